Source: an optimization exercise on an open RTL-to-GDS flow (aim: small area, a short achievable clock period and few clock cycles per item). Production flows keep margins and buffers that such runs may drop.
RTL that was checked went through simulation tests only; none was proved equivalent to the original.
The runs stand in the order in which they began. Some may have run side by side, so a run need not build on the results above it, and the first need not be the original design.
Not every run is shown, and edits may drop behaviour that the tests do not exercise.
Function not checked in run 3: the RTL went through the layout flow alone.

`design.v`:
```
`timescale 1ns / 1ps
module packet_timestamp_interpolator
(
    input  logic         clk,
    input  logic         rst_n,
    input  logic         cfg_valid,
    output logic         cfg_ready,
    input  logic [1:0]   cfg_index,
    input  logic [63:0]  cfg_data,
    input  logic         in_valid,
    output logic         in_ready,
    input  logic [15:0]  packet_length,
    input  logic [63:0]  cycle_count,
    output logic         out_valid,
    input  logic         out_ready,
    output logic [63:0]  timestamp,
    output logic         recalibrated
);
    function automatic [4:0] bitlen17(input [16:0] v);
        integer i;
        begin
            bitlen17 = 5'd0;
            for (i = 0; i < 17; i = i + 1)
                if (v[i]) bitlen17 = 5'(i + 1);
        end
    endfunction
    function automatic [4:0] bitlen23(input [22:0] v);
        integer i;
        begin
            bitlen23 = 5'd0;
            for (i = 0; i < 23; i = i + 1)
                if (v[i]) bitlen23 = 5'(i + 1);
        end
    endfunction
    localparam logic [3:0] W_IDLE = 4'd0,
                           W_SUB  = 4'd1,
                           W_MUL  = 4'd2,
                           W_DIV  = 4'd3,
                           W_NOW  = 4'd4,
                           W_UPD  = 4'd5,
                           W_SDIV = 4'd6,
                           W_SFIN = 4'd7;
    assign cfg_ready = 1'b1;
    logic [33:0] tick;
    logic [63:0] base_cycles, base_time, anchor;
    logic [6:0]  items;
    logic [22:0] bytes, speed, q, r;
    logic [4:0]  bls;                  
    logic        ib_v, ib_rc, ib_wait;
    logic [16:0] ib_add;
    logic [4:0]  ib_bla;
    logic        s2_v, s2_rc;
    logic [16:0] s2_x, s2_q;
    logic [17:0] s2_d;
    logic [3:0]  s2_cnt;
    logic        rr_v, rr_rc;
    logic [16:0] rr_ra, rr_qa;
    logic [1:0]  qcnt;
    logic [22:0] e0_q, e1_q;
    logic        e0_rc, e1_rc;
    logic        ov, o_rc;
    logic [63:0] ts;
    logic [3:0]  wst;
    logic [87:0] wn;
    logic [33:0] wr;
    logic [6:0]  wcnt;
    logic        keep;
    logic accept, is_cal;
    logic s2_fin, rr_cons, s2_done_ok, s2_load, pop;
    assign is_cal     = (items == 7'd64);
    assign rr_cons    = rr_v && (qcnt != 2'd2);
    assign s2_fin     = s2_v && (s2_cnt <= 4'd1);
    assign s2_done_ok = s2_fin && (!rr_v || rr_cons);
    assign s2_load    = ib_v && !ib_wait && (!s2_v || s2_done_ok);
    assign in_ready   = !ib_v || s2_load;
    assign accept     = in_valid && in_ready;
    assign pop        = (qcnt != 2'd0) && (!ov || out_ready);
    logic [4:0]  ld_j, ld_jp;
    logic        ld_fast1, ld_fast0;
    logic [40:0] ld_sh;
    logic [17:0] x18, x1, x2, d1;
    logic [18:0] x1d, x2d;
    logic        ge1, ge2;
    assign ld_fast1 = (bls == 5'd1);
    assign ld_fast0 = (ib_bla < bls);
    assign ld_j     = ib_bla - bls;
    assign ld_jp    = ld_j | 5'd1;
    assign ld_sh    = {18'd0, speed} << ld_jp;
    assign x18 = {1'b0, s2_x};
    assign x1d = {1'b0, x18} - {1'b0, s2_d};
    assign ge1 = !x1d[18];
    assign x1  = ge1 ? x1d[17:0] : x18;
    assign d1  = {1'b0, s2_d[17:1]};
    assign x2d = {1'b0, x1} - {1'b0, d1};
    assign ge2 = !x2d[18];
    assign x2  = ge2 ? x2d[17:0] : x1;
    logic [23:0] s3_t, s3_td;
    logic        s3_c;
    logic [22:0] s3_q;
    assign s3_t  = {1'b0, r} + {7'd0, rr_ra};
    assign s3_td = s3_t - {1'b0, speed};
    assign s3_c  = !s3_td[23];
    assign s3_q  = q + {6'd0, rr_qa} + {22'd0, s3_c};
    logic [22:0] ts_in;
    logic [63:0] ts_sum;
    assign ts_in  = (qcnt == 2'd0) ? q : e0_q;
    assign ts_sum = anchor + {41'd0, ts_in};
    logic [81:0] wa_b, wa_s;
    logic        wa_cin;
    always_comb
    begin
        wa_cin = 1'b0;
        case (wst)
            W_SUB:   begin wa_b = {17'h1ffff, ~base_cycles, 1'b1}; wa_cin = 1'b1; end
            W_MUL:   wa_b = {wn[79:0], 2'b00};
            W_NOW:   wa_b = {18'd0, base_time};
            default: begin wa_b = {18'h3ffff, ~anchor}; wa_cin = 1'b1; end
        endcase
    end
    assign wa_s = wn[81:0] + wa_b + {81'd0, wa_cin};
    logic [33:0] dv;
    logic [33:0] dv_sm;
    logic        zin, skip, wdone;
    logic        b1, b2, wge1, wge2;
    logic [34:0] wr1, wr1s, wr2, wr2s;
    logic [35:0] wr1d, wr2d;
    assign dv = (wst == W_SDIV) ? {11'd0, r} : tick;
    always_comb
    begin
        dv_sm[33] = dv[33];
        for (int i = 32; i >= 0; i--)
            dv_sm[i] = dv_sm[i+1] | dv[i];
    end
    assign zin  = (wst == W_DIV) && (wcnt <= 7'd6);
    assign skip = (wcnt >= ((wst == W_DIV) ? 7'd14 : 7'd8))
                  && ((dv_sm[8] && ((wr & ~{9'd0, dv_sm[33:9]}) == 34'd0))
                      || (dv_sm[0] && wr == 34'd0 && wn[87:80] == 8'd0));
    assign wdone = skip ? (wcnt == 7'd8) : (wcnt == 7'd2);
    assign b1   = zin ? 1'b0 : wn[87];
    assign b2   = zin ? 1'b0 : wn[86];
    assign wr1  = {wr, b1};
    assign wr1d = {1'b0, wr1} - {2'b0, dv};
    assign wge1 = !wr1d[35];
    assign wr1s = wge1 ? wr1d[34:0] : wr1;
    assign wr2  = {wr1s[33:0], b2};
    assign wr2d = {1'b0, wr2} - {2'b0, dv};
    assign wge2 = !wr2d[35];
    assign wr2s = wge2 ? wr2d[34:0] : wr2;
    logic [63:0] now_v;
    logic        est_lt;
    logic [22:0] new_speed;
    assign now_v     = wn[63:0];
    assign est_lt    = (ts_sum < now_v);
    assign new_speed = (wn[22:0] == 23'd0) ? 23'd1 : wn[22:0];
    logic upd_go;
    assign upd_go = (wst == W_UPD) && !s2_v && !rr_v && (qcnt == 2'd0);
    always_ff @(posedge clk or negedge rst_n)
    begin
        if (!rst_n)
        begin
            tick        <= 34'd1000000000;
            base_cycles <= '0;
            base_time   <= '0;
            anchor      <= '0;
            items       <= '0;
            bytes       <= '0;
            speed       <= 23'd1250;
            bls         <= 5'd11;
            q           <= '0;
            r           <= '0;
            ib_v        <= 1'b0;
            ib_wait     <= 1'b0;
            s2_v        <= 1'b0;
            rr_v        <= 1'b0;
            qcnt        <= '0;
            ov          <= 1'b0;
            wst         <= W_IDLE;
        end
        else
        begin
            if (cfg_valid)
            begin
                case (cfg_index)
                    2'd0: tick        <= cfg_data[33:0];
                    2'd1: base_cycles <= cfg_data;
                    2'd2: base_time   <= cfg_data;
                    default: ;
                endcase
            end
            if (cfg_valid && cfg_index == 2'd2)
                anchor <= cfg_data;
            else if (upd_go && est_lt)
                anchor <= now_v;
            if (accept)
            begin
                ib_v    <= 1'b1;
                ib_wait <= is_cal;
                items   <= is_cal ? 7'd1 : items + 7'd1;
            end
            else if (s2_load)
                ib_v <= 1'b0;
            if (wst == W_SFIN)
                bytes <= '0;
            else if (s2_load)
                bytes <= bytes + {6'd0, ib_add};
            if (s2_load)
                s2_v <= 1'b1;
            else if (s2_done_ok)
                s2_v <= 1'b0;
            if (s2_done_ok)
                rr_v <= 1'b1;
            else if (rr_cons)
                rr_v <= 1'b0;
            if (wst == W_SFIN)
            begin
                q <= '0;
                r <= '0;
            end
            else if (upd_go)
                r <= (|wa_s[63:23]) ? 23'd1 : wa_s[22:0];
            else if (rr_cons)
            begin
                q <= s3_q;
                r <= s3_c ? s3_td[22:0] : s3_t[22:0];
            end
            case ({rr_cons, pop})
                2'b10:   qcnt <= qcnt + 2'd1;
                2'b01:   qcnt <= qcnt - 2'd1;
                default: ;
            endcase
            if (pop)
                ov <= 1'b1;
            else if (out_ready)
                ov <= 1'b0;
            case (wst)
                W_IDLE: if (accept && is_cal) wst <= W_SUB;
                W_SUB:  wst <= W_MUL;
                W_MUL:  if (wcnt == 7'd1) wst <= W_DIV;
                W_DIV:  if (wdone) wst <= W_NOW;
                W_NOW:  wst <= W_UPD;
                W_UPD:  if (upd_go) wst <= W_SDIV;
                W_SDIV: if (wdone) wst <= W_SFIN;
                default:
                begin
                    wst     <= W_IDLE;
                    ib_wait <= 1'b0;
                    if (!keep)
                    begin
                        speed <= new_speed;
                        bls   <= bitlen23(new_speed);
                    end
                end
            endcase
        end
    end
    always_ff @(posedge clk)
    begin
        if (accept)
        begin
            ib_add <= {1'b0, packet_length} + 17'd24;
            ib_bla <= bitlen17({1'b0, packet_length} + 17'd24);
            ib_rc  <= is_cal;
        end
        if (s2_load)
        begin
            s2_rc  <= ib_rc;
            s2_d   <= ld_sh[17:0];
            s2_x   <= ld_fast1 ? 17'd0 : ib_add;
            s2_q   <= ld_fast1 ? ib_add : 17'd0;
            s2_cnt <= (ld_fast1 || ld_fast0) ? 4'd0 : ({1'b0, ld_j[3:1]} + 4'd1);
        end
        else if (s2_v && !s2_fin)
        begin
            s2_x   <= x2[16:0];
            s2_q   <= {s2_q[14:0], ge1, ge2};
            s2_d   <= {2'b00, s2_d[17:2]};
            s2_cnt <= s2_cnt - 4'd1;
        end
        if (s2_done_ok)
        begin
            rr_rc <= s2_rc;
            if (s2_cnt == 4'd0)
            begin
                rr_ra <= s2_x;
                rr_qa <= s2_q;
            end
            else
            begin
                rr_ra <= x2[16:0];
                rr_qa <= {s2_q[14:0], ge1, ge2};
            end
        end
        if (rr_cons && (qcnt == 2'd0 || (qcnt == 2'd1 && pop)))
        begin
            e0_q  <= s3_q;
            e0_rc <= rr_rc;
        end
        else if (pop)
        begin
            e0_q  <= e1_q;
            e0_rc <= e1_rc;
        end
        if (rr_cons && ((qcnt == 2'd1 && !pop) || qcnt == 2'd2))
        begin
            e1_q  <= s3_q;
            e1_rc <= rr_rc;
        end
        if (pop)
        begin
            ts   <= ts_sum;
            o_rc <= e0_rc;
        end
        case (wst)
            W_IDLE:
                if (accept && is_cal)
                    wn <= {23'd0, cycle_count, 1'b0};
            W_SUB:
            begin
                wn   <= {23'd0, wa_s[64:0]};
                wcnt <= 7'd7;
            end
            W_MUL:
            begin
                wn[81:0] <= wa_s;
                wcnt     <= (wcnt == 7'd1) ? 7'd94 : wcnt - 7'd1;
                wr       <= '0;
            end
            W_DIV, W_SDIV:
                if (skip)
                begin
                    wr   <= {wr[25:0], wn[87:80]};
                    wn   <= {wn[79:0], 8'd0};
                    wcnt <= wcnt - 7'd8;
                end
                else
                begin
                    wr   <= wr2s[33:0];
                    wn   <= {wn[85:0], wge1, wge2};
                    wcnt <= wcnt - 7'd2;
                end
            W_NOW:
                wn[63:0] <= wa_s[63:0];
            W_UPD:
                if (upd_go)
                begin
                    wn   <= (|wa_s[63:23]) ? 88'd0 : {1'b0, bytes, 64'd0};
                    wr   <= '0;
                    wcnt <= 7'd24;
                    keep <= (wa_s[63:0] == 64'd0);
                end
            default: ;
        endcase
    end
    assign out_valid    = ov;
    assign timestamp    = ts;
    assign recalibrated = o_rc;
endmodule
```
`run.sh`:
```
#!/bin/bash
# synth_recipe.tcl (not shown) runs the flow's synth.tcl, then flattens the netlist and writes it again
# the make line also repeats each setting of config.mk as NAME=value (left out here)
make -C /OpenROAD-flow-scripts/flow DESIGN_CONFIG=/design/flow/config.mk WORK_HOME=/design/flow/orfs CLKGATE_MAP_FILE= SYNTH_SCRIPT=/design/flow/synth_recipe.tcl finish
```
`config.mk`:
```
export PLATFORM = sky130hd
export DESIGN_NAME = packet_timestamp_interpolator
export DESIGN_NICKNAME = packet_timestamp_interpolator
export VERILOG_FILES = /design/flow/design.v
export SDC_FILE = /design/flow/constraint.sdc
export NUM_CORES = 4
export LEC_CHECK = 0
export CAP_MARGIN = 35
export CORE_MARGIN = 2
export CORE_UTILIZATION = 40
export SLEW_MARGIN = 35
```
`constraint.sdc`:
```
create_clock -name core_clock -period 8.0 [get_ports {clk}]
set_input_delay 1.6000 -clock core_clock [delete_from_list [all_inputs] [get_ports {clk}]]
set_output_delay 1.6000 -clock core_clock [all_outputs]
set_load 0.01 [all_outputs]
```
==> results of run 1 <==
## worst paths after layout
path | cells past startpoint | to | from | slack (ns)
max | 31 | e0_q[22] | r[0] | 0.36
min | 0 | o_rc | e0_rc | 0.42
max reg2reg | 31 | e0_q[22] | r[0] | 0.36
min reg2reg | 0 | o_rc | e0_rc | 0.42
max in group asynchronous | 2 | tick[12] | rst_n | 5.79
min in group asynchronous | 1 | base_time[53] | rst_n | 0.88
## cells in the final DEF, fill, tap and decap left out, types with 21 or more instances in the layout
| cell type | instances |
|---|---|
| clkdlybuf4s50_1 | 216 |
| nand2b_1 | 35 |
| o21a_1 | 65 |
| edfxtp_1 | 358 |
| xor2_1 | 100 |
| nor2b_1 | 49 |
| inv_1 | 258 |
| o21ai_0 | 531 |
| o22ai_1 | 29 |
| clkbuf_16 | 88 |
| nor2_1 | 418 |
| nor4_1 | 30 |
| ha_1 | 366 |
| and2_1 | 23 |
| mux2_2 | 188 |
| a22oi_1 | 94 |
| o21bai_1 | 31 |
| xnor2_1 | 192 |
| buf_4 | 225 |
| nor3_1 | 102 |
| o211ai_1 | 43 |
| a31oi_1 | 32 |
| dfstp_2 | 21 |
| a21o_1 | 119 |
| nand3_1 | 123 |
| a211oi_1 | 41 |
| or3_1 | 41 |
| o221ai_1 | 23 |
| mux2i_1 | 150 |
| dfrtp_1 | 318 |
| and3_1 | 43 |
| a21oi_1 | 455 |
| nand2_1 | 769 |
| nand4_1 | 55 |
## logic make-up (layout without fill, tap and decap cells)
kind of cell             after synthesis  count (layout)  share of synthesized area, %
AND/OR/NAND/NOR                     1785            1785                          15.8
AO/OA/AOI/OAI                       1694            1694                          20.6
flip-flops                           698             698                          37.8
buffers and inverters                521             872                          3.93
adder cells (fa/ha/maj)              381             381                          9.53
multiplexers                         342             342                          7.27
XOR/XNOR                             295             295                          5.06
other                                  1               7                       0.00735
## registers in the layout, indices dropped and copies added, names as in the netlist, 18 cells and up
name / cells
base_time: 64
e0_q: 23
e1_q: 23
speed: 23
s2_d: 18
wn: 88
r: 23
q: 23
anchor: 64
bytes: 23
ts: 64
tick: 34
base_cycles: 64
wr: 34
## metrics by stage
| step | util, % | hold WS, ns | area [µm²] |
|---|---|---|---|
| finish | 46.7 | 0.423 | 59400 |
| global route | 46.7 | 0.445 | 59400 |
| CTS | 46.6 | 0.425 | 59200 |
| detailed placement | 44.3 | 0.412 | 56300 |
| global placement | 44.3 | 0.405 | 56300 |
| floorplan | - | 0.400 | 51000 |
## per-layer routing
layer / vias to the layer above / GRT usage [%] / share of wire [%]
li1: 21400 / - / -
met1: 22500 / 40.1 / 44
met2: 1898 / 43.2 / 44
met3: 355 / 4.98 / 8.6
met4: 6 / 10.7 / 3.8
met5: - / 0 / 0.018
## cells in the mapped netlist, drive strengths merged, types with 19 or more instances
| cell | count |
|---|---|
| a21o | 119 |
| dfrtp | 319 |
| and3 | 44 |
| nand2 | 772 |
| o21a | 65 |
| clkbuf | 199 |
| nand2b | 36 |
| nor2 | 428 |
| edfxtp | 358 |
| and2 | 24 |
| mux2 | 188 |
| o211ai | 43 |
| o21ai | 549 |
| xor2 | 103 |
| a31oi | 35 |
| o221ai | 25 |
| nor3 | 104 |
| inv | 261 |
| o31ai | 23 |
| nor4 | 34 |
| ha | 368 |
| or2 | 19 |
| nand3 | 124 |
| o22ai | 29 |
| dfstp | 21 |
| a21oi | 464 |
| buf | 60 |
| a211oi | 46 |
| a22oi | 94 |
| nand4 | 56 |
| or3 | 43 |
| xnor2 | 192 |
| o21bai | 31 |
| nor2b | 51 |
| mux2i | 150 |
## area by class of cell
cell class              instances  area [µm²]  area share (%)
clock inverters                43         478           0.805
multi-input cells            4498       30100            50.7
diodes                          6        15.0          0.0253
well taps                    1662        2080            3.50
flip-flops and latches        698       19300            32.5
repair buffers                452        4060            6.84
inverters                     262         983            1.66
clock buffers                 115        2370            4.00
## what timing repair did
item                       4_1_cts  5_1_grt
gates resized for setup          3       28
setup endpoints to repair        5       92
pin swaps                        0        4
hold endpoints to repair         0        0
setup buffers                    0        6
## worst max-delay path: cells and delay by family, from the launching register on
kind,cells,cell delay [ns]
adders and majority gates,5,1.44
buffers and inverters,2,0.23
muxes,1,0.27
xor gates and xnor gates,3,0.49
and+or+nand+nor,3,0.86
AOI/OAI and AO/OA,17,3.69
DFF,1,0.41
==> results.sh, run 1 <==
export IMPL_outcome="complete, no violations"
export IMPL_crit_type="flop to flop"
export IMPL_totalWireLength_um=190000
export IMPL_holdBufCountCts=0
export IMPL_rsz0062_at_grt="no"
export IMPL_cts_buffers=84
export IMPL_cp_arrival_ns=8.09
export IMPL_clk_pin_slew_ns=0.06
export IMPL_synth_async_reset_ratio_pct=48.7
export IMPL_maxSlewViolCount=0
export IMPL_core_um2=127000
export IMPL_avgSynthCellArea_um2=8.93
export IMPL_grt_use_total_pct=28.4
export IMPL_slowest_delay_ns=0.41
export IMPL_drt_initial_drc_count=4738
export IMPL_worstMarginPinSlew_ns=0.977
export IMPL_synth_ff_type="edfxtp_1"
export IMPL_tns_ns=0
export IMPL_critPathMostFrequentCell="a21oi_2"
export IMPL_synth_area_leaders="edfxtp_1, dfrtp_1, ha_1"
export IMPL_cp_end_kind="flop"
export IMPL_ant_nets=0
export IMPL_rows=131
export IMPL_hold_violations=0
export IMPL_cts_tree="done"
export IMPL_synthToLayoutAreaGrowth_pct=16.3
export IMPL_die_h_um=361
export IMPL_fillers=12100
export IMPL_synth_seq_cells=698
export IMPL_antenna_found_initial=12
export IMPL_required_ns=8.45
export IMPL_clock_skew_ns=0.0385
export IMPL_grt_pass1_vias=44000
export IMPL_syn_area_um2=51000
export IMPL_htreeDepth=3
export IMPL_fin_nets=6528
export IMPL_setup_viol_count_final=0
export IMPL_cap_violations=0
export IMPL_cts_root_buf="clkbuf_16"
export IMPL_io_pins=219
export IMPL_stdcell_count=7736
export IMPL_yosysTopAreaCell="edfxtp_1"
export IMPL_die_w_um=361
export IMPL_min_period_ns=7.64
export IMPL_yosysSeqAreaShare_pct=37.8
export IMPL_grt_max_degree=125
export IMPL_vias=46200
export IMPL_synth_top_area_share_pct=21.1
export IMPL_place_hpwl_um=146000
export IMPL_drive_above_1_share_pct=11.6
export IMPL_syn_nets=6249
export IMPL_worst_setup_path_start_kind="flop"
export IMPL_fmax_ghz=0.131
export IMPL_gp_congestion=0.996
export IMPL_wl_per_cell_um=24.5
export IMPL_fin_crit_sh_pct=95.5
export IMPL_port_buffers=217
export IMPL_die_area_um2=130000
export IMPL_synth_edf_count=358
export IMPL_ys_warn_count=1
export IMPL_clock_sinks=698
export IMPL_synthCells=5717
export IMPL_pre_cts_ws_ns=-0.0506
export IMPL_drc=0
export IMPL_postLayoutSetupSlackWorst_ns=0.362
export IMPL_crit_path_max_fanout=5
export IMPL_viasPerCell=5.97
export IMPL_yosysUniqueCellTypes=106
export IMPL_clk_latency_ns=0.71
export IMPL_clock_path_buffers=3
export IMPL_slew_headroom_pct=34.6
export IMPL_slowest_stage="dfrtp_1"
export IMPL_dp_cells=7565
export IMPL_grt_first_pass_wirelength_um=282000
export IMPL_dr_pass1_iters=6
export IMPL_start_util_pct=40.2
export IMPL_min_path_type="flop to flop"
export IMPL_grt_overflow_total=0
Testbench counts, summed over its fixed seeds: cycles 5,933, items 2,560.
Power of run 1 is not shown: the default activity estimate is doubtful for this run.
==> run 2, diff against run 1 <==
--- a/design.v
+++ b/design.v
@@ -1,2 +1,93 @@
 `timescale 1ns / 1ps
+module pti_unit
+(
+    input  logic        clk,
+    input  logic        rst_n,
+    input  logic        load,
+    input  logic [16:0] ld_x,
+    input  logic [16:0] ld_q,
+    input  logic [17:0] ld_d,
+    input  logic [3:0]  ld_cnt,
+    input  logic        ld_rc,
+    input  logic        take,         
+    output logic        can_load,
+    output logic        busy,
+    output logic        rr_v,
+    output logic        rr_rc,
+    output logic [16:0] rr_ra,
+    output logic [16:0] rr_qa
+);
+    logic        v, rc;
+    logic [16:0] x, qq;
+    logic [17:0] d;
+    logic [3:0]  cnt;
+    logic        fin, done_ok;
+    logic [17:0] x18, x1, x2, d1;
+    logic [18:0] x1d, x2d;
+    logic        ge1, ge2;
+    assign x18 = {1'b0, x};
+    assign x1d = {1'b0, x18} - {1'b0, d};
+    assign ge1 = !x1d[18];
+    assign x1  = ge1 ? x1d[17:0] : x18;
+    assign d1  = {1'b0, d[17:1]};
+    assign x2d = {1'b0, x1} - {1'b0, d1};
+    assign ge2 = !x2d[18];
+    assign x2  = ge2 ? x2d[17:0] : x1;
+    assign fin      = v && (cnt <= 4'd1);
+    assign done_ok  = fin && (!rr_v || take);
+    assign can_load = !v || done_ok;
+    assign busy     = v;
+    always_ff @(posedge clk or negedge rst_n)
+    begin
+        if (!rst_n)
+        begin
+            v    <= 1'b0;
+            rr_v <= 1'b0;
+        end
+        else
+        begin
+            if (load)
+                v <= 1'b1;
+            else if (done_ok)
+                v <= 1'b0;
+            if (done_ok)
+                rr_v <= 1'b1;
+            else if (take)
+                rr_v <= 1'b0;
+        end
+    end
+    always_ff @(posedge clk)
+    begin
+        if (load)
+        begin
+            rc  <= ld_rc;
+            d   <= ld_d;
+            x   <= ld_x;
+            qq  <= ld_q;
+            cnt <= ld_cnt;
+        end
+        else if (v && !fin)
+        begin
+            x   <= x2[16:0];
+            qq  <= {qq[14:0], ge1, ge2};
+            d   <= {2'b00, d[17:2]};
+            cnt <= cnt - 4'd1;
+        end
+        if (done_ok)
+        begin
+            rr_rc <= rc;
+            if (cnt == 4'd0)
+            begin
+                rr_ra <= x;
+                rr_qa <= qq;
+            end
+            else
+            begin
+                rr_ra <= x2[16:0];
+                rr_qa <= {qq[14:0], ge1, ge2};
+            end
+        end
+    end
+endmodule
+`timescale 1ns / 1ps
 module packet_timestamp_interpolator
@@ -51,6 +142,7 @@
     logic [4:0]  ib_bla;
-    logic        s2_v, s2_rc;
-    logic [16:0] s2_x, s2_q;
-    logic [17:0] s2_d;
-    logic [3:0]  s2_cnt;
+    logic        dsel, csel;
+    logic        ua_can, ub_can, ua_busy, ub_busy;
+    logic        ua_rv, ub_rv, ua_rc, ub_rc;
+    logic [16:0] ua_ra, ub_ra, ua_qa, ub_qa;
+    logic        ua_load, ub_load, ua_take, ub_take;
     logic        rr_v, rr_rc;
@@ -68,8 +160,14 @@
     logic accept, is_cal;
-    logic s2_fin, rr_cons, s2_done_ok, s2_load, pop;
+    logic rr_cons, s2_load, pop;
     assign is_cal     = (items == 7'd64);
+    assign rr_v       = csel ? ub_rv : ua_rv;
+    assign rr_rc      = csel ? ub_rc : ua_rc;
+    assign rr_ra      = csel ? ub_ra : ua_ra;
+    assign rr_qa      = csel ? ub_qa : ua_qa;
     assign rr_cons    = rr_v && (qcnt != 2'd2);
-    assign s2_fin     = s2_v && (s2_cnt <= 4'd1);
-    assign s2_done_ok = s2_fin && (!rr_v || rr_cons);
-    assign s2_load    = ib_v && !ib_wait && (!s2_v || s2_done_ok);
+    assign ua_take    = rr_cons && !csel;
+    assign ub_take    = rr_cons && csel;
+    assign ua_load    = ib_v && !ib_wait && !dsel && ua_can;
+    assign ub_load    = ib_v && !ib_wait && dsel && ub_can;
+    assign s2_load    = ua_load || ub_load;
     assign in_ready   = !ib_v || s2_load;
@@ -80,5 +178,4 @@
     logic [40:0] ld_sh;
-    logic [17:0] x18, x1, x2, d1;
-    logic [18:0] x1d, x2d;
-    logic        ge1, ge2;
+    logic [16:0] ld_x, ld_q;
+    logic [3:0]  ld_cnt;
     assign ld_fast1 = (bls == 5'd1);
@@ -88,10 +185,19 @@
     assign ld_sh    = {18'd0, speed} << ld_jp;
-    assign x18 = {1'b0, s2_x};
-    assign x1d = {1'b0, x18} - {1'b0, s2_d};
-    assign ge1 = !x1d[18];
-    assign x1  = ge1 ? x1d[17:0] : x18;
-    assign d1  = {1'b0, s2_d[17:1]};
-    assign x2d = {1'b0, x1} - {1'b0, d1};
-    assign ge2 = !x2d[18];
-    assign x2  = ge2 ? x2d[17:0] : x1;
+    assign ld_x   = ld_fast1 ? 17'd0 : ib_add;
+    assign ld_q   = ld_fast1 ? ib_add : 17'd0;
+    assign ld_cnt = (ld_fast1 || ld_fast0) ? 4'd0 : ({1'b0, ld_j[3:1]} + 4'd1);
+    pti_unit u_a
+    (
+        .clk (clk), .rst_n (rst_n), .load (ua_load),
+        .ld_x (ld_x), .ld_q (ld_q), .ld_d (ld_sh[17:0]), .ld_cnt (ld_cnt), .ld_rc (ib_rc),
+        .take (ua_take), .can_load (ua_can), .busy (ua_busy),
+        .rr_v (ua_rv), .rr_rc (ua_rc), .rr_ra (ua_ra), .rr_qa (ua_qa)
+    );
+    pti_unit u_b
+    (
+        .clk (clk), .rst_n (rst_n), .load (ub_load),
+        .ld_x (ld_x), .ld_q (ld_q), .ld_d (ld_sh[17:0]), .ld_cnt (ld_cnt), .ld_rc (ib_rc),
+        .take (ub_take), .can_load (ub_can), .busy (ub_busy),
+        .rr_v (ub_rv), .rr_rc (ub_rc), .rr_ra (ub_ra), .rr_qa (ub_qa)
+    );
     logic [23:0] s3_t, s3_td;
@@ -155,3 +261,3 @@
     logic upd_go;
-    assign upd_go = (wst == W_UPD) && !s2_v && !rr_v && (qcnt == 2'd0);
+    assign upd_go = (wst == W_UPD) && !ua_busy && !ub_busy && !ua_rv && !ub_rv && (qcnt == 2'd0);
     always_ff @(posedge clk or negedge rst_n)
@@ -172,4 +278,4 @@
             ib_wait     <= 1'b0;
-            s2_v        <= 1'b0;
-            rr_v        <= 1'b0;
+            dsel        <= 1'b0;
+            csel        <= 1'b0;
             qcnt        <= '0;
@@ -206,9 +312,5 @@
             if (s2_load)
-                s2_v <= 1'b1;
-            else if (s2_done_ok)
-                s2_v <= 1'b0;
-            if (s2_done_ok)
-                rr_v <= 1'b1;
-            else if (rr_cons)
-                rr_v <= 1'b0;
+                dsel <= !dsel;
+            if (rr_cons)
+                csel <= !csel;
             if (wst == W_SFIN)
@@ -263,31 +365,2 @@
         end
-        if (s2_load)
-        begin
-            s2_rc  <= ib_rc;
-            s2_d   <= ld_sh[17:0];
-            s2_x   <= ld_fast1 ? 17'd0 : ib_add;
-            s2_q   <= ld_fast1 ? ib_add : 17'd0;
-            s2_cnt <= (ld_fast1 || ld_fast0) ? 4'd0 : ({1'b0, ld_j[3:1]} + 4'd1);
-        end
-        else if (s2_v && !s2_fin)
-        begin
-            s2_x   <= x2[16:0];
-            s2_q   <= {s2_q[14:0], ge1, ge2};
-            s2_d   <= {2'b00, s2_d[17:2]};
-            s2_cnt <= s2_cnt - 4'd1;
-        end
-        if (s2_done_ok)
-        begin
-            rr_rc <= s2_rc;
-            if (s2_cnt == 4'd0)
-            begin
-                rr_ra <= s2_x;
-                rr_qa <= s2_q;
-            end
-            else
-            begin
-                rr_ra <= x2[16:0];
-                rr_qa <= {s2_q[14:0], ge1, ge2};
-            end
-        end
         if (rr_cons && (qcnt == 2'd0 || (qcnt == 2'd1 && pop)))
==> run 2 against run 1 <==
  * Hold slack lost 0.0079 ns
  * Global-route usage shrank 0.61 points
  * Critical endpoint is now wn[66]
  * Synthesized cell count grew 12%
  * Final cell count grew 11%
  * Core utilization shrank 0.42 points
  * Critical path type unchanged
  * Sequential share of layout area grew 1.3 points
  * Still clean
  * Area after synthesis grew 12%
==> results.sh, run 2 <==
export IMPL_fmax_ghz=0.131
export IMPL_clk_pin_slew_ns=0.06
export IMPL_setup_viol_count_final=0
export IMPL_slew_headroom_pct=33.3
export IMPL_min_period_ns=7.66
export IMPL_die_w_um=382
export IMPL_final_cell_mix="nand2_1, a21oi_1, nor2_1"
export IMPL_maxSlewViolCount=0
export IMPL_final_common_cell="nand2_1"
export IMPL_largest_reg_flops=88
export IMPL_synth_ff_type="edfxtp_1"
export IMPL_syn_nets=6973
export IMPL_die_area_um2=146000
export IMPL_vias=50700
export IMPL_cp_arrival_ns=8.23
export IMPL_largest_register="wn"
export IMPL_synth_common_cells="nand2_1, a21oi_1, nor2_1, o21ai_0, edfxtp_1"
export IMPL_worst_setup_path_start_kind="flop"
export IMPL_synth_edf_count=450
export IMPL_grt_first_pass_wirelength_um=309000
export IMPL_worstReg2RegEnd="wn[66]"
export IMPL_ant_nets=0
export IMPL_htreeDepth=3
export IMPL_crit_family="simple AND/OR/NAND/NOR gates"
export IMPL_cap_violations=0
export IMPL_yosysUniqueCellTypes=92
export IMPL_drc=0
export IMPL_totalWireLength_um=208000
export IMPL_crit_path_max_fanout=47
export IMPL_fin_crit_sh_pct=95.8
export IMPL_cts_tree="done"
export IMPL_place_hpwl_um=156000
export IMPL_viasPerCell=5.90
export IMPL_grt_max_degree=166
export IMPL_dr_pass1_iters=6
export IMPL_yosysTopAreaCell="edfxtp_1"
export IMPL_antenna_found_initial=12
export IMPL_grt_overflow_total=0
export IMPL_outcome="complete, no violations"
export IMPL_holdPathEnd="u_b.rr_rc"
export IMPL_drive_above_1_share_pct=10.7
export IMPL_worstMarginPinSlew_ns=1.00
export IMPL_cp_buffers_inverters=5
export IMPL_crit_type="flop to flop"
export IMPL_hold_violations=0
export IMPL_synth_top_area_share_pct=23.7
export IMPL_synth_async_reset_ratio_pct=43.3
export IMPL_synth_seq_cells=794
export IMPL_timing_rr_start="wst[1]"
export IMPL_cp_end_kind="flop"
export IMPL_reg2reg_depth=22
export IMPL_start_util_pct=40.3
export IMPL_hp_start="u_b.rc"
export IMPL_crit_chain="buf_4, nor2b_1, nand2_1, o21ai_4, buf_12, buf_4, o21ai_0, ha_1, nand4_1, nor4_1, buf_4, nand3_1, o21ai_0, o21ai_0, o31ai_1, a21boi_0, xnor2_1, or3_1, nor4_4, nand3_2, buf_4, o221ai_1"
export IMPL_cts_buffers=95
export IMPL_clock_path_buffers=3
export IMPL_critPathMostFrequentCell="buf_4"
export IMPL_clock_sinks=794
export IMPL_syn_area_um2=57000
export IMPL_wl_per_cell_um=24.2
export IMPL_r2r_slack_ns=0.34
export IMPL_yosysSeqAreaShare_pct=38.8
export IMPL_port_buffers=217
export IMPL_rows=138
export IMPL_required_ns=8.57
export IMPL_synth_area_leaders="edfxtp_1, dfrtp_1, ha_1"
export IMPL_grt_use_total_pct=27.8
export IMPL_ys_warn_count=2
export IMPL_synthCells=6402
export IMPL_yosys_cell_count_top_type="nand2_1"
export IMPL_cts_root_buf="clkbuf_16"
export IMPL_tns_ns=0
export IMPL_die_h_um=382
export IMPL_min_path_cells=0
export IMPL_grt_pass1_vias=48600
export IMPL_holdBufCountCts=0
export IMPL_clock_skew_ns=0.0231
export IMPL_io_pins=219
export IMPL_drt_initial_drc_count=5493
export IMPL_core_um2=142000
export IMPL_synthToLayoutAreaGrowth_pct=15.0
export IMPL_gp_congestion=0.983
export IMPL_min_path_type="flop to flop"
export IMPL_slowest_stage="o31ai_1"
export IMPL_avgSynthCellArea_um2=8.91
export IMPL_fin_nets=7183
export IMPL_slowest_delay_ns=0.55
export IMPL_clk_latency_ns=0.74
run 2: cell types whose count changed after synthesis, sizes merged, moves of 52 or more:
cell    delta
a21oi    +173
a22oi     -62
clkbuf    +52
edfxtp    +92
nand2    +107
nor2     +143
run 2: repair_timing:
action | CTS | global route
gates resized for setup | 0 | 30
setup buffers | 0 | 4
setup endpoints to repair | 0 | 145
run 2: cell families (layout without fill, tap and decap cells):
group,Yosys count,in the layout,share of synthesized area [%]
AND/OR/NAND/NOR,2048,2048,15.9
AO/OA/AOI/OAI,1813,1813,19.4
flip-flops,794,794,38.8
buffers and inverters,612,903,4.11
adder cells (fa/ha/maj),420,420,9.41
multiplexers,368,368,7.04
XOR/XNOR,346,346,5.31
other,1,7,0.00657
run 2: final cells by class:
cell class	instances	area, µm²
antenna	6	15.0
clock inverter	59	534
multi-input combinational	4996	32900
timing repair buffer	407	3770
inverter	318	1200
clock buffer	119	2640
sequential	794	22200
fill	13700	76000
tap	1890	2360
run 2: how the worst max path moves through the flow:
stage           start        to  slack (ns)  cells after the start
6_report       wst[1]    wn[66]        0.34                     22
4_1_cts          csel  e0_q[20]        0.01                     35
3_3_place_gp     csel  e0_q[20]        0.13                     35
5_1_grt          csel  e0_q[20]       -0.02                     35
3_5_place_dp     csel  e0_q[20]        0.06                     35
2_1_floorplan    csel  e0_q[20]       0.002                     37
run 2: metrics by stage:
stage,utilization (%),std cells,hold slack (ns),area [µm²],setup slack (ns)
after floorplan,-,6402,0.400,57100,0.00233
after global placement,43.9,8398,0.407,62100,0.134
after detailed placement,43.9,8399,0.405,62200,0.0578
after CTS,46.2,8577,0.413,65400,0.00992
after global routing,46.3,8583,0.419,65600,-0.0175
final,46.3,8589,0.415,65600,0.339
run 2: per-layer routing:
| layer | up-vias | GRT usage [%] | wire [µm] |
|---|---|---|---|
| met1 | 24800 | 37.9 | 90600 |
| met3 | 423 | 5.50 | 16200 |
| met2 | 1879 | 42.7 | 90800 |
| met5 | - | 0 | 47 |
| li1 | 23600 | - | - |
| met4 | 6 | 11.9 | 10100 |
Testbench counts for the RTL of run 2, summed over its fixed seeds: cycles 4,650, items 2,560.
Power of run 2 is not shown: the default activity estimate is doubtful for this run.
==> run 3, diff against run 2 <==
--- a/design.v
+++ b/design.v
@@ -28,9 +28,9 @@
     assign x18 = {1'b0, x};
-    assign x1d = {1'b0, x18} - {1'b0, d};
-    assign ge1 = !x1d[18];
-    assign x1  = ge1 ? x1d[17:0] : x18;
     assign d1  = {1'b0, d[17:1]};
-    assign x2d = {1'b0, x1} - {1'b0, d1};
-    assign ge2 = !x2d[18];
+    pti_add #(18) u_r1 (.a (x18), .b (~d),  .cin (1'b1), .s (x1d[17:0]), .cout (ge1));
+    assign x1  = ge1 ? x1d[17:0] : x18;
+    pti_add #(18) u_r2 (.a (x1),  .b (~d1), .cin (1'b1), .s (x2d[17:0]), .cout (ge2));
     assign x2  = ge2 ? x2d[17:0] : x1;
+    assign x1d[18] = 1'b0;
+    assign x2d[18] = 1'b0;
     assign fin      = v && (cnt <= 4'd1);
@@ -92,2 +92,36 @@
 `timescale 1ns / 1ps
+module pti_add #(parameter int W = 8)
+(
+    input  logic [W-1:0] a,
+    input  logic [W-1:0] b,
+    input  logic         cin,
+    output logic [W-1:0] s,
+    output logic         cout
+);
+    localparam int N = W + 1;
+    localparam int L = $clog2(N);
+    logic [(L+1)*N-1:0] g, p;
+    assign g[N-1:0] = {a & b, cin};
+    assign p[N-1:0] = {a ^ b, 1'b0};
+    for (genvar l = 0; l < L; l++)
+    begin : lvl
+        for (genvar i = 0; i < N; i++)
+        begin : pos
+            if (((i >> l) & 1) == 1)
+            begin : comb
+                localparam int J = ((i >> l) << l) - 1;
+                assign g[(l+1)*N+i] = g[l*N+i] | (p[l*N+i] & g[l*N+J]);
+                assign p[(l+1)*N+i] = p[l*N+i] & p[l*N+J];
+            end
+            else
+            begin : pass
+                assign g[(l+1)*N+i] = g[l*N+i];
+                assign p[(l+1)*N+i] = p[l*N+i];
+            end
+        end
+    end
+    assign s    = p[W:1] ^ g[L*N+W-1:L*N];
+    assign cout = g[L*N+W];
+endmodule
+`timescale 1ns / 1ps
 module packet_timestamp_interpolator
@@ -137,3 +171,4 @@
     logic [6:0]  items;
-    logic [22:0] bytes, speed, q, r;
+    logic [22:0] bytes, speed, qs, r;
+    logic        qc;                   
     logic [4:0]  bls;                  
@@ -151,3 +186,3 @@
     logic [22:0] e0_q, e1_q;
-    logic        e0_rc, e1_rc;
+    logic        e0_c, e1_c, e0_rc, e1_rc;
     logic        ov, o_rc;
@@ -175,2 +210,6 @@
     assign pop        = (qcnt != 2'd0) && (!ov || out_ready);
+    logic [16:0] in_add;
+    logic [22:0] bytes_add;
+    pti_add #(17) u_inadd (.a ({1'b0, packet_length}), .b (17'd24), .cin (1'b0), .s (in_add), .cout ());
+    pti_add #(23) u_bytes (.a (bytes), .b ({6'd0, ib_add}), .cin (1'b0), .s (bytes_add), .cout ());
     logic [4:0]  ld_j, ld_jp;
@@ -202,13 +241,21 @@
     );
-    logic [23:0] s3_t, s3_td;
+    logic [23:0] s3_t, s3_a, s3_b, s3_cc, s3_x, s3_y;
+    logic [24:0] s3_t2;
     logic        s3_c;
     logic [22:0] s3_q;
-    assign s3_t  = {1'b0, r} + {7'd0, rr_ra};
-    assign s3_td = s3_t - {1'b0, speed};
-    assign s3_c  = !s3_td[23];
-    assign s3_q  = q + {6'd0, rr_qa} + {22'd0, s3_c};
+    assign s3_a  = {1'b0, r};
+    assign s3_b  = {7'd0, rr_ra};
+    assign s3_cc = ~{1'b0, speed};
+    assign s3_x  = s3_a ^ s3_b ^ s3_cc;
+    assign s3_y  = (s3_a & s3_b) | (s3_a & s3_cc) | (s3_b & s3_cc);
+    pti_add #(24) u_s3t  (.a (s3_a), .b (s3_b), .cin (1'b0), .s (s3_t), .cout ());
+    pti_add #(25) u_s3t2 (.a ({1'b0, s3_x}), .b ({s3_y, 1'b0}), .cin (1'b1), .s (s3_t2), .cout ());
+    assign s3_c  = s3_t2[24];
+    pti_add #(23) u_s3q  (.a (qs), .b ({6'd0, rr_qa}), .cin (qc), .s (s3_q), .cout ());
     logic [22:0] ts_in;
+    logic        ts_cin;
     logic [63:0] ts_sum;
-    assign ts_in  = (qcnt == 2'd0) ? q : e0_q;
-    assign ts_sum = anchor + {41'd0, ts_in};
+    assign ts_in  = (qcnt == 2'd0) ? qs : e0_q;
+    assign ts_cin = (qcnt == 2'd0) ? qc : e0_c;
+    pti_add #(64) u_ts (.a (anchor), .b ({41'd0, ts_in}), .cin (ts_cin), .s (ts_sum), .cout ());
     logic [81:0] wa_b, wa_s;
@@ -225,3 +272,3 @@
     end
-    assign wa_s = wn[81:0] + wa_b + {81'd0, wa_cin};
+    pti_add #(82) u_wa (.a (wn[81:0]), .b (wa_b), .cin (wa_cin), .s (wa_s), .cout ());
     logic [33:0] dv;
@@ -247,8 +294,8 @@
     assign wr1  = {wr, b1};
-    assign wr1d = {1'b0, wr1} - {2'b0, dv};
-    assign wge1 = !wr1d[35];
+    pti_add #(35) u_w1 (.a (wr1), .b (~{1'b0, dv}), .cin (1'b1), .s (wr1d[34:0]), .cout (wge1));
+    assign wr1d[35] = 1'b0;
     assign wr1s = wge1 ? wr1d[34:0] : wr1;
     assign wr2  = {wr1s[33:0], b2};
-    assign wr2d = {1'b0, wr2} - {2'b0, dv};
-    assign wge2 = !wr2d[35];
+    pti_add #(35) u_w2 (.a (wr2), .b (~{1'b0, dv}), .cin (1'b1), .s (wr2d[34:0]), .cout (wge2));
+    assign wr2d[35] = 1'b0;
     assign wr2s = wge2 ? wr2d[34:0] : wr2;
@@ -258,3 +305,3 @@
     assign now_v     = wn[63:0];
-    assign est_lt    = (ts_sum < now_v);
+    pti_add #(64) u_lt (.a (now_v), .b (~ts_sum), .cin (1'b0), .s (), .cout (est_lt));
     assign new_speed = (wn[22:0] == 23'd0) ? 23'd1 : wn[22:0];
@@ -274,3 +321,4 @@
             bls         <= 5'd11;
-            q           <= '0;
+            qs          <= '0;
+            qc          <= 1'b0;
             r           <= '0;
@@ -310,3 +358,3 @@
             else if (s2_load)
-                bytes <= bytes + {6'd0, ib_add};
+                bytes <= bytes_add;
             if (s2_load)
@@ -317,4 +365,5 @@
             begin
-                q <= '0;
-                r <= '0;
+                qs <= '0;
+                qc <= 1'b0;
+                r  <= '0;
             end
@@ -324,4 +373,5 @@
             begin
-                q <= s3_q;
-                r <= s3_c ? s3_td[22:0] : s3_t[22:0];
+                qs <= s3_q;
+                qc <= s3_c;
+                r  <= s3_c ? s3_t2[22:0] : s3_t[22:0];
             end
@@ -361,4 +411,4 @@
         begin
-            ib_add <= {1'b0, packet_length} + 17'd24;
-            ib_bla <= bitlen17({1'b0, packet_length} + 17'd24);
+            ib_add <= in_add;
+            ib_bla <= bitlen17(in_add);
             ib_rc  <= is_cal;
@@ -368,2 +418,3 @@
             e0_q  <= s3_q;
+            e0_c  <= s3_c;
             e0_rc <= rr_rc;
@@ -373,2 +424,3 @@
             e0_q  <= e1_q;
+            e0_c  <= e1_c;
             e0_rc <= e1_rc;
@@ -378,2 +430,3 @@
             e1_q  <= s3_q;
+            e1_c  <= s3_c;
             e1_rc <= rr_rc;
--- a/config.mk
+++ b/config.mk
@@ -10,2 +10,4 @@
 export CORE_UTILIZATION = 40
+export SETUP_SLACK_MARGIN = 4.0
 export SLEW_MARGIN = 35
+export TNS_END_PERCENT = 100
==> run 3 against run 2 <==
  * Final cell count grew 1.5%
  * Clock-buffer cell count grew 7
  * Synthesized cell count shrank 2.6%
  * Still clean on timing, DRC and antenna
==> results.sh, run 3 <==
export IMPL_core_um2=141000
export IMPL_dr_pass1_iters=6
export IMPL_syn_area_um2=57000
export IMPL_yosys_cell_count_top_type="nand2_1"
export IMPL_vias=52200
export IMPL_cp_end_kind="flop"
export IMPL_grt_max_degree=143
export IMPL_cts_tree="done"
export IMPL_synth_xor_area_share_pct=4.70
export IMPL_crit_path_max_fanout=7
export IMPL_timing_rr_start="wst[0]"
export IMPL_holdBufCountCts=0
export IMPL_drive_above_1_share_pct=22.5
export IMPL_final_cell_mix="nand2_1, nor2_1, a21oi_1, edfxtp_1, o21ai_0"
export IMPL_clk_pin_slew_ns=0.07
export IMPL_crit_type="flop to flop"
export IMPL_syn_nets=6871
export IMPL_synth_top_area_share_pct=23.8
export IMPL_yosysSeqAreaShare_pct=39.0
export IMPL_grt_use_total_pct=28.0
export IMPL_clk_latency_ns=0.75
export IMPL_synth_comb_area_leader="compound AO/OA/AOI/OAI gates"
export IMPL_pre_cts_ws_ns=-0.107
export IMPL_holdPathEnd="o_rc"
export IMPL_slew_headroom_pct=20.5
export IMPL_fin_nets=7378
export IMPL_final_common_cell="nand2_1"
export IMPL_tns_ns=0
export IMPL_multiInputGateArea_um2=36300
export IMPL_totalWireLength_um=219000
export IMPL_worst_setup_path_start_kind="flop"
export IMPL_reg2reg_depth=32
export IMPL_r2r_slack_ns=1.12
export IMPL_wl_per_cell_um=25.1
export IMPL_start_util_pct=40.3
export IMPL_die_area_um2=146000
export IMPL_antenna_found_initial=4
export IMPL_yosys_mux_area_fraction_pct=6.64
export IMPL_cp_arrival_ns=7.33
export IMPL_hp_start="e0_rc"
export IMPL_viasPerCell=5.99
export IMPL_die_w_um=381
export IMPL_final_util_pct=51.8
export IMPL_clock_skew_ns=0.0386
export IMPL_synth_compound_area_share_pct=17.7
export IMPL_outcome="complete, no violations"
export IMPL_avgSynthCellArea_um2=9.14
export IMPL_synth_edf_count=452
export IMPL_fillers=12600
export IMPL_synth_fa_ha_area_share_pct=11.7
export IMPL_die_h_um=381
export IMPL_hold_violations=0
export IMPL_slowest_delay_ns=0.50
export IMPL_grt_overflow_total=0
export IMPL_io_pins=219
export IMPL_grt_first_pass_wirelength_um=312000
export IMPL_synth_area_leaders="edfxtp_1, dfrtp_1, ha_1"
export IMPL_port_buffers=217
export IMPL_rows=138
export IMPL_worstReg2RegEnd="wr[26]"
export IMPL_rsz0062_at_grt="yes"
export IMPL_yosysTopAreaCell="edfxtp_1"
export IMPL_required_ns=8.45
export IMPL_synthSimpleGateAreaFrac_pct=15.9
export IMPL_synth_ff_type="edfxtp_1"
export IMPL_yosysUniqueCellTypes=109
export IMPL_place_hpwl_um=148000
export IMPL_synthToLayoutAreaGrowth_pct=28.5
export IMPL_largest_reg_flops=88
export IMPL_clock_sinks=797
export IMPL_seq_area_um2=22200
export IMPL_gp_congestion=0.987
export IMPL_slowest_stage="o41a_1"
export IMPL_critPathMostFrequentCell="buf_6"
export IMPL_fin_crit_sh_pct=86.0
export IMPL_clock_path_buffers=3
export IMPL_cts_root_buf="clkbuf_16"
export IMPL_synth_common_cells="nand2_1, nor2_1, a21oi_1, o21ai_0, edfxtp_1"
export IMPL_worstMarginPinSlew_ns=1.18
export IMPL_htreeDepth=3
export IMPL_drc=0
export IMPL_synthCells=6233
export IMPL_largest_register="wn"
export IMPL_min_path_type="flop to flop"
export IMPL_fmax_ghz=0.145
export IMPL_synth_async_reset_ratio_pct=43.3
export IMPL_ys_warn_count=2
export IMPL_cp_startpoint="wst[0]"
export IMPL_setup_viol_count_final=0
export IMPL_grt_pass1_vias=48500
export IMPL_maxSlewViolCount=0
export IMPL_cap_violations=0
export IMPL_ant_nets=0
export IMPL_min_period_ns=6.88
export IMPL_cts_buffers=97
export IMPL_drt_initial_drc_count=5451
export IMPL_min_path_cells=0
export IMPL_postLayoutSetupSlackWorst_ns=1.12
export IMPL_synth_seq_cells=797
[run 3: cell count changes after synthesis, moves of 21 or more]
| cell | delta |
|---|---|
| a21oi_1 | -99 |
| o311a_1 | +64 |
| fa_1 | +58 |
| xnor2_1 | -56 |
| nand3b_1 | +55 |
| nand2_1 | -38 |
| o211ai_1 | -36 |
| o21ai_0 | -27 |
| nand4_1 | -21 |
[run 3: layer usage]
metal  global-route usage (%)  vias to the layer above  routed length [µm]
met3                     6.10                      586               21400
met2                     43.5                     2591               97300
li1                         -                    23400                   -
met4                     11.7                        8               11400
met1                     37.8                    25700               88800
met5                        0                        -                  46
[run 3: cell type report]
type / count / area share (%)
Timing Repair inverter: 2 / 0.0171
Sequential cell: 797 / 30.4
Inverter: 328 / 1.73
Timing Repair Buffer: 723 / 10.4
Clock inverter: 57 / 0.967
Tap cell: 1890 / 3.23
Clock buffer: 126 / 3.72
Antenna cell: 1 / 0.00342
Multi-Input combinational cell: 4791 / 49.6
[run 3: repair_timing]
action / in CTS / in global routing
resized for setup: 176 / 698
pin swaps: 68 / 229
gates cloned: 19 / 20
setup buffers: 105 / 226
endpoints found under the setup margin: 476 / 477
[run 3: through the flow]
step                area [µm²]  cells  hold slack [ns]
floorplan                57800   6233            0.400
global placement         62100   8156            0.404
detailed placement       62200   8159            0.407
CTS                      67900   8466            0.419
global route             73200   8714            0.443
finish                   73200   8715            0.421
[run 3: worst max path at each step]
| stage | end | cells after the start |
|---|---|---|
| final | wr[26] | 32 |
| after global routing | wr[6] | 33 |
| after CTS | wr[11] | 29 |
| after detailed placement | anchor[25] | 27 |
| after global placement | anchor[26] | 27 |
| after floorplan | wr[17] | 31 |
[run 3: worst max-delay path: cells and delay by family (launching register included)]
kind,cells,cell delay [ns]
adders and majority gates,2,0.54
AOI/OAI and AO/OA,14,2.93
xor gates and xnor gates,1,0.09
DFF,1,0.44
and+or+nand+nor,5,0.83
muxes,3,0.67
buffers and inverters,7,1.06
[run 3: cells by family (layout without fill, tap and decap cells)]
family	Yosys count	in the layout
compound gates	1618	1618
xor+xnor	306	306
fa+ha+maj	487	487
buf+inv	648	1236
flops	797	797
mux	351	351
other cells	1	2
simple gates	2025	2028
Power of run 3 is not shown: the default activity estimate is doubtful for this run.
==> run 4, diff against run 3 <==
==> design.v (replaced) <==
`timescale 1ns / 1ps
module pti_unit
(
    input  logic        clk,
    input  logic        rst_n,
    input  logic        load,
    input  logic [16:0] ld_x,
    input  logic [16:0] ld_q,
    input  logic [16:0] ld_d1,
    input  logic [18:0] ld_d3,
    input  logic [3:0]  ld_cnt,
    input  logic        ld_rc,
    input  logic        take,         
    output logic        can_load,
    output logic        busy,
    output logic        rr_v,
    output logic        rr_rc,
    output logic [16:0] rr_ra,
    output logic [16:0] rr_qa
);
    logic        v, rc;
    logic [16:0] x, qq, d1;
    logic [18:0] d3;
    logic [3:0]  cnt;
    logic        fin, done_ok;
    logic [16:0] s1;
    logic [17:0] s2;
    logic [18:0] s3;
    logic        c1, c2, c3;
    logic [16:0] xn;
    logic [1:0]  dig;
    pti_add #(17) u_c1 (.a (x),                 .b (~d1),          .cin (1'b1), .s (s1), .cout (c1));
    pti_add #(18) u_c2 (.a ({1'b0, x}),         .b (~{d1, 1'b0}),  .cin (1'b1), .s (s2), .cout (c2));
    pti_add #(19) u_c3 (.a ({2'b00, x}),        .b (~d3),          .cin (1'b1), .s (s3), .cout (c3));
    assign dig = {c2, c3 | (c1 & !c2)};
    assign xn  = c3 ? s3[16:0] : (c2 ? s2[16:0] : (c1 ? s1 : x));
    assign fin      = v && (cnt <= 4'd1);
    assign done_ok  = fin && (!rr_v || take);
    assign can_load = !v || done_ok;
    assign busy     = v;
    always_ff @(posedge clk or negedge rst_n)
    begin
        if (!rst_n)
        begin
            v    <= 1'b0;
            rr_v <= 1'b0;
        end
        else
        begin
            if (load)
                v <= 1'b1;
            else if (done_ok)
                v <= 1'b0;
            if (done_ok)
                rr_v <= 1'b1;
            else if (take)
                rr_v <= 1'b0;
        end
    end
    always_ff @(posedge clk)
    begin
        if (load)
        begin
            rc  <= ld_rc;
            d1  <= ld_d1;
            d3  <= ld_d3;
            x   <= ld_x;
            qq  <= ld_q;
            cnt <= ld_cnt;
        end
        else if (v && !fin)
        begin
            x   <= xn;
            qq  <= {qq[14:0], dig};
            d1  <= {2'b00, d1[16:2]};
            d3  <= {2'b00, d3[18:2]};
            cnt <= cnt - 4'd1;
        end
        if (done_ok)
        begin
            rr_rc <= rc;
            if (cnt == 4'd0)
            begin
                rr_ra <= x;
                rr_qa <= qq;
            end
            else
            begin
                rr_ra <= xn;
                rr_qa <= {qq[14:0], dig};
            end
        end
    end
endmodule
`timescale 1ns / 1ps
module pti_add #(parameter int W = 8)
(
    input  logic [W-1:0] a,
    input  logic [W-1:0] b,
    input  logic         cin,
    output logic [W-1:0] s,
    output logic         cout
);
    localparam int N = W + 1;
    localparam int L = $clog2(N);
    logic [(L+1)*N-1:0] g, p;
    assign g[N-1:0] = {a & b, cin};
    assign p[N-1:0] = {a ^ b, 1'b0};
    for (genvar l = 0; l < L; l++)
    begin : lvl
        for (genvar i = 0; i < N; i++)
        begin : pos
            if (((i >> l) & 1) == 1)
            begin : comb
                localparam int J = ((i >> l) << l) - 1;
                assign g[(l+1)*N+i] = g[l*N+i] | (p[l*N+i] & g[l*N+J]);
                assign p[(l+1)*N+i] = p[l*N+i] & p[l*N+J];
            end
            else
            begin : pass
                assign g[(l+1)*N+i] = g[l*N+i];
                assign p[(l+1)*N+i] = p[l*N+i];
            end
        end
    end
    assign s    = p[W:1] ^ g[L*N+W-1:L*N];
    assign cout = g[L*N+W];
endmodule
`timescale 1ns / 1ps
module packet_timestamp_interpolator
(
    input  logic         clk,
    input  logic         rst_n,
    input  logic         cfg_valid,
    output logic         cfg_ready,
    input  logic [1:0]   cfg_index,
    input  logic [63:0]  cfg_data,
    input  logic         in_valid,
    output logic         in_ready,
    input  logic [15:0]  packet_length,
    input  logic [63:0]  cycle_count,
    output logic         out_valid,
    input  logic         out_ready,
    output logic [63:0]  timestamp,
    output logic         recalibrated
);
    function automatic [4:0] bitlen17(input [16:0] v);
        integer i;
        begin
            bitlen17 = 5'd0;
            for (i = 0; i < 17; i = i + 1)
                if (v[i]) bitlen17 = 5'(i + 1);
        end
    endfunction
    function automatic [4:0] bitlen23(input [22:0] v);
        integer i;
        begin
            bitlen23 = 5'd0;
            for (i = 0; i < 23; i = i + 1)
                if (v[i]) bitlen23 = 5'(i + 1);
        end
    endfunction
    localparam int W_IDLE = 0,
                   W_SUB  = 1,    
                   W_MUL  = 2,    
                   W_DIV  = 3,    
                   W_NOW  = 4,    
                   W_UPD  = 5,    
                   W_E    = 6,    
                   W_LT   = 7,    
                   W_SDIV = 8,    
                   W_SFIN = 9,    
                   W_SF2  = 10;   
    localparam int NW = 11;
    assign cfg_ready = 1'b1;
    logic [33:0] tick;
    logic [63:0] base_cycles, base_time, anchor;
    logic [6:0]  items;
    logic [22:0] bytes, speed, qs, r;
    logic        qc;                   
    logic [4:0]  bls;                  
    logic [35:0] m3;                   
    logic        ib0_v, ib1_v, ib0_w, ib1_w, ib0_rc, ib1_rc, ib_full;
    logic [16:0] ib0_add, ib1_add;
    logic [4:0]  ib0_bla, ib1_bla;
    logic [2:0]  dsel, csel;
    logic        ua_can, ub_can, uc_can, ua_busy, ub_busy, uc_busy;
    logic        ua_rv, ub_rv, uc_rv, ua_rc, ub_rc, uc_rc;
    logic [16:0] ua_ra, ub_ra, uc_ra, ua_qa, ub_qa, uc_qa;
    logic        ua_load, ub_load, uc_load, ua_take, ub_take, uc_take;
    logic        rr_v, rr_rc;
    logic [16:0] rr_ra, rr_qa;
    logic [1:0]  qcnt;
    logic [22:0] e0_q, e1_q;
    logic        e0_c, e1_c, e0_rc, e1_rc;
    logic        ov, o_rc;
    logic [63:0] ts;
    logic [NW-1:0] st;
    logic [81:0] wn;
    logic [33:0] wr, dv;
    logic [6:0]  wcnt;
    logic        keep, big, nb, zin;    
    logic accept, is_cal;
    logic rr_cons, s2_load, pop;
    assign is_cal     = (items == 7'd64);
    assign rr_v       = (csel[0] && ua_rv) || (csel[1] && ub_rv) || (csel[2] && uc_rv);
    assign rr_rc      = (csel[0] && ua_rc) || (csel[1] && ub_rc) || (csel[2] && uc_rc);
    assign rr_ra      = ({17{csel[0]}} & ua_ra) | ({17{csel[1]}} & ub_ra) | ({17{csel[2]}} & uc_ra);
    assign rr_qa      = ({17{csel[0]}} & ua_qa) | ({17{csel[1]}} & ub_qa) | ({17{csel[2]}} & uc_qa);
    assign rr_cons    = rr_v && (qcnt != 2'd2);
    assign ua_take    = rr_cons && csel[0];
    assign ub_take    = rr_cons && csel[1];
    assign uc_take    = rr_cons && csel[2];
    assign ua_load    = ib0_v && !ib0_w && dsel[0] && ua_can;
    assign ub_load    = ib0_v && !ib0_w && dsel[1] && ub_can;
    assign uc_load    = ib0_v && !ib0_w && dsel[2] && uc_can;
    assign s2_load    = ua_load || ub_load || uc_load;
    assign in_ready   = !ib_full;
    assign accept     = in_valid && !ib_full;
    assign pop        = (qcnt != 2'd0) && (!ov || out_ready);
    logic [16:0] in_add;
    logic [22:0] bytes_add;
    pti_add #(17) u_inadd (.a ({1'b0, packet_length}), .b (17'd24), .cin (1'b0), .s (in_add), .cout ());
    pti_add #(23) u_bytes (.a (bytes), .b ({6'd0, ib0_add}), .cin (1'b0), .s (bytes_add), .cout ());
    logic [4:0]  ld_j;
    logic [3:0]  ld_k;
    logic        ld_fast1, ld_fast0;
    logic [39:0] ld_sh1;
    logic [41:0] ld_sh3;
    logic [16:0] ld_x, ld_q;
    logic [3:0]  ld_cnt;
    assign ld_fast1 = (bls == 5'd1);
    assign ld_fast0 = (ib0_bla < bls);
    assign ld_j     = ib0_bla - bls;
    assign ld_k     = {ld_j[3:1], 1'b0};
    assign ld_sh1   = {17'd0, speed} << ld_k;
    assign ld_sh3   = {17'd0, m3[24:0]} << ld_k;
    assign ld_x     = ld_fast1 ? 17'd0 : ib0_add;
    assign ld_q     = ld_fast1 ? ib0_add : 17'd0;
    assign ld_cnt   = (ld_fast1 || ld_fast0) ? 4'd0 : ({1'b0, ld_j[3:1]} + 4'd1);
    pti_unit u_a
    (
        .clk (clk), .rst_n (rst_n), .load (ua_load),
        .ld_x (ld_x), .ld_q (ld_q), .ld_d1 (ld_sh1[16:0]), .ld_d3 (ld_sh3[18:0]),
        .ld_cnt (ld_cnt), .ld_rc (ib0_rc),
        .take (ua_take), .can_load (ua_can), .busy (ua_busy),
        .rr_v (ua_rv), .rr_rc (ua_rc), .rr_ra (ua_ra), .rr_qa (ua_qa)
    );
    pti_unit u_b
    (
        .clk (clk), .rst_n (rst_n), .load (ub_load),
        .ld_x (ld_x), .ld_q (ld_q), .ld_d1 (ld_sh1[16:0]), .ld_d3 (ld_sh3[18:0]),
        .ld_cnt (ld_cnt), .ld_rc (ib0_rc),
        .take (ub_take), .can_load (ub_can), .busy (ub_busy),
        .rr_v (ub_rv), .rr_rc (ub_rc), .rr_ra (ub_ra), .rr_qa (ub_qa)
    );
    pti_unit u_c
    (
        .clk (clk), .rst_n (rst_n), .load (uc_load),
        .ld_x (ld_x), .ld_q (ld_q), .ld_d1 (ld_sh1[16:0]), .ld_d3 (ld_sh3[18:0]),
        .ld_cnt (ld_cnt), .ld_rc (ib0_rc),
        .take (uc_take), .can_load (uc_can), .busy (uc_busy),
        .rr_v (uc_rv), .rr_rc (uc_rc), .rr_ra (uc_ra), .rr_qa (uc_qa)
    );
    logic [23:0] s3_t, s3_a, s3_b, s3_cc, s3_x, s3_y;
    logic [24:0] s3_t2;
    logic        s3_c;
    logic [22:0] s3_q;
    logic [16:0] s3_qa;
    assign s3_a  = {1'b0, r};
    assign s3_b  = {7'd0, rr_ra};
    assign s3_cc = ~{1'b0, speed};
    assign s3_x  = s3_a ^ s3_b ^ s3_cc;
    assign s3_y  = (s3_a & s3_b) | (s3_a & s3_cc) | (s3_b & s3_cc);
    pti_add #(24) u_s3t  (.a (s3_a), .b (s3_b), .cin (1'b0), .s (s3_t), .cout ());
    pti_add #(25) u_s3t2 (.a ({1'b0, s3_x}), .b ({s3_y, 1'b0}), .cin (1'b1), .s (s3_t2), .cout ());
    assign s3_c  = s3_t2[24];
    assign s3_qa = st[W_E] ? 17'd0 : rr_qa;
    pti_add #(23) u_s3q  (.a (qs), .b ({6'd0, s3_qa}), .cin (qc), .s (s3_q), .cout ());
    logic [63:0] ts_sum;
    pti_add #(64) u_ts (.a (anchor), .b ({41'd0, e0_q}), .cin (e0_c), .s (ts_sum), .cout ());
    logic [81:0] wa_b, wa_s;
    logic        wa_cin;
    assign wa_b   = ({82{st[W_SUB]}} & {17'h1ffff, ~base_cycles, 1'b1})
                  | ({82{st[W_MUL]}} & {wn[79:0], 2'b00})
                  | ({82{st[W_NOW]}} & {18'd0, base_time})
                  | ({82{st[W_E]}}   & {18'h3ffff, ~anchor});
    assign wa_cin = st[W_SUB] || st[W_E];
    pti_add #(82) u_wa (.a (wn), .b (wa_b), .cin (wa_cin), .s (wa_s), .cout ());
    logic [22:0] new_speed, speed_next, e_div;
    logic [33:0] m3_x;
    logic [35:0] m3_s;
    assign new_speed  = (wn[22:0] == 23'd0) ? 23'd1 : wn[22:0];
    assign speed_next = keep ? speed : new_speed;
    assign big        = (wr != 34'd0) || (dv[6:0] != 7'd0);
    assign e_div      = big ? 23'd1 : r;
    assign m3_x       = st[W_MUL] ? tick : {11'd0, (st[W_LT] ? e_div : speed)};
    pti_add #(36) u_m3 (.a ({2'b00, m3_x}), .b ({1'b0, m3_x, 1'b0}), .cin (1'b0), .s (m3_s), .cout ());
    logic [33:0] dv_sm;
    logic        skip, wdone;
    logic        b1, b2, wc1, wc2, wc3;
    logic [35:0] wr4, ws1, ws2, ws3, wrn;
    always_comb
    begin
        dv_sm[33] = dv[33];
        for (int i = 32; i >= 0; i--)
            dv_sm[i] = dv_sm[i+1] | dv[i];
    end
    assign skip = (wcnt >= (st[W_DIV] ? 7'd14 : 7'd8))
                  && ((dv_sm[8] && ((wr & ~{9'd0, dv_sm[33:9]}) == 34'd0))
                      || (dv_sm[0] && wr == 34'd0 && wn[81:74] == 8'd0));
    assign wdone = skip ? (wcnt == 7'd8) : (wcnt == 7'd2);
    assign b1  = !zin && wn[81];
    assign b2  = !zin && wn[80];
    assign wr4 = {wr, b1, b2};
    pti_add #(36) u_w1 (.a (wr4), .b (~{2'b00, dv}),       .cin (1'b1), .s (ws1), .cout (wc1));
    pti_add #(36) u_w2 (.a (wr4), .b (~{1'b0, dv, 1'b0}),  .cin (1'b1), .s (ws2), .cout (wc2));
    pti_add #(36) u_w3 (.a (wr4), .b (~m3),                .cin (1'b1), .s (ws3), .cout (wc3));
    assign wrn = wc3 ? ws3 : (wc2 ? ws2 : (wc1 ? ws1 : wr4));
    logic       mul_last;
    assign mul_last = st[W_MUL] && (wcnt == 7'd1) && ib0_v && ib0_w;
    logic [6:0] wcnt_dn;
    assign wcnt_dn = wcnt - (skip ? 7'd8 : 7'd2);
    logic [63:0] ela;
    assign ela = wa_s[63:0];
    logic        upd_go, lo_c, ovf, q_ge_r, q_lt_e, est_lt;
    assign upd_go = st[W_UPD] && ib0_v && ib0_w && !ua_busy && !ub_busy && !uc_busy && !ua_rv && !ub_rv && !uc_rv && (qcnt == 2'd0);
    pti_add #(23) u_ovf (.a (anchor[22:0]), .b (qs), .cin (1'b0), .s (), .cout (lo_c));
    pti_add #(23) u_qge (.a (qs), .b (~r), .cin (1'b1), .s (), .cout (q_ge_r));
    assign ovf    = lo_c && (&anchor[63:23]);
    assign q_lt_e = big || !q_ge_r;
    assign est_lt = (nb != ovf) ? q_lt_e : nb;
    always_ff @(posedge clk or negedge rst_n)
    begin
        if (!rst_n)
        begin
            tick        <= 34'd1000000000;
            base_cycles <= '0;
            base_time   <= '0;
            anchor      <= '0;
            items       <= '0;
            bytes       <= '0;
            speed       <= 23'd1250;
            bls         <= 5'd11;
            m3          <= 36'd3750;
            qs          <= '0;
            qc          <= 1'b0;
            r           <= '0;
            ib0_v       <= 1'b0;
            ib1_v       <= 1'b0;
            ib_full     <= 1'b0;
            dsel        <= 3'b001;
            csel        <= 3'b001;
            qcnt        <= '0;
            ov          <= 1'b0;
            st          <= NW'(1);
        end
        else
        begin
            if (cfg_valid)
            begin
                case (cfg_index)
                    2'd0: tick        <= cfg_data[33:0];
                    2'd1: base_cycles <= cfg_data;
                    2'd2: base_time   <= cfg_data;
                    default: ;
                endcase
            end
            if (cfg_valid && cfg_index == 2'd2)
                anchor <= cfg_data;
            else if (st[W_LT] && est_lt)
                anchor <= wn[63:0];
            if (accept)
                items <= is_cal ? 7'd1 : items + 7'd1;
            case ({accept, s2_load})
                2'b10:
                begin
                    ib0_v   <= 1'b1;
                    ib1_v   <= ib0_v;
                    ib_full <= ib0_v;
                end
                2'b01:
                begin
                    ib0_v   <= ib1_v;
                    ib1_v   <= 1'b0;
                    ib_full <= 1'b0;
                end
                default: ;
            endcase
            if (st[W_SFIN])
                bytes <= '0;
            else if (s2_load)
                bytes <= bytes_add;
            if (s2_load)
                dsel <= {dsel[1:0], dsel[2]};
            if (rr_cons)
                csel <= {csel[1:0], csel[2]};
            if (st[W_SFIN])
            begin
                qs <= '0;
                qc <= 1'b0;
                r  <= '0;
            end
            else if (st[W_E])
            begin
                qs <= s3_q;
                qc <= 1'b0;
                r  <= ela[22:0];
            end
            else if (rr_cons)
            begin
                qs <= s3_q;
                qc <= s3_c;
                r  <= s3_c ? s3_t2[22:0] : s3_t[22:0];
            end
            if (mul_last || st[W_LT] || st[W_SF2])
                m3 <= m3_s;
            case ({rr_cons, pop})
                2'b10:   qcnt <= qcnt + 2'd1;
                2'b01:   qcnt <= qcnt - 2'd1;
                default: ;
            endcase
            if (pop)
                ov <= 1'b1;
            else if (out_ready)
                ov <= 1'b0;
            if (st[W_IDLE] && accept && is_cal) st <= NW'(1) << W_SUB;
            if (st[W_SUB])                      st <= NW'(1) << W_MUL;
            if (mul_last)                       st <= NW'(1) << W_DIV;
            if (st[W_DIV] && wdone)             st <= NW'(1) << W_NOW;
            if (st[W_NOW])                      st <= NW'(1) << W_UPD;
            if (upd_go)                         st <= NW'(1) << W_E;
            if (st[W_E])                        st <= NW'(1) << W_LT;
            if (st[W_LT])                       st <= NW'(1) << W_SDIV;
            if (st[W_SDIV] && wdone)            st <= NW'(1) << W_SFIN;
            if (st[W_SFIN])                     st <= NW'(1) << W_SF2;
            if (st[W_SF2])                      st <= NW'(1) << W_IDLE;
            if (st[W_SFIN])
            begin
                speed <= speed_next;
                bls   <= bitlen23(speed_next);
            end
        end
    end
    always_ff @(posedge clk)
    begin
        if (accept && (!ib0_v || (s2_load && !ib1_v)))
        begin
            ib0_add <= in_add;
            ib0_bla <= bitlen17(in_add);
            ib0_rc  <= is_cal;
            ib0_w   <= is_cal;
        end
        else if (s2_load)
        begin
            ib0_add <= ib1_add;
            ib0_bla <= ib1_bla;
            ib0_rc  <= ib1_rc;
            ib0_w   <= ib1_w;
        end
        else if (st[W_SF2])
            ib0_w   <= 1'b0;
        if (accept && ib0_v && !(s2_load && !ib1_v))
        begin
            ib1_add <= in_add;
            ib1_bla <= bitlen17(in_add);
            ib1_rc  <= is_cal;
            ib1_w   <= is_cal;
        end
        if (rr_cons && (qcnt == 2'd0 || (qcnt == 2'd1 && pop)))
        begin
            e0_q  <= s3_q;
            e0_c  <= s3_c;
            e0_rc <= rr_rc;
        end
        else if (pop)
        begin
            e0_q  <= e1_q;
            e0_c  <= e1_c;
            e0_rc <= e1_rc;
        end
        if (rr_cons && qcnt == 2'd1 && !pop)
        begin
            e1_q  <= s3_q;
            e1_c  <= s3_c;
            e1_rc <= rr_rc;
        end
        if (pop)
        begin
            ts   <= ts_sum;
            o_rc <= e0_rc;
        end
        if (st[W_IDLE] && accept && is_cal)
            wn <= {17'd0, cycle_count, 1'b0};
        if (st[W_SUB])
        begin
            wn   <= {17'd0, wa_s[64:0]};
            wcnt <= 7'd7;
            dv   <= tick;
        end
        if (st[W_MUL] && (wcnt != 7'd1 || mul_last))
        begin
            wn   <= wa_s;
            wcnt <= (wcnt == 7'd1) ? 7'd88 : wcnt - 7'd1;
            wr   <= '0;
            zin  <= 1'b0;
        end
        if (st[W_DIV] || st[W_SDIV])
        begin
            if (skip)
            begin
                wr <= {wr[25:0], wn[81:74]};
                wn <= {wn[73:0], 8'd0};
            end
            else
            begin
                wr <= wrn[33:0];
                wn <= {wn[79:0], wc2, wc3 | (wc1 & !wc2)};
            end
            wcnt <= wcnt_dn;
            zin  <= st[W_DIV] && (wcnt_dn <= 7'd6);
        end
        if (st[W_NOW])
            wn <= {18'd0, wa_s[63:0]};
        if (st[W_E])
        begin
            wr      <= ela[56:23];
            dv[6:0] <= ela[63:57];
            nb      <= !wa_s[64];
        end
        if (st[W_LT])
        begin
            keep <= !big && (r == 23'd0);
            wn   <= big ? 82'd0 : {1'b0, bytes, 58'd0};
            wr   <= '0;
            wcnt <= 7'd24;
            dv   <= {11'd0, e_div};
            zin  <= 1'b0;
        end
    end
    assign out_valid    = ov;
    assign timestamp    = ts;
    assign recalibrated = o_rc;
endmodule
--- a/config.mk
+++ b/config.mk
@@ -10,3 +10,3 @@
 export CORE_UTILIZATION = 40
-export SETUP_SLACK_MARGIN = 4.0
+export SETUP_SLACK_MARGIN = 4.5
 export SLEW_MARGIN = 35
==> run 4 against run 3 <==
  * Still clean on timing, DRC and antenna
  * Worst setup slack gained 1.6 ns
  * First-iteration DRC count grew 73%
  * Area after synthesis grew 26%
  * Clock skew grew 0.0067 ns
  * Hold slack gained 0.0040 ns
  * Non-clock buffer count grew 372
  * Maximum frequency grew 31%
  * Final cell count grew 28%
  * Final area grew 34%
  * Sequential cell count grew 250
  * Critical path depth shrank 7
  * Critical endpoint is now m3[31]
  * Largest cell class unchanged
==> results.sh, run 4 <==
export IMPL_synth_comb_area_leader="compound AO/OA/AOI/OAI gates"
export IMPL_clock_skew_ns=0.0454
export IMPL_hold_violations=0
export IMPL_synth_ff_type="edfxtp_1"
export IMPL_wl_per_cell_um=29.5
export IMPL_worstMarginPinSlew_ns=1.06
export IMPL_syn_nets=8593
export IMPL_outcome="complete, no violations"
export IMPL_drive_above_1_share_pct=27.8
export IMPL_final_common_cell="nand2_1"
export IMPL_min_period_ns=5.25
export IMPL_clock_path_buffers=3
export IMPL_gp_congestion=1.02
export IMPL_hp_start="u_a.rc"
export IMPL_worst_setup_path_start_kind="flop"
export IMPL_grt_pass1_vias=66100
export IMPL_grt_overflow_total=0
export IMPL_pre_cts_ws_ns=1.44
export IMPL_cp_end_kind="flop"
export IMPL_die_area_um2=183000
export IMPL_clock_sinks=1047
export IMPL_ant_nets=0
export IMPL_setup_viol_count_final=0
export IMPL_vias=69600
export IMPL_synth_edf_count=599
export IMPL_grt_use_met3_pct=7.38
export IMPL_synth_async_reset_ratio_pct=37.7
export IMPL_grt_util_met1_pct=44.5
export IMPL_port_buffers=217
export IMPL_synthToLayoutAreaGrowth_pct=36.3
export IMPL_yosysUniqueCellTypes=97
export IMPL_rsz0062_at_grt="yes"
export IMPL_synthCells=7792
export IMPL_totalWireLength_um=328000
export IMPL_viasPerCell=6.26
export IMPL_maxSlewViolCount=0
export IMPL_synth_fa_ha_area_share_pct=12.4
export IMPL_cts_root_buf="clkbuf_16"
export IMPL_synth_seq_cells=1047
export IMPL_grt_first_pass_wirelength_um=457000
export IMPL_clk_pin_slew_ns=0.06
export IMPL_required_ns=8.67
export IMPL_r2r_slack_ns=2.75
export IMPL_cp_arrival_ns=5.92
export IMPL_ys_warn_count=2
export IMPL_antenna_found_initial=15
export IMPL_synth_common_cells="nand2_1, nor2_1, edfxtp_1, o21ai_0, ha_1"
export IMPL_yosys_cell_count_top_type="nand2_1"
export IMPL_cts_buffers=130
export IMPL_final_cell_mix="nand2_1, edfxtp_1, nor2_1"
export IMPL_io_pins=219
export IMPL_slew_headroom_pct=29.4
export IMPL_avgSynthCellArea_um2=9.21
export IMPL_yosysTopAreaCell="edfxtp_1"
export IMPL_grt_busiest_layer="met2"
export IMPL_drt_initial_drc_count=9436
export IMPL_fmax_ghz=0.191
export IMPL_timing_rr_start="wr[19]"
export IMPL_fillers=15200
export IMPL_fin_nets=9457
export IMPL_synth_xor_area_share_pct=4.77
export IMPL_globalRouteMet2Util_pct=50.7
export IMPL_final_area_um2=97800
export IMPL_start_util_pct=40.2
export IMPL_fin_crit_sh_pct=65.6
export IMPL_synth_compound_area_share_pct=19.4
export IMPL_cap_violations=0
export IMPL_core_um2=178000
export IMPL_postLayoutSetupSlackWorst_ns=2.75
export IMPL_dr_pass1_iters=7
export IMPL_tns_ns=0
export IMPL_synth_area_leaders="edfxtp_1, dfrtp_1, ha_1"
export IMPL_htreeDepth=4
export IMPL_place_area_um2=77700
export IMPL_die_w_um=428
export IMPL_grt_use_total_pct=34.0
export IMPL_worstReg2RegEnd="m3[31]"
export IMPL_cts_tree="done"
export IMPL_min_path_type="flop to flop"
export IMPL_drc=0
export IMPL_reg2reg_depth=25
export IMPL_synth_top_area_share_pct=25.1
export IMPL_yosys_mux_area_fraction_pct=3.59
export IMPL_rows=155
export IMPL_grt_max_degree=138
export IMPL_yosysSeqAreaShare_pct=40.4
export IMPL_place_hpwl_um=215000
export IMPL_syn_area_um2=71800
export IMPL_synthSimpleGateAreaFrac_pct=14.7
export IMPL_crit_type="flop to flop"
export IMPL_clk_latency_ns=0.82
export IMPL_die_h_um=428
export IMPL_holdPathEnd="u_a.rr_rc"
export IMPL_min_path_cells=0
export IMPL_largest_register="wn"
export IMPL_largest_reg_flops=82
export IMPL_crit_path_max_fanout=3
export IMPL_timing_hold_ws_ns=0.425
## run 4: cell count changes in the layout (fill, tap and decap cells not counted), moves of 82 or more
cell | previous run | this run
ha_1 | 366 | 470
nand2_1 | 803 | 1079
buf_4 | 345 | 503
mux2_2 | 194 | 109
inv_1 | 306 | 500
edfxtp_1 | 452 | 599
buf_6 | 67 | 232
a211oi_2 | 3 | 85
a21oi_1 | 452 | 335
## run 4: cell families (layout without fill, tap and decap cells)
group,after synthesis,in the layout
simple gates,2434,2449
compound gates,2133,2133
flops,1047,1047
buf+inv,913,1869
fa+ha+maj,650,650
xor+xnor,391,391
mux,223,223
other cells,1,10
## run 4: metrics by stage
step | utilization, % | std cells
finish | 54.8 | 11100
global route | 54.8 | 11100
CTS | 51.9 | 10900
detailed placement | 43.5 | 10100
global placement | 43.4 | 10100
floorplan | - | 7792
## run 4: worst max-delay path, stage by stage (launching register included)
cell and delay, ns:
dfxtp_4 0.37, nor4_4 0.28, nand4_1 0.23, nor3_4 0.32, and2_4 0.25, buf_6 0.10
buf_6 0.09, buf_6 0.09, nand3_2 0.07, a21boi_2 0.19, o21ai_2 0.17, ha_2 0.20
inv_2 0.04, fa_2 0.36, nor2b_1 0.12, o21a_1 0.19, o21ai_2 0.09, a21oi_2 0.20
o2111ai_4 0.20, and3_4 0.24, or2_4 0.25, o311ai_4 0.31, and2_4 0.19, fa_2 0.42
nand2_1 0.07, o21ai_1 0.06
## run 4: worst max-delay path by stage
stage	slack [ns]	startpoint	cells after the start	endpoint
floorplan	3.32	wr[9]	24	m3[32]
global placement	1.33	wr[19]	22	m3[32]
detailed placement	1.44	wr[19]	22	m3[32]
CTS	2.79	wr[1]	22	m3[32]
global route	2.60	wr[19]	25	m3[31]
finish	2.75	wr[19]	25	m3[31]
## run 4: layout make-up
cell class | count | area (µm²) | share of cell area, %
clock inverter | 66 | 707 | 0.723
inverter | 533 | 2080 | 2.12
multi-input combinational | 5847 | 47600 | 48.7
timing repair buffer | 1095 | 11800 | 12.0
tap | 2355 | 2950 | 3.01
clock buffer | 173 | 3590 | 3.67
sequential | 1047 | 29100 | 29.7
antenna | 9 | 22.5 | 0.0230
timing repair inverter | 2 | 10.0 | 0.0102
## run 4: layer usage
| layer | wire [µm] | share of wire, % |
|---|---|---|
| met1 | 125000 | 38 |
| met2 | 140000 | 43 |
| met3 | 35700 | 11 |
| met4 | 27400 | 8.4 |
| met5 | 44 | 0.013 |
## run 4: timing repair
item                                    in CTS  in global routing
gates cloned                                57                 11
pin swaps                                  483                452
gates resized for setup                   1211                660
setup buffers                              466                237
endpoints found under the setup margin     739                687
hold buffers                                 0                  0
Testbench counts for the RTL of run 4, summed over its fixed seeds: cycles 4,239, items 2,560.
Power of run 4 is not shown: the default activity estimate is doubtful for this run.
==> run 5, diff against run 4 <==
--- a/config.mk
+++ b/config.mk
@@ -10,3 +10,3 @@
 export CORE_UTILIZATION = 40
-export SETUP_SLACK_MARGIN = 4.5
+export SETUP_SLACK_MARGIN = 2.5
 export SLEW_MARGIN = 35
==> run 5 against run 4 <==
  * Via count shrank 9.5%
  * Die area did not move
  * Clock-buffer cell count down 17
  * Critical path type unchanged
  * Maximum frequency down 4.7%
  * Largest cell class unchanged
  * Highest routed layer unchanged
  * Sequential share of layout area is 5.8 points higher
  * Register-to-register slack lost 0.26 ns
  * Core utilization down 9.0 points
  * First-iteration DRC count fell by 23%
==> results.sh, run 5 <==
export IMPL_outcome="complete, no violations"
export IMPL_ys_warn_count=2
export IMPL_setup_viol_count_final=0
export IMPL_holdBufCountCts=0
export IMPL_largest_reg_flops=82
export IMPL_avgSynthCellArea_um2=9.21
export IMPL_cp_arrival_ns=6.16
export IMPL_dr_pass1_iters=10
export IMPL_hold_violations=0
export IMPL_antenna_found_initial=9
export IMPL_cp_end_kind="flop"
export IMPL_synth_async_reset_ratio_pct=37.7
export IMPL_timing_rr_start="wr[6]"
export IMPL_clock_skew_ns=0.0505
export IMPL_yosys_cell_count_top_type="nand2_1"
export IMPL_cts_root_buf="clkbuf_16"
export IMPL_min_path_type="flop to flop"
export IMPL_place_area_um2=76800
export IMPL_drc=0
export IMPL_r2r_slack_ns=2.50
export IMPL_io_pins=219
export IMPL_yosysSeqAreaShare_pct=40.4
export IMPL_rsz0062_at_grt="yes"
export IMPL_fmax_ghz=0.182
export IMPL_clk_pin_slew_ns=0.07
export IMPL_viasPerCell=6.07
export IMPL_synthCells=7792
export IMPL_final_common_cell="nand2_1"
export IMPL_required_ns=8.65
export IMPL_die_area_um2=183000
export IMPL_largest_register="wn"
export IMPL_yosysTopAreaCell="edfxtp_1"
export IMPL_grt_overflow_total=0
export IMPL_cap_violations=0
export IMPL_synthToLayoutAreaGrowth_pct=14.0
export IMPL_place_hpwl_um=213000
export IMPL_grt_first_pass_wirelength_um=414000
export IMPL_min_period_ns=5.50
export IMPL_synth_common_cells="nand2_1, nor2_1, edfxtp_1, o21ai_0, ha_1"
export IMPL_synth_top_area_share_pct=25.1
export IMPL_synth_edf_count=599
export IMPL_fin_nets=8709
export IMPL_die_h_um=428
export IMPL_final_cell_mix="nand2_1, edfxtp_1, nor2_1"
export IMPL_cp_startpoint="wr[6]"
export IMPL_gp_congestion=1.02
export IMPL_slew_headroom_pct=30.0
export IMPL_crit_end="m3[32]"
export IMPL_syn_nets=8593
export IMPL_yosysUniqueCellTypes=97
export IMPL_synth_area_leaders="edfxtp_1, dfrtp_1, ha_1"
export IMPL_drt_initial_drc_count=7238
export IMPL_ant_nets=0
export IMPL_core_um2=178000
export IMPL_grt_max_degree=137
export IMPL_clk_latency_ns=0.81
export IMPL_synth_seq_cells=1047
export IMPL_syn_area_um2=71800
export IMPL_clock_sinks=1047
export IMPL_worstReg2RegEnd="m3[32]"
export IMPL_start_util_pct=40.2
export IMPL_grt_pass1_vias=60400
export IMPL_synth_ff_type="edfxtp_1"
export IMPL_cts_buffers=121
export IMPL_totalWireLength_um=287000
export IMPL_grt_use_total_pct=30.7
export IMPL_reg2reg_depth=23
export IMPL_drive_above_1_share_pct=8.43
export IMPL_cts_tree="done"
export IMPL_port_buffers=217
export IMPL_worst_setup_path_start_kind="flop"
export IMPL_worstMarginPinSlew_ns=1.04
export IMPL_wl_per_cell_um=27.6
export IMPL_tns_ns=0
export IMPL_final_area_um2=81800
export IMPL_crit_path_max_fanout=8
export IMPL_die_w_um=428
export IMPL_rows=155
export IMPL_crit_type="flop to flop"
export IMPL_vias=63000
export IMPL_fin_crit_sh_pct=68.8
export IMPL_clock_path_buffers=3
export IMPL_maxSlewViolCount=0
export IMPL_htreeDepth=3
run 5: cell counts after synthesis:
No cell type changed its count.
run 5: kinds of logic after synthesis:
logic type,Yosys count,synth area share (%)
compound gates,2133,19.4
xor+xnor,391,4.77
fa+ha+maj,650,12.4
buf+inv,913,4.81
flops,1047,40.4
mux,223,3.59
other cells,1,0.00523
simple gates,2434,14.7
run 5: worst min-delay path by stage:
stage,startpoint,to,slack [ns],cells after the start
floorplan,e0_rc,o_rc,0.40,0
global placement,u_c.rc,u_c.rr_rc,0.41,0
detailed placement,u_a.rc,u_a.rr_rc,0.41,0
CTS,u_a.rc,u_a.rr_rc,0.42,0
global route,u_a.rc,u_a.rr_rc,0.43,0
finish,u_a.rc,u_a.rr_rc,0.42,0
run 5: routing by layer:
metal / track usage (%) / part of all wire [%] / up-vias
li1: - / - / 28300
met1: 40.4 / 41 / 31000
met2: 48.0 / 45 / 3043
met3: 5.42 / 8.2 / 717
met4: 16.9 / 6.5 / 4
met5: 0 / 0.0094 / -
run 5: critical path, cell delays in order (launching register included):
cell and delay (ns):
dfxtp_4 0.39, nor4_2 0.27, nand4_1 0.17, nor3_1 0.20, buf_4 0.17, and2_4 0.21
inv_2 0.08, nor2_4 0.18, a22oi_1 0.11, o21ai_2 0.27, ha_4 0.26, a21o_1 0.17
a221o_1 0.35, a221o_1 0.35, or3_4 0.36, o2111ai_4 0.31, and3_4 0.26, or2_4 0.15
o311ai_4 0.11, and2_4 0.19, fa_1 0.42, xor2_1 0.18, nand2_1 0.06, o21ai_0 0.07
run 5: through the flow:
step	setup slack (ns)	util [%]	instances	hold WS (ns)
after global placement	1.42	43.0	10100	0.407
after CTS	2.36	45.6	10400	0.423
final	2.50	45.8	10400	0.424
after floorplan	2.66	-	7792	0.400
after global routing	2.39	45.8	10400	0.433
after detailed placement	1.43	43.0	10100	0.407
run 5: cell type report:
class                      count  area (µm²)
inverter                     533        2010
fill                       17100       96600
tap                         2355        2950
clock buffer                 156        3380
sequential                  1047       29000
clock inverter                75         901
antenna                        9        22.5
multi-input combinational   5832       39900
timing repair buffer         373        3540
run 5: repair_timing:
action                     4_1_cts  5_1_grt
setup endpoints to repair       69       85
pin swaps                       11       18
setup buffers                   12       17
gates resized for setup         37       55
Power of run 5 is not shown: the default activity estimate is doubtful for this run.
==> run 6, diff against run 5 <==
--- a/design.v
+++ b/design.v
@@ -172,4 +172,5 @@
                    W_SFIN = 9,    
-                   W_SF2  = 10;   
-    localparam int NW = 11;
+                   W_SF2  = 10,   
+                   W_M3   = 11;   
+    localparam int NW = 12;
     assign cfg_ready = 1'b1;
@@ -190,4 +191,6 @@
     logic        ua_load, ub_load, uc_load, ua_take, ub_take, uc_take;
-    logic        rr_v, rr_rc;
+    logic        rr_v, rr_rc, hl;
     logic [16:0] rr_ra, rr_qa;
+    logic        h_v, h_rc;
+    logic [16:0] h_ra, h_qa;
     logic [1:0]  qcnt;
@@ -209,6 +212,7 @@
     assign rr_qa      = ({17{csel[0]}} & ua_qa) | ({17{csel[1]}} & ub_qa) | ({17{csel[2]}} & uc_qa);
-    assign rr_cons    = rr_v && (qcnt != 2'd2);
-    assign ua_take    = rr_cons && csel[0];
-    assign ub_take    = rr_cons && csel[1];
-    assign uc_take    = rr_cons && csel[2];
+    assign rr_cons    = h_v && (qcnt != 2'd2);
+    assign hl         = rr_v && (!h_v || rr_cons);
+    assign ua_take    = hl && csel[0];
+    assign ub_take    = hl && csel[1];
+    assign uc_take    = hl && csel[2];
     assign ua_load    = ib0_v && !ib0_w && dsel[0] && ua_can;
@@ -270,3 +274,3 @@
     assign s3_a  = {1'b0, r};
-    assign s3_b  = {7'd0, rr_ra};
+    assign s3_b  = {7'd0, h_ra};
     assign s3_cc = ~{1'b0, speed};
@@ -277,3 +281,3 @@
     assign s3_c  = s3_t2[24];
-    assign s3_qa = st[W_E] ? 17'd0 : rr_qa;
+    assign s3_qa = st[W_E] ? 17'd0 : h_qa;
     pti_add #(23) u_s3q  (.a (qs), .b ({6'd0, s3_qa}), .cin (qc), .s (s3_q), .cout ());
@@ -296,3 +300,3 @@
     assign e_div      = big ? 23'd1 : r;
-    assign m3_x       = st[W_MUL] ? tick : {11'd0, (st[W_LT] ? e_div : speed)};
+    assign m3_x       = st[W_MUL] ? tick : (st[W_M3] ? dv : {11'd0, speed});
     pti_add #(36) u_m3 (.a ({2'b00, m3_x}), .b ({1'b0, m3_x, 1'b0}), .cin (1'b0), .s (m3_s), .cout ());
@@ -326,3 +330,3 @@
     logic        upd_go, lo_c, ovf, q_ge_r, q_lt_e, est_lt;
-    assign upd_go = st[W_UPD] && ib0_v && ib0_w && !ua_busy && !ub_busy && !uc_busy && !ua_rv && !ub_rv && !uc_rv && (qcnt == 2'd0);
+    assign upd_go = st[W_UPD] && ib0_v && ib0_w && !ua_busy && !ub_busy && !uc_busy && !ua_rv && !ub_rv && !uc_rv && !h_v && (qcnt == 2'd0);
     pti_add #(23) u_ovf (.a (anchor[22:0]), .b (qs), .cin (1'b0), .s (), .cout (lo_c));
@@ -353,2 +357,3 @@
             csel        <= 3'b001;
+            h_v         <= 1'b0;
             qcnt        <= '0;
@@ -395,4 +400,8 @@
                 dsel <= {dsel[1:0], dsel[2]};
-            if (rr_cons)
+            if (hl)
                 csel <= {csel[1:0], csel[2]};
+            if (hl)
+                h_v <= 1'b1;
+            else if (rr_cons)
+                h_v <= 1'b0;
             if (st[W_SFIN])
@@ -415,3 +424,3 @@
             end
-            if (mul_last || st[W_LT] || st[W_SF2])
+            if (mul_last || st[W_M3] || st[W_SF2])
                 m3 <= m3_s;
@@ -433,3 +442,4 @@
             if (st[W_E])                        st <= NW'(1) << W_LT;
-            if (st[W_LT])                       st <= NW'(1) << W_SDIV;
+            if (st[W_LT])                       st <= NW'(1) << W_M3;
+            if (st[W_M3])                       st <= NW'(1) << W_SDIV;
             if (st[W_SDIV] && wdone)            st <= NW'(1) << W_SFIN;
@@ -469,2 +479,8 @@
         end
+        if (hl)
+        begin
+            h_ra <= rr_ra;
+            h_qa <= rr_qa;
+            h_rc <= rr_rc;
+        end
         if (rr_cons && (qcnt == 2'd0 || (qcnt == 2'd1 && pop)))
@@ -473,3 +489,3 @@
             e0_c  <= s3_c;
-            e0_rc <= rr_rc;
+            e0_rc <= h_rc;
         end
@@ -485,3 +501,3 @@
             e1_c  <= s3_c;
-            e1_rc <= rr_rc;
+            e1_rc <= h_rc;
         end
==> run 6 against run 5 <==
  * First-iteration DRC count is 10% higher
  * Clock skew is 0.0027 ns lower
  * Via count hardly changed
  * Routed wire length is 5.2% lower
  * Register-to-register slack better by 0.20 ns
  * Global-route usage is 2.3 points lower
  * Hold slack worse by 0.0047 ns
  * Core utilization is 0.34 points lower
  * Area after synthesis is 2.8% higher
  * Maximum frequency is 3.7% higher
==> results.sh, run 6 <==
export IMPL_outcome="complete, no violations"
export IMPL_clock_sinks=1084
export IMPL_fmax_ghz=0.188
export IMPL_viasPerCell=5.97
export IMPL_die_w_um=433
export IMPL_grt_use_total_pct=28.4
export IMPL_maxSlewViolCount=0
export IMPL_gp_congestion=0.999
export IMPL_syn_area_um2=73800
export IMPL_required_ns=8.72
export IMPL_cp_arrival_ns=6.02
export IMPL_avgSynthCellArea_um2=9.31
export IMPL_synth_async_reset_ratio_pct=36.6
export IMPL_clock_path_buffers=3
export IMPL_dr_pass1_iters=6
export IMPL_drc=0
export IMPL_hold_violations=0
export IMPL_yosysTopAreaCell="edfxtp_1"
export IMPL_cp_end_kind="flop"
export IMPL_holdBufCountCts=0
export IMPL_yosysUniqueCellTypes=102
export IMPL_grt_first_pass_wirelength_um=399000
export IMPL_grt_pass1_vias=59800
export IMPL_synth_common_cells="nand2_1, edfxtp_1, ha_1, inv_1, o21ai_0"
export IMPL_final_common_cell="nand2_1"
export IMPL_crit_path_max_fanout=24
export IMPL_min_path_type="flop to flop"
export IMPL_ant_nets=0
export IMPL_multiInputGateArea_um2=40200
export IMPL_place_hpwl_um=198000
export IMPL_rsz0062_at_grt="yes"
export IMPL_fin_crit_sh_pct=66.3
export IMPL_cts_tree="done"
export IMPL_fin_nets=8793
export IMPL_io_pins=219
export IMPL_cts_buffers=134
export IMPL_rows=157
export IMPL_synth_area_leaders="edfxtp_1, dfrtp_1, ha_1"
export IMPL_clock_skew_ns=0.0478
export IMPL_grt_use_met3_pct=6.22
export IMPL_drt_initial_drc_count=7979
export IMPL_port_buffers=217
export IMPL_syn_nets=8721
export IMPL_grt_busiest_layer="met2"
export IMPL_crit_type="flop to flop"
export IMPL_tns_ns=0
export IMPL_largest_register="wn"
export IMPL_drive_above_1_share_pct=7.86
export IMPL_globalRouteMet2Util_pct=41.8
export IMPL_synthCells=7920
export IMPL_totalWireLength_um=272000
export IMPL_yosys_cell_count_top_type="nand2_1"
export IMPL_final_cell_mix="nand2_1, edfxtp_1, ha_1"
export IMPL_cts_root_buf="clkbuf_16"
export IMPL_htreeDepth=4
export IMPL_wl_per_cell_um=25.7
export IMPL_grt_max_degree=129
export IMPL_worstMarginPinSlew_ns=1.09
export IMPL_die_h_um=433
export IMPL_synth_top_area_share_pct=25.8
export IMPL_worst_setup_path_start_kind="flop"
export IMPL_synthToLayoutAreaGrowth_pct=12.9
export IMPL_cap_violations=0
export IMPL_synth_edf_count=634
export IMPL_grt_util_met1_pct=40.4
export IMPL_min_period_ns=5.31
export IMPL_setup_viol_count_final=0
export IMPL_largest_reg_flops=82
export IMPL_core_um2=183000
export IMPL_clk_latency_ns=0.80
export IMPL_grt_overflow_total=0
export IMPL_synth_seq_cells=1084
export IMPL_start_util_pct=40.3
export IMPL_antenna_found_initial=13
export IMPL_synth_ff_type="edfxtp_1"
export IMPL_die_area_um2=188000
export IMPL_fillers=17600
export IMPL_clk_pin_slew_ns=0.07
export IMPL_seq_area_um2=30100
export IMPL_vias=63100
export IMPL_slew_headroom_pct=27.6
export IMPL_ys_warn_count=2
export IMPL_yosysSeqAreaShare_pct=40.8
[run 6: final cells by class]
type | count | share of cell area (%)
clock buffer | 171 | 4.48
timing repair buffer | 340 | 3.83
multi-input combinational | 5881 | 48.3
antenna | 5 | 0.0150
tap | 2464 | 3.70
inverter | 551 | 2.49
clock inverter | 76 | 1.04
sequential | 1084 | 36.1
[run 6: worst max-delay path: stages (launching register included)]
cell and delay (ns):
edfxtp_1 0.46, nand2b_1 0.16, inv_1 0.14, ha_1 0.29
nor2b_1 0.12, o21ai_0 0.23, a21boi_0 0.19, o21ai_1 0.40
a21oi_1 0.13, o2111ai_1 0.36, a211oi_2 0.22, o2111ai_1 0.33
a21oi_1 0.13, or2_1 0.40, buf_4 0.33, nor2_1 0.79
o211ai_1 0.29, a31oi_1 0.24
[run 6: stage by stage]
| stage | hold slack, ns | utilization, % | worst slack [ns] | cell area [µm²] | instances |
|---|---|---|---|---|---|
| floorplan | 0.400 | - | 2.98 | 73800 | 7920 |
| CTS | 0.421 | 45.4 | 2.51 | 83200 | 10600 |
| detailed placement | 0.408 | 42.9 | 2.14 | 78500 | 10300 |
| global placement | 0.403 | 42.8 | 2.21 | 78400 | 10300 |
| finish | 0.420 | 45.5 | 2.69 | 83300 | 10600 |
| global route | 0.427 | 45.5 | 2.49 | 83300 | 10600 |
[run 6: what timing repair did]
item                       CTS  global route
setup buffers                3             2
pin swaps                    1             0
resized for setup            2             7
setup endpoints to repair   13            17
[run 6: path summary, 6_finish.rpt]
path                       cells after the start  startpoint        end  slack (ns)
setup / recovery                              17      wn[81]      wr[6]        2.69
hold / removal                                 0      u_c.rc  u_c.rr_rc        0.42
setup reg to reg                              17      wn[81]      wr[6]        2.69
hold reg to reg                                0      u_c.rc  u_c.rr_rc        0.42
max in group asynchronous                      2       rst_n     qs[17]        5.73
min in group asynchronous                      1       rst_n     m3[28]        0.82
[run 6: logic make-up after synthesis]
family | after synthesis | share of synthesized area, %
AOI/OAI and AO/OA | 2092 | 18.9
xor gates and xnor gates | 373 | 4.43
adders and majority gates | 650 | 12.0
buffers and inverters | 955 | 5.08
DFF | 1084 | 40.8
muxes | 278 | 4.25
other | 1 | 0.00508
and+or+nand+nor | 2487 | 14.6
[run 6: metal layers]
metal | part of all wire [%] | vias up
li1 | - | 28600
met1 | 43 | 30800
met2 | 42 | 3096
met3 | 10 | 523
met4 | 4.6 | 2
met5 | 0.0044 | -
Testbench counts for the RTL of run 6, summed over its fixed seeds: cycles 4,279, items 2,560.
Power of run 6 is not shown: the default activity estimate is doubtful for this run.
==> run 7, diff against run 6 <==
--- a/config.mk
+++ b/config.mk
@@ -10,4 +10,2 @@
 export CORE_UTILIZATION = 40
-export SETUP_SLACK_MARGIN = 2.5
 export SLEW_MARGIN = 35
-export TNS_END_PERCENT = 100
==> run 7 against run 6 <==
  * Maximum frequency fell by 13%
  * Sequential cell count did not move
  * Final area fell by 0.27%
  * Critical path depth rose by 3
  * Routed wire length fell by 0.10%
  * Still clean
  * Core utilization fell by 0.12 points
  * First-iteration DRC count fell by 8.4%
  * Critical path type unchanged
==> results.sh, run 7 <==
export IMPL_clk_latency_ns=0.80
export IMPL_outcome="complete, no violations"
export IMPL_tns_ns=0
export IMPL_holdPathEnd="o_rc"
export IMPL_ctsResizeCount=0
export IMPL_syn_area_um2=73800
export IMPL_grt_first_pass_wirelength_um=399000
export IMPL_grt_util_met1_pct=40.5
export IMPL_die_area_um2=188000
export IMPL_worst_setup_path_start_kind="flop"
export IMPL_maxSlewViolCount=0
export IMPL_vias=62500
export IMPL_wl_per_cell_um=25.7
export IMPL_clock_sinks=1084
export IMPL_reg2reg_depth=20
export IMPL_timing_hold_ws_ns=0.418
export IMPL_synth_area_leaders="edfxtp_1, dfrtp_1, ha_1"
export IMPL_final_util_pct=45.4
export IMPL_htreeDepth=4
export IMPL_grt_pass1_vias=59200
export IMPL_hold_violations=0
export IMPL_rows=157
export IMPL_clk_pin_slew_ns=0.06
export IMPL_cp_arrival_ns=6.73
export IMPL_slowest_delay_ns=0.97
export IMPL_rsz0062_at_grt="no"
export IMPL_setup_viol_count_final=0
export IMPL_ant_nets=0
export IMPL_fin_nets=8783
export IMPL_synthToLayoutAreaGrowth_pct=12.6
export IMPL_drive_above_1_share_pct=7.68
export IMPL_final_common_cell="nand2_1"
export IMPL_min_path_cells=0
export IMPL_synth_top_area_share_pct=25.8
export IMPL_min_period_ns=6.07
export IMPL_totalWireLength_um=272000
export IMPL_dp_cells=10300
export IMPL_clock_skew_ns=0.0399
export IMPL_yosys_cell_count_top_type="nand2_1"
export IMPL_start_util_pct=40.3
export IMPL_stdcell_count=10600
export IMPL_crit_type="flop to flop"
export IMPL_crit_family="compound AO/OA/AOI/OAI gates"
export IMPL_die_h_um=433
export IMPL_clock_path_buffers=3
export IMPL_grt_busiest_layer="met2"
export IMPL_final_cell_mix="nand2_1, edfxtp_1, ha_1"
export IMPL_yosysTopAreaCell="edfxtp_1"
export IMPL_drc=0
export IMPL_cts_tree="done"
export IMPL_place_hpwl_um=200000
export IMPL_grt_use_met3_pct=6.81
export IMPL_hp_start="e0_rc"
export IMPL_cp_buffers_inverters=3
export IMPL_viasPerCell=5.92
export IMPL_cts_root_buf="clkbuf_16"
export IMPL_cp_end_kind="flop"
export IMPL_die_w_um=433
export IMPL_synth_edf_count=634
export IMPL_avgSynthCellArea_um2=9.31
export IMPL_holdBufCountCts=0
export IMPL_globalRouteMet2Util_pct=41.8
export IMPL_slowest_stage="dfrtp_4"
export IMPL_cap_violations=0
export IMPL_port_buffers=217
export IMPL_synth_common_cells="nand2_1, edfxtp_1, ha_1, inv_1, o21ai_0"
export IMPL_largest_register="wn"
export IMPL_largest_reg_flops=82
export IMPL_worstReg2RegEnd="m3[34]"
export IMPL_io_pins=219
export IMPL_syn_nets=8721
export IMPL_dr_pass1_iters=9
export IMPL_post_cts_setup_buffers=0
export IMPL_antenna_found_initial=14
export IMPL_required_ns=8.65
export IMPL_gp_congestion=0.980
export IMPL_drt_initial_drc_count=7307
export IMPL_crit_chain="buf_4, nand2_1, o21a_1, inv_1, ha_1, inv_1, fa_1, nor2b_1, o21ai_0, a21boi_1, o41a_1, a311oi_1, o21ai_1, nand3_1, a311oi_1, a31oi_1, a211o_1, o21bai_1, xnor2_1, a21oi_1"
export IMPL_yosysSeqAreaShare_pct=40.8
export IMPL_grt_use_total_pct=28.5
export IMPL_synth_ff_type="edfxtp_1"
export IMPL_worstMarginPinSlew_ns=0.997
export IMPL_yosysUniqueCellTypes=102
export IMPL_grt_overflow_total=0
export IMPL_synth_seq_cells=1084
export IMPL_r2r_slack_ns=1.93
export IMPL_cts_buffers=134
export IMPL_synthCells=7920
export IMPL_fmax_ghz=0.165
export IMPL_synth_async_reset_ratio_pct=36.6
export IMPL_core_um2=183000
export IMPL_timing_rr_start="st[2]"
export IMPL_ys_warn_count=2
export IMPL_grt_max_degree=123
export IMPL_slew_headroom_pct=33.5
export IMPL_min_path_type="flop to flop"
export IMPL_fin_crit_sh_pct=75.9
export IMPL_crit_path_max_fanout=90
run 7: changes by cell type in the layout (fill, tap and decap cells not counted), moves of 3 or more:
cell       change
clkbuf_1       +8
buf_6          -7
clkinv_1       -6
buf_2          -3
bufinv_16      -3
clkinv_2       -3
clkinv_4       +3
diode_2        +3
inv_6          +3
run 7: cells by family (layout without fill, tap and decap cells):
group / after synthesis / after routing / share of synthesized area [%]
compound gates: 2092 / 2092 / 18.9
xor+xnor: 373 / 373 / 4.43
other cells: 1 / 9 / 0.00508
flops: 1084 / 1084 / 40.8
fa+ha+maj: 650 / 650 / 12.0
buf+inv: 955 / 1129 / 5.08
mux: 278 / 278 / 4.25
simple gates: 2487 / 2487 / 14.6
run 7: layout make-up:
class                   count  area (µm²)
repair buffers            330        3110
flip-flops and latches   1084       30100
fillers                 17600      100000
multi-input cells        5881       40200
clock buffers             176        3690
inverters                 551        2070
clock inverters            72         787
well taps                2464        3080
diodes                      8        20.0
run 7: worst reg2reg max path, delay by kind of cell, from the launching register on:
| kind | cells | cell delay (ns) |
|---|---|---|
| adder cells (fa/ha/maj) | 2 | 0.58 |
| AO/OA/AOI/OAI | 11 | 2.72 |
| XOR/XNOR | 1 | 0.15 |
| AND/OR/NAND/NOR | 3 | 0.53 |
| flip-flops | 1 | 0.97 |
| buffers and inverters | 3 | 0.98 |
run 7: how the worst max path moves through the flow:
stage / startpoint / to / cells past startpoint
after floorplan: out_ready / e1_c / 3
after global placement: st[2] / m3[34] / 20
after detailed placement: st[2] / m3[34] / 20
after CTS: st[2] / m3[34] / 20
after global routing: st[2] / m3[34] / 20
final: st[2] / m3[34] / 20
run 7: per-stage QoR:
stage          setup slack [ns]  area [µm²]
2_1_floorplan              1.17       73800
3_3_place_gp               2.02       78400
3_5_place_dp               2.02       78500
4_1_cts                    2.00       83000
5_1_grt                    1.56       83000
6_report                   1.93       83100
run 7: routing by layer:
layer | part of all wire, % | vias up
met5 | 0.0096 | -
met4 | 3.9 | 4
met3 | 9.9 | 448
met2 | 42 | 2886
met1 | 44 | 30600
li1 | - | 28600
Power of run 7 is not shown: the default activity estimate is doubtful for this run.
==> run 8, diff against run 7 <==
--- a/config.mk
+++ b/config.mk
@@ -10,2 +10,4 @@
 export CORE_UTILIZATION = 40
+export SETUP_SLACK_MARGIN = 3.0
 export SLEW_MARGIN = 35
+export TNS_END_PERCENT = 100
==> run 8 against run 7 <==
  * Via count up 0.67%
  * Area after synthesis stayed put
  * Core utilization rose by 0.31 points
  * Global-route usage is essentially flat
  * Clock skew grew 0.0068 ns
  * First-iteration DRC count increased by 2.2%
  * Hold slack about the same
  * Final cell count barely moved
==> results.sh, run 8 <==
export IMPL_outcome="complete, no violations"
export IMPL_fin_crit_sh_pct=61.0
export IMPL_rows=157
export IMPL_worstMarginPinSlew_ns=1.06
export IMPL_place_area_um2=78500
export IMPL_crit_path_max_fanout=15
export IMPL_cp_end_kind="flop"
export IMPL_rsz0062_at_grt="yes"
export IMPL_die_h_um=433
export IMPL_dr_pass1_iters=7
export IMPL_cap_violations=0
export IMPL_yosys_mux_area_fraction_pct=4.25
export IMPL_holdBufCountCts=0
export IMPL_setup_viol_count_final=0
export IMPL_clock_sinks=1084
export IMPL_min_path_type="flop to flop"
export IMPL_cp_arrival_ns=5.60
export IMPL_start_util_pct=40.3
export IMPL_die_w_um=433
export IMPL_yosys_cell_count_top_type="nand2_1"
export IMPL_final_common_cell="nand2_1"
export IMPL_core_um2=183000
export IMPL_drive_above_1_share_pct=8.20
export IMPL_hold_violations=0
export IMPL_synth_edf_count=634
export IMPL_clk_latency_ns=0.82
export IMPL_synth_compound_area_share_pct=18.9
export IMPL_postLayoutSetupSlackWorst_ns=3.12
export IMPL_synth_async_reset_ratio_pct=36.6
export IMPL_synthSimpleGateAreaFrac_pct=14.6
export IMPL_final_cell_mix="nand2_1, edfxtp_1, ha_1"
export IMPL_min_period_ns=4.88
export IMPL_avgSynthCellArea_um2=9.31
export IMPL_port_buffers=217
export IMPL_synth_fa_ha_area_share_pct=12.0
export IMPL_cts_root_buf="clkbuf_16"
export IMPL_synthToLayoutAreaGrowth_pct=13.4
export IMPL_io_pins=219
export IMPL_grt_use_total_pct=28.5
export IMPL_yosysUniqueCellTypes=102
export IMPL_cts_tree="done"
export IMPL_gp_congestion=0.980
export IMPL_final_area_um2=83600
export IMPL_yosysTopAreaCell="edfxtp_1"
export IMPL_fmax_ghz=0.205
export IMPL_synth_comb_area_leader="compound AO/OA/AOI/OAI gates"
export IMPL_synth_top_area_share_pct=25.8
export IMPL_vias=62900
export IMPL_slew_headroom_pct=29.2
export IMPL_antenna_found_initial=6
export IMPL_syn_nets=8721
export IMPL_syn_area_um2=73800
export IMPL_synth_xor_area_share_pct=4.43
export IMPL_ys_warn_count=2
export IMPL_clock_skew_ns=0.0467
export IMPL_ant_nets=0
export IMPL_synth_common_cells="nand2_1, edfxtp_1, ha_1, inv_1, o21ai_0"
export IMPL_grt_overflow_total=0
export IMPL_synth_seq_cells=1084
export IMPL_yosysSeqAreaShare_pct=40.8
export IMPL_htreeDepth=4
export IMPL_worst_setup_path_start_kind="flop"
export IMPL_wl_per_cell_um=25.8
export IMPL_viasPerCell=5.95
export IMPL_clock_path_buffers=3
export IMPL_cts_buffers=133
export IMPL_synth_ff_type="edfxtp_1"
export IMPL_tns_ns=0
export IMPL_drc=0
export IMPL_maxSlewViolCount=0
export IMPL_crit_type="flop to flop"
export IMPL_largest_reg_flops=82
export IMPL_clk_pin_slew_ns=0.06
export IMPL_totalWireLength_um=273000
export IMPL_grt_max_degree=147
export IMPL_synth_area_leaders="edfxtp_1, dfrtp_1, ha_1"
export IMPL_largest_register="wn"
export IMPL_place_hpwl_um=198000
export IMPL_fin_nets=8794
export IMPL_die_area_um2=188000
export IMPL_grt_first_pass_wirelength_um=399000
export IMPL_timing_hold_ws_ns=0.418
export IMPL_required_ns=8.73
export IMPL_pre_cts_ws_ns=1.87
export IMPL_drt_initial_drc_count=7465
export IMPL_synthCells=7920
export IMPL_grt_pass1_vias=59700
==> run 8: cell counts after synthesis <==
Identical to the previous run, type by type.
==> run 8: final timing paths <==
path,startpoint,end,slack (ns),cells after the start
setup reg to reg,dv[10],wr[17],3.12,16
max in group asynchronous,rst_n,base_cycles[6],5.81,3
hold / removal,u_c.rc,u_c.rr_rc,0.42,0
setup / recovery,dv[10],wr[17],3.12,16
hold reg to reg,u_c.rc,u_c.rr_rc,0.42,0
min in group asynchronous,rst_n,m3[30],0.79,1
==> run 8: final cells by class <==
type / instances / area (µm²)
antenna: 6 / 15.0
clock buffer: 172 / 3690
clock inverter: 70 / 908
fill: 17600 / 99500
inverter: 551 / 2080
multi-input combinational: 5882 / 40400
sequential: 1084 / 30100
tap: 2464 / 3080
timing repair buffer: 341 / 3370
==> run 8: critical path: stages (launching register included) <==
cell and delay (ns):
edfxtp_1 0.64, inv_1 0.15, ha_1 0.36, nand4_1 0.13, nor2_1 0.26, nand3_1 0.12, a2111oi_1 0.54, o211ai_1 0.29
a21oi_1 0.31, a211oi_1 0.10, nor3_2 0.47, a31o_4 0.41, buf_4 0.29, a21oi_1 0.06, o31ai_1 0.19, a221oi_1 0.21
a311oi_1 0.27
==> run 8: cells by family after synthesis <==
kind of cell             count (synthesis)
flip-flops                            1084
XOR/XNOR                               373
other                                    1
multiplexers                           278
AO/OA/AOI/OAI                         2092
buffers and inverters                  955
AND/OR/NAND/NOR                       2487
adder cells (fa/ha/maj)                650
==> run 8: what timing repair did <==
| item | CTS | global route |
|---|---|---|
| pin swaps | 2 | 3 |
| cloned | 0 | 1 |
| setup buffers | 5 | 5 |
| setup endpoints to repair | 120 | 122 |
| hold endpoints to repair | 0 | 0 |
| gates resized for setup | 16 | 38 |
==> run 8: per-layer routing <==
layer	vias up	GRT usage (%)	wire length (µm)
li1	28600	-	-
met1	30800	40.4	118000
met2	2998	41.8	115000
met3	487	6.32	27700
met4	2	11.6	12500
met5	-	0	10
==> run 8: stage by stage <==
step,util [%],cells
2_1_floorplan,-,7920
3_3_place_gp,42.8,10300
3_5_place_dp,42.9,10300
4_1_cts,45.5,10600
5_1_grt,45.7,10600
6_report,45.7,10600
Power of run 8 is not shown: the default activity estimate is doubtful for this run.
==> run 9, diff against run 8 <==
--- a/config.mk
+++ b/config.mk
@@ -10,3 +10,3 @@
 export CORE_UTILIZATION = 40
-export SETUP_SLACK_MARGIN = 3.0
+export SETUP_SLACK_MARGIN = 3.7
 export SLEW_MARGIN = 35
==> run 9 against run 8 <==
  * Synthesized cell count did not move
  * Highest routed layer unchanged
  * Register-to-register slack better by 0.25 ns
  * Critical path depth rose by 5
  * Still clean on timing, DRC and antenna
==> results.sh, run 9 <==
export IMPL_outcome="complete, no violations"
export IMPL_holdPathEnd="u_a.rr_rc"
export IMPL_synth_async_reset_ratio_pct=36.6
export IMPL_drive_above_1_share_pct=14.1
export IMPL_cts_tree="done"
export IMPL_yosysSeqAreaShare_pct=40.8
export IMPL_core_um2=183000
export IMPL_syn_area_um2=73800
export IMPL_cp_arrival_ns=5.16
export IMPL_port_buffers=217
export IMPL_grt_util_met1_pct=40.7
export IMPL_gp_congestion=1.00
export IMPL_syn_nets=8721
export IMPL_die_area_um2=188000
export IMPL_critPathMostFrequentCell="a21oi_2"
export IMPL_fmax_ghz=0.216
export IMPL_final_cell_mix="nand2_1, edfxtp_1, inv_1"
export IMPL_cap_violations=0
export IMPL_min_period_ns=4.62
export IMPL_place_hpwl_um=199000
export IMPL_slowest_stage="dfrtp_4"
export IMPL_htreeDepth=4
export IMPL_largest_reg_flops=82
export IMPL_ant_nets=0
export IMPL_clock_path_buffers=3
export IMPL_setup_viol_count_final=0
export IMPL_synthSimpleGateAreaFrac_pct=14.6
export IMPL_clk_latency_ns=0.82
export IMPL_yosysUniqueCellTypes=102
export IMPL_synth_ff_type="edfxtp_1"
export IMPL_crit_chain="buf_12, buf_6, nand2_1, o21ai_1, a221o_1, ha_4, a21oi_2, o21ai_2, a221oi_2, a21oi_1, o31a_1, a211oi_4, buf_4, a211oi_4, a21oi_2, nand2b_4, fa_2, xnor2_2, a21oi_2, o221ai_2, nand2_1"
export IMPL_reg2reg_depth=21
export IMPL_hold_violations=0
export IMPL_fin_nets=9027
export IMPL_timing_rr_start="st[2]"
export IMPL_rows=157
export IMPL_fin_crit_sh_pct=57.8
export IMPL_io_pins=219
export IMPL_antenna_found_initial=14
export IMPL_maxSlewViolCount=0
export IMPL_fillers=17100
export IMPL_min_path_cells=0
export IMPL_synth_edf_count=634
export IMPL_synth_compound_area_share_pct=18.9
export IMPL_slowest_delay_ns=0.56
export IMPL_avgSynthCellArea_um2=9.31
export IMPL_synth_fa_ha_area_share_pct=12.0
export IMPL_largest_register="wn"
export IMPL_required_ns=8.53
export IMPL_crit_type="flop to flop"
export IMPL_clk_pin_slew_ns=0.06
export IMPL_slew_headroom_pct=31.5
export IMPL_drt_initial_drc_count=8623
export IMPL_totalWireLength_um=288000
export IMPL_final_common_cell="nand2_1"
export IMPL_drc=0
export IMPL_synth_comb_area_leader="compound AO/OA/AOI/OAI gates"
export IMPL_rsz0062_at_grt="yes"
export IMPL_grt_overflow_total=0
export IMPL_yosysTopAreaCell="edfxtp_1"
export IMPL_dr_pass1_iters=8
export IMPL_hp_start="u_a.rc"
export IMPL_grt_use_total_pct=29.6
export IMPL_grt_busiest_layer="met2"
export IMPL_synth_common_cells="nand2_1, edfxtp_1, ha_1, inv_1, o21ai_0"
export IMPL_grt_pass1_vias=61500
export IMPL_ys_warn_count=2
export IMPL_yosys_cell_count_top_type="nand2_1"
export IMPL_yosys_mux_area_fraction_pct=4.25
export IMPL_start_util_pct=40.3
export IMPL_synthToLayoutAreaGrowth_pct=19.5
export IMPL_multiInputGateArea_um2=42500
export IMPL_synth_xor_area_share_pct=4.43
export IMPL_cts_buffers=134
export IMPL_pre_cts_ws_ns=2.17
export IMPL_grt_max_degree=110
export IMPL_seq_area_um2=30100
export IMPL_synth_area_leaders="edfxtp_1, dfrtp_1, ha_1"
export IMPL_holdBufCountCts=0
export IMPL_synth_top_area_share_pct=25.8
export IMPL_vias=65100
export IMPL_crit_path_max_fanout=8
export IMPL_postLayoutSetupSlackWorst_ns=3.38
export IMPL_worstMarginPinSlew_ns=1.03
export IMPL_clock_skew_ns=0.0457
export IMPL_worstReg2RegEnd="wn[64]"
export IMPL_wl_per_cell_um=26.7
export IMPL_clock_sinks=1084
export IMPL_die_w_um=433
export IMPL_r2r_slack_ns=3.38
export IMPL_worst_setup_path_start_kind="flop"
export IMPL_grt_first_pass_wirelength_um=415000
export IMPL_die_h_um=433
export IMPL_viasPerCell=6.02
export IMPL_globalRouteMet2Util_pct=44.1
export IMPL_cp_end_kind="flop"
export IMPL_tns_ns=0
export IMPL_synthCells=7920
export IMPL_synth_seq_cells=1084
export IMPL_cts_root_buf="clkbuf_16"
export IMPL_min_path_type="flop to flop"
export IMPL_grt_use_met3_pct=6.84
==> run 9: cell count changes in the layout (fill, tap and decap cells not counted), moves of 30 or more <==
| cell | before | now |
|---|---|---|
| ha_4 | 0 | 34 |
| buf_4 | 96 | 248 |
| ha_1 | 551 | 510 |
| o21ai_0 | 523 | 471 |
| buf_6 | 11 | 45 |
| a21oi_2 | 8 | 38 |
| a21oi_1 | 519 | 483 |
==> run 9: logic make-up (layout without fill, tap and decap cells) <==
family	after synthesis	in the layout
muxes	278	278
adders and majority gates	650	650
other	1	9
AOI/OAI and AO/OA	2092	2096
DFF	1084	1084
xor gates and xnor gates	373	373
and+or+nand+nor	2487	2491
buffers and inverters	955	1366
==> run 9: worst max-delay path, delay by kind of cell, from the launching register on <==
family	cells	cell delay, ns
XOR/XNOR	1	0.21
AO/OA/AOI/OAI	12	2.18
adder cells (fa/ha/maj)	2	0.63
AND/OR/NAND/NOR	3	0.23
buffers and inverters	3	0.52
flip-flops	1	0.56
==> run 9: final cells by class <==
type	instances	area share (%)
Sequential cell	1084	34.2
Multi-Input combinational cell	5889	48.3
Clock inverter	65	0.885
Inverter	551	2.38
Timing Repair inverter	2	0.0284
Timing Repair Buffer	564	6.51
Antenna cell	8	0.0227
Tap cell	2464	3.50
Clock buffer	184	4.23
==> run 9: how the worst max path moves through the flow <==
stage / from / to / slack (ns)
finish: st[2] / wn[64] / 3.38
detailed placement: st[1] / wn[64] / 2.17
CTS: st[2] / wn[52] / 3.44
global placement: st[1] / wn[64] / 2.22
global route: st[2] / wn[64] / 3.32
floorplan: st[6] / wn[64] / 3.70
==> run 9: per-layer routing <==
metal / wire (µm) / share of wire, %
met3: 29900 / 10
met2: 124000 / 43
met5: 35 / 0.012
met1: 119000 / 41
met4: 15700 / 5.5
==> run 9: timing repair <==
action,4_1_cts,5_1_grt
setup buffers,95,120
pin swaps,73,157
endpoints found under the setup margin,444,414
gates resized for setup,246,318
gates cloned,18,10
==> run 9: through the flow <==
stage                     std cells  util (%)  hold slack (ns)  area [µm²]
after floorplan                7920         -            0.400       73900
after global placement        10300      42.9            0.402       78500
after detailed placement      10300      42.9            0.408       78600
after CTS                     10700      46.7            0.422       85500
after global routing          10800      48.1            0.439       88100
final                         10800      48.1            0.421       88100
Power of run 9 is not shown: the default activity estimate is doubtful for this run.
==> run 10, diff against run 9 <==
--- a/config.mk
+++ b/config.mk
@@ -10,3 +10,3 @@
 export CORE_UTILIZATION = 40
-export SETUP_SLACK_MARGIN = 3.7
+export SETUP_SLACK_MARGIN = 3.3
 export SLEW_MARGIN = 35
==> run 10 against run 9 <==
  * First-iteration DRC count is 11% lower
  * Synthesized cell count unchanged
  * Sequential share of layout area increased by 1.5 points
  * Non-clock buffer count decreased by 191
  * Routed wire length is 4.5% lower
  * Maximum frequency shrank 0.95%
  * Register-to-register slack worse by 0.04 ns
  * Worst setup slack got worse by 0.044 ns
  * Critical path type unchanged
  * Highest routed layer unchanged
==> results.sh, run 10 <==
export IMPL_synth_common_cells="nand2_1, edfxtp_1, ha_1, inv_1, o21ai_0"
export IMPL_drt_initial_drc_count=7643
export IMPL_htreeDepth=4
export IMPL_grt_first_pass_wirelength_um=400000
export IMPL_ant_nets=0
export IMPL_fin_crit_sh_pct=58.4
export IMPL_clk_pin_slew_ns=0.06
export IMPL_antenna_found_initial=12
export IMPL_wl_met3_um=27800
export IMPL_crit_type="flop to flop"
export IMPL_wl_per_cell_um=25.9
export IMPL_synth_async_reset_ratio_pct=36.6
export IMPL_io_pins=219
export IMPL_synthToLayoutAreaGrowth_pct=14.4
export IMPL_fin_nets=8830
export IMPL_fmax_ghz=0.214
export IMPL_dr_pass1_iters=6
export IMPL_clock_sinks=1084
export IMPL_synth_seq_cells=1084
export IMPL_yosysSeqAreaShare_pct=40.8
export IMPL_outcome="complete, no violations"
export IMPL_die_w_um=433
export IMPL_yosysUniqueCellTypes=102
export IMPL_crit_chain="nand2b_1, inv_1, ha_1, nor2b_1, o21a_1, o21ai_1, a21oi_1, o31a_1, o31ai_4, a211oi_2, o41ai_4, buf_4, nor2_1, o21a_1, o41ai_1, a222oi_1, a21oi_1"
export IMPL_final_cell_mix="nand2_1, edfxtp_1, inv_1"
export IMPL_gp_congestion=0.988
export IMPL_holdBufCountCts=0
export IMPL_drt_met1_wl_um=118000
export IMPL_clock_skew_ns=0.0456
export IMPL_top_layer="met5"
export IMPL_rsz0062_at_grt="yes"
export IMPL_ys_warn_count=2
export IMPL_synth_ff_type="edfxtp_1"
export IMPL_worst_setup_path_start_kind="flop"
export IMPL_clock_path_buffers=3
export IMPL_required_ns=8.74
export IMPL_drive_above_1_share_pct=9.27
export IMPL_syn_nets=8721
export IMPL_cp_end_kind="flop"
export IMPL_synth_area_leaders="edfxtp_1, dfrtp_1, ha_1"
export IMPL_dr_wl_met2_um=117000
export IMPL_cap_violations=0
export IMPL_slowest_delay_ns=0.69
export IMPL_slew_headroom_pct=27.4
export IMPL_cts_tree="done"
export IMPL_synth_top_area_share_pct=25.8
export IMPL_yosysTopAreaCell="edfxtp_1"
export IMPL_die_area_um2=188000
export IMPL_viasPerCell=5.95
export IMPL_synth_edf_count=634
export IMPL_core_um2=183000
export IMPL_grt_use_total_pct=28.6
export IMPL_start_util_pct=40.3
export IMPL_drc=0
export IMPL_crit_path_max_fanout=5
export IMPL_grt_overflow_total=0
export IMPL_min_period_ns=4.67
export IMPL_cp_arrival_ns=5.41
export IMPL_clk_latency_ns=0.82
export IMPL_cts_root_buf="clkbuf_16"
export IMPL_grt_max_degree=159
export IMPL_largest_register="wn"
export IMPL_fillers=17500
export IMPL_slowest_stage="o41ai_1"
export IMPL_hold_violations=0
export IMPL_worstMarginPinSlew_ns=1.08
export IMPL_yosys_cell_count_top_type="nand2_1"
export IMPL_grt_pass1_vias=59300
export IMPL_largest_reg_flops=82
export IMPL_syn_area_um2=73800
export IMPL_cts_buffers=136
export IMPL_vias=63200
export IMPL_port_buffers=217
export IMPL_totalWireLength_um=275000
export IMPL_avgSynthCellArea_um2=9.31
export IMPL_min_path_type="flop to flop"
export IMPL_maxSlewViolCount=0
export IMPL_final_common_cell="nand2_1"
export IMPL_setup_viol_count_final=0
export IMPL_rows=157
export IMPL_tns_ns=0
export IMPL_place_hpwl_um=199000
export IMPL_synthCells=7920
export IMPL_die_h_um=433
run 10: cell counts after synthesis:
Identical to the previous run, type by type.
run 10: path summary, 6_finish.rpt:
| check | from | to | slack (ns) | cells after the start |
|---|---|---|---|---|
| max | wn[81] | wr[33] | 3.33 | 17 |
| min | e0_rc | o_rc | 0.42 | 0 |
| max reg2reg | wn[81] | wr[33] | 3.33 | 17 |
| min reg2reg | e0_rc | o_rc | 0.42 | 0 |
| max in group asynchronous | rst_n | bls[1] | 5.66 | 4 |
| min in group asynchronous | rst_n | m3[32] | 0.68 | 1 |
run 10: area by class of cell:
cell class	count	area (µm²)	share of cell area [%]
Multi-Input combinational cell	5882	40800	48.4
Timing Repair Buffer	373	3740	4.44
Timing Repair inverter	1	8.76	0.0104
Tap cell	2464	3080	3.65
Antenna cell	12	30.0	0.0356
Clock buffer	183	3830	4.53
Inverter	551	2080	2.47
Sequential cell	1084	30100	35.7
Clock inverter	69	707	0.838
run 10: what timing repair did:
| item | 4_1_cts | 5_1_grt |
|---|---|---|
| resized for setup | 55 | 101 |
| setup endpoints to repair | 257 | 272 |
| pin swaps | 6 | 26 |
| setup buffers | 9 | 27 |
| gates cloned | 2 | 3 |
run 10: logic make-up (layout without fill, tap and decap cells):
| logic type | Yosys count | count (layout) | share of synthesized area [%] |
|---|---|---|---|
| flops | 1084 | 1084 | 40.8 |
| mux | 278 | 278 | 4.25 |
| buf+inv | 955 | 1177 | 5.08 |
| simple gates | 2487 | 2487 | 14.6 |
| xor+xnor | 373 | 373 | 4.43 |
| other cells | 1 | 13 | 0.00508 |
| fa+ha+maj | 650 | 650 | 12.0 |
| compound gates | 2092 | 2093 | 18.9 |
run 10: routing by layer:
layer | GRT usage, % | vias to the layer above
li1 | - | 28700
met1 | 40.3 | 30900
met2 | 42.0 | 3017
met3 | 6.93 | 491
met4 | 11.4 | 6
met5 | 0 | -
run 10: stage by stage:
stage	instances	instance area, µm²	setup WS [ns]	utilization, %	hold slack [ns]
after floorplan	7920	73800	3.32	-	0.400
after global placement	10300	78500	2.03	42.9	0.406
after detailed placement	10300	78500	1.94	42.9	0.406
after CTS	10600	83500	3.27	45.6	0.423
after global routing	10600	84400	3.15	46.1	0.435
final	10600	84400	3.33	46.1	0.416
run 10: critical path, delay by kind of cell (launching register included):
family          cells  cell delay, ns
compound gates     11            3.16
flops               1            0.46
simple gates        3            0.36
buf+inv             2            0.32
fa+ha+maj           1            0.29
Power of run 10 is not shown: the default activity estimate is doubtful for this run.
==> run 11, diff against run 10 <==
--- a/config.mk
+++ b/config.mk
@@ -9,3 +9,3 @@
 export CORE_MARGIN = 2
-export CORE_UTILIZATION = 40
+export CORE_UTILIZATION = 55
 export SETUP_SLACK_MARGIN = 3.3
==> run 11 against run 10 <==
  * Still clean
  * Register-to-register slack got worse by 0.05 ns
  * Critical endpoint is now wn[52]
  * First-iteration DRC count rose by 1.9%
  * Worst setup slack worse by 0.052 ns
==> results.sh, run 11 <==
export IMPL_gp_congestion=0.979
export IMPL_worstMarginPinSlew_ns=1.22
export IMPL_cp_startpoint="st[6]"
export IMPL_outcome="complete, no violations"
export IMPL_die_area_um2=137000
export IMPL_antenna_found_initial=8
export IMPL_grt_pass1_vias=58900
export IMPL_cts_root_buf="clkbuf_16"
export IMPL_synthToLayoutAreaGrowth_pct=12.7
export IMPL_clk_pin_slew_ns=0.07
export IMPL_synth_seq_cells=1084
export IMPL_clock_sinks=1084
export IMPL_grt_max_degree=126
export IMPL_wl_per_cell_um=27.1
export IMPL_clock_skew_ns=0.0568
export IMPL_drive_above_1_share_pct=9.19
export IMPL_start_util_pct=55.3
export IMPL_syn_nets=8721
export IMPL_rsz0062_at_grt="yes"
export IMPL_syn_area_um2=73800
export IMPL_globalRouteMet2Util_pct=56.0
export IMPL_yosysUniqueCellTypes=102
export IMPL_setup_viol_count_final=0
export IMPL_min_period_ns=4.72
export IMPL_cts_tree="done"
export IMPL_synth_async_reset_ratio_pct=36.6
export IMPL_viasPerCell=6.41
export IMPL_hp_start="u_c.rc"
export IMPL_final_cell_mix="nand2_1, edfxtp_1, inv_1"
export IMPL_cts_buffers=121
export IMPL_cp_arrival_ns=5.21
export IMPL_maxSlewViolCount=0
export IMPL_synth_edf_count=634
export IMPL_required_ns=8.49
export IMPL_grt_busiest_layer="met2"
export IMPL_grt_first_pass_wirelength_um=392000
export IMPL_tns_ns=0
export IMPL_ys_warn_count=2
export IMPL_totalWireLength_um=268000
export IMPL_worst_setup_path_start_kind="flop"
export IMPL_avgSynthCellArea_um2=9.31
export IMPL_grt_use_total_pct=38.3
export IMPL_drc=0
export IMPL_rows=134
export IMPL_htreeDepth=3
export IMPL_synthCells=7920
export IMPL_port_buffers=217
export IMPL_largest_reg_flops=82
export IMPL_fin_crit_sh_pct=59.0
export IMPL_grt_use_met3_pct=10.1
export IMPL_final_util_pct=62.4
export IMPL_crit_type="flop to flop"
export IMPL_grt_overflow_total=0
export IMPL_yosysTopAreaCell="edfxtp_1"
export IMPL_fmax_ghz=0.212
export IMPL_final_common_cell="nand2_1"
export IMPL_synth_ff_type="edfxtp_1"
export IMPL_synth_common_cells="nand2_1, edfxtp_1, ha_1, inv_1, o21ai_0"
export IMPL_drt_initial_drc_count=7787
export IMPL_ant_nets=0
export IMPL_place_hpwl_um=196000
export IMPL_crit_path_max_fanout=22
export IMPL_yosys_cell_count_top_type="nand2_1"
export IMPL_synth_area_leaders="edfxtp_1, dfrtp_1, ha_1"
export IMPL_slew_headroom_pct=18.0
export IMPL_timing_rr_start="st[6]"
export IMPL_dr_pass1_iters=9
export IMPL_clock_path_buffers=3
export IMPL_core_um2=133000
export IMPL_hold_violations=0
export IMPL_vias=63400
export IMPL_cap_violations=0
export IMPL_min_path_type="flop to flop"
export IMPL_grt_util_met1_pct=54.4
export IMPL_io_pins=219
export IMPL_die_w_um=370
export IMPL_yosysSeqAreaShare_pct=40.8
export IMPL_die_h_um=370
export IMPL_cp_end_kind="flop"
export IMPL_fin_nets=8824
export IMPL_largest_register="wn"
export IMPL_clk_latency_ns=0.77
export IMPL_synth_top_area_share_pct=25.8
[run 11: cell counts after synthesis]
No cell type changed its count.
[run 11: layout make-up]
class,instances,area [µm²]
antenna,3,7.51
clock buffer,148,3190
clock inverter,84,1020
fill,11300,50100
inverter,551,2090
multi-input combinational,5881,40800
sequential,1084,30100
tap,1768,2210
timing repair buffer,384,3750
[run 11: critical path, stage by stage (launching register included)]
cell and delay (ns):
dfrtp_4 0.60, buf_4 0.20, buf_16 0.16, a221o_1 0.37
ha_1 0.19, a21o_1 0.18, a21o_1 0.19, a21oi_1 0.25
o21ai_4 0.15, a21o_4 0.26, a211oi_4 0.21, buf_6 0.17
buf_6 0.14, a211oi_1 0.09, o21ai_1 0.23, a21oi_2 0.10
or4_1 0.41, o311ai_1 0.11, xor2_1 0.19, buf_4 0.15
o22ai_1 0.07
[run 11: kinds of logic after synthesis]
kind of cell | count (synthesis) | synth area share (%)
DFF | 1084 | 40.8
AOI/OAI and AO/OA | 2092 | 18.9
and+or+nand+nor | 2487 | 14.6
other | 1 | 0.00508
xor gates and xnor gates | 373 | 4.43
muxes | 278 | 4.25
buffers and inverters | 955 | 5.08
adders and majority gates | 650 | 12.0
[run 11: what timing repair did]
| action | in CTS | in global routing |
|---|---|---|
| cloned | 0 | 3 |
| setup endpoints to repair | 233 | 293 |
| hold buffers | 0 | 0 |
| setup buffers | 17 | 30 |
| pin swaps | 6 | 22 |
| gates resized for setup | 53 | 97 |
[run 11: stage by stage]
stage / hold slack, ns / cell area (µm²) / setup slack, ns / std cells
floorplan: 0.400 / 73800 / 3.32 / 7920
global placement: 0.404 / 77600 / 2.21 / 9611
detailed placement: 0.408 / 77600 / 2.05 / 9613
CTS: 0.425 / 82200 / 3.24 / 9862
global route: 0.432 / 83100 / 3.22 / 9900
finish: 0.427 / 83100 / 3.28 / 9903
[run 11: per-layer routing]
| metal | part of all wire, % | up-vias |
|---|---|---|
| met5 | 0.022 | - |
| met4 | 4.3 | 8 |
| met3 | 12 | 543 |
| met2 | 42 | 3381 |
| li1 | - | 28700 |
| met1 | 42 | 30800 |
[run 11: final timing paths]
check	endpoint	slack (ns)	cells past startpoint
setup / recovery	wn[52]	3.28	20
hold / removal	u_c.rr_rc	0.43	0
setup reg to reg	wn[52]	3.28	20
hold reg to reg	u_c.rr_rc	0.43	0
max in group asynchronous	st[9]	5.80	3
min in group asynchronous	anchor[44]	0.69	1
Power of run 11 is not shown: the default activity estimate is doubtful for this run.
==> run 12, diff against run 11 <==
--- a/config.mk
+++ b/config.mk
@@ -7,7 +7,7 @@
 export LEC_CHECK = 0
-export CAP_MARGIN = 35
+export CAP_MARGIN = 20
 export CORE_MARGIN = 2
-export CORE_UTILIZATION = 55
+export CORE_UTILIZATION = 40
 export SETUP_SLACK_MARGIN = 3.3
-export SLEW_MARGIN = 35
+export SLEW_MARGIN = 20
 export TNS_END_PERCENT = 100
==> run 12 against run 11 <==
  * Clock skew fell by 0.019 ns
  * Non-clock buffer count decreased by 11
  * Core utilization is 16 points lower
  * Via count about the same
  * Largest cell class unchanged
  * Global-route usage down 9.7 points
  * Final area rose by 1.2%
==> results.sh, run 12 <==
export IMPL_crit_path_max_fanout=14
export IMPL_pre_cts_ws_ns=1.92
export IMPL_required_ns=8.50
export IMPL_die_area_um2=188000
export IMPL_final_cell_mix="nand2_1, edfxtp_1, inv_1"
export IMPL_synth_area_leaders="edfxtp_1, dfrtp_1, ha_1"
export IMPL_syn_nets=8721
export IMPL_die_w_um=433
export IMPL_grt_overflow_total=0
export IMPL_core_um2=183000
export IMPL_clk_latency_ns=0.80
export IMPL_synthToLayoutAreaGrowth_pct=14.1
export IMPL_drt_initial_drc_count=7783
export IMPL_synth_common_cells="nand2_1, edfxtp_1, ha_1, inv_1, o21ai_0"
export IMPL_syn_area_um2=73800
export IMPL_drc=0
export IMPL_place_hpwl_um=199000
export IMPL_worstMarginPinSlew_ns=1.24
export IMPL_cp_end_kind="flop"
export IMPL_fin_nets=8827
export IMPL_start_util_pct=40.3
export IMPL_htreeDepth=4
export IMPL_clk_pin_slew_ns=0.06
export IMPL_yosysTopAreaCell="edfxtp_1"
export IMPL_synth_top_area_share_pct=25.8
export IMPL_slew_headroom_pct=17.2
export IMPL_outcome="complete, no violations"
export IMPL_hold_violations=0
export IMPL_final_common_cell="nand2_1"
export IMPL_antenna_found_initial=12
export IMPL_ys_warn_count=2
export IMPL_fmax_ghz=0.216
export IMPL_wl_per_cell_um=26.0
export IMPL_fillers=17500
export IMPL_synth_edf_count=634
export IMPL_port_buffers=217
export IMPL_yosysUniqueCellTypes=102
export IMPL_final_util_pct=46.0
export IMPL_viasPerCell=5.98
export IMPL_synth_ff_type="edfxtp_1"
export IMPL_setup_viol_count_final=0
export IMPL_synth_async_reset_ratio_pct=36.6
export IMPL_grt_use_total_pct=28.6
export IMPL_totalWireLength_um=275000
export IMPL_cts_buffers=133
export IMPL_cp_startpoint="st[6]"
export IMPL_hp_start="u_b.rc"
export IMPL_crit_type="flop to flop"
export IMPL_clock_path_buffers=3
export IMPL_cts_root_buf="clkbuf_16"
export IMPL_grt_max_degree=159
export IMPL_cp_arrival_ns=5.14
export IMPL_postLayoutSetupSlackWorst_ns=3.36
export IMPL_r2r_slack_ns=3.36
export IMPL_timing_rr_start="st[6]"
export IMPL_vias=63400
export IMPL_grt_pass1_vias=59600
export IMPL_rsz0062_at_grt="yes"
export IMPL_die_h_um=433
export IMPL_synth_seq_cells=1084
export IMPL_timing_hold_ws_ns=0.416
export IMPL_largest_register="wn"
export IMPL_gp_congestion=0.988
export IMPL_grt_first_pass_wirelength_um=401000
export IMPL_clock_sinks=1084
export IMPL_clock_skew_ns=0.0379
export IMPL_ant_nets=0
export IMPL_worst_setup_path_start_kind="flop"
export IMPL_avgSynthCellArea_um2=9.31
export IMPL_maxSlewViolCount=0
export IMPL_holdBufCountCts=0
export IMPL_rows=157
export IMPL_largest_reg_flops=82
export IMPL_cts_tree="done"
export IMPL_min_period_ns=4.64
export IMPL_yosysSeqAreaShare_pct=40.8
export IMPL_fin_crit_sh_pct=58.0
export IMPL_yosys_cell_count_top_type="nand2_1"
export IMPL_synthCells=7920
export IMPL_io_pins=219
export IMPL_tns_ns=0
export IMPL_cap_violations=0
export IMPL_min_path_type="flop to flop"
export IMPL_dr_pass1_iters=10
export IMPL_drive_above_1_share_pct=9.17
## run 12: cell counts after synthesis
No cell type changed its count.
## run 12: logic make-up (layout without fill, tap and decap cells)
family,after synthesis,count (layout),synth area share [%]
and+or+nand+nor,2487,2487,14.6
other,1,5,0.00508
DFF,1084,1084,40.8
muxes,278,278,4.25
adders and majority gates,650,650,12.0
AOI/OAI and AO/OA,2092,2093,18.9
xor gates and xnor gates,373,373,4.43
buffers and inverters,955,1172,5.08
## run 12: path summary, 6_finish.rpt
kind / end / cells after the start
min: u_b.rr_rc / 0
min in group asynchronous: m3[32] / 1
max: wn[52] / 16
min reg2reg: u_b.rr_rc / 0
max in group asynchronous: anchor[0] / 2
max reg2reg: wn[52] / 16
## run 12: what timing repair did
action                     in CTS  in global routing
gates cloned                    3                  2
pin swaps                       7                 28
gates resized for setup        60                102
setup buffers                  13                 24
setup endpoints to repair     284                280
## run 12: critical path, cell delays in order (launching register included)
cell and delay [ns]:
dfrtp_4 0.63, buf_6 0.22, a221o_1 0.38, ha_1 0.22, a2111o_1 0.47, o21ai_4 0.26
o21ai_4 0.13, a21o_4 0.25, a211oi_4 0.28, buf_6 0.18, a211oi_1 0.09, o21ai_1 0.21
a21oi_1 0.13, or4_1 0.41, o311ai_0 0.12, xor2_1 0.25, o22ai_1 0.10
## run 12: through the flow
step / cells / area (µm²)
after global placement: 10300 / 78500
after CTS: 10600 / 83400
after detailed placement: 10300 / 78500
final: 10600 / 84200
after floorplan: 7920 / 73800
after global routing: 10600 / 84200
## run 12: layer usage
layer  up-vias  part of all wire (%)  global-route usage, %
met5         -                0.0094                      0
met1     31000                    43                   40.5
met2      3201                    42                   42.0
met4         4                   4.7                   11.8
li1      28700                     -                      -
met3       523                    10                   6.50
## run 12: cell type report
class | instances | area, µm² | share of cell area (%)
multi-input combinational | 5882 | 40800 | 48.4
timing repair inverter | 1 | 8.76 | 0.0104
clock inverter | 68 | 746 | 0.886
antenna | 4 | 10.0 | 0.0119
timing repair buffer | 373 | 3650 | 4.33
clock buffer | 179 | 3730 | 4.44
tap | 2464 | 3080 | 3.66
inverter | 551 | 2090 | 2.48
sequential | 1084 | 30100 | 35.8
Power of run 12 is not shown: the default activity estimate is doubtful for this run.
==> run 13, diff against run 12 <==
--- a/config.mk
+++ b/config.mk
@@ -7,7 +7,7 @@
 export LEC_CHECK = 0
-export CAP_MARGIN = 20
+export CAP_MARGIN = 35
 export CORE_MARGIN = 2
 export CORE_UTILIZATION = 40
-export SETUP_SLACK_MARGIN = 3.3
-export SLEW_MARGIN = 20
+export SETUP_SLACK_MARGIN = 3.5
+export SLEW_MARGIN = 35
 export TNS_END_PERCENT = 100
==> run 13 against run 12 <==
  * Hold slack better by 0.0051 ns
  * Synthesized cell count unchanged
  * Register-to-register slack better by 0.11 ns
  * Routed wire length up 2.7%
  * Sequential share of layout area down 0.54 points
  * Critical endpoint is now wn[81]
  * Maximum frequency up 2.5%
  * Global-route usage up 0.45 points
  * Critical path type unchanged
  * Non-clock buffer count up 40
  * Critical path depth up 2
  * Final cell count up 0.45%
  * Largest cell class unchanged
==> results.sh, run 13 <==
export IMPL_outcome="complete, no violations"
export IMPL_yosys_cell_count_top_type="nand2_1"
export IMPL_port_buffers=217
export IMPL_cts_root_buf="clkbuf_16"
export IMPL_drt_initial_drc_count=7880
export IMPL_ant_nets=0
export IMPL_crit_path_max_fanout=21
export IMPL_cp_arrival_ns=5.04
export IMPL_start_util_pct=40.3
export IMPL_grt_pass1_vias=60200
export IMPL_clock_skew_ns=0.0378
export IMPL_io_pins=219
export IMPL_core_um2=183000
export IMPL_clock_sinks=1084
export IMPL_min_path_type="flop to flop"
export IMPL_die_area_um2=188000
export IMPL_pre_cts_ws_ns=2.41
export IMPL_wl_per_cell_um=26.6
export IMPL_fmax_ghz=0.221
export IMPL_final_common_cell="nand2_1"
export IMPL_crit_type="flop to flop"
export IMPL_r2r_slack_ns=3.48
export IMPL_synth_seq_cells=1084
export IMPL_postLayoutSetupSlackWorst_ns=3.48
export IMPL_synthCells=7920
export IMPL_cap_violations=0
export IMPL_clock_path_buffers=3
export IMPL_required_ns=8.52
export IMPL_slew_headroom_pct=20.5
export IMPL_tns_ns=0
export IMPL_worstMarginPinSlew_ns=1.18
export IMPL_min_path_cells=0
export IMPL_place_hpwl_um=202000
export IMPL_synth_edf_count=634
export IMPL_grt_first_pass_wirelength_um=406000
export IMPL_yosysUniqueCellTypes=102
export IMPL_final_cell_mix="nand2_1, edfxtp_1, inv_1"
export IMPL_cp_end_kind="flop"
export IMPL_cp_startpoint="st[1]"
export IMPL_min_period_ns=4.52
export IMPL_setup_viol_count_final=0
export IMPL_hp_start="u_a.rc"
export IMPL_rsz0062_at_grt="yes"
export IMPL_synth_area_leaders="edfxtp_1, dfrtp_1, ha_1"
export IMPL_fin_crit_sh_pct=56.5
export IMPL_crit_chain="bufinv_16, bufbuf_16, o21ai_0, a221o_2, ha_1, a21o_1, a21o_1, a21o_1, a21o_1, a21o_1, a31o_2, a31oi_2, a21oi_4, a21oi_4, nor3_1, a2111oi_2, xnor2_1, o22ai_1"
export IMPL_clk_latency_ns=0.82
export IMPL_synth_top_area_share_pct=25.8
export IMPL_synth_common_cells="nand2_1, edfxtp_1, ha_1, inv_1, o21ai_0"
export IMPL_htreeDepth=4
export IMPL_maxSlewViolCount=0
export IMPL_dr_pass1_iters=8
export IMPL_largest_register="wn"
export IMPL_slowest_delay_ns=0.43
export IMPL_ys_warn_count=2
export IMPL_totalWireLength_um=283000
export IMPL_cts_buffers=134
export IMPL_yosysSeqAreaShare_pct=40.8
export IMPL_fillers=17400
export IMPL_reg2reg_depth=18
export IMPL_drive_above_1_share_pct=10.5
export IMPL_grt_use_total_pct=29.1
export IMPL_die_h_um=433
export IMPL_rows=157
export IMPL_gp_congestion=0.977
export IMPL_clk_pin_slew_ns=0.06
export IMPL_vias=63900
export IMPL_hold_violations=0
export IMPL_worst_setup_path_start_kind="flop"
export IMPL_timing_rr_start="st[1]"
export IMPL_synth_async_reset_ratio_pct=36.6
export IMPL_synthToLayoutAreaGrowth_pct=15.9
export IMPL_avgSynthCellArea_um2=9.31
export IMPL_grt_overflow_total=0
export IMPL_die_w_um=433
export IMPL_antenna_found_initial=12
export IMPL_slowest_stage="dfrtp_2"
export IMPL_yosysTopAreaCell="edfxtp_1"
export IMPL_critPathMostFrequentCell="a21o_1"
export IMPL_viasPerCell=6.00
export IMPL_grt_max_degree=154
export IMPL_fin_nets=8872
export IMPL_synth_ff_type="edfxtp_1"
export IMPL_syn_nets=8721
export IMPL_drc=0
export IMPL_syn_area_um2=73800
export IMPL_cts_tree="done"
export IMPL_largest_reg_flops=82
==> run 13: cell count changes in the layout (fill, tap and decap cells not counted), moves of 14 or more <==
| cell | change |
|---|---|
| a21oi_1 | -14 |
| buf_4 | +17 |
| ha_4 | +15 |
| buf_6 | +15 |
| clkbuf_8 | -15 |
| ha_1 | -14 |
==> run 13: what timing repair did <==
| item | CTS | global route |
|---|---|---|
| setup endpoints to repair | 416 | 417 |
| gates resized for setup | 103 | 166 |
| hold buffers | 0 | 0 |
| setup buffers | 36 | 33 |
| gates cloned | 3 | 9 |
| pin swaps | 19 | 51 |
==> run 13: path summary, 6_finish.rpt <==
check / end
setup / recovery: wn[81]
hold / removal: u_a.rr_rc
setup reg to reg: wn[81]
hold reg to reg: u_a.rr_rc
max in group asynchronous: anchor[12]
min in group asynchronous: m3[27]
==> run 13: logic make-up after synthesis <==
family,Yosys count,share of synthesized area (%)
xor gates and xnor gates,373,4.43
and+or+nand+nor,2487,14.6
other,1,0.00508
muxes,278,4.25
adders and majority gates,650,12.0
buffers and inverters,955,5.08
AOI/OAI and AO/OA,2092,18.9
DFF,1084,40.8
==> run 13: routing by layer <==
layer  vias to the layer above  routed length [µm]  track usage, %
met5                         -                  13               0
met4                         2               13000            11.8
met3                       541               29600            6.56
met2                      3241              120000            43.0
met1                     31400              120000            41.0
li1                      28800                   -               -
==> run 13: final cells by class <==
cell class                      count  area, µm²  share of cell area (%)
Sequential cell                  1084      30100                    35.2
Clock inverter                     87       1110                    1.29
Tap cell                         2464       3080                    3.61
Multi-Input combinational cell   5886      41400                    48.4
Antenna cell                        7       17.5                  0.0205
Timing Repair Buffer              413       4130                    4.82
Timing Repair inverter              1       8.76                  0.0102
Inverter                          551       2100                    2.46
Clock buffer                      161       3580                    4.19
==> run 13: critical path, delay by kind of cell, from the launching register on <==
kind	cells	cell delay (ns)
compound gates	13	2.67
buf+inv	2	0.60
flops	1	0.43
fa+ha+maj	1	0.23
xor+xnor	1	0.16
simple gates	1	0.11
==> run 13: through the flow <==
stage                     utilization, %  instance area [µm²]  hold slack (ns)  std cells
after floorplan                        -                73800            0.400       7920
after global placement              42.9                78500            0.404      10300
after detailed placement            42.9                78500            0.405      10300
after CTS                           45.9                84100            0.418      10600
after global routing                46.7                85500            0.420      10600
final                               46.7                85500            0.421      10700
Power of run 13 is not shown: the default activity estimate is doubtful for this run.

what the ideal ports hide:
The results above use ideal ports. As a check the final layouts listed here were re-extracted and re-timed, cells and wires unchanged. Step 1 (the two cells are an assumption about what drives the block):
set clk [get_ports {clk}]
set_driving_cell -lib_cell sky130_fd_sc_hd__clkbuf_16 $clk
set_driving_cell -lib_cell sky130_fd_sc_hd__buf_2 [delete_from_list [all_inputs] $clk]
Step 2 times the ports against the registers' clock, not the clock port: input delays grow and output delays shrink by t, the midpoint of the rising clock arrivals with the driver on. a / b / c = no drivers / after step 1 / after step 2; a / b = the first two.
run	shift t [ns]	setup slack, ns	slew at the worst register clock pin (ns)
run 1	0.761	0.362 / 0.362 / 0.362	0.07 / 0.07
run 2	0.804	0.339 / 0.339 / 0.339	0.07 / 0.07
run 3	0.802	1.118 / 1.118 / 1.118	0.07 / 0.07
run 4	0.878	2.754 / 2.754 / 2.754	0.07 / 0.07
run 5	0.874	2.497 / 2.497 / 2.497	0.07 / 0.07
run 6	0.868	2.694 / 2.694 / 2.694	0.07 / 0.07
run 7	0.866	1.926 / 1.926 / 1.926	0.07 / 0.07
run 8	0.877	3.123 / 3.123 / 3.123	0.07 / 0.07
run 9	0.883	3.376 / 3.376 / 3.243	0.07 / 0.07
run 10	0.884	3.331 / 3.331 / 3.235	0.06 / 0.06
run 11	0.824	3.279 / 3.279 / 2.897	0.07 / 0.07
run 12	0.867	3.364 / 3.364 / 3.048	0.07 / 0.07
run 13	0.883	3.477 / 3.477 / 2.956	0.07 / 0.07
After both steps every run listed still meets setup and hold. The setup slack of run 13, which loses most, moves by 0.000 ns with the drivers and by -0.521 ns with both steps.
